This design comes from an exercise in tuning for small area, a short achievable clock period and few clock cycles per item on the open sky130 flow, not from production work.
Where RTL was checked, it was by simulation tests only, not by an equivalence proof against the original.
The runs stand in the order in which they began. Some may have run side by side, so a run need not build on the results above it, and the first need not be the original design.
The series may have gaps, and a smaller design here may also do less where the tests do not look.
Function not checked in runs 3 to 6: the RTL went through the layout flow alone.
No activity file was given, so power comes from the tool's default toggle rates.

**flow/config.mk**
```make
export PLATFORM = sky130hd
export DESIGN_NAME = handle_registry_sorted_table
export DESIGN_NICKNAME = handle_registry_sorted_table
export VERILOG_FILES = /design/flow/design.v
export SDC_FILE = /design/flow/constraint.sdc
export NUM_CORES = 4
export LEC_CHECK = 0
export CAP_MARGIN = 30
export CORE_MARGIN = 2
export CORE_UTILIZATION = 50
export SLEW_MARGIN = 40
export SYNTH_MEMORY_MAX_BITS = 8192
```
**flow/constraint.sdc**
```tcl
create_clock -name core_clock -period 10.0 [get_ports {clk_i}]
set_input_delay 2.0000 -clock core_clock [delete_from_list [all_inputs] [get_ports {clk_i}]]
set_output_delay 2.0000 -clock core_clock [all_outputs]
set_load 0.01 [all_outputs]
```
**flow/design.v**
```verilog
package hrst_pkg;
  localparam int unsigned KEY_W  = 32;
  localparam int unsigned DATA_W = 32;
  localparam int unsigned LIVE_W = 7;
  typedef enum logic [1:0] {
    OP_INSERT = 2'd0,
    OP_LOOKUP = 2'd1,
    OP_DELETE = 2'd2
  } op_e;
  typedef enum logic [1:0] {
    ST_OK             = 2'd0,
    ST_NOT_FOUND      = 2'd1,
    ST_FULL           = 2'd2,
    ST_KEYS_EXHAUSTED = 2'd3
  } status_e;
  typedef struct packed {
    logic [1:0]        operation;
    logic [KEY_W-1:0]  key;
    logic [DATA_W-1:0] value;
  } in_item_t;
  typedef struct packed {
    logic [1:0]        status;
    logic [KEY_W-1:0]  assigned_key;
    logic [DATA_W-1:0] found_value;
    logic [LIVE_W-1:0] live_count;
  } out_item_t;
endpackage
module hrst_ctrl #(
  parameter int unsigned VALUE_WIDTH = 32
) (
  input  logic                       clk_i,
  input  logic                       rst_ni,
  input  logic                       in_valid_i,
  output logic                       in_stall_o,
  input  hrst_pkg::in_item_t         in_item_i,
  output logic                       adv_o,
  output logic                       exec_o,
  output logic [hrst_pkg::KEY_W-1:0] key_a_o,
  output logic [1:0]                 op_b_o,
  output logic [VALUE_WIDTH-1:0]     val_b_o,
  input  hrst_pkg::out_item_t        res_i,
  input  logic                       out_stall_i,
  output logic                       out_valid_o,
  output hrst_pkg::out_item_t        out_item_o
);
  logic                a_v_q, a_v_d;
  logic                b_v_q, b_v_d;
  logic                stall_q, stall_d;
  logic                head_v_q, head_v_d;
  logic                skid_v_q, skid_v_d;
  hrst_pkg::in_item_t  a_q;
  logic [1:0]          op_b_q;
  logic [VALUE_WIDTH-1:0] val_b_q;
  hrst_pkg::out_item_t head_q, skid_q;
  logic                accept, take, head_free;
  assign exec_o    = b_v_q && !skid_v_q;
  assign adv_o     = a_v_q && (!b_v_q || !skid_v_q);
  assign accept    = in_valid_i && !stall_q;
  assign take      = head_v_q && !out_stall_i;
  assign head_free = !head_v_q || take;
  assign a_v_d    = accept || (a_v_q && !adv_o);
  assign b_v_d    = adv_o || (b_v_q && !exec_o);
  assign head_v_d = head_free ? (skid_v_q || exec_o) : 1'b1;
  assign skid_v_d = head_free ? 1'b0 : (skid_v_q || exec_o);
  assign stall_d  = a_v_d && b_v_d && skid_v_d;
  always_ff @(posedge clk_i or negedge rst_ni) begin
    if (!rst_ni) begin
      a_v_q    <= 1'b0;
      b_v_q    <= 1'b0;
      stall_q  <= 1'b0;
      head_v_q <= 1'b0;
      skid_v_q <= 1'b0;
    end else begin
      a_v_q    <= a_v_d;
      b_v_q    <= b_v_d;
      stall_q  <= stall_d;
      head_v_q <= head_v_d;
      skid_v_q <= skid_v_d;
    end
  end
  always_ff @(posedge clk_i) begin
    if (!stall_q) begin
      a_q <= in_item_i;
    end
    if (adv_o) begin
      op_b_q  <= a_q.operation;
      val_b_q <= a_q.value[VALUE_WIDTH-1:0];
    end
    if (head_free) begin
      head_q <= skid_v_q ? skid_q : res_i;
    end
    if (!head_free && !skid_v_q) begin
      skid_q <= res_i;
    end
  end
  assign in_stall_o  = stall_q;
  assign key_a_o     = a_q.key;
  assign op_b_o      = op_b_q;
  assign val_b_o     = val_b_q;
  assign out_valid_o = head_v_q;
  assign out_item_o  = head_q;
endmodule
module hrst_dpath #(
  parameter int unsigned CAPACITY    = 64,
  parameter int unsigned VALUE_WIDTH = 32
) (
  input  logic                       clk_i,
  input  logic                       rst_ni,
  input  logic                       adv_i,
  input  logic                       exec_i,
  input  logic [hrst_pkg::KEY_W-1:0] key_a_i,
  input  logic [1:0]                 op_b_i,
  input  logic [VALUE_WIDTH-1:0]     val_b_i,
  output hrst_pkg::out_item_t        res_o
);
  localparam int unsigned CW = $clog2(CAPACITY + 1);
  localparam logic [CW-1:0] CapC = CW'(CAPACITY);
  logic [CAPACITY-1:0]        live_q;
  logic [hrst_pkg::KEY_W-1:0] key_q [CAPACITY];
  logic [VALUE_WIDTH-1:0]     val_q [CAPACITY];
  logic [CW-1:0]              count_q, count_inc_q, count_dec_q, count_d;
  logic [hrst_pkg::KEY_W:0]   next_key_q;
  logic                       full_q;
  logic [CAPACITY-1:0]        match_q;
  logic [CAPACITY-1:0] match_a, match_b, free, below_live;
  logic                next_match;
  logic                is_ins, is_lkp, is_del, hit, ins_ok, del_ok, key_exh;
  logic [VALUE_WIDTH-1:0] fval;
  always_comb begin
    below_live[0] = 1'b1;
    for (int i = 1; i < CAPACITY; i++) begin
      below_live[i] = below_live[i-1] && live_q[i-1];
    end
    free = below_live & ~live_q;
  end
  assign next_match = (key_a_i == next_key_q[hrst_pkg::KEY_W-1:0]);
  always_comb begin
    for (int i = 0; i < CAPACITY; i++) begin
      match_a[i] = (live_q[i] && (key_q[i] == key_a_i)) || (free[i] && next_match);
    end
  end
  always_ff @(posedge clk_i) begin
    if (adv_i) begin
      match_q <= match_a;
    end
  end
  assign is_ins  = (op_b_i == hrst_pkg::OP_INSERT);
  assign is_lkp  = (op_b_i == hrst_pkg::OP_LOOKUP);
  assign is_del  = (op_b_i == hrst_pkg::OP_DELETE);
  assign key_exh = next_key_q[hrst_pkg::KEY_W];
  assign ins_ok  = is_ins && !key_exh && !full_q;
  assign match_b = match_q & live_q;
  assign hit     = |match_b;
  assign del_ok  = is_del && hit;
  always_comb begin
    fval = '0;
    for (int i = 0; i < CAPACITY; i++) begin
      fval = fval | ({VALUE_WIDTH{match_b[i]}} & val_q[i]);
    end
  end
  always_comb begin
    count_d = count_q;
    if (ins_ok) begin
      count_d = count_inc_q;
    end else if (del_ok) begin
      count_d = count_dec_q;
    end
  end
  always_comb begin
    res_o              = '0;
    res_o.status       = hrst_pkg::ST_NOT_FOUND;
    res_o.live_count   = count_d[hrst_pkg::LIVE_W-1:0];
    if (is_ins) begin
      if (key_exh) begin
        res_o.status = hrst_pkg::ST_KEYS_EXHAUSTED;
      end else if (full_q) begin
        res_o.status = hrst_pkg::ST_FULL;
      end else begin
        res_o.status       = hrst_pkg::ST_OK;
        res_o.assigned_key = next_key_q[hrst_pkg::KEY_W-1:0];
      end
    end else if ((is_lkp || is_del) && hit) begin
      res_o.status = hrst_pkg::ST_OK;
    end
    if (is_lkp) begin
      res_o.found_value = fval;
    end
  end
  always_ff @(posedge clk_i or negedge rst_ni) begin
    if (!rst_ni) begin
      live_q      <= '0;
      count_q     <= '0;
      count_inc_q <= CW'(1);
      count_dec_q <= '1;
      full_q      <= 1'b0;
      next_key_q  <= '0;
    end else if (exec_i) begin
      live_q      <= (live_q & ~({CAPACITY{is_del}} & match_q)) | ({CAPACITY{ins_ok}} & free);
      count_q     <= count_d;
      count_inc_q <= count_d + CW'(1);
      count_dec_q <= count_d - CW'(1);
      full_q      <= (count_d == CapC);
      if (ins_ok) begin
        next_key_q <= next_key_q + (hrst_pkg::KEY_W+1)'(1);
      end
    end
  end
  always_ff @(posedge clk_i) begin
    for (int i = 0; i < CAPACITY; i++) begin
      if (exec_i && ins_ok && free[i]) begin
        key_q[i] <= next_key_q[hrst_pkg::KEY_W-1:0];
        val_q[i] <= val_b_i;
      end
    end
  end
endmodule
module handle_registry_sorted_table #(
  parameter int unsigned CAPACITY    = 64,
  parameter int unsigned VALUE_WIDTH = 32
) (
  input  logic                clk_i,
  input  logic                rst_ni,
  input  logic                in_valid_i,
  output logic                in_stall_o,
  input  hrst_pkg::in_item_t  in_item_i,
  output logic                out_valid_o,
  input  logic                out_stall_i,
  output hrst_pkg::out_item_t out_item_o
);
  logic                       adv, exec;
  logic [hrst_pkg::KEY_W-1:0] key_a;
  logic [1:0]                 op_b;
  logic [VALUE_WIDTH-1:0]     val_b;
  hrst_pkg::out_item_t        res;
  hrst_ctrl #(
    .VALUE_WIDTH (VALUE_WIDTH)
  ) u_ctrl (
    .clk_i       (clk_i),
    .rst_ni      (rst_ni),
    .in_valid_i  (in_valid_i),
    .in_stall_o  (in_stall_o),
    .in_item_i   (in_item_i),
    .adv_o       (adv),
    .exec_o      (exec),
    .key_a_o     (key_a),
    .op_b_o      (op_b),
    .val_b_o     (val_b),
    .res_i       (res),
    .out_stall_i (out_stall_i),
    .out_valid_o (out_valid_o),
    .out_item_o  (out_item_o)
  );
  hrst_dpath #(
    .CAPACITY    (CAPACITY),
    .VALUE_WIDTH (VALUE_WIDTH)
  ) u_dpath (
    .clk_i  (clk_i),
    .rst_ni (rst_ni),
    .adv_i  (adv),
    .exec_i (exec),
    .key_a_i(key_a),
    .op_b_i (op_b),
    .val_b_i(val_b),
    .res_o  (res)
  );
endmodule
```
**flow/run.sh**
```bash
#!/bin/bash
# synth_recipe.tcl (not shown) runs the flow's synth.tcl, then flattens the netlist and writes it again
# the make line also repeats each setting of config.mk as NAME=value (left out here)
make -C /OpenROAD-flow-scripts/flow DESIGN_CONFIG=/design/flow/config.mk WORK_HOME=/design/flow/orfs CLKGATE_MAP_FILE= SYNTH_SCRIPT=/design/flow/synth_recipe.tcl finish
```
==> flow_metrics.tcl, run 1 <==
set metrics [dict create \
    grt_max_degree 71 \
    synth_top_area_share 0.7552 \
    ir_worst_vdd_uv 162.6 \
    fin_nets 10585 \
    dpl.hpwl_um 360200 \
    min_path_type "flop to flop" \
    globalRouteOverflowTotal 0 \
    path_clk_slew_ns 0.06 \
    post-route-min-period_ns 5.268 \
    gp_congestion 0.8817 \
    vias_per_cell 6.926 \
    tns_ns 0 \
    syn_area_mm2 0.1752 \
    first_pass_iters 9 \
    port_buffers 144 \
    cpMostUsedCell "or3_1" \
    cts_buffer_depth 4 \
    grt_pass1_wl_um 888500 \
    numCtsBuffers 455 \
    critPathLaunchType "flop" \
    clock_latency_ns 1.03 \
    rsz0062_at_grt "false" \
    synth_top_area_cell "edfxtp_1" \
    cts_setup_buffers 0 \
    die-width_um 596.0 \
    ctsResizeCount 0 \
    setup_viol 0 \
    period_share 0.5268 \
    path_cells "xnor2_1 -> nand4_1 -> nor4_1 -> nand2_1 -> or2_1 -> or3_1 -> buf_4 -> or3_1 -> or2_4 -> o32ai_1" \
    synth_seq_area_share 0.7728 \
    max_slew.worst_pin.slew_ns 1.025 \
    ctsHoldBuffers 0 \
    maxCapViolations 0 \
    ant_nets 0 \
    drc 0 \
    drtIter0Drc 20758 \
    cp.arrival_ns 6.04 \
    initial_utilization 0.5018 \
    drive_above_1_share 0.1270 \
    syn_avg_cell_area_um2 17.55 \
    synth_async_sr_flop_share 0.02716 \
    power.leakage_nw 60.68 \
    slowest_delay_ns 1.06 \
    synth-edff-count 4406 \
    clock.fmax_mhz 189.8 \
    syn_nets 10060 \
    root_buffer "clkbuf_16" \
    drt-total-wl_um 672100 \
    synth_cells 9983 \
    wl_per_cell_um 43.31 \
    htreeDepth 5 \
    ios 145 \
    ys.flop_type "edfxtp_1" \
    synth-seq-cells 4529 \
    outcome "finished clean" \
    cp.required_ns 10.77 \
    skew_ns 0.08596 \
    powerDensity_mw_per_mm2 209.6 \
    slew_violations 0 \
    critPathMaxFanout 35 \
    grt_pass1_vias 100727 \
    cts_tree "built" \
    regArea_mm2 0.1355 \
    area_growth_pct 14.42 \
    yosysUniqueCellTypes 70 \
    cp-end-kind "flop" \
    n_fill_cell 26259 \
    yosysWarnings 4 \
    fp.dieH_um 596.0 \
    grt_use_total 0.3715 \
    grt_antenna_before_repair 42 \
    clock-sinks 4529 \
    fp-row-count 217 \
    relSlewSlack 0.3103 \
    core_area_mm2 0.3492 \
    ys_top_cells_by_area "edfxtp_1, xnor2_1, xor2_1" \
    cpMaxStageDelayCell "dfrtp_4" \
    multi_input_area_mm2 0.03855 \
    hold_violations 0 \
    worst_hold_slack_ns 0.4135 \
    die_area_mm2 0.3552 \
    criticalPathCategory "flop to flop" \
    vias 107483 \
]
-- placed cells by master, fill, tap and decap left out, drive strengths merged, types with 6 or more instances in the layout --
cell type      Yosys  final
clkdlybuf4s50      0    143
nand4            475    475
nor2              75     75
a22o             262    262
nor3             133    133
or4                6      6
o32ai             23     23
bufinv             0     29
ha                 7      7
nand3b             7      7
mux2              72     72
a22oi            519    519
clkinvlp           0     12
a21o              54     54
or3               10     10
dfrtp            116    116
mux2i              7      7
diode              0     28
xor2             938    938
edfxtp          4406   4406
a21boi            33     33
dfstp              7      7
and2             100    100
o22ai             38     38
nand3            174    174
clkinv             0    187
clkbuf           417    606
and4               6      6
a21oi             17     17
and3              12     12
xnor2           1166   1166
nand2            128    128
a221oi           265    265
o21ai             23     23
nor4             286    286
nand2b            15     15
inv               35     43
buf              118    459
-- area by class of cell --
class / instances / area share
antenna: 28 / 0.0003495
clock buffer: 605 / 0.06193
clock inverter: 236 / 0.009599
inverter: 35 / 0.0006678
multi-input combinational: 4884 / 0.1923
sequential: 4529 / 0.6760
tap: 4599 / 0.02870
timing repair buffer: 603 / 0.03045
-- power by group --
group / internal (mW) / leakage, nW / total (mW) / switching (mW)
combinational: 0.999 / 14.9 / 3.60 / 2.60
clock: 9.42 / 7.00 / 16.7 / 7.27
sequential: 21.5 / 38.8 / 21.7 / 0.269
total: 31.9 / 60.7 / 42.0 / 10.1
-- critical path: cells and delay by family, from the launching register on --
family	cells	cell delay, ns
buffers and inverters	1	0.24
AO/OA/AOI/OAI	1	0.30
flip-flops	1	1.06
XOR/XNOR	1	0.19
AND/OR/NAND/NOR	7	3.24
-- synthesized netlist by cell type, types with 17 or more instances --
| cell type | count |
|---|---|
| nand4_1 | 474 |
| edfxtp_1 | 4406 |
| o22ai_1 | 38 |
| nor4_1 | 285 |
| xnor2_1 | 1166 |
| and2_1 | 98 |
| a21o_1 | 54 |
| buf_1 | 109 |
| a22o_1 | 262 |
| nand3_1 | 173 |
| a21oi_1 | 17 |
| a21boi_0 | 33 |
| a22oi_1 | 519 |
| dfrtp_1 | 116 |
| a221oi_1 | 265 |
| o21ai_0 | 21 |
| mux2_2 | 72 |
| nor3_1 | 129 |
| inv_1 | 34 |
| nand2_1 | 128 |
| xor2_1 | 938 |
| o32ai_1 | 20 |
| nor2_1 | 75 |
| clkbuf_1 | 416 |
-- path summary, 6_finish.rpt --
check                      depth (start not counted)                   start                  end  slack (ns)
max in group asynchronous                          2                  rst_ni   u_dpath.live_q[36]        7.71
min                                                0           u_ctrl.a_q[2]    u_ctrl.val_b_q[2]        0.41
min reg2reg                                        0           u_ctrl.a_q[2]    u_ctrl.val_b_q[2]        0.41
min in group asynchronous                          1                  rst_ni      u_ctrl.head_v_q        0.94
max reg2reg                                       10  u_dpath.next_key_q[12]  u_dpath.match_q[60]        4.73
max                                               10  u_dpath.next_key_q[12]  u_dpath.match_q[60]        4.73
-- routing by layer --
metal / GRT usage / wire [um]
met1: 0.5018 / 241000
met2: 0.5719 / 302200
met3: 0.08131 / 88320
met4: 0.1871 / 40530
met5: 0 / 83
-- registers in the layout, summed over array words and instances, names as in the netlist --
register / count
u_ctrl.head_q: 73
u_dpath.live_q: 64
u_ctrl.b_v_q: 1
u_ctrl.val_b_q: 32
u_ctrl.skid_q: 73
u_ctrl.skid_v_q: 1
u_ctrl.head_v_q: 1
u_ctrl.a_v_q: 1
u_dpath.full_q: 1
u_dpath.count_q: 7
u_dpath.match_q: 64
u_dpath.count_dec_q: 6
u_ctrl.op_b_q: 2
u_ctrl.a_q: 66
u_dpath.val_q: 2048
u_dpath.count_inc_q: 7
u_dpath.key_q: 2048
u_ctrl.stall_q: 1
u_dpath.next_key_q: 33
-- cells by family (layout without fill, tap and decap cells) --
kind of cell / Yosys count / in the layout / share of synthesized area
flops: 4529 / 4529 / 0.7728
xor+xnor: 2104 / 2104 / 0.1052
fa+ha+maj: 7 / 7 / 0.0004999
simple gates: 1441 / 1441 / 0.04706
other cells: 0 / 28 / 0
buf+inv: 570 / 1479 / 0.01235
mux: 79 / 79 / 0.005028
compound gates: 1253 / 1253 / 0.05709
-- metrics by stage --
stage / utilization / instance area (um2) / power, mW / cells / setup WS (ns)
2_1_floorplan: - / 175200 / 23.84 / 9983 / 1.316
3_3_place_gp: 0.5285 / 184500 / 25.55 / 14597 / 4.426
3_5_place_dp: 0.5323 / 185800 / 25.62 / 14641 / 4.663
4_1_cts: 0.5733 / 200200 / 41.93 / 15482 / 4.639
5_1_grt: 0.5740 / 200400 / 42.84 / 15492 / 4.689
6_report: 0.5742 / 200500 / 42.03 / 15519 / 4.732
Testbench counts, summed over its fixed seeds: cycles 16,032, items 16,000.
==> inputs of run 2 (changes only) <==
--- a/flow/design.v
+++ b/flow/design.v
@@ -36,4 +36,7 @@
   output logic                       adv_o,
   output logic                       exec_o,
+  input  logic                       ins_block_i,
+  output logic                       ins_b_next_o,
+  input  logic                       pend_full_i,
   output logic [hrst_pkg::KEY_W-1:0] key_a_o,
   output logic [1:0]                 op_b_o,
@@ -54,6 +57,6 @@
   hrst_pkg::out_item_t head_q, skid_q;
   logic                accept, take, head_free;
-  assign exec_o    = b_v_q && !skid_v_q;
-  assign adv_o     = a_v_q && (!b_v_q || !skid_v_q);
+  assign exec_o    = b_v_q && !skid_v_q && !ins_block_i;
+  assign adv_o     = a_v_q && (!b_v_q || exec_o);
   assign accept    = in_valid_i && !stall_q;
   assign take      = head_v_q && !out_stall_i;
@@ -63,5 +66,7 @@
   assign head_v_d = head_free ? (skid_v_q || exec_o) : 1'b1;
   assign skid_v_d = head_free ? 1'b0 : (skid_v_q || exec_o);
-  assign stall_d  = a_v_d && b_v_d && skid_v_d;
+  assign ins_b_next_o = adv_o ? (a_q.operation == hrst_pkg::OP_INSERT)
+                              : (op_b_q == hrst_pkg::OP_INSERT);
+  assign stall_d  = a_v_d && b_v_d && (skid_v_d || (ins_b_next_o && pend_full_i));
   always_ff @(posedge clk_i or negedge rst_ni) begin
     if (!rst_ni) begin
@@ -103,5 +108,7 @@
 module hrst_dpath #(
   parameter int unsigned CAPACITY    = 64,
-  parameter int unsigned VALUE_WIDTH = 32
+  parameter int unsigned VALUE_WIDTH = 32,
+  parameter int unsigned NPOINT      = 8,
+  parameter int unsigned NPEND       = 3
 ) (
   input  logic                       clk_i,
@@ -109,4 +116,6 @@
   input  logic                       adv_i,
   input  logic                       exec_i,
+  output logic                       ins_block_o,
+  output logic                       pend_full_next_o,
   input  logic [hrst_pkg::KEY_W-1:0] key_a_i,
   input  logic [1:0]                 op_b_i,
@@ -114,47 +123,100 @@
   output hrst_pkg::out_item_t        res_o
 );
-  localparam int unsigned CW = $clog2(CAPACITY + 1);
+  localparam int unsigned CW   = $clog2(CAPACITY + 1);
+  localparam int unsigned PIW  = (NPEND > 1) ? $clog2(NPEND) : 1;
+  localparam int unsigned STEP = CAPACITY / NPOINT;
+  localparam int unsigned KW   = hrst_pkg::KEY_W;
   localparam logic [CW-1:0] CapC = CW'(CAPACITY);
-  logic [CAPACITY-1:0]        live_q;
-  logic [hrst_pkg::KEY_W-1:0] key_q [CAPACITY];
-  logic [VALUE_WIDTH-1:0]     val_q [CAPACITY];
-  logic [CW-1:0]              count_q, count_inc_q, count_dec_q, count_d;
-  logic [hrst_pkg::KEY_W:0]   next_key_q;
-  logic                       full_q;
-  logic [CAPACITY-1:0]        match_q;
-  logic [CAPACITY-1:0] match_a, match_b, free, below_live;
-  logic                next_match;
-  logic                is_ins, is_lkp, is_del, hit, ins_ok, del_ok, key_exh;
+  logic [CAPACITY-1:0] rv_q, rv_d;
+  logic [KW-1:0]          rk_q [CAPACITY];
+  logic [VALUE_WIDTH-1:0] rd_q [CAPACITY];
+  logic [NPEND-1:0]       pv_q, pv_d;
+  logic [KW-1:0]          pk_q [NPEND];
+  logic [VALUE_WIDTH-1:0] pd_q [NPEND];
+  logic [CW-1:0] count_q, count_inc_q, count_dec_q, count_d;
+  logic [KW:0]   next_key_q;
+  logic          full_q;
+  logic [CAPACITY-1:0] mr_q, mr_base, mr_d;
+  logic [NPEND-1:0]    mp_q, mp_base, mp_d;
+  logic [CAPACITY-1:0] mr_a, mr_b, kill_r;
+  logic [NPEND-1:0]    mp_a, mp_b, kill_p, tgt, src, placed;
+  logic [NPOINT-1:0]   avail, pt;
+  logic                next_match, place, any_avail, src_kill;
+  logic [PIW-1:0]      src_idx;
+  logic [KW-1:0]          src_key;
+  logic [VALUE_WIDTH-1:0] src_val;
+  logic                is_ins, is_lkp, is_del, hit, ins_ok, del_ok, key_exh, ins_go;
   logic [VALUE_WIDTH-1:0] fval;
   always_comb begin
-    below_live[0] = 1'b1;
-    for (int i = 1; i < CAPACITY; i++) begin
-      below_live[i] = below_live[i-1] && live_q[i-1];
+    for (int k = 0; k < NPOINT; k++) begin
+      avail[k] = !rv_q[(k*STEP + CAPACITY - 1) % CAPACITY];
+    end
+    any_avail = |avail;
+    pt = '0;
+    for (int k = NPOINT-1; k >= 0; k--) begin
+      if (avail[k]) pt = NPOINT'(1) << k;
+    end
+    src     = '0;
+    src_idx = '0;
+    for (int x = NPEND-1; x >= 0; x--) begin
+      if (pv_q[x]) begin
+        src     = NPEND'(1) << x;
+        src_idx = PIW'(x);
+      end
+    end
+    place    = (|pv_q) && any_avail;
+    placed   = place ? src : '0;
+    src_key  = pk_q[src_idx];
+    src_val  = pd_q[src_idx];
+    src_kill = |(kill_p & src);
+    tgt = '0;
+    for (int x = NPEND-1; x >= 0; x--) begin
+      if (!pv_q[x] || placed[x]) tgt = NPEND'(1) << x;
     end
-    free = below_live & ~live_q;
   end
-  assign next_match = (key_a_i == next_key_q[hrst_pkg::KEY_W-1:0]);
+  assign next_match = (key_a_i == next_key_q[KW-1:0]);
   always_comb begin
     for (int i = 0; i < CAPACITY; i++) begin
-      match_a[i] = (live_q[i] && (key_q[i] == key_a_i)) || (free[i] && next_match);
+      mr_a[i] = rv_q[i] && (rk_q[i] == key_a_i);
+    end
+    for (int x = 0; x < NPEND; x++) begin
+      mp_a[x] = pv_q[x] && (pk_q[x] == key_a_i);
     end
   end
-  always_ff @(posedge clk_i) begin
-    if (adv_i) begin
-      match_q <= match_a;
+  always_comb begin
+    mr_base = adv_i ? mr_a : mr_q;
+    mp_base = adv_i ? mp_a : mp_q;
+    for (int i = 0; i < CAPACITY; i++) begin
+      mr_d[i] = mr_base[(i + CAPACITY - 1) % CAPACITY];
     end
+    for (int k = 0; k < NPOINT; k++) begin
+      if (place && pt[k]) mr_d[k*STEP] = |(mp_base & src);
+    end
+    mp_d = (mp_base & ~placed) | (adv_i ? (tgt & {NPEND{next_match}}) : '0);
+  end
+  always_ff @(posedge clk_i) begin
+    mr_q <= mr_d;
+    mp_q <= mp_d;
   end
   assign is_ins  = (op_b_i == hrst_pkg::OP_INSERT);
   assign is_lkp  = (op_b_i == hrst_pkg::OP_LOOKUP);
   assign is_del  = (op_b_i == hrst_pkg::OP_DELETE);
-  assign key_exh = next_key_q[hrst_pkg::KEY_W];
+  assign key_exh = next_key_q[KW];
   assign ins_ok  = is_ins && !key_exh && !full_q;
-  assign match_b = match_q & live_q;
-  assign hit     = |match_b;
+  assign ins_block_o = ins_ok && (&(pv_q & ~placed));
+  assign ins_go  = exec_i && ins_ok;
+  assign mr_b    = mr_q & rv_q;
+  assign mp_b    = mp_q & pv_q;
+  assign hit     = (|mr_b) || (|mp_b);
   assign del_ok  = is_del && hit;
+  assign kill_r  = {CAPACITY{exec_i && is_del}} & mr_q;
+  assign kill_p  = {NPEND{exec_i && is_del}} & mp_q;
   always_comb begin
     fval = '0;
     for (int i = 0; i < CAPACITY; i++) begin
-      fval = fval | ({VALUE_WIDTH{match_b[i]}} & val_q[i]);
+      fval = fval | ({VALUE_WIDTH{mr_b[i]}} & rd_q[i]);
+    end
+    for (int x = 0; x < NPEND; x++) begin
+      fval = fval | ({VALUE_WIDTH{mp_b[x]}} & pd_q[x]);
     end
   end
@@ -178,5 +240,5 @@
       end else begin
         res_o.status       = hrst_pkg::ST_OK;
-        res_o.assigned_key = next_key_q[hrst_pkg::KEY_W-1:0];
+        res_o.assigned_key = next_key_q[KW-1:0];
       end
     end else if ((is_lkp || is_del) && hit) begin
@@ -187,7 +249,50 @@
     end
   end
+  always_comb begin
+    for (int i = 0; i < CAPACITY; i++) begin
+      rv_d[i] = rv_q[(i + CAPACITY - 1) % CAPACITY] && !kill_r[(i + CAPACITY - 1) % CAPACITY];
+    end
+    for (int k = 0; k < NPOINT; k++) begin
+      if (place && pt[k]) rv_d[k*STEP] = !src_kill;
+    end
+    pv_d = (pv_q & ~placed & ~kill_p) | (ins_go ? tgt : '0);
+  end
+  always_comb begin
+    logic any_avail_n;
+    any_avail_n = 1'b0;
+    for (int k = 0; k < NPOINT; k++) begin
+      any_avail_n = any_avail_n || !rv_d[(k*STEP + CAPACITY - 1) % CAPACITY];
+    end
+    pend_full_next_o = (&pv_d) && !any_avail_n;
+  end
+  always_ff @(posedge clk_i or negedge rst_ni) begin
+    if (!rst_ni) begin
+      rv_q <= '0;
+      pv_q <= '0;
+    end else begin
+      rv_q <= rv_d;
+      pv_q <= pv_d;
+    end
+  end
+  always_ff @(posedge clk_i) begin
+    for (int i = 0; i < CAPACITY; i++) begin
+      rk_q[i] <= rk_q[(i + CAPACITY - 1) % CAPACITY];
+      rd_q[i] <= rd_q[(i + CAPACITY - 1) % CAPACITY];
+    end
+    for (int k = 0; k < NPOINT; k++) begin
+      if (place && pt[k]) begin
+        rk_q[k*STEP] <= src_key;
+        rd_q[k*STEP] <= src_val;
+      end
+    end
+    for (int x = 0; x < NPEND; x++) begin
+      if (ins_go && tgt[x]) begin
+        pk_q[x] <= next_key_q[KW-1:0];
+        pd_q[x] <= val_b_i;
+      end
+    end
+  end
   always_ff @(posedge clk_i or negedge rst_ni) begin
     if (!rst_ni) begin
-      live_q      <= '0;
       count_q     <= '0;
       count_inc_q <= CW'(1);
@@ -196,5 +301,4 @@
       next_key_q  <= '0;
     end else if (exec_i) begin
-      live_q      <= (live_q & ~({CAPACITY{is_del}} & match_q)) | ({CAPACITY{ins_ok}} & free);
       count_q     <= count_d;
       count_inc_q <= count_d + CW'(1);
@@ -202,13 +306,5 @@
       full_q      <= (count_d == CapC);
       if (ins_ok) begin
-        next_key_q <= next_key_q + (hrst_pkg::KEY_W+1)'(1);
-      end
-    end
-  end
-  always_ff @(posedge clk_i) begin
-    for (int i = 0; i < CAPACITY; i++) begin
-      if (exec_i && ins_ok && free[i]) begin
-        key_q[i] <= next_key_q[hrst_pkg::KEY_W-1:0];
-        val_q[i] <= val_b_i;
+        next_key_q <= next_key_q + (KW+1)'(1);
       end
     end
@@ -228,5 +324,5 @@
   output hrst_pkg::out_item_t out_item_o
 );
-  logic                       adv, exec;
+  logic                       adv, exec, ins_block, ins_b_next, pend_full_next;
   logic [hrst_pkg::KEY_W-1:0] key_a;
   logic [1:0]                 op_b;
@@ -243,4 +339,7 @@
     .adv_o       (adv),
     .exec_o      (exec),
+    .ins_block_i (ins_block),
+    .ins_b_next_o(ins_b_next),
+    .pend_full_i (pend_full_next),
     .key_a_o     (key_a),
     .op_b_o      (op_b),
@@ -259,4 +358,6 @@
     .adv_i  (adv),
     .exec_i (exec),
+    .ins_block_o (ins_block),
+    .pend_full_next_o (pend_full_next),
     .key_a_i(key_a),
     .op_b_i (op_b),
--- a/flow/config.mk
+++ b/flow/config.mk
@@ -8,5 +8,5 @@
 export CAP_MARGIN = 30
 export CORE_MARGIN = 2
-export CORE_UTILIZATION = 50
+export CORE_UTILIZATION = 40
 export SLEW_MARGIN = 40
 export SYNTH_MEMORY_MAX_BITS = 8192
==> run 2 against run 1 <==
Compared with the run above:
- the layout now fails its checks (antenna rules)
- wire length fell by 12%
- setup slack improved by 0.95 ns
- synthesized cell count rose by 16%
- core utilization fell by 11 points
- critical path type is now flop to output port
- critical endpoint is now out_item_o[9]
==> flow_metrics.tcl, run 2 <==
set metrics [dict create \
    synth-seq-cells 4727 \
    ctsHoldBuffers 0 \
    numCtsBuffers 439 \
    fp-row-count 222 \
    yosysWarnings 6 \
    ir_worst_vdd_uv 241.5 \
    drive_above_1_share 0.09992 \
    reg.largest.list "u_dpath.rd_q (2048), u_dpath.rk_q (2048)" \
    vias_per_cell 5.957 \
    synth_top_area_cell "dfxtp_1" \
    ios 145 \
    top_usage_layer "met2" \
    ys.flop_type "dfxtp_1" \
    comb_power_share 0.153 \
    ys_top_cells_by_area "dfxtp_1, xnor2_1, edfxtp_1" \
    n_fill_cell 32295 \
    multi_input_area_mm2 0.04505 \
    outcome "finished with violations" \
    drtIter0Drc 14831 \
    synth_most_common_cell "dfxtp_1" \
    die-width_um 609.9 \
    max_slew.worst_pin.slew_ns 0.9933 \
    min_path_type "flop to flop" \
    fin_nets 11778 \
    synth-edff-count 438 \
    drt-total-wl_um 593600 \
    root_buffer "clkbuf_16" \
    powerDensity_mw_per_mm2 312.5 \
    cts_buffer_depth 4 \
    cts_setup_buffers 0 \
    die_area_mm2 0.3719 \
    violations "antenna rules" \
    clock.fmax_mhz 231.7 \
    path_clk_slew_ns 0.07 \
    grt_pass1_wl_um 804600 \
    final_common_cell "dfxtp_1" \
    hold_violations 0 \
    relSlewSlack 0.3378 \
    crit_cells 1 \
    synth_async_sr_flop_share 0.02666 \
    internal_power_mw 37.08 \
    skew_ns 0.08160 \
    slew_violations 0 \
    synth_top_area_share 0.5676 \
    cp.required_ns 8.00 \
    fp.dieH_um 609.9 \
    cts_tree "built" \
    syn_area_mm2 0.1468 \
    maxCapViolations 0 \
    critPathLaunchType "flop" \
    power.leakage_nw 61.71 \
    worst_hold_slack_ns 0.2771 \
    wl_per_cell_um 35.05 \
    rsz0062_at_grt "false" \
    cp-end-kind "output port" \
    yosysUniqueCellTypes 72 \
    grt_antenna_before_repair 50 \
    cpMaxStageDelayCell "edfxtp_1" \
    core_area_mm2 0.3655 \
    layout_common_cells "dfxtp_1, xnor2_1, nand4_1, xor2_1, a21oi_1" \
    first_pass_iters 12 \
    syn_avg_cell_area_um2 12.69 \
    globalRouteOverflowTotal 0 \
    ant_nets 1 \
    vias 100904 \
    cp_num_buf_inv 1 \
    final_util 0.4656 \
    criticalPathCategory "flop to output port" \
    syn_nets 11647 \
    regArea_mm2 0.09966 \
    post-route-min-period_ns 4.315 \
    port_buffers 144 \
    htreeDepth 5 \
    clock-sinks 4727 \
    tns_ns 0 \
    p_sw_frac 0.3027 \
    pwr-share-seq 0.515 \
    cp.arrival_ns 2.32 \
    gp_congestion 0.9755 \
    drc 0 \
    grt_pass1_vias 99969 \
    worstHoldPathCells 0 \
    setup_viol 0 \
    slowest_delay_ns 0.70 \
    clock_latency_ns 1.03 \
    path_delay_family "flip-flops" \
    period_share 0.4315 \
    ctsResizeCount 0 \
    synth_cells 11570 \
    path_cells "clkdlybuf4s50_1" \
    met2_usage 0.4686 \
    use_met3 0.07514 \
    area_growth_pct 15.91 \
    reg2reg_depth 11 \
    power_mw 53.18 \
    grt_max_degree 136 \
    initial_utilization 0.4017 \
    critPathMaxFanout 1 \
    synth_seq_area_share 0.6787 \
    placed_cell_area_mm2 0.1546 \
    grt_use_total 0.3078 \
    grt_use_met1 0.3881 \
    final_cell_area_mm2 0.1702 \
    clockPowerShare 0.332 \
    synthTopCellsByCount "dfxtp_1, xnor2_1, nand4_1" \
    switchingPower_mw 16.10 \
    dpl.hpwl_um 365900 \
]
==> run 2: changes by cell type in the layout (fill, tap and decap cells not counted), sizes merged, moves of 419 or more <==
cell,delta
dfxtp,+4163
edfxtp,-3968
xnor2,+526
a21oi,+520
xor2,-430
nor2,+419
==> run 2: cells by family after synthesis <==
kind of cell,count (synthesis),share of synthesized area
AND/OR/NAND/NOR,1849,0.06630
flip-flops,4727,0.6787
adder cells (fa/ha/maj),7,0.0005965
multiplexers,76,0.005760
buffers and inverters,734,0.01940
XOR/XNOR,2200,0.1312
AO/OA/AOI/OAI,1977,0.09803
==> run 2: layer usage <==
metal  share of wire  routed length (um)
met5         0.00028                 165
met4           0.075               44360
met3            0.11               64600
met2            0.44              258700
met1            0.38              225800
==> run 2: final timing paths <==
check	from	endpoint	slack [ns]
min	u_dpath.rd_q[8][28]	u_dpath.rd_q[9][28]	0.28
max in group asynchronous	rst_ni	u_dpath.rv_q[46]	7.89
max reg2reg	u_ctrl.a_q[47]	u_dpath.mr_q[16]	5.83
min reg2reg	u_dpath.rd_q[8][28]	u_dpath.rd_q[9][28]	0.28
min in group asynchronous	rst_ni	u_dpath.next_key_q[19]	0.99
max	u_ctrl.head_q[9]	out_item_o[9]	5.68
==> run 2: layout make-up <==
cell class / instances / share of cell area
clock inverter: 168 / 0.01274
tap: 4816 / 0.03541
timing repair buffer: 396 / 0.02281
antenna: 43 / 0.0006322
multi-input combinational: 6109 / 0.2647
inverter: 28 / 0.0006764
clock buffer: 652 / 0.07746
sequential: 4727 / 0.5856
==> run 2: power by group through the flow <==
stage | registers [mW] | clock network, mW | logic, mW
floorplan | 25.8 | 0 | 5.16
global placement | 27.5 | 0 | 7.83
detailed placement | 27.5 | 0 | 7.91
CTS | 27.2 | 17.7 | 7.97
global route | 27.5 | 18.4 | 8.53
finish | 27.4 | 17.7 | 8.12
==> run 2: metrics by stage <==
step	setup slack [ns]	cells
floorplan	2.565	11570
global placement	5.095	16060
detailed placement	5.551	16075
CTS	5.635	16895
global route	5.655	16897
finish	5.685	16939
Testbench counts for the RTL of run 2, summed over its fixed seeds: cycles 16,085, items 16,000.
==> inputs of run 3 (changes only) <==
--- a/flow/design.v
+++ b/flow/design.v
@@ -40,4 +40,5 @@
   input  logic                       pend_full_i,
   output logic [hrst_pkg::KEY_W-1:0] key_a_o,
+  output logic [hrst_pkg::KEY_W-1:0] key_an_o,
   output logic [1:0]                 op_b_o,
   output logic [VALUE_WIDTH-1:0]     val_b_o,
@@ -53,4 +54,5 @@
   logic                skid_v_q, skid_v_d;
   hrst_pkg::in_item_t  a_q;
+  logic [hrst_pkg::KEY_W-1:0] a_keyn_q;
   logic [1:0]          op_b_q;
   logic [VALUE_WIDTH-1:0] val_b_q;
@@ -86,5 +88,6 @@
   always_ff @(posedge clk_i) begin
     if (!stall_q) begin
-      a_q <= in_item_i;
+      a_q      <= in_item_i;
+      a_keyn_q <= ~in_item_i.key;
     end
     if (adv_o) begin
@@ -101,4 +104,5 @@
   assign in_stall_o  = stall_q;
   assign key_a_o     = a_q.key;
+  assign key_an_o    = a_keyn_q;
   assign op_b_o      = op_b_q;
   assign val_b_o     = val_b_q;
@@ -119,4 +123,5 @@
   output logic                       pend_full_next_o,
   input  logic [hrst_pkg::KEY_W-1:0] key_a_i,
+  input  logic [hrst_pkg::KEY_W-1:0] key_an_i,
   input  logic [1:0]                 op_b_i,
   input  logic [VALUE_WIDTH-1:0]     val_b_i,
@@ -132,8 +137,9 @@
   logic [VALUE_WIDTH-1:0] rd_q [CAPACITY];
   logic [NPEND-1:0]       pv_q, pv_d;
+  logic                   pend_blk_q;
   logic [KW-1:0]          pk_q [NPEND];
   logic [VALUE_WIDTH-1:0] pd_q [NPEND];
   logic [CW-1:0] count_q, count_inc_q, count_dec_q, count_d;
-  logic [KW:0]   next_key_q;
+  logic [KW:0]   next_key_q, next_key_inc_q;
   logic          full_q;
   logic [CAPACITY-1:0] mr_q, mr_base, mr_d;
@@ -175,11 +181,15 @@
     end
   end
-  assign next_match = (key_a_i == next_key_q[KW-1:0]);
+  assign next_match = ((key_an_i ^ next_key_q[KW-1:0]) == '1);
   always_comb begin
     for (int i = 0; i < CAPACITY; i++) begin
-      mr_a[i] = rv_q[i] && (rk_q[i] == key_a_i);
+      if (i < CAPACITY / 2) begin
+        mr_a[i] = rv_q[i] && (rk_q[i] == key_a_i);
+      end else begin
+        mr_a[i] = rv_q[i] && ((rk_q[i] ^ key_an_i) == '1);
+      end
     end
     for (int x = 0; x < NPEND; x++) begin
-      mp_a[x] = pv_q[x] && (pk_q[x] == key_a_i);
+      mp_a[x] = pv_q[x] && ((pk_q[x] ^ key_an_i) == '1);
     end
   end
@@ -204,5 +214,5 @@
   assign key_exh = next_key_q[KW];
   assign ins_ok  = is_ins && !key_exh && !full_q;
-  assign ins_block_o = ins_ok && (&(pv_q & ~placed));
+  assign ins_block_o = ins_ok && pend_blk_q;
   assign ins_go  = exec_i && ins_ok;
   assign mr_b    = mr_q & rv_q;
@@ -268,9 +278,11 @@
   always_ff @(posedge clk_i or negedge rst_ni) begin
     if (!rst_ni) begin
-      rv_q <= '0;
-      pv_q <= '0;
+      rv_q       <= '0;
+      pv_q       <= '0;
+      pend_blk_q <= 1'b0;
     end else begin
-      rv_q <= rv_d;
-      pv_q <= pv_d;
+      rv_q       <= rv_d;
+      pv_q       <= pv_d;
+      pend_blk_q <= pend_full_next_o;
     end
   end
@@ -299,5 +311,6 @@
       count_dec_q <= '1;
       full_q      <= 1'b0;
-      next_key_q  <= '0;
+      next_key_q     <= '0;
+      next_key_inc_q <= (KW+1)'(1);
     end else if (exec_i) begin
       count_q     <= count_d;
@@ -306,5 +319,6 @@
       full_q      <= (count_d == CapC);
       if (ins_ok) begin
-        next_key_q <= next_key_q + (KW+1)'(1);
+        next_key_q     <= next_key_inc_q;
+        next_key_inc_q <= next_key_inc_q + (KW+1)'(1);
       end
     end
@@ -325,5 +339,5 @@
 );
   logic                       adv, exec, ins_block, ins_b_next, pend_full_next;
-  logic [hrst_pkg::KEY_W-1:0] key_a;
+  logic [hrst_pkg::KEY_W-1:0] key_a, key_an;
   logic [1:0]                 op_b;
   logic [VALUE_WIDTH-1:0]     val_b;
@@ -343,4 +357,5 @@
     .pend_full_i (pend_full_next),
     .key_a_o     (key_a),
+    .key_an_o    (key_an),
     .op_b_o      (op_b),
     .val_b_o     (val_b),
@@ -361,4 +376,5 @@
     .pend_full_next_o (pend_full_next),
     .key_a_i(key_a),
+    .key_an_i(key_an),
     .op_b_i (op_b),
     .val_b_i(val_b),
==> flow/flow/run.sh (new file) <==
#!/bin/bash
# Layout: the standard flow (standard.sh), with the input and output ports buffered by
# sky130_fd_sc_hd__buf_4 instead of the cell buffer_ports picks by default (a delay buffer).
# The make output goes to flow_make.log here; ORFS's own logs stay under orfs/logs/.
set -euo pipefail
export BUFFER_PORTS_ARGS="-buffer_cell sky130_fd_sc_hd__buf_4"
bash standard.sh > flow_make.log 2>&1
==> flow/standard.sh (new file) <==
#!/bin/bash
# synth_recipe.tcl (not shown) runs the flow's synth.tcl, then flattens the netlist and writes it again
# the make line also repeats each setting of config.mk as NAME=value (left out here)
make -C /OpenROAD-flow-scripts/flow DESIGN_CONFIG=/design/flow/config.mk WORK_HOME=/design/flow/orfs CLKGATE_MAP_FILE= SYNTH_SCRIPT=/design/flow/synth_recipe.tcl "${@:-finish}"
removed: flow/run.sh
==> run 3 against run 2 <==
Compared with the run above:
- the run now finishes clean
- register-to-register slack improved by 0.13 ns
- count of clock-buffer cells in the layout increased by 42
- total power decreased by 10%
- non-clock buffer count increased by 44
- global-route usage decreased by 0.88 points
- die area increased by 1.5%
- wire length decreased by 1.1%
- design area increased by 1.3%
- fmax increased by 6.8%
- setup slack improved by 0.27 ns
- cell count increased by 2.5%
- clock skew increased by 0.0082 ns
==> flow_metrics.tcl, run 3 <==
set metrics [dict create \
    drive_above_1_share 0.1142 \
    skew_ns 0.08977 \
    layout_setup_ws_ns 5.960 \
    reg2reg_depth 7 \
    syn_avg_cell_area_um2 12.66 \
    ios 145 \
    min_path_type "flop to flop" \
    fp-row-count 224 \
    cp.arrival_ns 4.65 \
    ys.flop_type "dfxtp_1" \
    synth_top_area_cell "dfxtp_1" \
    maxCapViolations 0 \
    syn_nets 11853 \
    pwr-share-seq 0.494 \
    cts_buffer_depth 4 \
    yosysWarnings 6 \
    slew_violations 0 \
    die_area_mm2 0.3775 \
    cts_setup_buffers 0 \
    final_common_cell "dfxtp_1" \
    grt_pass1_wl_um 801100 \
    grt_pass1_vias 100545 \
    critPathMaxFanout 45 \
    powerDensity_mw_per_mm2 277.1 \
    yosysUniqueCellTypes 71 \
    clock-sinks 4793 \
    internal_power_mw 34.13 \
    ctsHoldBuffers 0 \
    first_pass_iters 8 \
    criticalPathCategory "flop to flop" \
    comb_power_share 0.134 \
    clock.fmax_mhz 247.5 \
    clockPowerShare 0.372 \
    grt_max_degree 132 \
    numCtsBuffers 455 \
    critPathLaunchType "flop" \
    synthTopCellsByCount "dfxtp_1, xnor2_1, xor2_1" \
    switchingPower_mw 13.64 \
    clock_latency_ns 1.03 \
    port_buffers 144 \
    grt_use_total 0.2990 \
    die-width_um 614.4 \
    max_slew.worst_pin.slew_ns 1.021 \
    root_buffer "clkbuf_16" \
    cp-end-kind "flop" \
    area_growth_pct 15.66 \
    reg.largest.list "u_dpath.rd_q (2048), u_dpath.rk_q (2048)" \
    power.leakage_nw 65.35 \
    finalNonFillerCells 17356 \
    post-route-min-period_ns 4.040 \
    outcome "finished clean" \
    hold_violations 0 \
    vias_per_cell 5.834 \
    gp_congestion 0.9498 \
    placed_cells 16469 \
    relSlewSlack 0.3194 \
    globalRouteOverflowTotal 0 \
    setup_viol 0 \
    layout_common_cells "dfxtp_1, xnor2_1, xor2_1, a21oi_1, nor2_1" \
    n_fill_cell 33083 \
    fp.dieH_um 614.4 \
    initial_utilization 0.4011 \
    path_clk_slew_ns 0.07 \
    p_sw_frac 0.2856 \
    synth_top_area_share 0.5591 \
    vias 101250 \
    synth_seq_area_share 0.6808 \
    syn_area_mm2 0.1490 \
    cp.required_ns 10.61 \
    synth_cells 11776 \
    cts_tree "built" \
    htreeDepth 5 \
    drc 0 \
    core_area_mm2 0.3716 \
    synth-seq-cells 4793 \
    synth_async_sr_flop_share 0.03338 \
    synth-edff-count 470 \
    drtIter0Drc 14369 \
    tns_ns 0 \
    ctsResizeCount 0 \
    grt_antenna_before_repair 32 \
    rsz0062_at_grt "false" \
    fin_nets 12037 \
    worstHoldPathCells 0 \
    wl_per_cell_um 33.83 \
    dpl.hpwl_um 371100 \
    dp_slack_ns 5.326 \
    ys_top_cells_by_area "dfxtp_1, edfxtp_1, xnor2_1" \
    synth_most_common_cell "dfxtp_1" \
    period_share 0.4040 \
    ir_worst_vdd_uv 167.5 \
    ant_nets 0 \
    drt-total-wl_um 587100 \
]
[run 3: cell count changes in the layout (fill, tap and decap cells not counted), moves of 29 or more]
cell and change:
xor2_1 +569, xnor2_1 -568, buf_4 +208, clkdlybuf4s50_1 -143
nand4_1 -129, nor4_1 +123, nand2_1 +93, nor3_1 +52
o31ai_1 +50, or4_1 -49, o21ai_0 -47, dfrtp_1 +33
edfxtp_1 +32, inv_1 +29
[run 3: logic make-up after synthesis]
kind of cell,Yosys count,share of synthesized area
flip-flops,4793,0.6808
XOR/XNOR,2201,0.1293
AO/OA/AOI/OAI,1972,0.09680
AND/OR/NAND/NOR,1963,0.06769
buffers and inverters,769,0.01948
multiplexers,71,0.005331
adder cells (fa/ha/maj),7,0.0005876
[run 3: cell type report]
| type | count | area, um2 | area share |
|---|---|---|---|
| well taps | 4972 | 6221 | 0.03609 |
| clock buffers | 694 | 13810 | 0.08011 |
| inverters | 56 | 216.5 | 0.001256 |
| multi-input cells | 6214 | 45310 | 0.2628 |
| diodes | 35 | 87.58 | 0.0005081 |
| clock inverters | 152 | 1674 | 0.009711 |
| repair buffers | 440 | 3598 | 0.02087 |
| flip-flops and latches | 4793 | 101500 | 0.5886 |
[run 3: final timing paths]
kind	startpoint	end	slack [ns]
max	u_dpath.rv_q[7]	u_dpath.pk_q[1][20]	5.96
max in group asynchronous	rst_ni	u_dpath.rv_q[33]	7.61
min reg2reg	u_dpath.rd_q[33][3]	u_dpath.rd_q[34][3]	0.29
min in group asynchronous	rst_ni	u_dpath.next_key_q[22]	0.91
min	u_dpath.rd_q[33][3]	u_dpath.rd_q[34][3]	0.29
max reg2reg	u_dpath.rv_q[7]	u_dpath.pk_q[1][20]	5.96
[run 3: worst max-delay path, cell delays in order, from the launching register on]
cell     delay (ns)
dfrtp_1        0.52
nand4_1        0.38
nor3_1         0.62
buf_4          0.28
nand3_1        0.28
nor2_4         0.63
buf_16         0.24
buf_4          0.65
[run 3: metrics by stage]
stage	utilization	hold WS (ns)	total power, mW	cell area (um2)
detailed placement	0.4216	0.3361	30.12	156700
finish	0.4639	0.2853	47.78	172400
global route	0.4637	0.2838	48.98	172300
CTS	0.4632	0.2764	47.61	172200
floorplan	-	0.3298	26.93	149000
global placement	0.4206	0.3330	30.06	156300
[run 3: power by group through the flow]
stage               clock, mW  combinational (mW)  sequential (mW)
floorplan                   0                3.89             23.0
global placement            0                6.17             23.9
detailed placement          0                6.24             23.9
CTS                      17.8                6.28             23.5
global route             18.6                6.67             23.7
finish                   17.8                6.39             23.6
[run 3: per-layer routing]
layer | share of wire | vias to the layer above | GRT usage
met1 | 0.39 | 50827 | 0.3819
met3 | 0.10 | 1797 | 0.06441
met2 | 0.44 | 6797 | 0.4596
li1 | - | 41815 | -
met4 | 0.074 | 14 | 0.1908
met5 | 0.00018 | - | 0
==> inputs of run 4 (changes only) <==
--- a/flow/design.v
+++ b/flow/design.v
@@ -98,5 +98,5 @@
       head_q <= skid_v_q ? skid_q : res_i;
     end
-    if (!head_free && !skid_v_q) begin
+    if (!skid_v_q) begin
       skid_q <= res_i;
     end
@@ -137,8 +137,9 @@
   logic [VALUE_WIDTH-1:0] rd_q [CAPACITY];
   logic [NPEND-1:0]       pv_q, pv_d;
-  logic                   pend_blk_q;
   logic [KW-1:0]          pk_q [NPEND];
   logic [VALUE_WIDTH-1:0] pd_q [NPEND];
-  logic [CW-1:0] count_q, count_inc_q, count_dec_q, count_d;
+  logic [CW-1:0] count_q, count_inc_q, count_dec_q, count_d, count_inc_d, count_dec_d;
+  logic [CW-1:0] count_inc2, count_dec2;
+  logic          full_d, near_full_q;
   logic [KW:0]   next_key_q, next_key_inc_q;
   logic          full_q;
@@ -146,7 +147,8 @@
   logic [NPEND-1:0]    mp_q, mp_base, mp_d;
   logic [CAPACITY-1:0] mr_a, mr_b, kill_r;
-  logic [NPEND-1:0]    mp_a, mp_b, kill_p, tgt, src, placed;
-  logic [NPOINT-1:0]   avail, pt;
-  logic                next_match, place, any_avail, src_kill;
+  logic [NPEND-1:0]    mp_a, mp_b, kill_p, tgt, placed;
+  logic [NPEND-1:0]    placed_q, placed_d, tgt_q, tgt_d;
+  logic [NPOINT-1:0]   pt, pt_q, pt_d;
+  logic                next_match, place, src_kill, src_live;
   logic [PIW-1:0]      src_idx;
   logic [KW-1:0]          src_key;
@@ -155,28 +157,47 @@
   logic [VALUE_WIDTH-1:0] fval;
   always_comb begin
+    src_idx = '0;
+    for (int x = NPEND-1; x >= 0; x--) begin
+      if (placed_q[x]) src_idx = PIW'(x);
+    end
+    place    = |placed_q;
+    pt       = pt_q;
+    placed   = placed_q;
+    tgt      = tgt_q;
+    src_key  = pk_q[src_idx];
+    src_val  = pd_q[src_idx];
+    src_kill = |(kill_p & placed_q);
+    src_live = |(pv_q & placed_q);
+  end
+  always_comb begin
+    logic [NPEND-1:0]  pv_n, src_n;
+    logic [NPOINT-1:0] avail_n;
+    pv_n = (pv_q & ~placed_q) | (ins_go ? tgt_q : '0);
     for (int k = 0; k < NPOINT; k++) begin
-      avail[k] = !rv_q[(k*STEP + CAPACITY - 1) % CAPACITY];
+      avail_n[k] = !rv_q[(k*STEP + CAPACITY - 2) % CAPACITY];
     end
-    any_avail = |avail;
-    pt = '0;
+    pt_d = '0;
     for (int k = NPOINT-1; k >= 0; k--) begin
-      if (avail[k]) pt = NPOINT'(1) << k;
+      if (avail_n[k]) pt_d = NPOINT'(1) << k;
     end
-    src     = '0;
-    src_idx = '0;
+    src_n = '0;
     for (int x = NPEND-1; x >= 0; x--) begin
-      if (pv_q[x]) begin
-        src     = NPEND'(1) << x;
-        src_idx = PIW'(x);
-      end
+      if (pv_n[x]) src_n = NPEND'(1) << x;
     end
-    place    = (|pv_q) && any_avail;
-    placed   = place ? src : '0;
-    src_key  = pk_q[src_idx];
-    src_val  = pd_q[src_idx];
-    src_kill = |(kill_p & src);
-    tgt = '0;
+    placed_d = (|avail_n) ? src_n : '0;
+    tgt_d = '0;
     for (int x = NPEND-1; x >= 0; x--) begin
-      if (!pv_q[x] || placed[x]) tgt = NPEND'(1) << x;
+      if (!pv_n[x] || placed_d[x]) tgt_d = NPEND'(1) << x;
+    end
+  end
+  always_ff @(posedge clk_i or negedge rst_ni) begin
+    if (!rst_ni) begin
+      placed_q <= '0;
+      pt_q     <= '0;
+      tgt_q    <= NPEND'(1);
+    end else begin
+      placed_q <= placed_d;
+      pt_q     <= pt_d;
+      tgt_q    <= tgt_d;
     end
   end
@@ -201,5 +222,5 @@
     end
     for (int k = 0; k < NPOINT; k++) begin
-      if (place && pt[k]) mr_d[k*STEP] = |(mp_base & src);
+      if (place && pt[k]) mr_d[k*STEP] = |(mp_base & placed);
     end
     mp_d = (mp_base & ~placed) | (adv_i ? (tgt & {NPEND{next_match}}) : '0);
@@ -214,5 +235,5 @@
   assign key_exh = next_key_q[KW];
   assign ins_ok  = is_ins && !key_exh && !full_q;
-  assign ins_block_o = ins_ok && pend_blk_q;
+  assign ins_block_o = ins_ok && !(|tgt_q);
   assign ins_go  = exec_i && ins_ok;
   assign mr_b    = mr_q & rv_q;
@@ -231,10 +252,21 @@
     end
   end
+  assign count_inc2 = count_inc_q + CW'(1);
+  assign count_dec2 = count_dec_q - CW'(1);
   always_comb begin
-    count_d = count_q;
+    count_d     = count_q;
+    count_inc_d = count_inc_q;
+    count_dec_d = count_dec_q;
+    full_d      = full_q;
     if (ins_ok) begin
-      count_d = count_inc_q;
+      count_d     = count_inc_q;
+      count_inc_d = count_inc2;
+      count_dec_d = count_q;
+      full_d      = near_full_q;
     end else if (del_ok) begin
-      count_d = count_dec_q;
+      count_d     = count_dec_q;
+      count_inc_d = count_q;
+      count_dec_d = count_dec2;
+      full_d      = 1'b0;
     end
   end
@@ -264,25 +296,16 @@
     end
     for (int k = 0; k < NPOINT; k++) begin
-      if (place && pt[k]) rv_d[k*STEP] = !src_kill;
+      if (place && pt[k]) rv_d[k*STEP] = src_live && !src_kill;
     end
     pv_d = (pv_q & ~placed & ~kill_p) | (ins_go ? tgt : '0);
   end
-  always_comb begin
-    logic any_avail_n;
-    any_avail_n = 1'b0;
-    for (int k = 0; k < NPOINT; k++) begin
-      any_avail_n = any_avail_n || !rv_d[(k*STEP + CAPACITY - 1) % CAPACITY];
-    end
-    pend_full_next_o = (&pv_d) && !any_avail_n;
-  end
+  assign pend_full_next_o = !(|tgt_d);
   always_ff @(posedge clk_i or negedge rst_ni) begin
     if (!rst_ni) begin
-      rv_q       <= '0;
-      pv_q       <= '0;
-      pend_blk_q <= 1'b0;
+      rv_q <= '0;
+      pv_q <= '0;
     end else begin
-      rv_q       <= rv_d;
-      pv_q       <= pv_d;
-      pend_blk_q <= pend_full_next_o;
+      rv_q <= rv_d;
+      pv_q <= pv_d;
     end
   end
@@ -311,11 +334,13 @@
       count_dec_q <= '1;
       full_q      <= 1'b0;
+      near_full_q <= 1'b0;
       next_key_q     <= '0;
       next_key_inc_q <= (KW+1)'(1);
     end else if (exec_i) begin
       count_q     <= count_d;
-      count_inc_q <= count_d + CW'(1);
-      count_dec_q <= count_d - CW'(1);
-      full_q      <= (count_d == CapC);
+      count_inc_q <= count_inc_d;
+      count_dec_q <= count_dec_d;
+      full_q      <= full_d;
+      near_full_q <= (count_inc_d == CapC);
       if (ins_ok) begin
         next_key_q     <= next_key_inc_q;
==> run 4 against run 3 <==
Compared with the run above:
- non-clock buffer count fell by 21
- clock power barely moved
- critical path type unchanged
- synthesized cell count rose by 0.30%
- critical endpoint is now u_ctrl.head_q[4]
- sequential cell count rose by 15
- total power rose by 7.2%
- first-iteration DRC count fell by 1.6%
- register-to-register slack improved by 0.06 ns
- wire length fell by 3.2%
- highest routed layer unchanged
- core utilization rose by 0.21 points
- clock skew rose by 0.0031 ns
==> flow_metrics.tcl, run 4 <==
set metrics [dict create \
    worstHoldPathCells 0 \
    powerDensity_mw_per_mm2 297.7 \
    wl_per_cell_um 32.67 \
    die_area_mm2 0.3761 \
    vias 100780 \
    setup_viol 0 \
    grt_use_total 0.2926 \
    tns_ns 0 \
    numCtsBuffers 457 \
    cp-end-kind "flop" \
    hold_violations 0 \
    synth_top_area_cell "dfxtp_1" \
    die-width_um 613.3 \
    vias_per_cell 5.793 \
    fin_nets 12046 \
    cts_buffer_depth 4 \
    path_clk_slew_ns 0.07 \
    drive_above_1_share 0.1116 \
    power_mw 51.20 \
    fp-row-count 223 \
    max_slew.worst_pin.slew_ns 0.9984 \
    globalRouteOverflowTotal 0 \
    core_area_mm2 0.3691 \
    grt_pass1_wl_um 779800 \
    syn_avg_cell_area_um2 12.57 \
    ctsResizeCount 0 \
    cp.arrival_ns 4.65 \
    synth_async_sr_flop_share 0.03640 \
    synth-edff-count 397 \
    clock-sinks 4808 \
    cp.required_ns 10.67 \
    ctsHoldBuffers 0 \
    post-route-min-period_ns 3.981 \
    dpl.hpwl_um 362200 \
    ant_nets 0 \
    synth_most_common_cell "dfxtp_1" \
    clock.fmax_mhz 251.2 \
    reg2reg_setup_slack_ns 6.02 \
    ys.flop_type "dfxtp_1" \
    synthTopCellsByCount "dfxtp_1, xor2_1, xnor2_1" \
    clock_latency_ns 1.03 \
    ios 145 \
    drt-total-wl_um 568400 \
    root_buffer "clkbuf_16" \
    syn_area_mm2 0.1485 \
    fp.dieH_um 613.3 \
    cts_setup_buffers 0 \
    grt_pass1_vias 99612 \
    power.leakage_nw 65.39 \
    synth_seq_area_share 0.6809 \
    rsz0062_at_grt "false" \
    reg2reg_depth 10 \
    slew_violations 0 \
    outcome "finished clean" \
    layout_common_cells "dfxtp_1, xor2_1, xnor2_1, nand2_1, o21ai_0" \
    critPathMaxFanout 21 \
    synth_cells 11811 \
    area_growth_pct 15.84 \
    reg.largest.list "u_dpath.rd_q (2048), u_dpath.rk_q (2048)" \
    synth_top_area_share 0.5711 \
    gp_congestion 0.9605 \
    critPathLaunchType "flop" \
    drtIter0Drc 14143 \
    rr_startpoint "u_dpath.rv_q[44]" \
    syn_nets 11887 \
    relSlewSlack 0.3344 \
    skew_ns 0.09284 \
    ys_top_cells_by_area "dfxtp_1, edfxtp_1, xor2_1" \
    port_buffers 144 \
    yosysWarnings 6 \
    synth-seq-cells 4808 \
    grt_antenna_before_repair 57 \
    hp-start "u_dpath.rd_q[25][31]" \
    drc 0 \
    yosysUniqueCellTypes 62 \
    cts_tree "built" \
    htreeDepth 5 \
    ir_worst_vdd_uv 170.3 \
    first_pass_iters 12 \
    initial_utilization 0.4023 \
    period_share 0.3981 \
    final_common_cell "dfxtp_1" \
    grt_max_degree 90 \
    criticalPathCategory "flop to flop" \
    min_path_type "flop to flop" \
    maxCapViolations 0 \
    crit_start "u_dpath.rv_q[44]" \
]
==> run 4: cell types whose count changed after synthesis, moves of 32 or more <==
cell      change
dfxtp_1      +73
nor2_1      -449
a22o_1       -32
a21oi_1     -455
clkbuf_1     -37
nand2_1     +464
o31a_1       -32
xnor2_1      -36
a22oi_1      +42
o21ai_0     +531
edfxtp_1     -73
==> run 4: critical path, stage by stage (launching register included) <==
cell	delay, ns
dfrtp_1	0.40
and2_2	0.38
buf_4	0.42
nor4_1	0.30
nand3_1	0.09
or4_1	0.70
o21ai_0	0.34
buf_4	0.28
mux2_2	0.36
mux2i_1	0.19
o21ai_0	0.15
==> run 4: final timing paths <==
path                                        end
setup reg to reg               u_ctrl.head_q[4]
setup / recovery               u_ctrl.head_q[4]
min in group asynchronous    u_dpath.count_q[5]
max in group asynchronous      u_dpath.rv_q[17]
hold reg to reg            u_dpath.rd_q[26][31]
hold / removal             u_dpath.rd_q[26][31]
==> run 4: area by class of cell <==
cell class | instances | area [um2]
Clock buffer | 671 | 13690
Tap cell | 4950 | 6193
Inverter | 54 | 210.2
Clock inverter | 189 | 2103
Sequential cell | 4808 | 101100
Multi-Input combinational cell | 6230 | 45050
Fill cell | 32708 | 197100
Timing Repair Buffer | 419 | 3460
Antenna cell | 77 | 192.7
==> run 4: stage by stage <==
| stage | hold WS (ns) | instance area [um2] | worst slack [ns] | std cells | util |
|---|---|---|---|---|---|
| 3_5_place_dp | 0.3355 | 156000 | 6.015 | 16458 | 0.4225 |
| 5_1_grt | 0.3068 | 171900 | 5.876 | 17337 | 0.4656 |
| 6_report | 0.2876 | 172000 | 6.019 | 17398 | 0.4660 |
| 2_1_floorplan | 0.3298 | 148500 | 5.901 | 11811 | - |
| 4_1_cts | 0.2985 | 171800 | 5.973 | 17318 | 0.4653 |
| 3_3_place_gp | 0.3320 | 155500 | 5.835 | 16437 | 0.4211 |
==> run 4: power breakdown <==
group          internal [mW]  switching, mW
sequential              23.1           2.93
clock                   10.3           7.69
combinational           2.57           4.56
total                   36.0           15.2
==> run 4: layer usage <==
layer / global-route usage / share of wire / up-vias
met3: 0.07480 / 0.10 / 1806
met1: 0.3732 / 0.39 / 50181
met2: 0.4540 / 0.44 / 6902
met4: 0.1581 / 0.058 / 22
li1: - / - / 41869
met5: 0 / 0.00032 / -
==> run 4: cells by family (layout without fill, tap and decap cells) <==
kind of cell             count (synthesis)  count (layout)  share of synthesized area
flip-flops                            4808            4808                     0.6809
AO/OA/AOI/OAI                         2034            2034                    0.09834
multiplexers                            52              52                   0.003817
adder cells (fa/ha/maj)                  6               6                  0.0005055
buffers and inverters                  773            1333                    0.02027
other                                    0              77                          0
AND/OR/NAND/NOR                       1945            1945                    0.06681
XOR/XNOR                              2193            2193                     0.1293
==> inputs of run 5 (changes only) <==
==> flow/flow/run.sh (replaced) <==
#!/bin/bash
# Layout: the standard flow (standard.sh) with two changes to how it optimises:
#  - the input and output ports are buffered by sky130_fd_sc_hd__buf_4 instead of the cell
#    buffer_ports picks by default (a delay buffer);
#  - timing repair aims for setup slack SETUP_SLACK_MARGIN ns beyond the constraint, so that it
#    works on the paths that set the achieved period. The clock and the SDC are the standard flow's.
# The make output goes to flow_make.log here; ORFS's own logs stay under orfs/logs/.
set -euo pipefail
export BUFFER_PORTS_ARGS="-buffer_cell sky130_fd_sc_hd__buf_4"
export SETUP_SLACK_MARGIN=6.5
bash standard.sh > flow_make.log 2>&1
==> run 5 against run 4 <==
Compared with the run above:
- still clean on timing, DRC and antenna
- wire length increased by 0.51%
- core utilization increased by 0.23 points
- cell count about the same
- non-clock buffer count increased by 3
- clock power about the same
- register-to-register slack improved by 0.49 ns
- sequential power about the same
- via count increased by 0.35%
- critical path depth decreased by 9
- largest cell class unchanged
- largest power group unchanged
==> flow_metrics.tcl, run 5 <==
set metrics [dict create \
    drive_above_1_share 0.1134 \
    holdPathEnd "u_dpath.rd_q[27][1]" \
    cp.arrival_ns 1.77 \
    synth-seq-cells 4808 \
    cp.required_ns 8.00 \
    rsz0062_at_grt "true" \
    hold_violations 0 \
    skew_ns 0.06235 \
    ir_worst_vdd_uv 189.7 \
    n_fill_cell 32539 \
    worst_hold_slack_ns 0.3065 \
    area_growth_pct 16.40 \
    cp_num_buf_inv 1 \
    dp_slack_ns 6.056 \
    ctsHoldBuffers 0 \
    ant_nets 0 \
    synth_async_sr_flop_share 0.03640 \
    placed_cells 16451 \
    grt_pass1_wl_um 781200 \
    vias_per_cell 5.815 \
    root_buffer "clkbuf_16" \
    cts_buffer_depth 4 \
    cpMaxStageDelayCell "edfxtp_1" \
    critPathLaunchType "flop" \
    slowest_delay_ns 0.56 \
    syn_area_mm2 0.1485 \
    ys_top_cells_by_area "dfxtp_1, edfxtp_1, xor2_1" \
    drc 0 \
    gp_congestion 0.9510 \
    final_common_cell "dfxtp_1" \
    drt-total-wl_um 571300 \
    core_area_mm2 0.3691 \
    outcome "finished clean" \
    fin_nets 12049 \
    reg.largest.list "u_dpath.rd_q (2048), u_dpath.rk_q (2048)" \
    cp-end-kind "output port" \
    power_mw 51.65 \
    htreeDepth 5 \
    synth_top_area_cell "dfxtp_1" \
    clock-sinks 4808 \
    multi_input_area_mm2 0.04519 \
    slew_violations 0 \
    synth_cells 11811 \
    grt_max_degree 93 \
    die_area_mm2 0.3761 \
    powerDensity_mw_per_mm2 298.8 \
    cts_tree "built" \
    synthTopCellsByCount "dfxtp_1, xor2_1, xnor2_1" \
    post-route-min-period_ns 3.774 \
    tns_ns 0 \
    ios 145 \
    first_pass_iters 9 \
    syn_avg_cell_area_um2 12.57 \
    min_path_type "flop to flop" \
    clock_latency_ns 1.01 \
    fp-row-count 223 \
    maxCapViolations 0 \
    clock.fmax_mhz 265.0 \
    setup_viol 0 \
    layout_common_cells "dfxtp_1, xor2_1, xnor2_1, nand2_1, o21ai_0" \
    critPathMaxFanout 1 \
    timing.rr.end "u_dpath.count_dec_q[2]" \
    synth_most_common_cell "dfxtp_1" \
    grt_pass1_vias 100411 \
    finalNonFillerCells 17391 \
    syn_nets 11887 \
    power.leakage_nw 65.62 \
    die-width_um 613.3 \
    grt_use_total 0.2931 \
    period_share 0.3774 \
    numCtsBuffers 456 \
    criticalPathCategory "flop to output port" \
    worstHoldPathCells 0 \
    yosysUniqueCellTypes 62 \
    relSlewSlack 0.3300 \
    layout_setup_ws_ns 6.226 \
    ys.flop_type "dfxtp_1" \
    grt_antenna_before_repair 59 \
    port_buffers 144 \
    vias 101133 \
    rr_startpoint "u_dpath.rv_q[56]" \
    hp-start "u_dpath.rd_q[26][1]" \
    globalRouteOverflowTotal 0 \
    synth-edff-count 397 \
    dpl.hpwl_um 360400 \
    initial_utilization 0.4023 \
    reg2reg_depth 10 \
    synth_top_area_share 0.5711 \
    yosysWarnings 6 \
    max_slew.worst_pin.slew_ns 0.9958 \
    path_clk_slew_ns 0.07 \
    reg2reg_setup_slack_ns 6.51 \
    synth_seq_area_share 0.6809 \
    fp.dieH_um 613.3 \
    regArea_mm2 0.1011 \
    path_cells "buf_6" \
    drtIter0Drc 14474 \
    path_delay_family "flip-flops" \
    wl_per_cell_um 32.85 \
]
## run 5: area by class of cell
cell class,count,area share
Clock inverter,192,0.01336
Sequential cell,4808,0.5850
Tap cell,4950,0.03583
Inverter,54,0.001231
Timing Repair Buffer,422,0.02320
Multi-Input combinational cell,6231,0.2614
Clock buffer,667,0.07899
Antenna cell,67,0.0009699
## run 5: routing by layer
metal	wire length (um)	GRT usage
met1	222900	0.3781
met3	63120	0.07381
met2	252000	0.4513
met5	172	0
met4	33080	0.1567
## run 5: logic make-up (layout without fill, tap and decap cells)
logic type,after synthesis,count (layout),synth area share
AO/OA/AOI/OAI,2034,2034,0.09834
XOR/XNOR,2193,2193,0.1293
adder cells (fa/ha/maj),6,6,0.0005055
buffers and inverters,773,1335,0.02027
flip-flops,4808,4808,0.6809
multiplexers,52,52,0.003817
other,0,67,0
AND/OR/NAND/NOR,1945,1946,0.06681
## run 5: how the worst max path moves through the flow
stage / start / endpoint / slack [ns] / cells after the start
final: u_ctrl.head_q[28] / out_item_o[28] / 6.23 / 1
after floorplan: u_ctrl.op_b_q[0] / u_ctrl.stall_q / 6.52 / 11
after CTS: u_ctrl.head_q[8] / out_item_o[8] / 6.18 / 1
after global placement: u_ctrl.op_b_q[0] / u_ctrl.stall_q / 5.74 / 12
after detailed placement: u_dpath.pv_q[2] / u_ctrl.head_q[3] / 6.06 / 11
after global routing: u_ctrl.head_q[8] / out_item_o[8] / 6.22 / 1
## run 5: through the flow
step	utilization	instance area (um2)
CTS	0.4667	172300
global route	0.4680	172700
global placement	0.4210	155400
finish	0.4683	172900
floorplan	-	148500
detailed placement	0.4225	156000
## run 5: what timing repair did
action / 4_1_cts / 5_1_grt
endpoints found under the setup margin: 271 / 145
cloned: 1 / 3
setup buffers: 3 / 5
pin swaps: 1 / 3
gates resized for setup: 78 / 54
endpoints found under the hold margin: 0 / 0
## run 5: power by group
group,switching [mW],internal (mW),total [mW],leakage [nW]
clock,7.69,10.6,18.2,7.90
sequential,2.93,23.1,26.1,40.8
combinational,4.68,2.66,7.34,17.0
==> inputs of run 6 (changes only) <==
--- a/flow/design.v
+++ b/flow/design.v
@@ -113,6 +113,5 @@
   parameter int unsigned CAPACITY    = 64,
   parameter int unsigned VALUE_WIDTH = 32,
-  parameter int unsigned NPOINT      = 8,
-  parameter int unsigned NPEND       = 3
+  parameter int unsigned NPOINT      = 8
 ) (
   input  logic                       clk_i,
@@ -129,5 +128,7 @@
 );
   localparam int unsigned CW   = $clog2(CAPACITY + 1);
-  localparam int unsigned PIW  = (NPEND > 1) ? $clog2(NPEND) : 1;
+  localparam int unsigned NPEND = 4;
+  localparam int unsigned PIW   = 2;
+  localparam int unsigned HW    = hrst_pkg::KEY_W - 2;
   localparam int unsigned STEP = CAPACITY / NPOINT;
   localparam int unsigned KW   = hrst_pkg::KEY_W;
@@ -137,5 +138,4 @@
   logic [VALUE_WIDTH-1:0] rd_q [CAPACITY];
   logic [NPEND-1:0]       pv_q, pv_d;
-  logic [KW-1:0]          pk_q [NPEND];
   logic [VALUE_WIDTH-1:0] pd_q [NPEND];
   logic [CW-1:0] count_q, count_inc_q, count_dec_q, count_d, count_inc_d, count_dec_d;
@@ -143,4 +143,8 @@
   logic          full_d, near_full_q;
   logic [KW:0]   next_key_q, next_key_inc_q;
+  logic [HW-1:0] hi_m1_q;    
+  logic [1:0]    lo;
+  logic [HW-1:0] hi;
+  logic          hi_match, hi_m1_match;
   logic          full_q;
   logic [CAPACITY-1:0] mr_q, mr_base, mr_d;
@@ -156,4 +160,6 @@
   logic                is_ins, is_lkp, is_del, hit, ins_ok, del_ok, key_exh, ins_go;
   logic [VALUE_WIDTH-1:0] fval;
+  assign lo = next_key_q[1:0];
+  assign hi = next_key_q[KW-1:2];
   always_comb begin
     src_idx = '0;
@@ -165,5 +171,5 @@
     placed   = placed_q;
     tgt      = tgt_q;
-    src_key  = pk_q[src_idx];
+    src_key  = {(src_idx < lo) ? hi : hi_m1_q, src_idx};
     src_val  = pd_q[src_idx];
     src_kill = |(kill_p & placed_q);
@@ -172,6 +178,8 @@
   always_comb begin
     logic [NPEND-1:0]  pv_n, src_n;
+    logic [NPEND-1:0]  placed_c [2];
+    logic [NPEND-1:0]  tgt_c [2];
     logic [NPOINT-1:0] avail_n;
-    pv_n = (pv_q & ~placed_q) | (ins_go ? tgt_q : '0);
+    logic [1:0]        lo_n, x;
     for (int k = 0; k < NPOINT; k++) begin
       avail_n[k] = !rv_q[(k*STEP + CAPACITY - 2) % CAPACITY];
@@ -181,13 +189,18 @@
       if (avail_n[k]) pt_d = NPOINT'(1) << k;
     end
-    src_n = '0;
-    for (int x = NPEND-1; x >= 0; x--) begin
-      if (pv_n[x]) src_n = NPEND'(1) << x;
-    end
-    placed_d = (|avail_n) ? src_n : '0;
-    tgt_d = '0;
-    for (int x = NPEND-1; x >= 0; x--) begin
-      if (!pv_n[x] || placed_d[x]) tgt_d = NPEND'(1) << x;
+    for (int c = 0; c < 2; c++) begin
+      pv_n = (pv_q & ~placed_q) | ((c == 1) ? tgt_q : '0);
+      lo_n = lo + 2'(c);
+      src_n = '0;
+      for (int j = NPEND-1; j >= 0; j--) begin
+        x = lo_n + 2'(j);
+        if (pv_n[x]) src_n = NPEND'(1) << x;
+      end
+      placed_c[c] = (|avail_n) ? src_n : '0;
+      tgt_c[c] = '0;
+      if (!pv_n[lo_n] || placed_c[c][lo_n]) tgt_c[c] = NPEND'(1) << lo_n;
     end
+    placed_d = ins_go ? placed_c[1] : placed_c[0];
+    tgt_d    = ins_go ? tgt_c[1] : tgt_c[0];
   end
   always_ff @(posedge clk_i or negedge rst_ni) begin
@@ -202,5 +215,7 @@
     end
   end
-  assign next_match = ((key_an_i ^ next_key_q[KW-1:0]) == '1);
+  assign next_match  = ((key_an_i ^ next_key_q[KW-1:0]) == '1);
+  assign hi_match    = ((key_an_i[KW-1:2] ^ hi) == '1);
+  assign hi_m1_match = ((key_an_i[KW-1:2] ^ hi_m1_q) == '1);
   always_comb begin
     for (int i = 0; i < CAPACITY; i++) begin
@@ -212,5 +227,5 @@
     end
     for (int x = 0; x < NPEND; x++) begin
-      mp_a[x] = pv_q[x] && ((pk_q[x] ^ key_an_i) == '1);
+      mp_a[x] = pv_q[x] && (~key_an_i[1:0] == 2'(x)) && ((x < lo) ? hi_match : hi_m1_match);
     end
   end
@@ -322,6 +337,5 @@
     end
     for (int x = 0; x < NPEND; x++) begin
-      if (ins_go && tgt[x]) begin
-        pk_q[x] <= next_key_q[KW-1:0];
+      if (tgt[x]) begin
         pd_q[x] <= val_b_i;
       end
@@ -337,4 +351,5 @@
       next_key_q     <= '0;
       next_key_inc_q <= (KW+1)'(1);
+      hi_m1_q        <= '1;
     end else if (exec_i) begin
       count_q     <= count_d;
@@ -346,4 +361,7 @@
         next_key_q     <= next_key_inc_q;
         next_key_inc_q <= next_key_inc_q + (KW+1)'(1);
+        if (lo == 2'd3) begin
+          hi_m1_q <= hi;
+        end
       end
     end
==> flow/flow/run.sh (replaced) <==
#!/bin/bash
# Layout: the standard flow (standard.sh), with the input and output ports buffered by
# sky130_fd_sc_hd__buf_4 instead of the cell buffer_ports picks by default (a delay buffer).
# The make output goes to flow_make.log here; ORFS's own logs stay under orfs/logs/.
set -euo pipefail
export BUFFER_PORTS_ARGS="-buffer_cell sky130_fd_sc_hd__buf_4"
bash standard.sh > flow_make.log 2>&1
--- a/flow/config.mk
+++ b/flow/config.mk
@@ -9,4 +9,6 @@
 export CORE_MARGIN = 2
 export CORE_UTILIZATION = 40
+export CTS_CLUSTER_DIAMETER = 100
+export CTS_CLUSTER_SIZE = 24
 export SLEW_MARGIN = 40
 export SYNTH_MEMORY_MAX_BITS = 8192
==> run 6 against run 5 <==
Compared with the run above:
- still clean on timing, DRC and antenna
- combinational power grew 0.5%
- design area shrank 5.8%
- via count shrank 0.92%
- setup slack lost 0.49 ns
- global-route usage grew 0.41 points
- area after synthesis grew 0.48%
- fmax shrank 11%
- core utilization shrank 3.0 points
- sequential power shrank 3%
- critical endpoint is now u_dpath.mr_q[0]
- largest cell class unchanged
- largest power group unchanged
==> flow_metrics.tcl, run 6 <==
set metrics [dict create \
    criticalPathCategory "flop to flop" \
    synthTopCellsByCount "dfxtp_1, xnor2_1, xor2_1" \
    numCtsBuffers 225 \
    rsz0062_at_grt "false" \
    fp.dieH_um 614.8 \
    syn_area_mm2 0.1492 \
    rr_startpoint "u_dpath.tgt_q[1]" \
    drive_above_1_share 0.07257 \
    layout_setup_ws_ns 5.737 \
    skew_ns 0.1120 \
    ctsHoldBuffers 0 \
    area_growth_pct 9.119 \
    ctsResizeCount 0 \
    reg2reg_depth 9 \
    grt_pass1_wl_um 789100 \
    synth_seq_area_share 0.6707 \
    relSlewSlack 0.3279 \
    synth_comb_area_leader "XOR/XNOR gates" \
    globalRouteOverflowTotal 0 \
    layout_common_cells "dfxtp_1, xnor2_1, xor2_1, nand2_1, o21ai_0" \
    synth_async_sr_flop_share 0.04353 \
    cpMaxStageDelayCell "dfrtp_4" \
    dpl.hpwl_um 378900 \
    cp.arrival_ns 5.07 \
    cp-end-kind "flop" \
    cts_buffer_depth 4 \
    cp_num_buf_inv 1 \
    core_area_mm2 0.3719 \
    ios 145 \
    vias_per_cell 5.845 \
    ys.flop_type "dfxtp_1" \
    hp-start "u_dpath.rd_q[52][24]" \
    syn_nets 12252 \
    synth_compound_area_frac 0.1027 \
    drc 0 \
    wl_per_cell_um 34.09 \
    powerDensity_mw_per_mm2 264.4 \
    synth_top_area_share 0.5685 \
    grt_max_degree 122 \
    critPathMaxFanout 84 \
    yosysWarnings 7 \
    yosysUniqueCellTypes 79 \
    vias 100198 \
    worstHoldPathCells 0 \
    synthAdderAreaFrac 0.001258 \
    clock.fmax_mhz 234.6 \
    n_fill_cell 34278 \
    comb_power_share 0.172 \
    switchingPower_mw 13.81 \
    period_share 0.4263 \
    tns_ns 0 \
    grt_pass1_vias 95450 \
    ir_worst_vdd_uv 202.3 \
    internal_power_mw 29.24 \
    cp.required_ns 10.80 \
    first_pass_iters 8 \
    initial_utilization 0.4012 \
    power_mw 43.05 \
    synth_top_area_cell "dfxtp_1" \
    cpMostUsedCell "a21oi_1" \
    synth_cells 12167 \
    die-width_um 614.8 \
    grt_use_total 0.2972 \
    path_clk_slew_ns 0.10 \
    grt_antenna_before_repair 30 \
    setup_viol 0 \
    maxCapViolations 0 \
    path_cells "nor4_2 -> a21oi_1 -> o21ai_4 -> buf_12 -> nor4_1 -> o31ai_1 -> o2111ai_2 -> nor2_1 -> a21oi_1" \
    post-route-min-period_ns 4.263 \
    ys_top_cells_by_area "dfxtp_1, edfxtp_1, xnor2_1" \
    reg.largest.list "u_dpath.rd_q (2048), u_dpath.rk_q (2048), u_dpath.pd_q (128)" \
    dp_slack_ns 5.631 \
    fp-row-count 224 \
    clock_latency_ns 1.02 \
    synth-seq-cells 4778 \
    holdPathEnd "u_dpath.rd_q[53][24]" \
    synth_most_common_cell "dfxtp_1" \
    gp_congestion 1.002 \
    drtIter0Drc 15140 \
    synthMuxAreaShare 0.006071 \
    p_sw_frac 0.3208 \
    outcome "finished clean" \
    htreeDepth 4 \
    final_common_cell "dfxtp_1" \
    max_slew.worst_pin.slew_ns 1.008 \
    timing.rr.end "u_dpath.mr_q[0]" \
    path_delay_family "compound AO/OA/AOI/OAI gates" \
    root_buffer "clkbuf_16" \
    fin_nets 12125 \
    ant_nets 0 \
    synth-edff-count 333 \
    reg2reg_setup_slack_ns 5.74 \
    synth-xor-area-share 0.1246 \
    clockPowerShare 0.243 \
    yosys.area_share.simple 0.07331 \
    clock-sinks 4778 \
    power.leakage_nw 60.85 \
    drt-total-wl_um 584400 \
    die_area_mm2 0.3779 \
    slowest_delay_ns 0.82 \
    critPathLaunchType "flop" \
    hold_violations 0 \
    min_path_type "flop to flop" \
    cts_tree "built" \
    port_buffers 144 \
    syn_avg_cell_area_um2 12.26 \
    pwr-share-seq 0.586 \
    cts_setup_buffers 0 \
    slew_violations 0 \
]
[run 6: cell types whose count changed in the layout (fill, tap and decap cells not counted), sizes merged, moves of 65 or more]
cell,change
clkbuf,-344
nand2,+117
nand3,+117
clkinv,-111
nor2,+76
nand4,-70
xor2,-70
a22oi,+65
[run 6: final cells by class]
class	instances	area, um2	area share
sequential	4778	100100	0.6148
multi-input combinational	6563	46680	0.2867
tap	4972	6221	0.03821
clock buffer	325	6070	0.03728
timing repair buffer	401	3206	0.01969
inverter	71	271.5	0.001668
clock inverter	15	222.7	0.001368
antenna	18	45.04	0.0002766
[run 6: how the worst max path moves through the flow]
stage                     startpoint                to  slack, ns  depth (start not counted)
global route        u_dpath.tgt_q[1]   u_dpath.mr_q[8]       5.47                          9
global placement    u_ctrl.op_b_q[0]  u_dpath.mr_q[24]       5.68                         12
finish              u_dpath.tgt_q[1]   u_dpath.mr_q[0]       5.74                          9
detailed placement  u_ctrl.op_b_q[0]   u_dpath.mr_q[0]       5.63                         12
floorplan                out_stall_i    u_ctrl.stall_q       5.90                          3
CTS                 u_ctrl.op_b_q[0]  u_dpath.mr_q[32]       5.53                         12
[run 6: cells by family (layout without fill, tap and decap cells)]
kind of cell,count (synthesis),after routing
DFF,4778,4778
adders and majority gates,15,15
buffers and inverters,826,812
and+or+nand+nor,2205,2205
xor gates and xnor gates,2122,2122
muxes,79,79
AOI/OAI and AO/OA,2142,2142
other,0,18
[run 6: metrics by stage]
step	cell area (um2)	util	hold WS, ns	instances
2_1_floorplan	149200	-	0.3308	12167
3_3_place_gp	156100	0.4198	0.3316	16779
3_5_place_dp	156400	0.4205	0.3359	16782
4_1_cts	162700	0.4374	0.2710	17122
5_1_grt	162800	0.4377	0.3016	17131
6_report	162800	0.4378	0.2785	17143
[run 6: power by group through the flow]
stage | combinational [mW] | sequential, mW | clock, mW
after global placement | 7.10 | 25.5 | 0
final | 7.38 | 25.2 | 10.5
after CTS | 7.21 | 25.1 | 10.5
after global routing | 7.75 | 25.4 | 11.1
after floorplan | 4.51 | 24.2 | 0
after detailed placement | 7.18 | 25.5 | 0
[run 6: routing by layer]
metal / track usage / share of wire / vias to the layer above
met3: 0.07408 / 0.11 / 1565
met2: 0.4441 / 0.42 / 6605
met4: 0.1542 / 0.063 / 16
li1: - / - / 42105
met5: 0.001515 / 0.00037 / -
met1: 0.3974 / 0.40 / 49907
==> inputs of run 7 (changes only) <==
--- a/flow/design.v
+++ b/flow/design.v
@@ -36,5 +36,4 @@
   output logic                       adv_o,
   output logic                       exec_o,
-  input  logic                       ins_block_i,
   output logic                       ins_b_next_o,
   input  logic                       pend_full_i,
@@ -43,5 +42,7 @@
   output logic [1:0]                 op_b_o,
   output logic [VALUE_WIDTH-1:0]     val_b_o,
-  input  hrst_pkg::out_item_t        res_i,
+  input  logic                       hit_i,
+  input  hrst_pkg::out_item_t        res_miss_i,
+  input  hrst_pkg::out_item_t        res_hit_i,
   input  logic                       out_stall_i,
   output logic                       out_valid_o,
@@ -51,4 +52,5 @@
   logic                b_v_q, b_v_d;
   logic                stall_q, stall_d;
+  logic                b_ins_q, pend_blk_q;
   logic                head_v_q, head_v_d;
   logic                skid_v_q, skid_v_d;
@@ -59,5 +61,5 @@
   hrst_pkg::out_item_t head_q, skid_q;
   logic                accept, take, head_free;
-  assign exec_o    = b_v_q && !skid_v_q && !ins_block_i;
+  assign exec_o    = b_v_q && !skid_v_q && !(b_ins_q && pend_blk_q);
   assign adv_o     = a_v_q && (!b_v_q || exec_o);
   assign accept    = in_valid_i && !stall_q;
@@ -75,4 +77,6 @@
       a_v_q    <= 1'b0;
       b_v_q    <= 1'b0;
+      b_ins_q  <= 1'b0;
+      pend_blk_q <= 1'b0;
       stall_q  <= 1'b0;
       head_v_q <= 1'b0;
@@ -81,4 +85,6 @@
       a_v_q    <= a_v_d;
       b_v_q    <= b_v_d;
+      b_ins_q  <= ins_b_next_o;
+      pend_blk_q <= pend_full_i;
       stall_q  <= stall_d;
       head_v_q <= head_v_d;
@@ -96,8 +102,8 @@
     end
     if (head_free) begin
-      head_q <= skid_v_q ? skid_q : res_i;
+      head_q <= hit_i ? (skid_v_q ? skid_q : res_hit_i) : (skid_v_q ? skid_q : res_miss_i);
     end
     if (!skid_v_q) begin
-      skid_q <= res_i;
+      skid_q <= hit_i ? res_hit_i : res_miss_i;
     end
   end
@@ -119,5 +125,4 @@
   input  logic                       adv_i,
   input  logic                       exec_i,
-  output logic                       ins_block_o,
   output logic                       pend_full_next_o,
   input  logic [hrst_pkg::KEY_W-1:0] key_a_i,
@@ -125,5 +130,7 @@
   input  logic [1:0]                 op_b_i,
   input  logic [VALUE_WIDTH-1:0]     val_b_i,
-  output hrst_pkg::out_item_t        res_o
+  output logic                       hit_o,
+  output hrst_pkg::out_item_t        res_miss_o,
+  output hrst_pkg::out_item_t        res_hit_o
 );
   localparam int unsigned CW   = $clog2(CAPACITY + 1);
@@ -141,4 +148,11 @@
   logic [CW-1:0] count_q, count_inc_q, count_dec_q, count_d, count_inc_d, count_dec_d;
   logic [CW-1:0] count_inc2, count_dec2;
+  logic [CW-1:0] count_h [2];
+  logic [CW-1:0] count_inc_h [2];
+  logic [CW-1:0] count_dec_h [2];
+  logic [1:0]    full_h;
+  logic [1:0]    st_ins, st_miss, st_hit;
+  logic [KW-1:0] akey;
+  logic [VALUE_WIDTH-1:0] fval_m;
   logic          full_d, near_full_q;
   logic [KW:0]   next_key_q, next_key_inc_q;
@@ -154,9 +168,10 @@
   logic [NPEND-1:0]    placed_q, placed_d, tgt_q, tgt_d;
   logic [NPOINT-1:0]   pt, pt_q, pt_d;
+  logic                src_hi_q, src_hi_d;    
   logic                next_match, place, src_kill, src_live;
   logic [PIW-1:0]      src_idx;
   logic [KW-1:0]          src_key;
   logic [VALUE_WIDTH-1:0] src_val;
-  logic                is_ins, is_lkp, is_del, hit, ins_ok, del_ok, key_exh, ins_go;
+  logic                is_ins, is_lkp, is_del, hit, ins_ok, key_exh, ins_go;
   logic [VALUE_WIDTH-1:0] fval;
   assign lo = next_key_q[1:0];
@@ -171,5 +186,5 @@
     placed   = placed_q;
     tgt      = tgt_q;
-    src_key  = {(src_idx < lo) ? hi : hi_m1_q, src_idx};
+    src_key  = {src_hi_q ? hi : hi_m1_q, src_idx};
     src_val  = pd_q[src_idx];
     src_kill = |(kill_p & placed_q);
@@ -180,4 +195,5 @@
     logic [NPEND-1:0]  placed_c [2];
     logic [NPEND-1:0]  tgt_c [2];
+    logic [1:0]        src_hi_c;
     logic [NPOINT-1:0] avail_n;
     logic [1:0]        lo_n, x;
@@ -193,7 +209,11 @@
       lo_n = lo + 2'(c);
       src_n = '0;
+      src_hi_c[c] = 1'b0;
       for (int j = NPEND-1; j >= 0; j--) begin
         x = lo_n + 2'(j);
-        if (pv_n[x]) src_n = NPEND'(1) << x;
+        if (pv_n[x]) begin
+          src_n       = NPEND'(1) << x;
+          src_hi_c[c] = (x < lo_n);
+        end
       end
       placed_c[c] = (|avail_n) ? src_n : '0;
@@ -203,4 +223,5 @@
     placed_d = ins_go ? placed_c[1] : placed_c[0];
     tgt_d    = ins_go ? tgt_c[1] : tgt_c[0];
+    src_hi_d = ins_go ? src_hi_c[1] : src_hi_c[0];
   end
   always_ff @(posedge clk_i or negedge rst_ni) begin
@@ -209,8 +230,10 @@
       pt_q     <= '0;
       tgt_q    <= NPEND'(1);
+      src_hi_q <= 1'b0;
     end else begin
       placed_q <= placed_d;
       pt_q     <= pt_d;
       tgt_q    <= tgt_d;
+      src_hi_q <= src_hi_d;
     end
   end
@@ -250,10 +273,8 @@
   assign key_exh = next_key_q[KW];
   assign ins_ok  = is_ins && !key_exh && !full_q;
-  assign ins_block_o = ins_ok && !(|tgt_q);
   assign ins_go  = exec_i && ins_ok;
   assign mr_b    = mr_q & rv_q;
   assign mp_b    = mp_q & pv_q;
   assign hit     = (|mr_b) || (|mp_b);
-  assign del_ok  = is_del && hit;
   assign kill_r  = {CAPACITY{exec_i && is_del}} & mr_q;
   assign kill_p  = {NPEND{exec_i && is_del}} & mp_q;
@@ -270,40 +291,41 @@
   assign count_dec2 = count_dec_q - CW'(1);
   always_comb begin
-    count_d     = count_q;
-    count_inc_d = count_inc_q;
-    count_dec_d = count_dec_q;
-    full_d      = full_q;
-    if (ins_ok) begin
-      count_d     = count_inc_q;
-      count_inc_d = count_inc2;
-      count_dec_d = count_q;
-      full_d      = near_full_q;
-    end else if (del_ok) begin
-      count_d     = count_dec_q;
-      count_inc_d = count_q;
-      count_dec_d = count_dec2;
-      full_d      = 1'b0;
-    end
-  end
-  always_comb begin
-    res_o              = '0;
-    res_o.status       = hrst_pkg::ST_NOT_FOUND;
-    res_o.live_count   = count_d[hrst_pkg::LIVE_W-1:0];
-    if (is_ins) begin
-      if (key_exh) begin
-        res_o.status = hrst_pkg::ST_KEYS_EXHAUSTED;
-      end else if (full_q) begin
-        res_o.status = hrst_pkg::ST_FULL;
-      end else begin
-        res_o.status       = hrst_pkg::ST_OK;
-        res_o.assigned_key = next_key_q[KW-1:0];
+    for (int h = 0; h < 2; h++) begin
+      count_h[h]     = count_q;
+      count_inc_h[h] = count_inc_q;
+      count_dec_h[h] = count_dec_q;
+      full_h[h]      = full_q;
+      if (ins_ok) begin
+        count_h[h]     = count_inc_q;
+        count_inc_h[h] = count_inc2;
+        count_dec_h[h] = count_q;
+        full_h[h]      = near_full_q;
+      end else if (is_del && (h == 1)) begin
+        count_h[h]     = count_dec_q;
+        count_inc_h[h] = count_q;
+        count_dec_h[h] = count_dec2;
+        full_h[h]      = 1'b0;
       end
-    end else if ((is_lkp || is_del) && hit) begin
-      res_o.status = hrst_pkg::ST_OK;
-    end
-    if (is_lkp) begin
-      res_o.found_value = fval;
     end
   end
+  assign count_d     = hit ? count_h[1] : count_h[0];
+  assign count_inc_d = hit ? count_inc_h[1] : count_inc_h[0];
+  assign count_dec_d = hit ? count_dec_h[1] : count_dec_h[0];
+  assign full_d      = hit ? full_h[1] : full_h[0];
+  always_comb begin
+    st_ins = hrst_pkg::ST_OK;
+    if (key_exh) begin
+      st_ins = hrst_pkg::ST_KEYS_EXHAUSTED;
+    end else if (full_q) begin
+      st_ins = hrst_pkg::ST_FULL;
+    end
+    akey = ins_ok ? next_key_q[KW-1:0] : '0;
+    fval_m = is_lkp ? fval : '0;
+    st_miss = is_ins ? st_ins : hrst_pkg::ST_NOT_FOUND;
+    st_hit  = is_ins ? st_ins : ((is_lkp || is_del) ? hrst_pkg::ST_OK : hrst_pkg::ST_NOT_FOUND);
+  end
+  assign res_miss_o = {st_miss, akey, fval_m, count_h[0][hrst_pkg::LIVE_W-1:0]};
+  assign res_hit_o  = {st_hit, akey, fval_m, count_h[1][hrst_pkg::LIVE_W-1:0]};
+  assign hit_o      = hit;
   always_comb begin
     for (int i = 0; i < CAPACITY; i++) begin
@@ -381,9 +403,10 @@
   output hrst_pkg::out_item_t out_item_o
 );
-  logic                       adv, exec, ins_block, ins_b_next, pend_full_next;
+  logic                       adv, exec, ins_b_next, pend_full_next;
   logic [hrst_pkg::KEY_W-1:0] key_a, key_an;
   logic [1:0]                 op_b;
   logic [VALUE_WIDTH-1:0]     val_b;
-  hrst_pkg::out_item_t        res;
+  logic                       hit;
+  hrst_pkg::out_item_t        res_miss, res_hit;
   hrst_ctrl #(
     .VALUE_WIDTH (VALUE_WIDTH)
@@ -396,5 +419,4 @@
     .adv_o       (adv),
     .exec_o      (exec),
-    .ins_block_i (ins_block),
     .ins_b_next_o(ins_b_next),
     .pend_full_i (pend_full_next),
@@ -403,5 +425,7 @@
     .op_b_o      (op_b),
     .val_b_o     (val_b),
-    .res_i       (res),
+    .hit_i       (hit),
+    .res_miss_i  (res_miss),
+    .res_hit_i   (res_hit),
     .out_stall_i (out_stall_i),
     .out_valid_o (out_valid_o),
@@ -416,5 +440,4 @@
     .adv_i  (adv),
     .exec_i (exec),
-    .ins_block_o (ins_block),
     .pend_full_next_o (pend_full_next),
     .key_a_i(key_a),
@@ -422,5 +445,7 @@
     .op_b_i (op_b),
     .val_b_i(val_b),
-    .res_o  (res)
+    .hit_o      (hit),
+    .res_miss_o (res_miss),
+    .res_hit_o  (res_hit)
   );
 endmodule
==> flow/flow/run.sh (replaced) <==
#!/bin/bash
# Layout: the standard flow (standard.sh) with two changes to how it optimises:
#  - the input and output ports are buffered by sky130_fd_sc_hd__buf_4 instead of the cell
#    buffer_ports picks by default (a delay buffer);
#  - timing repair aims for setup slack SETUP_SLACK_MARGIN ns beyond the constraint, so that it
#    works on the paths that set the achieved period. The clock and the SDC are the standard flow's.
# The make output goes to flow_make.log here; ORFS's own logs stay under orfs/logs/.
set -euo pipefail
export BUFFER_PORTS_ARGS="-buffer_cell sky130_fd_sc_hd__buf_4"
export SETUP_SLACK_MARGIN=6.5
bash standard.sh > flow_make.log 2>&1
==> run 7 against run 6 <==
Compared with the run above:
- now fails the layout checks on antenna rules
- setup slack improved by 0.56 ns
- largest cell class unchanged
- wire length is 3.1% lower
- count of clock-buffer cells in the layout is 7 higher
==> flow_metrics.tcl, run 7 <==
set metrics [dict create \
    grt_pass1_wl_um 775300 \
    critPathMaxFanout 1 \
    outcome "finished with violations" \
    synth_most_common_cell "dfxtp_1" \
    slew_violations 0 \
    initial_utilization 0.4021 \
    syn_avg_cell_area_um2 12.57 \
    synth_top_area_cell "dfxtp_1" \
    slowest_delay_ns 0.54 \
    reg2reg_setup_slack_ns 6.41 \
    critPathLaunchType "flop" \
    synth-edff-count 406 \
    syn_nets 12003 \
    reg.largest.list "u_dpath.rd_q (2048), u_dpath.rk_q (2048), u_dpath.pd_q (128)" \
    area_growth_pct 9.850 \
    drtIter0Drc 14606 \
    synth_async_sr_flop_share 0.04413 \
    drive_above_1_share 0.08567 \
    clock.fmax_mhz 270.2 \
    ant_nets 4 \
    vias 100529 \
    layout_setup_ws_ns 6.300 \
    die_area_mm2 0.3794 \
    comb_power_share 0.177 \
    yosysWarnings 10 \
    min_path_type "flop to flop" \
    period_share 0.3700 \
    core_area_mm2 0.3725 \
    criticalPathCategory "flop to output port" \
    maxCapViolations 0 \
    cp.arrival_ns 1.70 \
    fp.dieH_um 615.9 \
    ir_worst_vdd_uv 205.1 \
    dp_slack_ns 5.187 \
    crit_start "u_ctrl.head_q[35]" \
    clock-sinks 4781 \
    drc 0 \
    final_common_cell "dfxtp_1" \
    powerDensity_mw_per_mm2 265.4 \
    dpl.hpwl_um 361600 \
    grt_use_total 0.2877 \
    numCtsBuffers 226 \
    globalRouteOverflowTotal 0 \
    switchingPower_mw 13.82 \
    power.leakage_nw 61.67 \
    drt-total-wl_um 566300 \
    port_buffers 144 \
    post-route-min-period_ns 3.700 \
    cp_num_buf_inv 1 \
    vias_per_cell 5.915 \
    cp-end-kind "output port" \
    die-width_um 615.9 \
    ios 145 \
    layout_common_cells "dfxtp_1, xnor2_1, xor2_1, nand2_1, o21ai_0" \
    relSlewSlack 0.3553 \
    ctsHoldBuffers 0 \
    yosysUniqueCellTypes 77 \
    path_delay_family "flip-flops" \
    clockPowerShare 0.241 \
    timing.rr.end "u_ctrl.head_q[8]" \
    hp-start "u_dpath.rd_q[45][3]" \
    internal_power_mw 29.85 \
    grt_antenna_before_repair 53 \
    wl_per_cell_um 33.32 \
    pwr-share-seq 0.582 \
    ys_top_cells_by_area "dfxtp_1, edfxtp_1, xnor2_1" \
    holdPathEnd "u_dpath.rd_q[46][3]" \
    ys.flop_type "dfxtp_1" \
    max_slew.worst_pin.slew_ns 0.9569 \
    synth-seq-cells 4781 \
    rr_startpoint "u_dpath.rv_q[6]" \
    synth_seq_area_share 0.6735 \
    violations "antenna rules" \
    skew_ns 0.06294 \
    worstHoldPathCells 0 \
    tns_ns 0 \
    cpMaxStageDelayCell "edfxtp_1" \
    root_buffer "clkbuf_16" \
    cts_buffer_depth 4 \
    synthTopCellsByCount "dfxtp_1, xnor2_1, xor2_1" \
    cp.required_ns 8.00 \
    path_clk_slew_ns 0.10 \
    placed_cell_area_mm2 0.1570 \
    synth_top_area_share 0.5565 \
    reg2reg_depth 8 \
    rsz0062_at_grt "true" \
    grt_pass1_vias 98272 \
    cts_tree "built" \
    gp_congestion 0.9510 \
    final_cell_area_mm2 0.1645 \
    setup_viol 0 \
    fin_nets 11926 \
    clock_latency_ns 1.01 \
    hold_violations 0 \
    htreeDepth 4 \
    first_pass_iters 9 \
    p_sw_frac 0.3165 \
    synth_cells 11919 \
    grt_max_degree 98 \
    fp-row-count 224 \
    path_cells "buf_6" \
    syn_area_mm2 0.1498 \
]
## run 7: cells by family after synthesis
logic type                 Yosys count  share of synthesized area
DFF                               4781                     0.6735
muxes                              173                    0.01347
adders and majority gates           14                   0.001170
xor gates and xnor gates          2119                     0.1239
and+or+nand+nor                   2019                    0.06873
AOI/OAI and AO/OA                 2004                    0.09871
buffers and inverters              809                    0.02047
## run 7: what timing repair did
action	4_1_cts	5_1_grt
setup buffers	5	6
endpoints found under the setup margin	300	165
gates resized for setup	140	68
gates cloned	0	0
pin swaps	2	1
## run 7: power by group through the flow
stage	sequential (mW)	combinational [mW]	clock, mW
finish	25.4	7.71	10.5
CTS	25.3	7.51	10.6
global placement	25.6	7.28	0
detailed placement	25.7	7.38	0
floorplan	24.6	4.54	0
global route	25.6	8.08	11.2
## run 7: how the worst max path moves through the flow
stage,to,slack (ns),cells past startpoint
final,out_item_o[35],6.30,1
after CTS,out_item_o[35],6.23,1
after floorplan,u_ctrl.head_q[64],6.58,4
after detailed placement,u_dpath.tgt_q[3],5.19,8
after global routing,out_item_o[35],6.27,1
after global placement,u_dpath.tgt_q[1],5.07,8
## run 7: metrics by stage
step / utilization / cells / total power, mW / hold WS, ns
after floorplan: - / 11919 / 29.18 / 0.3308
after global placement: 0.4211 / 16567 / 32.89 / 0.3324
after detailed placement: 0.4216 / 16575 / 33.03 / 0.3355
after CTS: 0.4404 / 16930 / 43.37 / 0.3345
after global routing: 0.4413 / 16940 / 44.96 / 0.3439
final: 0.4417 / 16997 / 43.67 / 0.3326
## run 7: final cells by class
cell class | instances | area, um2
Multi-Input combinational cell | 6329 | 46600
Clock inverter | 18 | 286.5
Sequential cell | 4781 | 100900
Timing Repair Buffer | 432 | 3919
Tap cell | 4972 | 6221
Inverter | 72 | 300.3
Clock buffer | 332 | 6153
Antenna cell | 61 | 152.6
Fill cell | 34058 | 207900
## run 7: layer usage
metal  global-route usage  part of all wire
met5                    0           0.00011
met4               0.1521             0.058
met3              0.07018              0.11
met2               0.4340              0.43
met1               0.3812              0.40
Testbench counts for the RTL of run 7, summed over its fixed seeds: cycles 16,037, items 16,000.
==> inputs of run 8 (changes only) <==
--- a/flow/config.mk
+++ b/flow/config.mk
@@ -6,9 +6,9 @@
 export NUM_CORES = 4
 export LEC_CHECK = 0
-export CAP_MARGIN = 30
+export CAP_MARGIN = 20
 export CORE_MARGIN = 2
-export CORE_UTILIZATION = 40
+export CORE_UTILIZATION = 55
 export CTS_CLUSTER_DIAMETER = 100
 export CTS_CLUSTER_SIZE = 24
-export SLEW_MARGIN = 40
+export SLEW_MARGIN = 20
 export SYNTH_MEMORY_MAX_BITS = 8192
==> run 8 against run 7 <==
Compared with the run above:
- the layout still fails its checks (antenna rules)
- clock power barely moved
- setup slack improved by 0.0064 ns
- design area decreased by 1.3%
- fmax rose by 0.17%
- core utilization is 16 points higher
- sequential power is essentially flat
- critical path depth unchanged
==> flow_metrics.tcl, run 8 <==
set metrics [dict create \
    outcome "finished with violations" \
    violations "antenna rules" \
    initial_utilization 0.5532 \
    area_growth_pct 8.384 \
    grt_antenna_before_repair 49 \
    synth-seq-cells 4781 \
    maxCapViolations 0 \
    rsz0062_at_grt "true" \
    syn_avg_cell_area_um2 12.57 \
    synth_most_common_cell "dfxtp_1" \
    cp_num_buf_inv 1 \
    synthTopCellsByCount "dfxtp_1, xnor2_1, xor2_1" \
    setup_viol 0 \
    globalRouteOverflowTotal 0 \
    yosysUniqueCellTypes 77 \
    yosysWarnings 10 \
    port_buffers 144 \
    criticalPathCategory "flop to output port" \
    grt_pass1_wl_um 771400 \
    synth_async_sr_flop_share 0.04413 \
    slew_violations 0 \
    period_share 0.3694 \
    first_pass_iters 8 \
    cp.required_ns 8.00 \
    htreeDepth 4 \
    drive_above_1_share 0.08261 \
    relSlewSlack 0.1797 \
    synth_top_area_cell "dfxtp_1" \
    fin_nets 11911 \
    power.leakage_nw 61.49 \
    clock.fmax_mhz 270.7 \
    min_path_type "flop to flop" \
    drt-total-wl_um 565500 \
    dpl.hpwl_um 354600 \
    core_area_mm2 0.2708 \
    synth_top_area_share 0.5565 \
    ir_worst_vdd_uv 256.0 \
    reg.largest.list "u_dpath.rd_q (2048), u_dpath.rk_q (2048), u_dpath.pd_q (128)" \
    vias 100339 \
    hold_violations 0 \
    clock-sinks 4781 \
    cts_tree "built" \
    ys_top_cells_by_area "dfxtp_1, edfxtp_1, xnor2_1" \
    root_buffer "clkbuf_16" \
    ant_nets 3 \
    synth-edff-count 406 \
    max_slew.worst_pin.slew_ns 1.230 \
    cp-end-kind "output port" \
    drtIter0Drc 14452 \
    path_cells "buf_6" \
    fp.dieH_um 525.9 \
    synth_seq_area_share 0.6735 \
    n_fill_cell 21919 \
    ys.flop_type "dfxtp_1" \
    layout_common_cells "dfxtp_1, xnor2_1, xor2_1, nand2_1, o21ai_0" \
    final_common_cell "dfxtp_1" \
    syn_area_mm2 0.1498 \
    die_area_mm2 0.2765 \
    drc 0 \
    syn_nets 12003 \
    powerDensity_mw_per_mm2 267.3 \
    cts_buffer_depth 4 \
    dp_slack_ns 5.109 \
    gp_congestion 0.9604 \
    clock_latency_ns 0.99 \
    die-width_um 525.9 \
    wl_per_cell_um 36.22 \
    slowest_delay_ns 0.55 \
    critPathLaunchType "flop" \
    ctsHoldBuffers 0 \
    path_clk_slew_ns 0.10 \
    critPathMaxFanout 1 \
    skew_ns 0.09048 \
    layout_setup_ws_ns 6.306 \
    vias_per_cell 6.428 \
    numCtsBuffers 226 \
    ios 145 \
    grt_pass1_vias 97174 \
    cp.arrival_ns 1.69 \
    grt_max_degree 88 \
    worst_hold_slack_ns 0.2744 \
    post-route-min-period_ns 3.694 \
    fp-row-count 191 \
    path_delay_family "flip-flops" \
    tns_ns 0 \
    grt_use_total 0.3966 \
    synth_cells 11919 \
    cpMaxStageDelayCell "edfxtp_1" \
]
run 8: cell type report:
type | count | area [um2] | share of cell area
Clock buffer | 330 | 6131 | 0.03777
Sequential cell | 4781 | 100900 | 0.6216
Timing Repair Buffer | 417 | 3750 | 0.02310
Tap cell | 3570 | 4467 | 0.02752
Clock inverter | 7 | 78.83 | 0.0004856
Multi-Input combinational cell | 6329 | 46430 | 0.2860
Inverter | 72 | 309.0 | 0.001904
Antenna cell | 104 | 260.3 | 0.001603
run 8: worst reg2reg max path, stage by stage, from the launching register on:
cell and delay [ns]:
dfrtp_1 0.48, a22oi_1 0.84, nand4_1 0.36, or4_4 0.56, o31ai_4 0.32, buf_12 0.23, mux2i_2 0.27, a21oi_2 0.10
mux2_2 0.28
run 8: where the power goes:
| group | internal, mW | total [mW] | leakage [nW] | switching, mW |
|---|---|---|---|---|
| Sequential | 23.0 | 25.4 | 40.8 | 2.44 |
| Clock | 4.27 | 10.3 | 2.99 | 6.04 |
| Combinational | 2.50 | 7.65 | 17.7 | 5.15 |
| Total | 29.8 | 43.4 | 61.5 | 13.6 |
run 8: timing repair:
item,CTS,global route
setup buffers,2,14
setup endpoints to repair,375,203
cloned,0,3
pin swaps,4,9
gates resized for setup,120,70
run 8: kinds of logic after synthesis:
| group | Yosys count | share of synthesized area |
|---|---|---|
| AND/OR/NAND/NOR | 2019 | 0.06873 |
| XOR/XNOR | 2119 | 0.1239 |
| AO/OA/AOI/OAI | 2004 | 0.09871 |
| flip-flops | 4781 | 0.6735 |
| adder cells (fa/ha/maj) | 14 | 0.001170 |
| buffers and inverters | 809 | 0.02047 |
| multiplexers | 173 | 0.01347 |
run 8: path summary, 6_finish.rpt:
check	cells past startpoint	from	slack, ns	endpoint
hold / removal	0	u_dpath.rd_q[30][28]	0.27	u_dpath.rd_q[31][28]
hold reg to reg	0	u_dpath.rd_q[30][28]	0.27	u_dpath.rd_q[31][28]
setup / recovery	1	u_ctrl.head_q[7]	6.31	out_item_o[7]
min in group asynchronous	1	rst_ni	1.14	u_dpath.rv_q[22]
setup reg to reg	8	u_dpath.rv_q[11]	6.38	u_ctrl.head_q[2]
max in group asynchronous	2	rst_ni	7.14	u_dpath.rv_q[30]
run 8: metal layers:
layer | GRT usage | up-vias | share of wire
li1 | - | 41658 | -
met1 | 0.5388 | 50440 | 0.40
met2 | 0.5973 | 6699 | 0.43
met3 | 0.09013 | 1532 | 0.11
met4 | 0.1951 | 10 | 0.055
met5 | 0 | - | 0.00018
run 8: metrics by stage:
step	utilization	cells	area [um2]	power, mW
2_1_floorplan	-	11919	149800	29.18
3_3_place_gp	0.5721	15149	154900	32.86
3_5_place_dp	0.5722	15150	154900	32.95
4_1_cts	0.5968	15489	161600	43.01
5_1_grt	0.5990	15546	162200	44.62
6_report	0.5996	15610	162300	43.39
==> inputs of run 9 (changes only) <==
--- a/flow/config.mk
+++ b/flow/config.mk
@@ -6,9 +6,7 @@
 export NUM_CORES = 4
 export LEC_CHECK = 0
-export CAP_MARGIN = 20
+export CAP_MARGIN = 30
 export CORE_MARGIN = 2
-export CORE_UTILIZATION = 55
-export CTS_CLUSTER_DIAMETER = 100
-export CTS_CLUSTER_SIZE = 24
-export SLEW_MARGIN = 20
+export CORE_UTILIZATION = 40
+export SLEW_MARGIN = 40
 export SYNTH_MEMORY_MAX_BITS = 8192
==> run 9 against run 8 <==
Compared with the run above:
- largest cell class unchanged
- now clean on timing, DRC and antenna
- global-route usage down 11 points
- wire length up 1.4%
- cell count up 12%
- die area up 37%
- highest routed layer unchanged
- sequential share of layout area down 4.1 points
- critical endpoint is now out_item_o[35]
==> flow_metrics.tcl, run 9 <==
set metrics [dict create \
    outcome "finished clean" \
    path_delay_family "flip-flops" \
    synthTopCellsByCount "dfxtp_1, xnor2_1, xor2_1" \
    p_sw_frac 0.3004 \
    maxCapViolations 0 \
    grt_max_degree 98 \
    ant_nets 0 \
    yosysUniqueCellTypes 77 \
    syn_nets 12003 \
    wl_per_cell_um 32.76 \
    globalRouteOverflowTotal 0 \
    criticalPathCategory "flop to output port" \
    setup_viol 0 \
    clock-sinks 4781 \
    path_clk_slew_ns 0.07 \
    reg2reg_depth 8 \
    layout_common_cells "dfxtp_1, xnor2_1, xor2_1, nand2_1, o21ai_0" \
    post-route-min-period_ns 3.710 \
    multi_input_area_mm2 0.04658 \
    critPathLaunchType "flop" \
    first_pass_iters 7 \
    synth_most_common_cell "dfxtp_1" \
    dp_slack_ns 5.187 \
    power_mw 51.01 \
    syn_avg_cell_area_um2 12.57 \
    clockPowerShare 0.349 \
    path_cells "buf_6" \
    layout_setup_ws_ns 6.290 \
    cts_tree "built" \
    core_area_mm2 0.3725 \
    ir_worst_vdd_uv 237.0 \
    cp.arrival_ns 1.71 \
    fp-row-count 224 \
    synth_seq_area_share 0.6735 \
    htreeDepth 5 \
    rr_startpoint "u_dpath.rv_q[6]" \
    timing.rr.end "u_ctrl.head_q[8]" \
    cpMaxStageDelayCell "edfxtp_1" \
    final_common_cell "dfxtp_1" \
    period_share 0.3710 \
    comb_power_share 0.151 \
    worstHoldPathCells 0 \
    drc 0 \
    rsz0062_at_grt "true" \
    grt_pass1_vias 101102 \
    fp.dieH_um 615.9 \
    synth_top_area_cell "dfxtp_1" \
    fin_nets 12151 \
    ctsHoldBuffers 0 \
    vias_per_cell 5.859 \
    reg2reg_setup_slack_ns 6.41 \
    skew_ns 0.08276 \
    relSlewSlack 0.3290 \
    synth-edff-count 406 \
    holdPathEnd "u_dpath.rd_q[37][8]" \
    syn_area_mm2 0.1498 \
    gp_congestion 0.9510 \
    min_path_type "flop to flop" \
    max_slew.worst_pin.slew_ns 0.9960 \
    cp-end-kind "output port" \
    clock.fmax_mhz 269.6 \
    slowest_delay_ns 0.53 \
    powerDensity_mw_per_mm2 293.7 \
    hold_violations 0 \
    numCtsBuffers 450 \
    ios 145 \
    vias 102604 \
    yosysWarnings 10 \
    die-width_um 615.9 \
    hp-start "u_dpath.rd_q[36][8]" \
    synth_cells 11919 \
    port_buffers 144 \
    power.leakage_nw 66.26 \
    final_util 0.4663 \
    ys.flop_type "dfxtp_1" \
    drtIter0Drc 14675 \
    synth_async_sr_flop_share 0.04413 \
    initial_utilization 0.4021 \
    die_area_mm2 0.3794 \
    grt_use_total 0.2912 \
    n_fill_cell 33132 \
    drt-total-wl_um 573600 \
    dpl.hpwl_um 361600 \
    drive_above_1_share 0.1221 \
    synth-seq-cells 4781 \
    grt_pass1_wl_um 786700 \
    internal_power_mw 35.69 \
    reg.largest.list "u_dpath.rd_q (2048), u_dpath.rk_q (2048), u_dpath.pd_q (128)" \
    synth_top_area_share 0.5565 \
    root_buffer "clkbuf_16" \
    critPathMaxFanout 1 \
    area_growth_pct 15.95 \
    regArea_mm2 0.1009 \
    ys_top_cells_by_area "dfxtp_1, edfxtp_1, xnor2_1" \
    cts_buffer_depth 4 \
    cp_num_buf_inv 1 \
    grt_antenna_before_repair 48 \
    clock_latency_ns 1.02 \
    pwr-share-seq 0.500 \
    switchingPower_mw 15.32 \
    tns_ns 0 \
    cp.required_ns 8.00 \
    slew_violations 0 \
]
==> run 9: cell counts after synthesis <==
Identical to the previous run, type by type.
==> run 9: metrics by stage <==
| stage | instance area, um2 | cells | hold slack (ns) |
|---|---|---|---|
| finish | 173700 | 17511 | 0.3253 |
| global route | 173500 | 17441 | 0.3397 |
| CTS | 173100 | 17426 | 0.3249 |
| detailed placement | 157000 | 16575 | 0.3355 |
| global placement | 156800 | 16567 | 0.3324 |
| floorplan | 149800 | 11919 | 0.3308 |
==> run 9: power by group through the flow <==
stage	registers (mW)	clock network (mW)	logic, mW
after global placement	25.6	0	7.28
after CTS	25.3	17.9	7.52
after floorplan	24.6	0	4.54
after global routing	25.7	18.6	8.07
after detailed placement	25.7	0	7.38
final	25.5	17.8	7.71
==> run 9: what timing repair did <==
| action | in CTS | in global routing |
|---|---|---|
| gates resized for setup | 134 | 71 |
| setup buffers | 5 | 6 |
| pin swaps | 2 | 1 |
| setup endpoints to repair | 249 | 168 |
==> run 9: per-layer routing <==
metal | track usage | share of wire
met5 | 0 | 0.00042
met4 | 0.1628 | 0.060
met3 | 0.07486 | 0.12
met2 | 0.4367 | 0.43
met1 | 0.3824 | 0.39
==> run 9: final cells by class <==
cell class	instances	area share
inverters	72	0.001729
well taps	4972	0.03582
clock buffers	652	0.07716
flip-flops and latches	4781	0.5810
multi-input cells	6329	0.2682
diodes	78	0.001124
repair buffers	433	0.02263
clock inverters	194	0.01232
==> run 9: worst max-delay path by stage <==
stage / from / to / slack [ns] / cells after the start
CTS: u_ctrl.head_q[30] / out_item_o[30] / 6.22 / 1
floorplan: u_ctrl.skid_v_q / u_ctrl.head_q[64] / 6.58 / 4
finish: u_ctrl.head_q[35] / out_item_o[35] / 6.29 / 1
global route: u_ctrl.head_q[35] / out_item_o[35] / 6.27 / 1
global placement: u_dpath.next_key_q[0] / u_dpath.tgt_q[1] / 5.07 / 8
detailed placement: u_dpath.next_key_q[0] / u_dpath.tgt_q[3] / 5.19 / 8
==> run 9: cells by family after synthesis <==
kind of cell | synth area share
AND/OR/NAND/NOR | 0.06873
flip-flops | 0.6735
XOR/XNOR | 0.1239
buffers and inverters | 0.02047
AO/OA/AOI/OAI | 0.09871
adder cells (fa/ha/maj) | 0.001170
multiplexers | 0.01347
==> inputs of run 10 (changes only) <==
--- a/flow/design.v
+++ b/flow/design.v
@@ -52,4 +52,5 @@
   logic                b_v_q, b_v_d;
   logic                stall_q, stall_d;
+  logic                stall_n_q, head_vn_q;    
   logic                b_ins_q, pend_blk_q;
   logic                head_v_q, head_v_d;
@@ -63,7 +64,7 @@
   assign exec_o    = b_v_q && !skid_v_q && !(b_ins_q && pend_blk_q);
   assign adv_o     = a_v_q && (!b_v_q || exec_o);
-  assign accept    = in_valid_i && !stall_q;
-  assign take      = head_v_q && !out_stall_i;
-  assign head_free = !head_v_q || take;
+  assign accept    = in_valid_i && stall_n_q;
+  assign take      = !head_vn_q && !out_stall_i;
+  assign head_free = head_vn_q || take;
   assign a_v_d    = accept || (a_v_q && !adv_o);
   assign b_v_d    = adv_o || (b_v_q && !exec_o);
@@ -81,4 +82,6 @@
       stall_q  <= 1'b0;
       head_v_q <= 1'b0;
+      stall_n_q <= 1'b1;
+      head_vn_q <= 1'b1;
       skid_v_q <= 1'b0;
     end else begin
@@ -89,9 +92,11 @@
       stall_q  <= stall_d;
       head_v_q <= head_v_d;
+      stall_n_q <= !stall_d;
+      head_vn_q <= !head_v_d;
       skid_v_q <= skid_v_d;
     end
   end
   always_ff @(posedge clk_i) begin
-    if (!stall_q) begin
+    if (stall_n_q) begin
       a_q      <= in_item_i;
       a_keyn_q <= ~in_item_i.key;
==> flow/flow/run.sh (replaced) <==
#!/bin/bash
# Layout: the standard flow (standard.sh) with these changes to how it optimises:
#  - the input and output ports are buffered by sky130_fd_sc_hd__buf_4 instead of the cell
#    buffer_ports picks by default (a delay buffer);
#  - timing repair aims for setup slack SETUP_SLACK_MARGIN ns beyond the constraint, so that it
#    works on the paths that set the achieved period. The clock and the SDC are the standard flow's;
#  - antenna repair gets more iterations after global routing, and after detailed routing
#    flow/post_drt.tcl repairs any antenna violation left and routes again.
# The make output goes to flow_make.log here; ORFS's own logs stay under orfs/logs/.
set -euo pipefail
export BUFFER_PORTS_ARGS="-buffer_cell sky130_fd_sc_hd__buf_4"
export SETUP_SLACK_MARGIN=6.5
export MAX_REPAIR_ANTENNAS_ITER_GRT=10
export POST_DETAIL_ROUTE_TCL="$PWD/flow/post_drt.tcl"
bash standard.sh > flow_make.log 2>&1
==> flow/flow/post_drt.tcl (new file) <==
# Sourced by ORFS after detailed routing (POST_DETAIL_ROUTE_TCL). While antenna violations
# remain, repair them again with a ratio margin (diodes or layer jumpers) and route again.
global all_args
set extra_iter 0
while { [check_antennas] && $extra_iter < 4 } {
  repair_antennas -ratio_margin 20
  detailed_route {*}$all_args
  incr extra_iter
}
--- a/flow/config.mk
+++ b/flow/config.mk
@@ -9,4 +9,7 @@
 export CORE_MARGIN = 2
 export CORE_UTILIZATION = 40
+export CTS_BUF_LIST = sky130_fd_sc_hd__clkbuf_4 sky130_fd_sc_hd__clkbuf_8 sky130_fd_sc_hd__clkbuf_16
+export CTS_CLUSTER_DIAMETER = 100
+export CTS_CLUSTER_SIZE = 24
 export SLEW_MARGIN = 40
 export SYNTH_MEMORY_MAX_BITS = 8192
==> run 10 against run 9 <==
Compared with the run above:
- total power fell by 15%
- cell count fell by 2.5%
- setup slack improved by 0.046 ns
- via count fell by 2.9%
- critical path type unchanged
- critical endpoint is now out_item_o[19]
- design area fell by 4.8%
- sequential cell count rose by 2
- clock power fell by 39%
- global-route usage fell by 0.59 points
- sequential power fell by 2%
- still clean
==> flow_metrics.tcl, run 10 <==
set metrics [dict create \
    outcome "finished clean" \
    grt_antenna_before_repair 53 \
    synth-seq-cells 4783 \
    critPathLaunchType "flop" \
    synth-edff-count 406 \
    synth_cells 11992 \
    dpl.hpwl_um 360400 \
    synth_top_area_cell "dfxtp_1" \
    globalRouteOverflowTotal 0 \
    clock-sinks 4783 \
    dp_slack_ns 5.743 \
    ant_nets 0 \
    regArea_mm2 0.1010 \
    synth_seq_area_share 0.6726 \
    path_clk_slew_ns 0.10 \
    multi_input_area_mm2 0.04700 \
    cts_buffer_depth 4 \
    synth_top_area_share 0.5555 \
    ir_worst_vdd_uv 186.6 \
    tns_ns 0 \
    hold_violations 0 \
    layout_common_cells "dfxtp_1, xnor2_1, xor2_1, nand2_1, o21ai_0" \
    core_area_mm2 0.3728 \
    min_path_type "flop to flop" \
    synthTopCellsByCount "dfxtp_1, xnor2_1, xor2_1" \
    grt_max_degree 133 \
    die-width_um 616.5 \
    port_buffers 144 \
    root_buffer "clkbuf_16" \
    synth_most_common_cell "dfxtp_1" \
    power_mw 43.48 \
    htreeDepth 4 \
    cp-end-kind "output port" \
    grt_use_total 0.2853 \
    clock.fmax_mhz 272.9 \
    cp.required_ns 8.00 \
    rsz0062_at_grt "true" \
    worst_hold_slack_ns 0.3184 \
    layout_setup_ws_ns 6.336 \
    grt_pass1_vias 94985 \
    synth_async_sr_flop_share 0.04453 \
    path_delay_family "flip-flops" \
    period_share 0.3664 \
    slowest_delay_ns 0.53 \
    fp.dieH_um 616.5 \
    yosysUniqueCellTypes 75 \
    cts_tree "built" \
    grt_pass1_wl_um 765500 \
    max_slew.worst_pin.slew_ns 1.079 \
    syn_avg_cell_area_um2 12.51 \
    fin_nets 11982 \
    yosysWarnings 10 \
    cp.arrival_ns 1.66 \
    cp_num_buf_inv 1 \
    syn_nets 12076 \
    maxCapViolations 0 \
    cpMaxStageDelayCell "edfxtp_1" \
    powerDensity_mw_per_mm2 263.1 \
    first_pass_iters 9 \
    area_growth_pct 10.14 \
    drt-total-wl_um 564000 \
    fp-row-count 224 \
    wl_per_cell_um 33.05 \
    vias_per_cell 5.835 \
    ys.flop_type "dfxtp_1" \
    ys_top_cells_by_area "dfxtp_1, edfxtp_1, xnor2_1" \
    skew_ns 0.07950 \
    power.leakage_nw 61.82 \
    initial_utilization 0.4026 \
    final_util 0.4434 \
    ios 145 \
    n_fill_cell 34532 \
    relSlewSlack 0.2742 \
    slew_violations 0 \
    path_cells "buf_6" \
    drc 0 \
    criticalPathCategory "flop to output port" \
    post-route-min-period_ns 3.664 \
    die_area_mm2 0.3801 \
    final_common_cell "dfxtp_1" \
    vias 99583 \
    drtIter0Drc 14195 \
    clock_latency_ns 1.01 \
    gp_congestion 0.9022 \
    reg.largest.list "u_dpath.rd_q (2048), u_dpath.rk_q (2048), u_dpath.pd_q (128)" \
    numCtsBuffers 224 \
    syn_area_mm2 0.1501 \
    critPathMaxFanout 1 \
    drive_above_1_share 0.09383 \
    setup_viol 0 \
]
run 10: metrics by stage:
stage | instance area, um2 | std cells
after floorplan | 150100 | 11992
after global placement | 157100 | 16607
after detailed placement | 157600 | 16626
after CTS | 164700 | 16982
after global routing | 165100 | 17004
final | 165300 | 17066
run 10: final timing paths:
check | from | endpoint | slack, ns | cells after the start
worst max register to register | u_dpath.rv_q[4] | u_ctrl.head_q[8] | 6.45 | 8
max in group asynchronous | rst_ni | u_dpath.rv_q[10] | 7.64 | 4
worst min register to register | u_dpath.rk_q[4][7] | u_dpath.rk_q[5][7] | 0.32 | 0
worst min-delay path | u_dpath.rk_q[4][7] | u_dpath.rk_q[5][7] | 0.32 | 0
worst max-delay path | u_ctrl.head_q[19] | out_item_o[19] | 6.34 | 1
min in group asynchronous | rst_ni | u_dpath.count_q[5] | 0.87 | 1
run 10: repair_timing:
action,CTS,global route
gates cloned,1,1
pin swaps,2,2
endpoints found under the setup margin,430,324
setup buffers,5,6
gates resized for setup,82,63
hold buffers,0,0
run 10: cell families after synthesis:
logic type	share of synthesized area
AOI/OAI and AO/OA	0.09941
and+or+nand+nor	0.06937
muxes	0.01326
adders and majority gates	0.001167
DFF	0.6726
xor gates and xnor gates	0.1237
buffers and inverters	0.02054
run 10: report_power, final:
part | switching, mW | internal (mW) | total, mW
clock | 6.18 | 4.63 | 10.8
sequential | 2.28 | 22.7 | 25.0
combinational | 5.15 | 2.56 | 7.71
run 10: per-layer routing:
layer,GRT usage,vias to the layer above,part of all wire
met5,0,-,0.00035
met2,0.4425,6141,0.44
met1,0.3877,50215,0.41
met4,0.1230,22,0.049
met3,0.05571,1337,0.10
li1,-,41868,-
run 10: cell type report:
type / count / share of cell area
Multi-Input combinational cell: 6398 / 0.2843
Clock buffer: 336 / 0.03978
Clock inverter: 14 / 0.001264
Inverter: 72 / 0.001711
Sequential cell: 4783 / 0.6109
Timing Repair Buffer: 419 / 0.02329
Antenna cell: 72 / 0.001090
Tap cell: 4972 / 0.03764
Testbench counts for the RTL of run 10, summed over its fixed seeds: cycles 16,037, items 16,000.
==> inputs of run 11 (changes only) <==
--- a/flow/design.v
+++ b/flow/design.v
@@ -124,5 +124,5 @@
   parameter int unsigned CAPACITY    = 64,
   parameter int unsigned VALUE_WIDTH = 32,
-  parameter int unsigned NPOINT      = 8
+  parameter int unsigned NPOINT      = 4
 ) (
   input  logic                       clk_i,
--- a/flow/config.mk
+++ b/flow/config.mk
@@ -9,5 +9,4 @@
 export CORE_MARGIN = 2
 export CORE_UTILIZATION = 40
-export CTS_BUF_LIST = sky130_fd_sc_hd__clkbuf_4 sky130_fd_sc_hd__clkbuf_8 sky130_fd_sc_hd__clkbuf_16
 export CTS_CLUSTER_DIAMETER = 100
 export CTS_CLUSTER_SIZE = 24
==> run 11 against run 10 <==
Compared with the run above:
- still clean on timing, DRC and antenna
- clock skew down 0.016 ns
- sequential cell count is 4 lower
- core utilization is 0.11 points lower
- critical path type unchanged
- critical endpoint is now out_item_o[8]
==> flow_metrics.tcl, run 11 <==
set metrics [dict create \
    outcome "finished clean" \
    ant_nets 0 \
    grt_use_total 0.2875 \
    hold_violations 0 \
    final_util 0.4423 \
    path_clk_slew_ns 0.10 \
    syn_nets 11539 \
    cts_tree "built" \
    ys.flop_type "dfxtp_1" \
    die_area_mm2 0.3734 \
    ios 145 \
    slew_violations 0 \
    syn_avg_cell_area_um2 12.87 \
    htreeDepth 4 \
    yosysUniqueCellTypes 73 \
    cp.required_ns 8.00 \
    grt_pass1_vias 95476 \
    relSlewSlack 0.3544 \
    rsz0062_at_grt "true" \
    fin_nets 11523 \
    critPathLaunchType "flop" \
    drc 0 \
    power.leakage_nw 60.83 \
    worstHoldPathCells 0 \
    cp.arrival_ns 1.90 \
    synth_seq_area_share 0.6841 \
    crit_cells 1 \
    drtIter0Drc 13440 \
    cts_buffer_depth 4 \
    max_slew.worst_pin.slew_ns 0.9685 \
    first_pass_iters 8 \
    layout_common_cells "dfxtp_1, xnor2_1, xor2_1, nand2_1, a221oi_1" \
    area_growth_pct 9.927 \
    reg.largest.list "u_dpath.rd_q (2048), u_dpath.rk_q (2048), u_dpath.pd_q (128)" \
    die-width_um 611.1 \
    synth_top_area_cell "dfxtp_1" \
    maxCapViolations 0 \
    reg2reg_depth 9 \
    syn_area_mm2 0.1474 \
    ys_top_cells_by_area "dfxtp_1, edfxtp_1, xnor2_1" \
    tns_ns 0 \
    cp_num_buf_inv 1 \
    root_buffer "clkbuf_16" \
    port_buffers 144 \
    clock-sinks 4779 \
    final_common_cell "dfxtp_1" \
    skew_ns 0.06385 \
    cp-end-kind "output port" \
    min_path_type "flop to flop" \
    synth_async_sr_flop_share 0.04373 \
    initial_utilization 0.4023 \
    grt_pass1_wl_um 757200 \
    post-route-min-period_ns 3.900 \
    fp-row-count 222 \
    numCtsBuffers 226 \
    fp.dieH_um 611.1 \
    powerDensity_mw_per_mm2 260.5 \
    criticalPathCategory "flop to output port" \
    path_delay_family "flip-flops" \
    globalRouteOverflowTotal 0 \
    synthTopCellsByCount "dfxtp_1, xnor2_1, xor2_1" \
    ir_worst_vdd_uv 186.4 \
    grt_antenna_before_repair 34 \
    slowest_delay_ns 0.73 \
    dpl.hpwl_um 358100 \
    clock.fmax_mhz 256.4 \
    gp_congestion 0.9936 \
    synth_top_area_share 0.5655 \
    grt_max_degree 90 \
    synth_cells 11455 \
    clock_latency_ns 1.00 \
    yosysWarnings 10 \
    synth-edff-count 406 \
    synth-seq-cells 4779 \
    critPathMaxFanout 1 \
    cpMaxStageDelayCell "edfxtp_1" \
    vias 96450 \
    vias_per_cell 5.874 \
    drt-total-wl_um 555400 \
    drive_above_1_share 0.08626 \
    period_share 0.3900 \
    wl_per_cell_um 33.82 \
    core_area_mm2 0.3664 \
    setup_viol 0 \
    synth_most_common_cell "dfxtp_1" \
    path_cells "buf_6" \
]
run 11: changes by cell type after synthesis, sizes merged, moves of 15 or more:
| cell | previous run | this run |
|---|---|---|
| o21ai | 555 | 313 |
| nor2 | 96 | 147 |
| a221oi | 423 | 453 |
| nor3 | 112 | 148 |
| a21oi | 73 | 98 |
| clkbuf | 587 | 522 |
| o22a | 33 | 1 |
| or4 | 39 | 5 |
| nand2 | 749 | 496 |
| nand3 | 192 | 177 |
| a22o | 432 | 449 |
| a22oi | 286 | 218 |
run 11: repair_timing:
item                       in CTS  in global routing
cloned                          0                  1
hold buffers                    0                  0
setup buffers                  10                  8
setup endpoints to repair     290                183
pin swaps                       4                 10
resized for setup              94                 53
run 11: path summary, 6_finish.rpt:
| kind | startpoint | to | slack [ns] |
|---|---|---|---|
| min | u_dpath.rd_q[5][28] | u_dpath.rd_q[6][28] | 0.31 |
| max reg2reg | u_dpath.rv_q[23] | u_dpath.count_inc_q[4] | 6.49 |
| min reg2reg | u_dpath.rd_q[5][28] | u_dpath.rd_q[6][28] | 0.31 |
| max in group asynchronous | rst_ni | u_dpath.rv_q[23] | 7.60 |
| max | u_ctrl.head_q[8] | out_item_o[8] | 6.10 |
| min in group asynchronous | rst_ni | u_dpath.count_inc_q[3] | 0.80 |
run 11: cell families (layout without fill, tap and decap cells):
| group | count (synthesis) | count (layout) | share of synthesized area |
|---|---|---|---|
| flops | 4779 | 4779 | 0.6841 |
| xor+xnor | 2116 | 2116 | 0.1257 |
| simple gates | 1838 | 1839 | 0.06453 |
| compound gates | 1791 | 1791 | 0.09233 |
| buf+inv | 753 | 867 | 0.01932 |
| mux | 164 | 164 | 0.01285 |
| fa+ha+maj | 14 | 14 | 0.001188 |
| other cells | 0 | 35 | 0 |
run 11: layer usage:
metal	wire, um	global-route usage	vias up
met2	242500	0.4403	6411
li1	-	-	40072
met1	218300	0.3726	48277
met5	216	0	-
met3	57840	0.06819	1669
met4	36560	0.1620	21
run 11: final cells by class:
type,instances,area (um2)
Fill cell,33012,204300
Sequential cell,4779,100900
Multi-Input combinational cell,5924,44240
Clock buffer,343,6222
Tap cell,4816,6026
Timing Repair Buffer,442,4065
Inverter,66,292.8
Clock inverter,16,239.0
Antenna cell,35,87.58
run 11: metrics by stage:
step	setup slack [ns]	instances	power, mW	hold WS (ns)	area [um2]
after global routing	6.108	16400	43.42	0.3242	162000
after CTS	6.006	16373	41.90	0.3159	161600
after floorplan	6.511	11455	28.20	0.3308	147400
final	6.100	16421	42.21	0.3148	162000
after detailed placement	5.730	16004	31.56	0.3356	154600
after global placement	5.108	15984	31.39	0.3319	154100
run 11: power breakdown:
group          internal [mW]  total, mW  switching, mW
clock                   4.35       10.5           6.18
combinational           2.12       6.27           4.15
sequential              22.9       25.4           2.50
Testbench counts for the RTL of run 11, summed over its fixed seeds: cycles 16,175, items 16,000.
==> inputs of run 12 (changes only) <==
--- a/flow/design.v
+++ b/flow/design.v
@@ -124,5 +124,5 @@
   parameter int unsigned CAPACITY    = 64,
   parameter int unsigned VALUE_WIDTH = 32,
-  parameter int unsigned NPOINT      = 4
+  parameter int unsigned NPOINT      = 8
 ) (
   input  logic                       clk_i,
==> run 12 against run 11 <==
Compared with the run above:
- still clean on timing, DRC and antenna
- combinational power grew 23%
- area after synthesis grew 1.8%
- critical path depth is the same
- global-route usage shrank 0.22 points
- cell count grew 3.9%
- sequential share of layout area shrank 1.0 points
- fmax grew 7.0%
- total power grew 2.3%
- die area grew 1.8%
- wire length grew 1.5%
- critical endpoint is now out_item_o[19]
==> flow_metrics.tcl, run 12 <==
set metrics [dict create \
    reg.largest.list "u_dpath.rd_q (2048), u_dpath.rk_q (2048), u_dpath.pd_q (128)" \
    n_fill_cell 34573 \
    ctsHoldBuffers 0 \
    maxCapViolations 0 \
    drtIter0Drc 14201 \
    criticalPathCategory "flop to output port" \
    synth_async_sr_flop_share 0.04453 \
    rsz0062_at_grt "true" \
    cp.arrival_ns 1.64 \
    synth_most_common_cell "dfxtp_1" \
    grt_pass1_vias 94971 \
    powerDensity_mw_per_mm2 262.0 \
    core_area_mm2 0.3728 \
    globalRouteOverflowTotal 0 \
    cpMaxStageDelayCell "edfxtp_1" \
    max_slew.worst_pin.slew_ns 1.016 \
    critPathMaxFanout 1 \
    ys.flop_type "dfxtp_1" \
    syn_area_mm2 0.1501 \
    final_common_cell "dfxtp_1" \
    vias_per_cell 5.825 \
    grt_antenna_before_repair 57 \
    gp_congestion 0.9022 \
    synth-edff-count 406 \
    grt_pass1_wl_um 765300 \
    yosysUniqueCellTypes 75 \
    fin_nets 11982 \
    area_growth_pct 9.884 \
    fp-row-count 224 \
    grt_max_degree 133 \
    first_pass_iters 8 \
    clock_latency_ns 0.99 \
    hold_violations 0 \
    setup_viol 0 \
    slowest_delay_ns 0.52 \
    cts_buffer_depth 4 \
    drt-total-wl_um 563800 \
    synth_seq_area_share 0.6726 \
    power_mw 43.20 \
    drive_above_1_share 0.08526 \
    regArea_mm2 0.1010 \
    cp.required_ns 8.00 \
    tns_ns 0 \
    root_buffer "clkbuf_16" \
    outcome "finished clean" \
    clock.fmax_mhz 274.4 \
    htreeDepth 4 \
    path_delay_family "flip-flops" \
    relSlewSlack 0.3161 \
    layout_common_cells "dfxtp_1, xnor2_1, xor2_1, nand2_1, o21ai_0" \
    drc 0 \
    cp_num_buf_inv 1 \
    post-route-min-period_ns 3.645 \
    critPathLaunchType "flop" \
    path_clk_slew_ns 0.10 \
    min_path_type "flop to flop" \
    path_cells "buf_6" \
    cp-end-kind "output port" \
    ir_worst_vdd_uv 186.4 \
    grt_use_total 0.2853 \
    skew_ns 0.07335 \
    ys_top_cells_by_area "dfxtp_1, edfxtp_1, xnor2_1" \
    synth_top_area_share 0.5555 \
    slew_violations 0 \
    cts_tree "built" \
    vias 99383 \
    port_buffers 144 \
    synth_top_area_cell "dfxtp_1" \
    power.leakage_nw 61.47 \
    ios 145 \
    yosysWarnings 10 \
    die_area_mm2 0.3801 \
    clock-sinks 4783 \
    wl_per_cell_um 33.05 \
    dpl.hpwl_um 360400 \
    ant_nets 0 \
    multi_input_area_mm2 0.04700 \
    syn_avg_cell_area_um2 12.51 \
    die-width_um 616.5 \
    syn_nets 12076 \
    synth_cells 11992 \
    synth-seq-cells 4783 \
    synthTopCellsByCount "dfxtp_1, xnor2_1, xor2_1" \
    period_share 0.3645 \
    fp.dieH_um 616.5 \
    initial_utilization 0.4026 \
    numCtsBuffers 224 \
]
==> run 12: cell count changes in the layout (fill, tap and decap cells not counted), moves of 33 or more <==
cell	delta
or4_1	+33
a22oi_1	+69
a21oi_1	-53
nor2_1	-51
o21ai_0	+241
nand2_1	+251
nor3_1	-38
==> run 12: layout make-up <==
class / instances / area share
Sequential cell: 4783 / 0.6123
Multi-Input combinational cell: 6398 / 0.2850
Tap cell: 4972 / 0.03773
Clock buffer: 336 / 0.03751
Timing Repair Buffer: 419 / 0.02341
Inverter: 72 / 0.001715
Clock inverter: 14 / 0.001267
Antenna cell: 67 / 0.001017
==> run 12: stage by stage <==
step           hold WS [ns]  utilization  instances  cell area [um2]  setup slack [ns]
6_report             0.3119       0.4424      17061           164900             6.355
3_3_place_gp         0.3318       0.4215      16607           157100             5.835
5_1_grt              0.3327       0.4420      17003           164800             6.298
2_1_floorplan        0.3308            -      11992           150100             6.398
4_1_cts              0.3176       0.4408      16982           164300             6.243
3_5_place_dp         0.3356       0.4227      16626           157600             5.743
==> run 12: report_power, final <==
part / switching, mW / internal (mW)
Clock: 6.17 / 4.34
Combinational: 5.16 / 2.56
Sequential: 2.27 / 22.7
Total: 13.6 / 29.6
==> run 12: what timing repair did <==
action,4_1_cts,5_1_grt
cloned,1,1
hold endpoints to repair,0,0
setup buffers,5,7
endpoints found under the setup margin,431,322
pin swaps,2,3
gates resized for setup,82,65
==> run 12: per-layer routing <==
layer	GRT usage	share of wire
met5	0	0.00029
met4	0.1235	0.050
met3	0.05462	0.10
met2	0.4418	0.44
met1	0.3886	0.41
==> run 12: cells by family after synthesis <==
kind of cell,Yosys count,share of synthesized area
xor+xnor,2119,0.1237
buf+inv,813,0.02054
simple gates,2049,0.06937
mux,171,0.01326
compound gates,2043,0.09941
flops,4783,0.6726
fa+ha+maj,14,0.001167
==> run 12: path summary, 6_finish.rpt <==
path / start / endpoint / slack (ns) / depth (start not counted)
max: u_ctrl.head_q[19] / out_item_o[19] / 6.36 / 1
min: u_dpath.rd_q[51][18] / u_dpath.rd_q[52][18] / 0.31 / 0
max reg2reg: u_dpath.rv_q[4] / u_ctrl.head_q[8] / 6.44 / 8
min reg2reg: u_dpath.rd_q[51][18] / u_dpath.rd_q[52][18] / 0.31 / 0
max in group asynchronous: rst_ni / u_dpath.rv_q[10] / 7.63 / 4
min in group asynchronous: rst_ni / u_dpath.count_q[5] / 0.87 / 1
Testbench counts for the RTL of run 12, summed over its fixed seeds: cycles 16,037, items 16,000.
==> inputs of run 13 (changes only) <==
--- a/flow/design.v
+++ b/flow/design.v
@@ -124,5 +124,5 @@
   parameter int unsigned CAPACITY    = 64,
   parameter int unsigned VALUE_WIDTH = 32,
-  parameter int unsigned NPOINT      = 8
+  parameter int unsigned NPOINT      = 4
 ) (
   input  logic                       clk_i,
--- a/flow/config.mk
+++ b/flow/config.mk
@@ -6,9 +6,9 @@
 export NUM_CORES = 4
 export LEC_CHECK = 0
-export CAP_MARGIN = 30
+export CAP_MARGIN = 20
 export CORE_MARGIN = 2
-export CORE_UTILIZATION = 40
+export CORE_UTILIZATION = 50
 export CTS_CLUSTER_DIAMETER = 100
 export CTS_CLUSTER_SIZE = 24
-export SLEW_MARGIN = 40
+export SLEW_MARGIN = 20
 export SYNTH_MEMORY_MAX_BITS = 8192
==> run 13 against run 12 <==
Compared with the run above:
- still clean on timing, DRC and antenna
- clock power about the same
- setup slack better by 0.0014 ns
- critical path depth stayed put
- hold slack lost 0.010 ns
- fmax is essentially flat
- via count shrank 3.6%
- first-iteration DRC count shrank 9.9%
==> flow_metrics.tcl, run 13 <==
set metrics [dict create \
    outcome "finished clean" \
    layout_setup_ws_ns 6.357 \
    clock_latency_ns 0.98 \
    final_common_cell "dfxtp_1" \
    yosys.area_share.simple 0.06453 \
    path_delay_family "flip-flops" \
    rsz0062_at_grt "true" \
    setup_viol 0 \
    grt_pass1_wl_um 749400 \
    drc 0 \
    synth_seq_area_share 0.6841 \
    grt_pass1_vias 94998 \
    cp-end-kind "output port" \
    synth_compound_area_frac 0.09233 \
    synth-edff-count 406 \
    htreeDepth 4 \
    syn_avg_cell_area_um2 12.87 \
    path_cells "buf_6" \
    power.leakage_nw 60.48 \
    reg.largest.list "u_dpath.rd_q (2048), u_dpath.rk_q (2048), u_dpath.pd_q (128)" \
    fin_nets 11497 \
    synth_most_common_cell "dfxtp_1" \
    reg2reg_setup_slack_ns 6.49 \
    cp.required_ns 8.00 \
    fp.dieH_um 547.0 \
    rr_startpoint "u_dpath.placed_q[1]" \
    initial_utilization 0.5021 \
    gp_congestion 0.9656 \
    grt_use_total 0.3547 \
    root_buffer "clkbuf_16" \
    grt_antenna_before_repair 36 \
    grt_max_degree 119 \
    timing.rr.end "u_dpath.rk_q[48][0]" \
    drtIter0Drc 12794 \
    core_area_mm2 0.2936 \
    post-route-min-period_ns 3.643 \
    die_area_mm2 0.2992 \
    synth-seq-cells 4779 \
    synth_top_area_cell "dfxtp_1" \
    cts_buffer_depth 4 \
    synthTopCellsByCount "dfxtp_1, xnor2_1, xor2_1" \
    final_util 0.5452 \
    synth_async_sr_flop_share 0.04373 \
    n_fill_cell 24561 \
    yosysWarnings 10 \
    slowest_delay_ns 0.51 \
    synthMuxAreaShare 0.01285 \
    vias_per_cell 6.192 \
    fp-row-count 199 \
    syn_nets 11539 \
    dp_slack_ns 5.263 \
    cts_tree "built" \
    synth-xor-area-share 0.1257 \
    drive_above_1_share 0.08262 \
    numCtsBuffers 223 \
    yosysUniqueCellTypes 73 \
    placed_cell_area_mm2 0.1529 \
    ir_worst_vdd_uv 223.5 \
    cp_num_buf_inv 1 \
    die-width_um 547.0 \
    slew_violations 0 \
    max_slew.worst_pin.slew_ns 1.216 \
    synth_cells 11455 \
    reg2reg_depth 5 \
    cpMaxStageDelayCell "edfxtp_1" \
    syn_area_mm2 0.1474 \
    min_path_type "flop to flop" \
    period_share 0.3643 \
    maxCapViolations 0 \
    power_mw 41.93 \
    critPathLaunchType "flop" \
    port_buffers 144 \
    ys_top_cells_by_area "dfxtp_1, edfxtp_1, xnor2_1" \
    layout_common_cells "dfxtp_1, xnor2_1, xor2_1, nand2_1, a221oi_1" \
    critPathMaxFanout 1 \
    skew_ns 0.07963 \
    clock.fmax_mhz 274.5 \
    crit_cells 1 \
    criticalPathCategory "flop to output port" \
    dpl.hpwl_um 351800 \
    ios 145 \
    ant_nets 0 \
    holdPathEnd "u_dpath.rk_q[10][4]" \
    final_cell_area_mm2 0.1601 \
    wl_per_cell_um 35.42 \
    path_clk_slew_ns 0.10 \
    globalRouteOverflowTotal 0 \
    ys.flop_type "dfxtp_1" \
    hold_violations 0 \
    vias 95790 \
    area_growth_pct 8.584 \
    worstHoldPathCells 0 \
    hp-start "u_dpath.rk_q[9][4]" \
    powerDensity_mw_per_mm2 262.0 \
    relSlewSlack 0.1821 \
    synth_comb_area_leader "XOR/XNOR gates" \
    first_pass_iters 12 \
    tns_ns 0 \
    drt-total-wl_um 547900 \
    clock-sinks 4779 \
    synthAdderAreaFrac 0.001188 \
    synth_top_area_share 0.5655 \
    cp.arrival_ns 1.64 \
]
-- run 13: cell types whose count changed in the layout (fill, tap and decap cells not counted), moves of 30 or more --
| cell | before | now |
|---|---|---|
| a21oi_1 | 44 | 98 |
| a221oi_1 | 422 | 452 |
| a22oi_1 | 283 | 215 |
| and2_2 | 5 | 35 |
| and2_4 | 65 | 34 |
| buf_4 | 288 | 322 |
| diode_2 | 67 | 16 |
| mux2i_4 | 30 | 0 |
| nand2_1 | 739 | 489 |
| nor2_1 | 92 | 143 |
| nor3_1 | 109 | 147 |
| o21ai_0 | 550 | 310 |
| o22a_1 | 33 | 1 |
| or4_1 | 37 | 4 |
-- run 13: worst max path at each step --
stage / start / to / slack, ns
final: u_ctrl.head_q[9] / out_item_o[9] / 6.36
after global routing: u_ctrl.head_q[9] / out_item_o[9] / 6.34
after CTS: u_ctrl.head_q[9] / out_item_o[9] / 6.32
after detailed placement: u_dpath.next_key_q[0] / u_ctrl.stall_q / 5.26
after global placement: u_dpath.next_key_q[0] / u_ctrl.stall_q / 5.23
after floorplan: u_dpath.next_key_q[0] / u_ctrl.stall_q / 6.51
-- run 13: layout make-up --
| class | count | area, um2 | area share |
|---|---|---|---|
| multi-input combinational | 5925 | 44150 | 0.2758 |
| clock inverter | 12 | 142.6 | 0.0008911 |
| timing repair buffer | 418 | 3566 | 0.02228 |
| sequential | 4779 | 100900 | 0.6301 |
| antenna | 16 | 40.04 | 0.0002501 |
| tap | 3919 | 4903 | 0.03064 |
| clock buffer | 335 | 6128 | 0.03829 |
| inverter | 66 | 272.8 | 0.001704 |
-- run 13: per-stage QoR --
stage	hold slack (ns)	std cells
final	0.3016	15470
after global routing	0.3140	15459
after CTS	0.3102	15440
after detailed placement	0.3355	15075
after global placement	0.3325	15075
after floorplan	0.3308	11455
-- run 13: per-layer routing --
layer | vias up | GRT usage | part of all wire
li1 | 40000 | - | -
met1 | 48083 | 0.4683 | 0.39
met2 | 6063 | 0.5524 | 0.44
met3 | 1634 | 0.06865 | 0.098
met4 | 10 | 0.1889 | 0.065
met5 | - | 0 | 0.00011
-- run 13: logic make-up after synthesis --
kind of cell / after synthesis
AOI/OAI and AO/OA: 1791
xor gates and xnor gates: 2116
adders and majority gates: 14
buffers and inverters: 753
DFF: 4779
muxes: 164
and+or+nand+nor: 1838
-- run 13: timing repair --
item,in CTS,in global routing
cloned,2,0
setup buffers,16,14
setup endpoints to repair,392,194
hold buffers,0,0
gates resized for setup,101,41
pin swaps,6,2
-- run 13: report_power, final --
group          total [mW]  switching, mW  leakage, nW  internal [mW]
clock                10.4           6.09         3.02           4.27
combinational        6.21           4.16         16.7           2.05
sequential           25.4           2.47         40.8           22.9
Testbench counts for the RTL of run 13, summed over its fixed seeds: cycles 16,175, items 16,000.
==> inputs of run 14 (changes only) <==
--- a/flow/design.v
+++ b/flow/design.v
@@ -124,5 +124,5 @@
   parameter int unsigned CAPACITY    = 64,
   parameter int unsigned VALUE_WIDTH = 32,
-  parameter int unsigned NPOINT      = 4
+  parameter int unsigned NPOINT      = 8
 ) (
   input  logic                       clk_i,
--- a/flow/flow/run.sh
+++ b/flow/flow/run.sh
@@ -6,5 +6,7 @@
 #    works on the paths that set the achieved period. The clock and the SDC are the standard flow's;
 #  - antenna repair gets more iterations after global routing, and after detailed routing
-#    flow/post_drt.tcl repairs any antenna violation left and routes again.
+#    flow/post_drt.tcl repairs any antenna violation left and routes again;
+#  - after global placement, flow/post_gpl.tcl moves each output port's buffer next to the
+#    register that drives it, so the buffer drives the wire to the pin.
 # The make output goes to flow_make.log here; ORFS's own logs stay under orfs/logs/.
 set -euo pipefail
@@ -13,3 +15,4 @@
 export MAX_REPAIR_ANTENNAS_ITER_GRT=10
 export POST_DETAIL_ROUTE_TCL="$PWD/flow/post_drt.tcl"
+export POST_GLOBAL_PLACE_TCL="$PWD/flow/post_gpl.tcl"
 bash standard.sh > flow_make.log 2>&1
==> flow/flow/post_gpl.tcl (new file) <==
# Sourced by ORFS after global placement (POST_GLOBAL_PLACE_TCL). Each output port keeps its
# buffer; the buffer is moved onto the cell that drives it, so that the buffer, not that cell,
# drives the long wire to the pin. Detailed placement then legalizes the moved buffers.
set moved 0
set blk [ord::get_db_block]
foreach bt [$blk getBTerms] {
  if { [$bt getIoType] != "OUTPUT" } { continue }
  set net [$bt getNet]
  if { $net == "NULL" } { continue }
  foreach it [$net getITerms] {
    if { ![$it isOutputSignal] } { continue }
    set buf [$it getInst]
    foreach in_it [$buf getITerms] {
      if { ![$in_it isInputSignal] } { continue }
      set in_net [$in_it getNet]
      if { $in_net == "NULL" } { continue }
      foreach drv_it [$in_net getITerms] {
        if { ![$drv_it isOutputSignal] } { continue }
        set loc [[$drv_it getInst] getLocation]
        $buf setLocation [lindex $loc 0] [lindex $loc 1]
        incr moved
      }
    }
  }
}
puts "post_gpl: moved $moved output port buffers next to their drivers"
--- a/flow/config.mk
+++ b/flow/config.mk
@@ -6,9 +6,9 @@
 export NUM_CORES = 4
 export LEC_CHECK = 0
-export CAP_MARGIN = 20
+export CAP_MARGIN = 30
 export CORE_MARGIN = 2
-export CORE_UTILIZATION = 50
+export CORE_UTILIZATION = 40
 export CTS_CLUSTER_DIAMETER = 100
 export CTS_CLUSTER_SIZE = 24
-export SLEW_MARGIN = 20
+export SLEW_MARGIN = 40
 export SYNTH_MEMORY_MAX_BITS = 8192
==> run 14 against run 13 <==
Compared with the run above:
- sequential share of layout area shrank 1.7 points
- die area grew 27%
- global-route usage shrank 7.0 points
- register-to-register slack lost 0.09 ns
- non-clock buffer count grew 1
- design area grew 2.9%
- largest cell class unchanged
==> flow_metrics.tcl, run 14 <==
set metrics [dict create \
    cp.arrival_ns 4.40 \
    grt_use_total 0.2848 \
    drt-total-wl_um 561000 \
    port_buffers 144 \
    internal_power_mw 29.52 \
    vias_per_cell 5.790 \
    dpl.hpwl_um 359100 \
    p_sw_frac 0.3140 \
    ys.flop_type "dfxtp_1" \
    yosysWarnings 10 \
    ant_nets 0 \
    pwr-share-seq 0.579 \
    powerDensity_mw_per_mm2 261.3 \
    drive_above_1_share 0.08390 \
    root_buffer "clkbuf_16" \
    yosysUniqueCellTypes 75 \
    layout_common_cells "dfxtp_1, xnor2_1, xor2_1, nand2_1, o21ai_0" \
    clock.fmax_mhz 278.1 \
    power_mw 43.03 \
    max_slew.worst_pin.slew_ns 1.006 \
    relSlewSlack 0.3229 \
    synth_async_sr_flop_share 0.04453 \
    dp_slack_ns 5.787 \
    setup_viol 0 \
    die-width_um 616.5 \
    hold_violations 0 \
    cp.required_ns 10.81 \
    first_pass_iters 8 \
    synth_top_area_share 0.5555 \
    die_area_mm2 0.3801 \
    drc 0 \
    vias 98754 \
    grt_max_degree 133 \
    synth_cells 11992 \
    critPathMaxFanout 33 \
    initial_utilization 0.4026 \
    synth-edff-count 406 \
    synthTopCellsByCount "dfxtp_1, xnor2_1, xor2_1" \
    drtIter0Drc 14137 \
    cp-end-kind "flop" \
    slew_violations 0 \
    numCtsBuffers 223 \
    htreeDepth 4 \
    min_path_type "flop to flop" \
    ir_worst_vdd_uv 176.4 \
    synth_top_area_cell "dfxtp_1" \
    power.leakage_nw 61.38 \
    clockPowerShare 0.242 \
    syn_nets 12076 \
    criticalPathCategory "flop to flop" \
    post-route-min-period_ns 3.595 \
    core_area_mm2 0.3728 \
    cts_buffer_depth 4 \
    syn_avg_cell_area_um2 12.51 \
    clock_latency_ns 0.99 \
    ios 145 \
    fin_nets 11980 \
    period_share 0.3595 \
    switchingPower_mw 13.51 \
    tns_ns 0 \
    critPathLaunchType "flop" \
    final_common_cell "dfxtp_1" \
    final_cell_area_mm2 0.1647 \
    rsz0062_at_grt "true" \
    placed_cell_area_mm2 0.1576 \
    grt_pass1_vias 94792 \
    fp-row-count 224 \
    globalRouteOverflowTotal 0 \
    grt_antenna_before_repair 42 \
    synth_most_common_cell "dfxtp_1" \
    synth_seq_area_share 0.6726 \
    ctsHoldBuffers 0 \
    synth-seq-cells 4783 \
    layout_setup_ws_ns 6.405 \
    grt_pass1_wl_um 763900 \
    skew_ns 0.05171 \
    comb_power_share 0.179 \
    wl_per_cell_um 32.89 \
    fp.dieH_um 616.5 \
    path_clk_slew_ns 0.10 \
    reg.largest.list "u_dpath.rd_q (2048), u_dpath.rk_q (2048), u_dpath.pd_q (128)" \
    cts_tree "built" \
    area_growth_pct 9.744 \
    clock-sinks 4783 \
    ys_top_cells_by_area "dfxtp_1, edfxtp_1, xnor2_1" \
    maxCapViolations 0 \
    outcome "finished clean" \
    syn_area_mm2 0.1501 \
]
[run 14: critical path, cell delays in order (launching register included)]
cell and delay (ns):
dfrtp_1 0.57, nor2_4 0.21, buf_6 0.52, nand2_4 0.39, buf_4 0.41, o22a_1 0.27
nor2_1 0.08, nor3_1 0.06, a21oi_1 0.58, o21ai_0 0.23
[run 14: worst paths after layout]
kind	start	to	slack (ns)	cells past startpoint
hold / removal	u_dpath.rd_q[6][9]	u_dpath.rd_q[7][9]	0.34	0
setup reg to reg	u_dpath.placed_q[1]	u_dpath.rd_q[48][20]	6.40	9
max in group asynchronous	rst_ni	u_dpath.rv_q[7]	7.64	3
min in group asynchronous	rst_ni	u_dpath.count_q[4]	1.01	1
hold reg to reg	u_dpath.rd_q[6][9]	u_dpath.rd_q[7][9]	0.34	0
setup / recovery	u_dpath.placed_q[1]	u_dpath.rd_q[48][20]	6.40	9
[run 14: area by class of cell]
class | count | area (um2)
Inverter | 72 | 282.8
Sequential cell | 4783 | 101000
Multi-Input combinational cell | 6397 | 46970
Tap cell | 4972 | 6221
Timing Repair Buffer | 419 | 3824
Clock inverter | 12 | 148.9
Clock buffer | 331 | 6102
Antenna cell | 70 | 175.2
Fill cell | 34456 | 208100
[run 14: power groups by stage]
stage                     clock network, mW  registers, mW  logic [mW]
after CTS                              10.4           24.8        7.51
final                                  10.4           24.9        7.71
after global placement                    0           25.3        7.21
after global routing                   11.1           25.1        8.10
after detailed placement                  0           25.2        7.42
after floorplan                           0           24.3        4.55
[run 14: logic make-up (layout without fill, tap and decap cells)]
kind of cell,count (synthesis),in the layout,synth area share
compound gates,2043,2043,0.09941
xor+xnor,2119,2119,0.1237
fa+ha+maj,14,14,0.001167
buf+inv,813,834,0.02054
flops,4783,4783,0.6726
mux,171,171,0.01326
other cells,0,70,0
simple gates,2049,2050,0.06937
[run 14: through the flow]
| stage | hold WS, ns | util | instances |
|---|---|---|---|
| floorplan | 0.3308 | - | 11992 |
| global placement | 0.3318 | 0.4215 | 16607 |
| detailed placement | 0.3356 | 0.4227 | 16626 |
| CTS | 0.3310 | 0.4404 | 16974 |
| global route | 0.3481 | 0.4414 | 16991 |
| finish | 0.3359 | 0.4418 | 17056 |
[run 14: what timing repair did]
action,4_1_cts,5_1_grt
pin swaps,2,2
setup buffers,4,8
cloned,1,0
resized for setup,80,48
setup endpoints to repair,393,306
[run 14: metal layers]
metal	wire, um	up-vias	global-route usage
li1	-	41821	-
met1	230600	49558	0.3861
met4	27190	14	0.1287
met3	56920	1319	0.05672
met5	94	-	0
met2	246100	6042	0.4391
Testbench counts for the RTL of run 14, summed over its fixed seeds: cycles 16,037, items 16,000.
==> inputs of run 15 (changes only) <==
--- a/flow/design.v
+++ b/flow/design.v
@@ -124,5 +124,5 @@
   parameter int unsigned CAPACITY    = 64,
   parameter int unsigned VALUE_WIDTH = 32,
-  parameter int unsigned NPOINT      = 8
+  parameter int unsigned NPOINT      = 4
 ) (
   input  logic                       clk_i,
--- a/flow/config.mk
+++ b/flow/config.mk
@@ -6,9 +6,9 @@
 export NUM_CORES = 4
 export LEC_CHECK = 0
-export CAP_MARGIN = 30
+export CAP_MARGIN = 20
 export CORE_MARGIN = 2
-export CORE_UTILIZATION = 40
+export CORE_UTILIZATION = 50
 export CTS_CLUSTER_DIAMETER = 100
 export CTS_CLUSTER_SIZE = 24
-export SLEW_MARGIN = 40
+export SLEW_MARGIN = 20
 export SYNTH_MEMORY_MAX_BITS = 8192
==> run 15 against run 14 <==
Compared with the run above:
- cell count decreased by 9.3%
- fmax increased by 1.7%
- hold slack got worse by 0.014 ns
- global-route usage increased by 6.9 points
- sequential cell count decreased by 4
- area after synthesis decreased by 1.8%
- wire length decreased by 2.4%
- via count decreased by 3.3%
- critical path depth unchanged
- first-iteration DRC count decreased by 6.2%
- non-clock buffer count increased by 1
- register-to-register slack improved by 0.06 ns
- critical path type unchanged
- largest cell class unchanged
- largest power group unchanged
==> flow_metrics.tcl, run 15 <==
set metrics [dict create \
    port_buffers 144 \
    setup_viol 0 \
    power_mw 41.90 \
    htreeDepth 4 \
    crit_start "u_dpath.rv_q[46]" \
    synth-seq-cells 4779 \
    power.leakage_nw 60.47 \
    grt_antenna_before_repair 36 \
    vias_per_cell 6.175 \
    tns_ns 0 \
    cpMaxStageDelayCell "dfrtp_1" \
    root_buffer "clkbuf_16" \
    syn_avg_cell_area_um2 12.87 \
    yosysUniqueCellTypes 73 \
    critPathLaunchType "flop" \
    path_clk_slew_ns 0.10 \
    layout_common_cells "dfxtp_1, xnor2_1, xor2_1, nand2_1, a221oi_1" \
    area_growth_pct 8.574 \
    die-width_um 547.0 \
    period_share 0.3536 \
    hold_violations 0 \
    max_slew.worst_pin.slew_ns 1.253 \
    rsz0062_at_grt "true" \
    vias 95504 \
    clock-sinks 4779 \
    crit_end "u_ctrl.head_q[8]" \
    synthTopCellsByCount "dfxtp_1, xnor2_1, xor2_1" \
    fp.dieH_um 547.0 \
    numCtsBuffers 222 \
    cp.arrival_ns 4.25 \
    cp_num_buf_inv 1 \
    placed_cell_area_mm2 0.1529 \
    synth_cells 11455 \
    path_delay_family "compound AO/OA/AOI/OAI gates" \
    yosysWarnings 10 \
    drt-total-wl_um 547700 \
    slowest_delay_ns 0.50 \
    globalRouteOverflowTotal 0 \
    first_pass_iters 6 \
    cp.required_ns 10.71 \
    dpl.hpwl_um 351700 \
    ys_top_cells_by_area "dfxtp_1, edfxtp_1, xnor2_1" \
    cp-end-kind "flop" \
    final_cell_area_mm2 0.1600 \
    die_area_mm2 0.2992 \
    drive_above_1_share 0.08289 \
    synth_async_sr_flop_share 0.04373 \
    outcome "finished clean" \
    skew_ns 0.05836 \
    powerDensity_mw_per_mm2 261.8 \
    drtIter0Drc 13264 \
    reg2reg_depth 9 \
    ant_nets 0 \
    drc 0 \
    initial_utilization 0.5021 \
    reg2reg_setup_slack_ns 6.46 \
    grt_pass1_vias 94940 \
    min_path_type "flop to flop" \
    clock.fmax_mhz 282.8 \
    synth-edff-count 406 \
    fin_nets 11498 \
    cts_buffer_depth 4 \
    synth_most_common_cell "dfxtp_1" \
    ys.flop_type "dfxtp_1" \
    synth_top_area_cell "dfxtp_1" \
    maxCapViolations 0 \
    cts_tree "built" \
    reg.largest.list "u_dpath.rd_q (2048), u_dpath.rk_q (2048), u_dpath.pd_q (128)" \
    rr_startpoint "u_dpath.rv_q[46]" \
    ir_worst_vdd_uv 244.1 \
    hp-start "u_dpath.rd_q[8][30]" \
    synth_top_area_share 0.5655 \
    ctsHoldBuffers 0 \
    synth_seq_area_share 0.6841 \
    path_cells "and2_2 -> buf_6 -> a22o_1 -> a221oi_1 -> nand4_1 -> nor3_1 -> nand4_1 -> o31a_1 -> mux2_2" \
    critPathMaxFanout 23 \
    relSlewSlack 0.1410 \
    syn_nets 11539 \
    ios 145 \
    syn_area_mm2 0.1474 \
    fp-row-count 199 \
    crit_cells 9 \
    grt_pass1_wl_um 748200 \
    criticalPathCategory "flop to flop" \
    wl_per_cell_um 35.41 \
    cpMostUsedCell "nand4_1" \
    slew_violations 0 \
    core_area_mm2 0.2936 \
    post-route-min-period_ns 3.536 \
    worstHoldPathCells 0 \
    grt_max_degree 119 \
    grt_use_total 0.3542 \
    timing.rr.end "u_ctrl.head_q[8]" \
    clock_latency_ns 0.97 \
    final_common_cell "dfxtp_1" \
]
## run 15: power by group
| part | internal [mW] | switching (mW) |
|---|---|---|
| Clock | 4.23 | 6.06 |
| Sequential | 22.9 | 2.44 |
| Combinational | 2.07 | 4.21 |
| Total | 29.2 | 12.7 |
## run 15: cell type report
class | instances | area (um2)
Antenna cell | 12 | 30.03
Clock buffer | 331 | 6050
Clock inverter | 13 | 163.9
Fill cell | 24543 | 133500
Inverter | 66 | 272.8
Multi-Input combinational cell | 5925 | 44160
Sequential cell | 4779 | 100900
Tap cell | 3919 | 4903
Timing Repair Buffer | 420 | 3607
## run 15: worst reg2reg max path, stage by stage (launching register included)
cell	delay [ns]
dfrtp_1	0.50
and2_2	0.47
buf_6	0.38
a22o_1	0.36
a221oi_1	0.26
nand4_1	0.19
nor3_1	0.21
nand4_1	0.12
o31a_1	0.50
mux2_2	0.34
## run 15: repair_timing
item | in CTS | in global routing
pin swaps | 5 | 3
setup buffers | 13 | 18
gates resized for setup | 107 | 44
setup endpoints to repair | 393 | 136
gates cloned | 2 | 1
## run 15: cells by family after synthesis
group	after synthesis	synth area share
flip-flops	4779	0.6841
XOR/XNOR	2116	0.1257
AND/OR/NAND/NOR	1838	0.06453
AO/OA/AOI/OAI	1791	0.09233
buffers and inverters	753	0.01932
multiplexers	164	0.01285
adder cells (fa/ha/maj)	14	0.001188
## run 15: worst min path at each step
stage                           endpoint  slack, ns
floorplan           u_dpath.rk_q[27][23]       0.33
global placement     u_dpath.rd_q[23][1]       0.33
detailed placement  u_dpath.rd_q[25][24]       0.34
CTS                  u_dpath.rd_q[9][30]       0.32
global route         u_dpath.rk_q[13][9]       0.34
finish               u_dpath.rd_q[9][30]       0.32
## run 15: per-stage QoR
step / setup slack [ns] / instances / hold slack [ns] / util
2_1_floorplan: 6.511 / 11455 / 0.3308 / -
3_5_place_dp: 5.316 / 15075 / 0.3356 / 0.5208
6_report: 6.464 / 15465 / 0.3223 / 0.5452
3_3_place_gp: 5.226 / 15075 / 0.3325 / 0.5208
5_1_grt: 6.435 / 15460 / 0.3376 / 0.5451
4_1_cts: 6.414 / 15434 / 0.3245 / 0.5439
## run 15: routing by layer
metal	wire length (um)	part of all wire	GRT usage	vias to the layer above
met5	142	0.00026	0	-
met4	33320	0.061	0.1830	16
met3	53370	0.097	0.07030	1571
met2	243900	0.45	0.5538	5866
met1	216900	0.40	0.4667	48060
li1	-	-	-	39991
Testbench counts for the RTL of run 15, summed over its fixed seeds: cycles 16,175, items 16,000.
==> inputs of run 16 (changes only) <==
--- a/flow/design.v
+++ b/flow/design.v
@@ -287,8 +287,8 @@
     fval = '0;
     for (int i = 0; i < CAPACITY; i++) begin
-      fval = fval | ({VALUE_WIDTH{mr_b[i]}} & rd_q[i]);
+      fval = fval | ({VALUE_WIDTH{mr_q[i]}} & rd_q[i]);
     end
     for (int x = 0; x < NPEND; x++) begin
-      fval = fval | ({VALUE_WIDTH{mp_b[x]}} & pd_q[x]);
+      fval = fval | ({VALUE_WIDTH{mp_q[x]}} & pd_q[x]);
     end
   end
@@ -330,5 +330,5 @@
     st_hit  = is_ins ? st_ins : ((is_lkp || is_del) ? hrst_pkg::ST_OK : hrst_pkg::ST_NOT_FOUND);
   end
-  assign res_miss_o = {st_miss, akey, fval_m, count_h[0][hrst_pkg::LIVE_W-1:0]};
+  assign res_miss_o = {st_miss, akey, {VALUE_WIDTH{1'b0}}, count_h[0][hrst_pkg::LIVE_W-1:0]};
   assign res_hit_o  = {st_hit, akey, fval_m, count_h[1][hrst_pkg::LIVE_W-1:0]};
   assign hit_o      = hit;
==> run 16 against run 15 <==
Compared with the run above:
- sequential share of layout area grew 0.19 points
- combinational power increased by 3%
- clock skew grew 0.012 ns
- count of clock-buffer cells in the layout down 7
- total power is 0.17% lower
- hold slack improved by 0.0081 ns
==> flow_metrics.tcl, run 16 <==
set metrics [dict create \
    clock-sinks 4779 \
    final_util 0.5447 \
    regArea_mm2 0.1011 \
    initial_utilization 0.5016 \
    dp_slack_ns 5.595 \
    ys.flop_type "dfxtp_1" \
    crit_cells 1 \
    worst_hold_slack_ns 0.3304 \
    cp.arrival_ns 1.56 \
    powerDensity_mw_per_mm2 261.6 \
    reg2reg_depth 9 \
    slew_violations 0 \
    synthMuxAreaShare 0.01164 \
    critPathMaxFanout 1 \
    skew_ns 0.07075 \
    syn_area_mm2 0.1473 \
    synth_top_area_share 0.5661 \
    period_share 0.3560 \
    multi_input_area_mm2 0.04395 \
    synthAdderAreaFrac 0.001190 \
    syn_avg_cell_area_um2 12.95 \
    dpl.hpwl_um 371700 \
    die-width_um 546.7 \
    cp-end-kind "output port" \
    synthTopCellsByCount "dfxtp_1, xnor2_1, xor2_1" \
    root_buffer "clkbuf_16" \
    synth_comb_area_leader "XOR/XNOR gates" \
    vias 96132 \
    grt_use_total 0.3678 \
    layout_setup_ws_ns 6.440 \
    fin_nets 11418 \
    fp-row-count 199 \
    cts_buffer_depth 4 \
    synth_compound_area_frac 0.09432 \
    die_area_mm2 0.2989 \
    max_slew.worst_pin.slew_ns 1.198 \
    cts_tree "built" \
    clock_latency_ns 0.98 \
    worstHoldPathCells 0 \
    tns_ns 0 \
    vias_per_cell 6.250 \
    path_clk_slew_ns 0.10 \
    hold_violations 0 \
    ant_nets 0 \
    grt_antenna_before_repair 30 \
    area_growth_pct 8.585 \
    fp.dieH_um 546.7 \
    n_fill_cell 24501 \
    grt_max_degree 135 \
    drtIter0Drc 13456 \
    synth_cells 11372 \
    numCtsBuffers 222 \
    first_pass_iters 8 \
    layout_common_cells "dfxtp_1, xnor2_1, xor2_1, nand2_1, a22o_1" \
    synth_most_common_cell "dfxtp_1" \
    power.leakage_nw 60.33 \
    globalRouteOverflowTotal 0 \
    synth_seq_area_share 0.6847 \
    maxCapViolations 0 \
    path_delay_family "flip-flops" \
    yosysUniqueCellTypes 80 \
    synth-xor-area-share 0.1265 \
    relSlewSlack 0.1939 \
    yosys.area_share.simple 0.06110 \
    ios 145 \
    synth_top_area_cell "dfxtp_1" \
    synth-seq-cells 4779 \
    cpMaxStageDelayCell "edfxtp_1" \
    drt-total-wl_um 567400 \
    wl_per_cell_um 36.89 \
    yosysWarnings 10 \
    ir_worst_vdd_uv 239.4 \
    path_cells "buf_6" \
    grt_pass1_vias 94543 \
    rsz0062_at_grt "true" \
    cp.required_ns 8.00 \
    slowest_delay_ns 0.41 \
    drc 0 \
    cp_num_buf_inv 1 \
    syn_nets 11456 \
    critPathLaunchType "flop" \
    min_path_type "flop to flop" \
    port_buffers 144 \
    setup_viol 0 \
    reg.largest.list "u_dpath.rd_q (2048), u_dpath.rk_q (2048), u_dpath.pd_q (128)" \
    drive_above_1_share 0.08642 \
    outcome "finished clean" \
    htreeDepth 4 \
    post-route-min-period_ns 3.560 \
    ys_top_cells_by_area "dfxtp_1, edfxtp_1, xnor2_1" \
    grt_pass1_wl_um 770000 \
    criticalPathCategory "flop to output port" \
    clock.fmax_mhz 280.9 \
    synth-edff-count 406 \
    core_area_mm2 0.2936 \
    synth_async_sr_flop_share 0.04373 \
    final_common_cell "dfxtp_1" \
]
-- run 16: logic make-up after synthesis --
logic type | Yosys count
XOR/XNOR | 2127
multiplexers | 147
adder cells (fa/ha/maj) | 14
flip-flops | 4779
buffers and inverters | 749
AO/OA/AOI/OAI | 1820
AND/OR/NAND/NOR | 1736
-- run 16: final timing paths --
check                                             end  slack [ns]            startpoint
max                                     out_item_o[7]        6.44      u_ctrl.head_q[7]
min                              u_dpath.rd_q[43][10]        0.33  u_dpath.rd_q[42][10]
max reg2reg                         u_ctrl.head_q[15]        6.48      u_dpath.mr_q[61]
min reg2reg                      u_dpath.rd_q[43][10]        0.33  u_dpath.rd_q[42][10]
max in group asynchronous  u_dpath.next_key_inc_q[13]        7.52                rst_ni
min in group asynchronous          u_dpath.count_q[6]        0.96                rst_ni
-- run 16: final cells by class --
type                    count  area share
diodes                     18   0.0002817
inverters                  61    0.001534
clock buffers             324     0.03754
clock inverters            10   0.0007903
repair buffers            426     0.02225
flip-flops and latches   4779      0.6321
multi-input cells        5844      0.2748
well taps                3919     0.03067
-- run 16: power by group --
part	internal, mW	switching, mW
clock network	4.19	6.09
logic	2.05	4.43
registers	22.7	2.42
total	28.9	12.9
-- run 16: per-layer routing --
metal  GRT usage  routed length, um  vias up
met5           0                 57        -
met4      0.2092              39000        8
met1      0.4908             228400    48585
met2      0.5567             245300     6181
met3     0.07641              54610     1568
li1            -                  -    39790
-- run 16: metrics by stage --
step                      total power, mW  cell area, um2  instances
final                               41.83          159900      15381
after global routing                42.95          159900      15366
after CTS                           41.53          159700      15356
after detailed placement            31.52          153200      15016
after global placement              31.47          153100      15013
after floorplan                     27.97          147300      11372
-- run 16: timing repair --
item,in CTS,in global routing
gates resized for setup,72,30
hold buffers,0,0
pin swaps,2,1
endpoints found under the setup margin,192,122
cloned,0,0
setup buffers,6,7
Testbench counts for the RTL of run 16, summed over its fixed seeds: cycles 16,175, items 16,000.
==> inputs of run 17 (changes only) <==
--- a/flow/flow/run.sh
+++ b/flow/flow/run.sh
@@ -12,5 +12,5 @@
 set -euo pipefail
 export BUFFER_PORTS_ARGS="-buffer_cell sky130_fd_sc_hd__buf_4"
-export SETUP_SLACK_MARGIN=6.5
+export SETUP_SLACK_MARGIN=7.0
 export MAX_REPAIR_ANTENNAS_ITER_GRT=10
 export POST_DETAIL_ROUTE_TCL="$PWD/flow/post_drt.tcl"
--- a/flow/config.mk
+++ b/flow/config.mk
@@ -10,5 +10,5 @@
 export CORE_UTILIZATION = 50
 export CTS_CLUSTER_DIAMETER = 100
-export CTS_CLUSTER_SIZE = 24
+export CTS_CLUSTER_SIZE = 28
 export SLEW_MARGIN = 20
 export SYNTH_MEMORY_MAX_BITS = 8192
==> run 17 against run 16 <==
Compared with the run above:
- critical path type unchanged
- design area is 0.43% higher
- via count is 0.23% higher
- still clean
- wire length is 0.82% higher
- clock skew is 0.0074 ns lower
- clock power is 5% lower
- cell count hardly changed
- sequential cell count stayed put
- synthesized cell count stayed put
- largest cell class unchanged
- core utilization is 0.23 points higher
- non-clock buffer count is 30 higher
- register-to-register slack better by 0.44 ns
==> flow_metrics.tcl, run 17 <==
set metrics [dict create \
    crit_cells 1 \
    cp.arrival_ns 1.54 \
    clockPowerShare 0.235 \
    yosysWarnings 10 \
    die-width_um 546.7 \
    synth_async_sr_flop_share 0.04373 \
    cp_num_buf_inv 1 \
    vias 96352 \
    pwr-share-seq 0.606 \
    layout_common_cells "dfxtp_1, xnor2_1, xor2_1, nand2_1, a22o_1" \
    post-route-min-period_ns 3.544 \
    cpMaxStageDelayCell "edfxtp_1" \
    dpl.hpwl_um 373600 \
    port_buffers 144 \
    worst_hold_slack_ns 0.3147 \
    core_area_mm2 0.2936 \
    cts_buffer_depth 4 \
    die_area_mm2 0.2989 \
    path_clk_slew_ns 0.11 \
    p_sw_frac 0.3113 \
    grt_pass1_wl_um 771600 \
    power.leakage_nw 60.53 \
    ant_nets 0 \
    drtIter0Drc 14603 \
    clock_latency_ns 0.97 \
    cp-end-kind "output port" \
    criticalPathCategory "flop to output port" \
    htreeDepth 4 \
    synth-seq-cells 4779 \
    area_growth_pct 9.047 \
    regArea_mm2 0.1011 \
    yosysUniqueCellTypes 80 \
    ys_top_cells_by_area "dfxtp_1, edfxtp_1, xnor2_1" \
    path_cells "buf_6" \
    ys.flop_type "dfxtp_1" \
    reg.largest.list "u_dpath.rd_q (2048), u_dpath.rk_q (2048), u_dpath.pd_q (128)" \
    min_path_type "flop to flop" \
    first_pass_iters 6 \
    synthTopCellsByCount "dfxtp_1, xnor2_1, xor2_1" \
    fp.dieH_um 546.7 \
    setup_viol 0 \
    maxCapViolations 0 \
    ir_worst_vdd_uv 199.2 \
    final_util 0.5470 \
    syn_area_mm2 0.1473 \
    synth_seq_area_share 0.6847 \
    reg2reg_setup_slack_ns 6.92 \
    ctsHoldBuffers 0 \
    synth_top_area_cell "dfxtp_1" \
    syn_avg_cell_area_um2 12.95 \
    globalRouteOverflowTotal 0 \
    n_fill_cell 24327 \
    slew_violations 0 \
    switchingPower_mw 12.93 \
    grt_pass1_vias 94138 \
    finalNonFillerCells 15385 \
    max_slew.worst_pin.slew_ns 1.257 \
    syn_nets 11456 \
    tns_ns 0 \
    dp_slack_ns 5.519 \
    cp.required_ns 8.00 \
    relSlewSlack 0.1457 \
    outcome "finished clean" \
    synth_top_area_share 0.5661 \
    reg2reg_depth 7 \
    grt_use_total 0.3686 \
    critPathLaunchType "flop" \
    drt-total-wl_um 572000 \
    grt_antenna_before_repair 46 \
    fin_nets 11424 \
    worstHoldPathCells 0 \
    skew_ns 0.06337 \
    multi_input_area_mm2 0.04431 \
    period_share 0.3544 \
    internal_power_mw 28.60 \
    drc 0 \
    ios 145 \
    grt_max_degree 85 \
    critPathMaxFanout 1 \
    cts_tree "built" \
    placed_cells 14997 \
    wl_per_cell_um 37.18 \
    synth-edff-count 406 \
    hold_violations 0 \
    initial_utilization 0.5016 \
    clock-sinks 4779 \
    clock.fmax_mhz 282.2 \
    slowest_delay_ns 0.42 \
    root_buffer "clkbuf_16" \
    numCtsBuffers 195 \
    drive_above_1_share 0.09104 \
    layout_setup_ws_ns 6.456 \
    final_common_cell "dfxtp_1" \
    fp-row-count 199 \
    path_delay_family "flip-flops" \
    comb_power_share 0.159 \
    powerDensity_mw_per_mm2 258.6 \
    synth_cells 11372 \
    synth_most_common_cell "dfxtp_1" \
    vias_per_cell 6.263 \
    rsz0062_at_grt "true" \
]
run 17: changes by cell type in the layout (fill, tap and decap cells not counted), sizes merged:
cell      delta
buf         +28
clkbuf      -34
clkinv       +4
clkinvlp     +1
diode        +2
inv          +1
mux4         +1
nand2        +1
run 17: cells by family after synthesis:
family	share of synthesized area
adders and majority gates	0.001190
buffers and inverters	0.02051
xor gates and xnor gates	0.1265
and+or+nand+nor	0.06110
muxes	0.01164
AOI/OAI and AO/OA	0.09432
DFF	0.6847
run 17: final timing paths:
path,from,end
worst max register to register,u_ctrl.a_q[51],u_dpath.mr_q[2]
min in group asynchronous,rst_ni,u_dpath.count_q[4]
worst max-delay path,u_ctrl.head_q[34],out_item_o[34]
worst min register to register,u_dpath.rd_q[16][30],u_dpath.rd_q[17][30]
max in group asynchronous,rst_ni,u_dpath.rv_q[26]
worst min-delay path,u_dpath.rd_q[16][30],u_dpath.rd_q[17][30]
run 17: final cells by class:
cell class | instances | area share
diodes | 20 | 0.0003117
clock buffers | 288 | 0.03336
clock inverters | 15 | 0.001075
inverters | 61 | 0.001652
multi-input cells | 5846 | 0.2759
flip-flops and latches | 4779 | 0.6296
well taps | 3919 | 0.03054
repair buffers | 456 | 0.02749
repair inverters | 1 | 0.00005454
run 17: stage by stage:
stage / instance area (um2) / total power, mW
finish: 160600 / 41.53
global route: 160500 / 42.58
CTS: 159700 / 41.05
detailed placement: 153200 / 31.47
global placement: 153100 / 31.43
floorplan: 147300 / 27.97
run 17: repair_timing:
action                     4_1_cts  5_1_grt
resized for setup              176      122
setup endpoints to repair      497      268
cloned                           0        5
setup buffers                   29       29
pin swaps                        8       14
run 17: layer usage:
metal	global-route usage	vias up	routed length, um
met2	0.5554	6337	245700
met3	0.08583	1654	61120
met1	0.4887	48523	225700
met5	0	-	382
li1	-	39803	-
met4	0.2082	35	39130
run 17: power groups by stage:
| stage | clock [mW] | combinational, mW | sequential, mW |
|---|---|---|---|
| 6_report | 9.77 | 6.61 | 25.2 |
| 5_1_grt | 10.4 | 6.88 | 25.3 |
| 4_1_cts | 9.75 | 6.28 | 25.0 |
| 3_5_place_dp | 0 | 6.06 | 25.4 |
| 3_3_place_gp | 0 | 5.97 | 25.5 |
| 2_1_floorplan | 0 | 3.73 | 24.2 |
==> inputs of run 18 (changes only) <==
--- a/flow/flow/run.sh
+++ b/flow/flow/run.sh
@@ -12,5 +12,5 @@
 set -euo pipefail
 export BUFFER_PORTS_ARGS="-buffer_cell sky130_fd_sc_hd__buf_4"
-export SETUP_SLACK_MARGIN=7.0
+export SETUP_SLACK_MARGIN=7.5
 export MAX_REPAIR_ANTENNAS_ITER_GRT=10
 export POST_DETAIL_ROUTE_TCL="$PWD/flow/post_drt.tcl"
==> run 18 against run 17 <==
Compared with the run above:
- setup slack got worse by 0.027 ns
- sequential share of layout area fell by 2.9 points
- fmax fell by 0.77%
- critical endpoint is now out_item_o[32]
- still clean on timing, DRC and antenna
- design area rose by 4.8%
- register-to-register slack improved by 0.32 ns
- hold slack barely moved
- total power rose by 3.9%
==> flow_metrics.tcl, run 18 <==
set metrics [dict create \
    grt_pass1_vias 96256 \
    dpl.hpwl_um 371400 \
    ctsHoldBuffers 0 \
    top_usage_layer "met2" \
    clock.fmax_mhz 280.0 \
    rr_startpoint "u_dpath.mr_q[16]" \
    drc 0 \
    timing.rr.end "u_ctrl.head_q[36]" \
    vias_per_cell 6.317 \
    final_common_cell "dfxtp_1" \
    vias 100149 \
    grt_antenna_before_repair 47 \
    min_path_type "flop to flop" \
    ir_worst_vdd_uv 237.5 \
    fin_nets 11847 \
    power.leakage_nw 64.12 \
    criticalPathCategory "flop to output port" \
    reg2reg_setup_slack_ns 7.24 \
    grt_max_degree 76 \
    use_met3 0.08564 \
    clock-sinks 4779 \
    synth_cells 11372 \
    htreeDepth 4 \
    reg2reg_depth 10 \
    die_area_mm2 0.2989 \
    first_pass_iters 10 \
    numCtsBuffers 195 \
    period_share 0.3571 \
    path_delay_family "flip-flops" \
    drtIter0Drc 14941 \
    path_cells "buf_6" \
    cp_num_buf_inv 1 \
    tns_ns 0 \
    relSlewSlack 0.1530 \
    synth_top_area_cell "dfxtp_1" \
    post-route-min-period_ns 3.571 \
    cp.arrival_ns 1.57 \
    rsz0062_at_grt "true" \
    slowest_delay_ns 0.42 \
    drt-total-wl_um 607800 \
    ys_top_cells_by_area "dfxtp_1, edfxtp_1, xnor2_1" \
    crit_cells 1 \
    cpMaxStageDelayCell "edfxtp_1" \
    path_clk_slew_ns 0.12 \
    crit_start "u_ctrl.head_q[32]" \
    synth-seq-cells 4779 \
    met2_usage 0.5818 \
    cts_buffer_depth 4 \
    slew_violations 0 \
    yosysWarnings 10 \
    critPathLaunchType "flop" \
    ys.flop_type "dfxtp_1" \
    worstHoldPathCells 0 \
    layout_common_cells "dfxtp_1, xnor2_1, xor2_1, nand2_1, buf_4" \
    hold_violations 0 \
    grt_use_met1 0.5077 \
    fp-row-count 199 \
    area_growth_pct 14.32 \
    max_slew.worst_pin.slew_ns 1.246 \
    clock_latency_ns 0.98 \
    cp.required_ns 8.00 \
    crit_end "out_item_o[32]" \
    synth_seq_area_share 0.6847 \
    synth-edff-count 406 \
    port_buffers 144 \
    ant_nets 0 \
    synth_async_sr_flop_share 0.04373 \
    globalRouteOverflowTotal 0 \
    skew_ns 0.07609 \
    grt_use_total 0.3886 \
    outcome "finished clean" \
    cp-end-kind "output port" \
    synthTopCellsByCount "dfxtp_1, xnor2_1, xor2_1" \
    synth_most_common_cell "dfxtp_1" \
    initial_utilization 0.5016 \
    syn_area_mm2 0.1473 \
    maxCapViolations 0 \
    syn_avg_cell_area_um2 12.95 \
    reg.largest.list "u_dpath.rd_q (2048), u_dpath.rk_q (2048), u_dpath.pd_q (128)" \
    drive_above_1_share 0.1381 \
    ios 145 \
    root_buffer "clkbuf_16" \
    cts_tree "built" \
    grt_pass1_wl_um 807200 \
    fp.dieH_um 546.7 \
    synth_top_area_share 0.5661 \
    syn_nets 11456 \
    setup_viol 0 \
    power_mw 43.17 \
    powerDensity_mw_per_mm2 256.4 \
    yosysUniqueCellTypes 80 \
    critPathMaxFanout 1 \
    wl_per_cell_um 38.34 \
    die-width_um 546.7 \
    core_area_mm2 0.2936 \
]
## run 18: logic make-up (layout without fill, tap and decap cells)
kind of cell,Yosys count,in the layout,share of synthesized area
other,0,39,0
AOI/OAI and AO/OA,1820,1820,0.09432
adders and majority gates,14,14,0.001190
DFF,4779,4779,0.6847
xor gates and xnor gates,2127,2127,0.1265
and+or+nand+nor,1736,1744,0.06110
muxes,147,147,0.01164
buffers and inverters,749,1264,0.02051
## run 18: routing by layer
layer	share of wire	wire length, um	up-vias
met2	0.43	259300	7095
met3	0.11	65410	2035
met1	0.38	233800	50253
met5	0.00030	183	-
met4	0.081	49130	26
li1	-	-	40740
## run 18: worst register-to-register path, delay by kind of cell, from the launching register on
family | cells | cell delay [ns]
compound gates | 2 | 0.38
flops | 1 | 0.51
buf+inv | 3 | 0.51
simple gates | 4 | 0.86
mux | 1 | 0.27
## run 18: worst min path at each step
stage	startpoint	endpoint	slack (ns)
floorplan	u_dpath.rk_q[2][31]	u_dpath.rk_q[3][31]	0.33
global placement	u_dpath.rd_q[3][25]	u_dpath.rd_q[4][25]	0.33
detailed placement	u_dpath.rd_q[37][15]	u_dpath.rd_q[38][15]	0.34
CTS	u_dpath.rd_q[22][3]	u_dpath.rd_q[23][3]	0.30
global route	u_dpath.rd_q[22][3]	u_dpath.rd_q[23][3]	0.33
finish	u_dpath.rd_q[22][3]	u_dpath.rd_q[23][3]	0.31
## run 18: area by class of cell
cell class | count | area [um2]
fillers | 23751 | 125200
flip-flops and latches | 4779 | 101200
multi-input cells | 5852 | 45570
repair buffers | 871 | 10710
clock buffers | 313 | 5365
well taps | 3919 | 4903
inverters | 61 | 285.3
clock inverters | 16 | 240.2
diodes | 39 | 97.59
repair inverters | 3 | 25.02
## run 18: what timing repair did
| item | in CTS | in global routing |
|---|---|---|
| resized for setup | 761 | 309 |
| endpoints found under the setup margin | 819 | 480 |
| setup buffers | 252 | 177 |
| pin swaps | 65 | 75 |
| cloned | 34 | 16 |
## run 18: power by group
group | internal, mW | switching, mW | total (mW)
clock network | 3.78 | 6.05 | 9.83
registers | 22.7 | 2.36 | 25.0
logic | 3.03 | 5.30 | 8.33
## run 18: per-stage QoR
stage	worst slack, ns	hold slack, ns	cells	cell area (um2)	util
floorplan	6.398	0.3308	11372	147300	-
global placement	6.155	0.3324	15006	153100	0.5214
detailed placement	6.105	0.3366	15006	153100	0.5214
CTS	6.393	0.3003	15621	165100	0.5623
global route	6.420	0.3265	15827	168300	0.5733
finish	6.429	0.3149	15853	168400	0.5735

static timing again, ports no longer ideal:
How much do the figures lean on ideal ports? The routed layouts below were timed once more, with nothing changed but the port constraints. Step 1 (the two cells are an assumption about what drives the block):
set clk [get_ports {clk_i}]
set_driving_cell -lib_cell sky130_fd_sc_hd__clkbuf_16 $clk
set_driving_cell -lib_cell sky130_fd_sc_hd__buf_2 [delete_from_list [all_inputs] $clk]
Step 2 moves the port delays by t, midway between the first and last clock arrival at a register: inputs arrive t later, outputs are due t later. That takes back most of the time a late clock gives input paths. Three values: no drivers, after step 1, after step 2; two values: the first two.
run	t (ns)	slack for setup (ns)	worst hold slack (ns)	worst setup path after step 2	worst slew at a driven data input, ns
run 1	1.107	4.732 / 4.732 / 4.732	0.414 / 0.414 / 0.414	register to register	0.18
run 2	1.086	5.685 / 5.580 / 5.535	0.277 / 0.277 / 0.277	input to register	0.16
run 3	1.103	5.960 / 5.960 / 5.347	0.285 / 0.285 / 0.285	input to register	0.12
run 4	1.095	6.019 / 6.019 / 6.019	0.288 / 0.288 / 0.288	register to register	0.20
run 5	1.091	6.226 / 6.115 / 6.450	0.307 / 0.307 / 0.307	input to register	0.14
run 6	1.071	5.737 / 5.737 / 5.737	0.279 / 0.279 / 0.279	register to register	0.09
run 7	1.094	6.300 / 6.182 / 6.262	0.333 / 0.333 / 0.333	input to register	0.10
run 8	1.052	6.306 / 6.196 / 6.110	0.274 / 0.274 / 0.274	input, reset recovery	0.09
run 9	1.103	6.290 / 6.171 / 6.314	0.325 / 0.325 / 0.325	input to register	0.10
run 10	1.062	6.336 / 6.231 / 6.298	0.318 / 0.318 / 0.318	input to register	0.12
run 11	1.083	6.100 / 5.986 / 6.353	0.315 / 0.315 / 0.315	input to register	0.10
run 12	1.058	6.355 / 6.250 / 6.299	0.312 / 0.312 / 0.312	input to register	0.12
run 13	1.034	6.357 / 6.253 / 6.287	0.302 / 0.302 / 0.302	input to register	0.09
run 14	1.066	6.405 / 6.373 / 6.338	0.336 / 0.336 / 0.336	input to register	0.12
run 15	1.037	6.464 / 6.361 / 6.270	0.322 / 0.322 / 0.322	input to register	0.07
run 16	1.050	6.440 / 6.336 / 5.605	0.330 / 0.330 / 0.330	input to register	0.14
run 17	1.044	6.456 / 6.354 / 6.031	0.315 / 0.315 / 0.315	input to register	0.06
run 18	1.035	6.429 / 6.331 / 6.443	0.315 / 0.315 / 0.315	input to register	0.18
The setup slack of run 16, which loses most, moves by -0.104 ns with the drivers and by -0.835 ns with both steps. The worst setup slack also covers recovery checks on asynchronous resets.
